Context: an optimization exercise on an open-source flow, tuned for small area. The choices shown serve that exercise and are no tape-out recipe. Where RTL was checked, it was by simulation tests only, not by an equivalence proof against the original. Order is by start time. A run may have started before the one above it ended, and the first run may already hold edits. Not every run is shown, and edits may drop behaviour that the tests do not exercise. Function not checked in runs 3 to 9 and 23: the RTL went through the layout flow alone.

## design/flow/design.v

```verilog
package flowCtrlPkg;
  localparam int DEST_W = 2;
  localparam int NUM_CH = 1 << DEST_W;
  typedef logic [NUM_CH-1:0] chMask_t;
  typedef enum logic [2:0] {
    stReset,
    stInit,
    stIdle,
    stActive,
    stPause,
    stContinue,
    stError
  } fsmState_e;
endpackage
`timescale 1ns/1ps
module syncFifo #(
  parameter int WORD_W = 8,
  parameter int DEPTH  = 8,
  parameter int CNT_W  = 4
) (
  input  logic              CLK,
  input  logic              arstN,
  input  logic              push,
  input  logic [WORD_W-1:0] pushData,
  input  logic              pop,
  output logic [WORD_W-1:0] popData,
  input  logic [CNT_W-1:0]  lowThresh,
  input  logic [CNT_W-1:0]  highThresh,
  output logic              empty,
  output logic              full,
  output logic              almostFull,
  output logic              almostEmpty
);
  localparam int PTR_W = (DEPTH > 1) ? $clog2(DEPTH) : 1;
  logic [WORD_W-1:0] mem [DEPTH];
  logic [PTR_W-1:0]  wrPtr;
  logic [PTR_W-1:0]  rdPtr;
  logic [CNT_W-1:0]  count;
  logic              doPush;
  logic              doPop;
  assign doPush = push && !full;
  assign doPop  = pop && !empty;
  always_ff @(posedge CLK) begin
    if (doPush) begin
      mem[wrPtr] <= pushData;
    end
  end
  always_ff @(posedge CLK or negedge arstN) begin
    if (!arstN) begin
      wrPtr <= '0;
      rdPtr <= '0;
      count <= '0;
    end else begin
      if (doPush) begin
        wrPtr <= (wrPtr == PTR_W'(DEPTH - 1)) ? '0 : wrPtr + 1'b1;
      end
      if (doPop) begin
        rdPtr <= (rdPtr == PTR_W'(DEPTH - 1)) ? '0 : rdPtr + 1'b1;
      end
      case ({doPush, doPop})
        2'b10:   count <= count + 1'b1;
        2'b01:   count <= count - 1'b1;
        default: count <= count;
      endcase
    end
  end
  assign popData = mem[rdPtr];
  assign empty       = (count == '0);
  assign full        = (count == CNT_W'(DEPTH));
  assign almostFull  = (count >= highThresh);
  assign almostEmpty = (count <= lowThresh);
endmodule
`timescale 1ns/1ps
module flowCtrlFsm #(
  parameter int DEPTH = 8,
  parameter int CNT_W = 4
) (
  input  logic                   CLK,
  input  logic                   arstN,
  input  logic                   init,
  input  flowCtrlPkg::chMask_t   inEmpty,
  input  flowCtrlPkg::chMask_t   outFull,
  input  flowCtrlPkg::chMask_t   outAlmostFull,
  input  flowCtrlPkg::chMask_t   outAlmostEmpty,
  output flowCtrlPkg::chMask_t   outPaused,
  input  logic [CNT_W-1:0]       lowThreshIn,
  input  logic [CNT_W-1:0]       highThreshIn,
  output logic [CNT_W-1:0]       lowThresh,
  output logic [CNT_W-1:0]       highThresh,
  output logic                   arbEnable,
  output logic                   initBusy,
  output logic                   idle,
  output flowCtrlPkg::chMask_t   stbPause,
  output flowCtrlPkg::chMask_t   stbContinue,
  output flowCtrlPkg::chMask_t   error,
  output flowCtrlPkg::fsmState_e state
);
  flowCtrlPkg::fsmState_e nextState;
  flowCtrlPkg::chMask_t   afPrev;
  flowCtrlPkg::chMask_t   aePrev;
  flowCtrlPkg::chMask_t   pausedQ;
  flowCtrlPkg::chMask_t   pauseRise;
  flowCtrlPkg::chMask_t   contRise;
  logic                   eventsOn;
  logic                   runNext;
  assign eventsOn = (state == flowCtrlPkg::stActive) || (state == flowCtrlPkg::stPause) ||
                    (state == flowCtrlPkg::stContinue);
  assign arbEnable = eventsOn || (state == flowCtrlPkg::stIdle);
  assign runNext = (nextState == flowCtrlPkg::stIdle) || (nextState == flowCtrlPkg::stActive) ||
                   (nextState == flowCtrlPkg::stPause) || (nextState == flowCtrlPkg::stContinue);
  assign pauseRise = eventsOn ? (outAlmostFull & ~afPrev & ~pausedQ) : '0;
  assign contRise  = eventsOn ? (outAlmostEmpty & ~aePrev & pausedQ) : '0;
  assign outPaused = pausedQ;
  always_comb begin
    nextState = state;
    case (state)
      flowCtrlPkg::stReset: begin
        nextState = flowCtrlPkg::stInit;
      end
      flowCtrlPkg::stInit: begin
        if (!init) begin
          nextState = flowCtrlPkg::stIdle;
        end
      end
      flowCtrlPkg::stIdle: begin
        if (|outFull) begin
          nextState = flowCtrlPkg::stError;
        end else if (!(&inEmpty)) begin
          nextState = flowCtrlPkg::stActive;
        end
      end
      flowCtrlPkg::stActive, flowCtrlPkg::stPause, flowCtrlPkg::stContinue: begin
        if (|outFull) begin
          nextState = flowCtrlPkg::stError;
        end else if (|pauseRise) begin
          nextState = flowCtrlPkg::stPause;
        end else if (|contRise) begin
          nextState = flowCtrlPkg::stContinue;
        end else begin
          nextState = flowCtrlPkg::stActive;
        end
      end
      flowCtrlPkg::stError: begin
        nextState = flowCtrlPkg::stError;
      end
      default: begin
        nextState = flowCtrlPkg::stReset;
      end
    endcase
  end
  always_ff @(posedge CLK or negedge arstN) begin
    if (!arstN) begin
      state       <= flowCtrlPkg::stReset;
      stbPause    <= '0;
      stbContinue <= '0;
      pausedQ     <= '0;
      error       <= '0;
      afPrev      <= '0;
      aePrev      <= '0;
      initBusy    <= 1'b0;
      idle        <= 1'b0;
      lowThresh   <= '0;
      highThresh  <= CNT_W'(DEPTH);
    end else begin
      state       <= nextState;
      stbPause    <= pauseRise;
      stbContinue <= contRise;
      pausedQ     <= (pausedQ | pauseRise) & ~contRise;
      error       <= error | outFull;
      initBusy    <= (nextState == flowCtrlPkg::stInit);
      idle        <= runNext && (&inEmpty);
      if (eventsOn) begin
        afPrev <= outAlmostFull;
        aePrev <= outAlmostEmpty;
      end
      if (state == flowCtrlPkg::stInit) begin
        lowThresh <= lowThreshIn;
        highThresh <= (highThreshIn > CNT_W'(DEPTH)) ? CNT_W'(DEPTH) : highThreshIn;
      end
    end
  end
endmodule
`timescale 1ns/1ps
module rrArbiter #(
  parameter int WORD_W = 8
) (
  input  logic                                       CLK,
  input  logic                                       arstN,
  input  logic                                       enable,
  input  flowCtrlPkg::chMask_t                       inEmpty,
  input  logic [flowCtrlPkg::NUM_CH-1:0][WORD_W-1:0] inHead,
  output flowCtrlPkg::chMask_t                       inPop,
  input  flowCtrlPkg::chMask_t                       outFull,
  input  flowCtrlPkg::chMask_t                       outPaused,
  output flowCtrlPkg::chMask_t                       outPush,
  output logic [WORD_W-1:0]                          outWord
);
  localparam int IDX_W = $clog2(flowCtrlPkg::NUM_CH);
  logic [flowCtrlPkg::NUM_CH-1:0][flowCtrlPkg::DEST_W-1:0] headDest;
  flowCtrlPkg::chMask_t eligible;
  logic [IDX_W-1:0]     lastGrant;
  logic [IDX_W-1:0]     grant;
  logic [IDX_W-1:0]     idx;
  logic                 found;
  always_comb begin
    for (int i = 0; i < flowCtrlPkg::NUM_CH; i++) begin
      headDest[i] = inHead[i][WORD_W-1 -: flowCtrlPkg::DEST_W];
      eligible[i] = enable && !inEmpty[i]
                    && !outPaused[headDest[i]] && !outFull[headDest[i]];
    end
  end
  always_comb begin
    found = 1'b0;
    grant = lastGrant;
    idx   = lastGrant;
    for (int k = 1; k <= flowCtrlPkg::NUM_CH; k++) begin
      idx = lastGrant + IDX_W'(k);
      if (!found && eligible[idx]) begin
        found = 1'b1;
        grant = idx;
      end
    end
  end
  always_comb begin
    inPop   = '0;
    outPush = '0;
    if (found) begin
      inPop[grant]             = 1'b1;
      outPush[headDest[grant]] = 1'b1;
    end
  end
  assign outWord = inHead[grant];
  always_ff @(posedge CLK or negedge arstN) begin
    if (!arstN) begin
      lastGrant <= IDX_W'(flowCtrlPkg::NUM_CH - 1);
    end else if (found) begin
      lastGrant <= grant;
    end
  end
endmodule
`timescale 1ns/1ps
module vcSwitch #(
  parameter int WORD_W = 8,
  parameter int DEPTH  = 8,
  parameter int CNT_W  = $clog2(DEPTH + 1)
) (
  input  logic                                       CLK,
  input  logic                                       arstN,
  input  logic                                       init,
  input  logic [CNT_W-1:0]                           lowThreshIn,
  input  logic [CNT_W-1:0]                           highThreshIn,
  input  flowCtrlPkg::chMask_t                       inPush,
  input  logic [flowCtrlPkg::NUM_CH-1:0][WORD_W-1:0] inData,
  output flowCtrlPkg::chMask_t                       creditReturn,
  input  flowCtrlPkg::chMask_t                       outPop,
  output logic [flowCtrlPkg::NUM_CH-1:0][WORD_W-1:0] outData,
  output flowCtrlPkg::chMask_t                       outEmpty,
  output logic                                       idle,
  output logic                                       initBusy,
  output flowCtrlPkg::chMask_t                       stbPause,
  output flowCtrlPkg::chMask_t                       stbContinue,
  output flowCtrlPkg::chMask_t                       error,
  output flowCtrlPkg::fsmState_e                     state
);
  flowCtrlPkg::chMask_t                       inEmpty;
  flowCtrlPkg::chMask_t                       inPop;
  flowCtrlPkg::chMask_t                       outPush;
  logic [flowCtrlPkg::NUM_CH-1:0][WORD_W-1:0] inHead;
  logic [WORD_W-1:0]                          outWord;
  logic [CNT_W-1:0]                           lowThresh;
  logic [CNT_W-1:0]                           highThresh;
  logic                                       arbEnable;
  flowCtrlPkg::chMask_t                       outFull;
  flowCtrlPkg::chMask_t                       outAlmostFull;
  flowCtrlPkg::chMask_t                       outAlmostEmpty;
  flowCtrlPkg::chMask_t                       outPaused;
  for (genvar ch = 0; ch < flowCtrlPkg::NUM_CH; ch++) begin : gChan
    syncFifo #(.WORD_W(WORD_W), .DEPTH(DEPTH), .CNT_W(CNT_W)) inFifo_i (
      .CLK(CLK), .arstN(arstN),
      .push(inPush[ch]), .pushData(inData[ch]),
      .pop(inPop[ch]), .popData(inHead[ch]),
      .lowThresh(lowThresh), .highThresh(highThresh),
      .empty(inEmpty[ch]), .full(),
      .almostFull(), .almostEmpty()
    );
    syncFifo #(.WORD_W(WORD_W), .DEPTH(DEPTH), .CNT_W(CNT_W)) outFifo_i (
      .CLK(CLK), .arstN(arstN),
      .push(outPush[ch]), .pushData(outWord),
      .pop(outPop[ch]), .popData(outData[ch]),
      .lowThresh(lowThresh), .highThresh(highThresh),
      .empty(outEmpty[ch]), .full(outFull[ch]),
      .almostFull(outAlmostFull[ch]), .almostEmpty(outAlmostEmpty[ch])
    );
  end
  rrArbiter #(.WORD_W(WORD_W)) rrArbiter_i (
    .CLK(CLK), .arstN(arstN),
    .enable(arbEnable),
    .inEmpty(inEmpty), .inHead(inHead), .inPop(inPop),
    .outFull(outFull), .outPaused(outPaused),
    .outPush(outPush), .outWord(outWord)
  );
  flowCtrlFsm #(.DEPTH(DEPTH), .CNT_W(CNT_W)) flowCtrlFsm_i (
    .CLK(CLK), .arstN(arstN),
    .init(init), .inEmpty(inEmpty),
    .outFull(outFull), .outAlmostFull(outAlmostFull),
    .outAlmostEmpty(outAlmostEmpty), .outPaused(outPaused),
    .lowThreshIn(lowThreshIn), .highThreshIn(highThreshIn),
    .lowThresh(lowThresh), .highThresh(highThresh),
    .arbEnable(arbEnable), .initBusy(initBusy), .idle(idle),
    .stbPause(stbPause), .stbContinue(stbContinue),
    .error(error), .state(state)
  );
  always_ff @(posedge CLK or negedge arstN) begin
    if (!arstN) begin
      creditReturn <= '0;
    end else begin
      creditReturn <= inPop;
    end
  end
endmodule
```

## design/flow/run.sh

```bash
#!/bin/bash
# synth_recipe.tcl (not shown) runs the flow's synth.tcl, then flattens the netlist and writes it again
# the make line also repeats each setting of config.mk as NAME=value (left out here)
make -C /OpenROAD-flow-scripts/flow DESIGN_CONFIG=/design/flow/config.mk WORK_HOME=/design/flow/orfs CLKGATE_MAP_FILE= SYNTH_SCRIPT=/design/flow/synth_recipe.tcl finish
```

## design/flow/config.mk

```make
export PLATFORM = sky130hd
export DESIGN_NAME = vcSwitch
export DESIGN_NICKNAME = vcSwitch
export VERILOG_FILES = /design/flow/design.v
export SDC_FILE = /design/flow/constraint.sdc
export NUM_CORES = 4
export LEC_CHECK = 0
export CAP_MARGIN = 20
export CORE_MARGIN = 2
export CORE_UTILIZATION = 40
export SLEW_MARGIN = 20
```

## design/flow/constraint.sdc

```tcl
create_clock -name core_clock -period 5.0 [get_ports {CLK}]
set_input_delay 1.0000 -clock core_clock [delete_from_list [all_inputs] [get_ports {CLK}]]
set_output_delay 1.0000 -clock core_clock [all_outputs]
set_load 0.01 [all_outputs]
```

==> summary.txt, run 1 <==
Global routing
  • Largest net degree at the start of global routing: 96
  • Initial antenna violation count: 0
  • Vias in the first global route: 14,760
  • Global route overflow: 0
  • Total GRT Usage: 16.47%
  • Global-route wire length before repair: about 88,000 um

Finish
  • Final nets: about 1,900
  • Design area: 31,730 um2
  • Diode count: 0
  • Layout cell share with drive strength beyond 1: 23.30%
  • Fill cells: approximately 5,600
  • Area grow syn2layout: 17.01%

Place
  • RePlAce Congestion: 0.8307
  • Placed Area: 29,520 um2
  • HPWL Detailed: 37,060 um
  • IO Port Bufs: 107
  • Dpl ws: 0.4875 ns

STA
  • Final hold vios: 0
  • Hold WS: approximately 0.47 ns
  • Rel. slew slack: 27.89%
  • Worst Tran Pin Value: 1.078 ns
  • Worst Slack Setup Final: 0.4997 ns
  • Slew Limit Fails: 0
  • Final Cycle Share: 90.01%
  • Final min period: ~4.5 ns
  • Highest clock rate: 0.2222 GHz
  • RSZ-0062 raised after global routing: false
  • Setup TNS Final: 0 ns
  • Skew final: 0.02877 ns
  • Final setup fails: 0

Die
  • Die area: 69,890 um2
  • Die Width: 264.4 um
  • Site Rows: 95
  • Total core area: 67,160 um2
  • I/O Pins: 108
  • Starting Density: 40.38%
  • Die extent in y: 264.4 um

Synthesis
  • Post-synthesis xor/xnor area fraction: 1.034%
  • Cells after Synth: 1,564
  • Post-synthesis mux area share: 15.29%
  • Leading area contributor after synthesis: edfxtp_1
  • Main synth FF type: edfxtp_1
  • Largest cells by area after synthesis: edfxtp_1 (57%), dfrtp_1 (11%), mux4_2 (11%)
  • YS warnings: 4
  • Largest family of logic cells by synthesized area: multiplexers
  • Ys async rst share: 19.37%
  • Share of the synthesized area in the top cell type: between 50 and 60%
  • Synth unique cells: between 60 and 70
  • Sequential share of the synthesized area: 68.06%
  • EDFF count, synth: a little over 500
  • Cell with the most instances after synthesis: edfxtp_1
  • Most frequent cells after synthesis: edfxtp_1 (512), mux4_2 (129), dfrtp_1 (120), ha_1 (88), nor2_1 (88)
  • Flops & latches, synth: 635
  • Syn avg cell area: around 17 um2
  • Adder-cell share of the synthesized area: approximately 4.7%
  • Simple-gate share of the synthesized area: about 6.2%
  • Synthesized area: roughly 27,000 um2
  • Compound-cell area share of the yosys netlist: 2.930%

Setup path
  • Arr. time, crit path: roughly 5 ns
  • Worst Path Max Fanout: 8
  • Critical path startpoint category: flip-flop
  • Setup Crit Path Kind: flip-flop to flip-flop
  • Crit end category: flip-flop
  • Worst EP required: between 5 and 6 ns

Clock network
  • Root Driver: clkbuf_16
  • Worst-Skew Late Latency: 0.61 ns
  • Number of clock sinks: ~640
  • Clock Path Buffers: 3
  • Setup Buffers After CTS: 0
  • Clock transition at the registers of the reported paths: 0.06 ns
  • CTS resizes: 0
  • Cts hold-fix bufs: 0
  • CTS H-Tree Depth: 3
  • Cts bufs inserted: 68
  • TritonCTS clock tree: built

Routing
  • Routed vias/inst: between 5 and 6
  • Number of remaining DRC errors: 0
  • DR pass1 iterations: 5
  • Via count: 14,114
  • Post-route ant nets: 0
  • Drt total wl: 56,310 um
  • WL per Instance: about 21 um
  • First DRT Iteration DRCs: 984

Min path
  • HP Class: flip-flop to flip-flop

Run status
  • Status: complete, no violations

Run
  • Max_cap viols: 0
layer usage:
| metal | track usage, % | up-vias | routed length [um] |
|---|---|---|---|
| met3 | 2.945 | 110 | 1898 |
| met1 | 22.40 | 7288 | 25460 |
| met4 | 5.528 | 0 | 1615 |
| li1 | - | 6465 | - |
| met5 | 0 | - | 0 |
| met2 | 26.93 | 251 | 27330 |
final timing paths:
| path | from | end | slack (ns) | depth (start not counted) |
|---|---|---|---|---|
| worst min-delay path | flowCtrlFsm_i.error[1]$_DFF_PN0_ | flowCtrlFsm_i.error[1]$_DFF_PN0_ | 0.47 | 1 |
| worst max register to register | gChan[2].inFifo_i.rdPtr[0]$_DFFE_PN0P_ | gChan[2].outFifo_i.count[3]$_DFFE_PN0P_ | 0.50 | 17 |
| max in group asynchronous | arstN | gChan[3].outFifo_i.rdPtr[0]$_DFFE_PN0P_ | 3.44 | 2 |
| min in group asynchronous | arstN | gChan[3].inFifo_i.wrPtr[1]$_DFFE_PN0P_ | 0.50 | 1 |
| worst min register to register | flowCtrlFsm_i.error[1]$_DFF_PN0_ | flowCtrlFsm_i.error[1]$_DFF_PN0_ | 0.47 | 1 |
| worst max-delay path | gChan[2].inFifo_i.rdPtr[0]$_DFFE_PN0P_ | gChan[2].outFifo_i.count[3]$_DFFE_PN0P_ | 0.50 | 17 |
worst max-delay path, stage by stage, from the launching register on:
cell,delay (ns)
dfrtp_1,0.55
mux4_2,0.55
mux2i_1,0.17
buf_4,0.17
mux4_2,0.52
nor2_2,0.27
o311ai_4,0.18
a21oi_2,0.26
inv_2,0.08
and3_1,0.20
o22ai_2,0.25
ha_1,0.24
ha_1,0.25
a21o_1,0.18
a21oi_1,0.17
xnor2_1,0.13
nor2_1,0.06
xor2_1,0.14
logic make-up after synthesis:
group | after synthesis
adders and majority gates | 97
xor gates and xnor gates | 32
and+or+nand+nor | 326
buffers and inverters | 110
AOI/OAI and AO/OA | 123
DFF | 635
muxes | 241
registers in the layout, indices dropped and copies added (netlist names):
name and cells:
creditReturn 4, flowCtrlFsm_i.aePrev 4, flowCtrlFsm_i.afPrev 4, flowCtrlFsm_i.error 4
flowCtrlFsm_i.highThresh 4, flowCtrlFsm_i.idle 1, flowCtrlFsm_i.initBusy 1, flowCtrlFsm_i.lowThresh 4
flowCtrlFsm_i.pausedQ 4, flowCtrlFsm_i.state 3, flowCtrlFsm_i.stbContinue 4, flowCtrlFsm_i.stbPause 4
gChan.inFifo_i.count 16, gChan.inFifo_i.mem 256, gChan.inFifo_i.rdPtr 12, gChan.inFifo_i.wrPtr 12
gChan.outFifo_i.count 16, gChan.outFifo_i.mem 256, gChan.outFifo_i.rdPtr 12, gChan.outFifo_i.wrPtr 12
rrArbiter_i.lastGrant 2
layout make-up:
cell class              count  area, um2  area share, %
flip-flops and latches    635      18460          58.18
inverters                  50      187.7         0.5915
well taps                 873       1092          3.443
clock buffers              94       1902          5.994
multi-input cells         819       8235          25.96
repair buffers            170       1545          4.870
clock inverters            30      307.8         0.9701
stage by stage:
step | util [%] | instances
CTS | 47.24 | 2671
finish | 47.25 | 2671
floorplan | - | 1564
global route | 47.25 | 2671
detailed placement | 43.95 | 2547
global placement | 43.95 | 2547
cells in the final DEF (no fill, tap or decap), drive strengths merged, types with 4 or more instances in the layout:
cell type      count
xnor2             16
buf               64
nand2             71
nor2              89
edfxtp           512
nand3             13
a21o              21
a21oi             24
clkinv            17
inv               56
mux4             129
or2               13
nor2b             14
and3               4
nand4              6
o21a              10
nor4b              9
nand4b             4
o22ai              4
bufinv             5
clkdlybuf4s50    106
nor4              24
mux2              82
xor2              16
ha                88
o21ai             47
fa                 8
dfrtp            120
nor3              36
o211ai             8
clkbuf            94
nand2b            28
mux2i             30
Power of run 1 is not shown: the default activity estimate is doubtful for this run.
==> inputs of run 2 (changes only) <==
==> design/flow/design.v (replaced) <==
package flowCtrlPkg;
  localparam int DEST_W = 2;
  localparam int NUM_CH = 1 << DEST_W;
  typedef logic [NUM_CH-1:0] chMask_t;
  typedef enum logic [2:0] {
    stReset,
    stInit,
    stIdle,
    stActive,
    stPause,
    stContinue,
    stError
  } fsmState_e;
endpackage
`timescale 1ns/1ps
module syncFifo #(
  parameter int WORD_W     = 8,
  parameter int DEPTH      = 8,
  parameter int CNT_W      = 4,
  parameter bit GUARD_PUSH = 1'b1,   
  parameter bit GUARD_POP  = 1'b1    
) (
  input  logic              CLK,
  input  logic              arstN,
  input  logic              push,
  input  logic [WORD_W-1:0] pushData,
  input  logic              pop,
  output logic [WORD_W-1:0] popData,
  output logic [CNT_W-1:0]  count,
  output logic              empty,
  output logic              full
);
  logic [DEPTH-1:0][WORD_W-1:0] mem;
  logic [DEPTH-1:0]             hold;
  logic [DEPTH-1:0]             sel;
  logic                         doPush;
  logic                         doPop;
  assign empty  = (count == '0);
  assign full   = count[CNT_W-1];
  assign doPush = GUARD_PUSH ? (push && !full) : push;
  assign doPop  = GUARD_POP ? (pop && !empty) : pop;
  for (genvar i = 0; i < DEPTH; i++) begin : gEntry
    assign hold[i] = !doPush && (count > CNT_W'(i));
    assign sel[i]  = (count == CNT_W'(i + 1));
    if (i == 0) begin : gFirst
      always_ff @(posedge CLK) begin
        mem[i] <= ({WORD_W{doPush}} & pushData) | ({WORD_W{hold[i]}} & mem[i]);
      end
    end else begin : gNext
      always_ff @(posedge CLK) begin
        mem[i] <= ({WORD_W{doPush}} & mem[i-1]) | ({WORD_W{hold[i]}} & mem[i]);
      end
    end
  end
  always_comb begin
    popData = '0;
    for (int i = 0; i < DEPTH; i++) begin
      popData = popData | ({WORD_W{sel[i]}} & mem[i]);
    end
  end
  always_ff @(posedge CLK or negedge arstN) begin
    if (!arstN) begin
      count <= '0;
    end else begin
      case ({doPush, doPop})
        2'b10:   count <= count + 1'b1;
        2'b01:   count <= count - 1'b1;
        default: count <= count;
      endcase
    end
  end
endmodule
`timescale 1ns/1ps
module flowCtrlFsm #(
  parameter int DEPTH = 8,
  parameter int CNT_W = 4
) (
  input  logic                                      CLK,
  input  logic                                      arstN,
  input  logic                                      init,
  input  flowCtrlPkg::chMask_t                      inEmpty,
  input  flowCtrlPkg::chMask_t                      outFull,
  input  logic [flowCtrlPkg::NUM_CH-1:0][CNT_W-1:0] outCount,
  input  logic [CNT_W-1:0]                          lowThreshIn,
  input  logic [CNT_W-1:0]                          highThreshIn,
  output flowCtrlPkg::chMask_t                      outPaused,
  output logic                                      arbEnable,
  output logic                                      initBusy,
  output logic                                      idle,
  output flowCtrlPkg::chMask_t                      stbPause,
  output flowCtrlPkg::chMask_t                      stbContinue,
  output flowCtrlPkg::chMask_t                      error,
  output flowCtrlPkg::fsmState_e                    state
);
  flowCtrlPkg::fsmState_e nextState;
  flowCtrlPkg::chMask_t   almostFull;
  flowCtrlPkg::chMask_t   almostEmpty;
  flowCtrlPkg::chMask_t   afPrev;
  flowCtrlPkg::chMask_t   aePrev;
  flowCtrlPkg::chMask_t   pausedQ;
  flowCtrlPkg::chMask_t   pauseRise;
  flowCtrlPkg::chMask_t   contRise;
  logic [CNT_W-1:0]       lowThresh;
  logic [CNT_W-1:0]       highThresh;
  logic                   eventsOn;
  logic                   runNext;
  always_comb begin
    for (int d = 0; d < flowCtrlPkg::NUM_CH; d++) begin
      almostFull[d]  = (outCount[d] >= highThresh);
      almostEmpty[d] = (outCount[d] <= lowThresh);
    end
  end
  assign eventsOn = (state == flowCtrlPkg::stActive) || (state == flowCtrlPkg::stPause) ||
                    (state == flowCtrlPkg::stContinue);
  assign arbEnable = eventsOn || (state == flowCtrlPkg::stIdle);
  assign runNext = (nextState == flowCtrlPkg::stIdle) || (nextState == flowCtrlPkg::stActive) ||
                   (nextState == flowCtrlPkg::stPause) || (nextState == flowCtrlPkg::stContinue);
  assign initBusy = (state == flowCtrlPkg::stInit);
  assign pauseRise = eventsOn ? (almostFull & ~afPrev & ~pausedQ) : '0;
  assign contRise  = eventsOn ? (almostEmpty & ~aePrev & pausedQ) : '0;
  assign outPaused = pausedQ;
  always_comb begin
    nextState = state;
    case (state)
      flowCtrlPkg::stReset: begin
        nextState = flowCtrlPkg::stInit;
      end
      flowCtrlPkg::stInit: begin
        if (!init) begin
          nextState = flowCtrlPkg::stIdle;
        end
      end
      flowCtrlPkg::stIdle: begin
        if (|outFull) begin
          nextState = flowCtrlPkg::stError;
        end else if (!(&inEmpty)) begin
          nextState = flowCtrlPkg::stActive;
        end
      end
      flowCtrlPkg::stActive, flowCtrlPkg::stPause, flowCtrlPkg::stContinue: begin
        if (|outFull) begin
          nextState = flowCtrlPkg::stError;
        end else if (|pauseRise) begin
          nextState = flowCtrlPkg::stPause;
        end else if (|contRise) begin
          nextState = flowCtrlPkg::stContinue;
        end else begin
          nextState = flowCtrlPkg::stActive;
        end
      end
      flowCtrlPkg::stError: begin
        nextState = flowCtrlPkg::stError;
      end
      default: begin
        nextState = flowCtrlPkg::stReset;
      end
    endcase
  end
  always_ff @(posedge CLK or negedge arstN) begin
    if (!arstN) begin
      state       <= flowCtrlPkg::stReset;
      stbPause    <= '0;
      stbContinue <= '0;
      pausedQ     <= '0;
      error       <= '0;
      afPrev      <= '0;
      aePrev      <= '0;
      idle        <= 1'b0;
      lowThresh   <= '0;
      highThresh  <= CNT_W'(DEPTH);
    end else begin
      state       <= nextState;
      stbPause    <= pauseRise;
      stbContinue <= contRise;
      pausedQ     <= (pausedQ | pauseRise) & ~contRise;
      error       <= error | outFull;
      idle        <= runNext && (&inEmpty);
      if (eventsOn) begin
        afPrev <= almostFull;
        aePrev <= almostEmpty;
      end
      if (state == flowCtrlPkg::stInit) begin
        lowThresh  <= lowThreshIn;
        highThresh <= (highThreshIn > CNT_W'(DEPTH)) ? CNT_W'(DEPTH) : highThreshIn;
      end
    end
  end
endmodule
`timescale 1ns/1ps
module rrArbiter #(
  parameter int WORD_W = 8
) (
  input  logic                                       CLK,
  input  logic                                       arstN,
  input  logic                                       enable,
  input  flowCtrlPkg::chMask_t                       inEmpty,
  input  logic [flowCtrlPkg::NUM_CH-1:0][WORD_W-1:0] inHead,
  output flowCtrlPkg::chMask_t                       inPop,
  input  flowCtrlPkg::chMask_t                       outBlocked,
  output flowCtrlPkg::chMask_t                       outPush,
  output logic [WORD_W-1:0]                          outWord,
  output flowCtrlPkg::chMask_t                       creditReturn
);
  localparam int IDX_W = $clog2(flowCtrlPkg::NUM_CH);
  flowCtrlPkg::chMask_t eligible;
  logic [IDX_W-1:0]     lastGrant;
  logic                 grantedQ;
  logic [IDX_W-1:0]     grant;
  logic [IDX_W-1:0]     idx;
  logic                 found;
  always_comb begin
    for (int i = 0; i < flowCtrlPkg::NUM_CH; i++) begin
      eligible[i] = enable && !inEmpty[i]
                    && !outBlocked[inHead[i][WORD_W-1 -: flowCtrlPkg::DEST_W]];
    end
  end
  always_comb begin
    found = 1'b0;
    grant = lastGrant;
    for (int k = 1; k <= flowCtrlPkg::NUM_CH; k++) begin
      idx = lastGrant + IDX_W'(k);
      if (!found && eligible[idx]) begin
        found = 1'b1;
        grant = idx;
      end
    end
  end
  always_comb begin
    inPop   = '0;
    outPush = '0;
    outWord = '0;
    for (int i = 0; i < flowCtrlPkg::NUM_CH; i++) begin
      if (found && grant == IDX_W'(i)) begin
        inPop[i] = 1'b1;
        outWord  = inHead[i];
      end
    end
    if (found) begin
      outPush[outWord[WORD_W-1 -: flowCtrlPkg::DEST_W]] = 1'b1;
    end
  end
  always_comb begin
    creditReturn = '0;
    creditReturn[lastGrant] = grantedQ;
  end
  always_ff @(posedge CLK or negedge arstN) begin
    if (!arstN) begin
      lastGrant <= IDX_W'(flowCtrlPkg::NUM_CH - 1);
      grantedQ  <= 1'b0;
    end else begin
      grantedQ <= found;
      if (found) begin
        lastGrant <= grant;
      end
    end
  end
endmodule
`timescale 1ns/1ps
module vcSwitch #(
  parameter int WORD_W = 8,
  parameter int DEPTH  = 8,
  parameter int CNT_W  = $clog2(DEPTH + 1)
) (
  input  logic                                       CLK,
  input  logic                                       arstN,
  input  logic                                       init,
  input  logic [CNT_W-1:0]                           lowThreshIn,
  input  logic [CNT_W-1:0]                           highThreshIn,
  input  flowCtrlPkg::chMask_t                       inPush,
  input  logic [flowCtrlPkg::NUM_CH-1:0][WORD_W-1:0] inData,
  output flowCtrlPkg::chMask_t                       creditReturn,
  input  flowCtrlPkg::chMask_t                       outPop,
  output logic [flowCtrlPkg::NUM_CH-1:0][WORD_W-1:0] outData,
  output flowCtrlPkg::chMask_t                       outEmpty,
  output logic                                       idle,
  output logic                                       initBusy,
  output flowCtrlPkg::chMask_t                       stbPause,
  output flowCtrlPkg::chMask_t                       stbContinue,
  output flowCtrlPkg::chMask_t                       error,
  output flowCtrlPkg::fsmState_e                     state
);
  localparam int PAY_W = WORD_W - flowCtrlPkg::DEST_W;
  flowCtrlPkg::chMask_t                       inEmpty;
  flowCtrlPkg::chMask_t                       inPop;
  flowCtrlPkg::chMask_t                       outPush;
  logic [flowCtrlPkg::NUM_CH-1:0][WORD_W-1:0] inHead;
  logic [WORD_W-1:0]                          outWord;
  logic [flowCtrlPkg::NUM_CH-1:0][CNT_W-1:0]  outCount;
  logic                                       arbEnable;
  flowCtrlPkg::chMask_t                       outFull;
  flowCtrlPkg::chMask_t                       outPaused;
  for (genvar ch = 0; ch < flowCtrlPkg::NUM_CH; ch++) begin : gChan
    logic [PAY_W-1:0] outPayload;
    syncFifo #(.WORD_W(WORD_W), .DEPTH(DEPTH), .CNT_W(CNT_W),
               .GUARD_PUSH(1'b1), .GUARD_POP(1'b0)) inFifo_i (
      .CLK(CLK), .arstN(arstN),
      .push(inPush[ch]), .pushData(inData[ch]),
      .pop(inPop[ch]), .popData(inHead[ch]),
      .count(), .empty(inEmpty[ch]), .full()
    );
    syncFifo #(.WORD_W(PAY_W), .DEPTH(DEPTH), .CNT_W(CNT_W),
               .GUARD_PUSH(1'b0), .GUARD_POP(1'b1)) outFifo_i (
      .CLK(CLK), .arstN(arstN),
      .push(outPush[ch]), .pushData(outWord[PAY_W-1:0]),
      .pop(outPop[ch]), .popData(outPayload),
      .count(outCount[ch]), .empty(outEmpty[ch]), .full(outFull[ch])
    );
    assign outData[ch] = {flowCtrlPkg::DEST_W'(ch), outPayload};
  end
  rrArbiter #(.WORD_W(WORD_W)) rrArbiter_i (
    .CLK(CLK), .arstN(arstN),
    .enable(arbEnable),
    .inEmpty(inEmpty), .inHead(inHead), .inPop(inPop),
    .outBlocked(outPaused | outFull),
    .outPush(outPush), .outWord(outWord),
    .creditReturn(creditReturn)
  );
  flowCtrlFsm #(.DEPTH(DEPTH), .CNT_W(CNT_W)) flowCtrlFsm_i (
    .CLK(CLK), .arstN(arstN),
    .init(init), .inEmpty(inEmpty),
    .outFull(outFull), .outCount(outCount),
    .lowThreshIn(lowThreshIn), .highThreshIn(highThreshIn),
    .outPaused(outPaused),
    .arbEnable(arbEnable), .initBusy(initBusy), .idle(idle),
    .stbPause(stbPause), .stbContinue(stbContinue),
    .error(error), .state(state)
  );
endmodule
==> run 2 against run 1 <==
Effect of this change: critical path depth rose by 1; synthesized cell count rose by 64%; first-iteration DRC count increased by 120%; flip-flop and latch count fell by 116; hold slack worse by 0.039 ns; via count grew 45%; die area decreased by 12%; clock skew fell by 0.014 ns; fmax fell by 7.2%; routed wire length increased by 23%; non-clock buffer count increased by 9.
==> summary.txt, run 2 <==
Die
  • I/O Pins: 108 (unchanged)
  • Die extent in y: 247.7 um (-6.3%)
  • Die area: 61,330 um2 (-12%)
  • Starting Density: 40.31% (-0.065 points)
  • Total core area: 58,910 um2 (-12%)
  • Site Rows: 89 (-6.3%)
  • Die Width: 247.7 um (-6.3%)

Place
  • RePlAce Congestion: 0.8709 (+4.8%)
  • IO Port Bufs: 99 (-7.5%)
  • Dpl ws: 0.08650 ns (-0.4010 ns)
  • HPWL Detailed: 46,130 um (+24%)
  • Placed cells: 3,318 (+30%)

Setup path
  • Critical path startpoint category: flip-flop
  • Worst EP required: 5.53 ns (+0.05 ns)
  • Reg2reg path depth: 18 (+1)
  • Arr. time, crit path: 5.38 ns (+0.40 ns)
  • Setup Crit Path Kind: flip-flop to flip-flop
  • Crit end category: flip-flop
  • Worst Path Max Fanout: 6 (-2)

Finish
  • Max FFs per register: 256
  • Commonest non-fill, non-tap cells in the layout: dfxtp_1 (448), nand2_1 (291), a22o_1 (277), o21ai_0 (191), nand3_1 (161)
  • Diode count: 0 (unchanged)
  • Regs by FF count: gChan.inFifo_i.mem x256, gChan.outFifo_i.mem x192
  • Final nets: 2,735 (+45%)
  • Fill cells: 5,485 (-2.3%)
  • Area grow syn2layout: 16.18%
  • Most common cell after layout, fill and taps aside: dfxtp_1
  • Area of the multi-input gates: 12,100 um2 (+47%)
  • Reg with most FFs: gChan.inFifo_i.mem
  • Storage cell area: 10,750 um2 (-42%)
  • Layout Cells excl Fill: 3,430 (+28%)
  • Layout cell share with drive strength beyond 1: 9.522% (-14 points)

Run
  • Max_cap viols: 0 (unchanged)

Synthesis
  • Synthesized area: 23,750 um2 (-12%)
  • EDFF count, synth: 0 (-100%)
  • Flops & latches, synth: 519 (-18%)
  • Main synth FF type: dfxtp_1
  • Leading area contributor after synthesis: dfxtp_1
  • Share of the synthesized area in the top cell type: 37.77% (-19 points)
  • YS warnings: 4 (unchanged)
  • Largest cells by area after synthesis: dfxtp_1 (38%), a22o_1 (10%), dfrtp_1 (7.2%)
  • Cells after Synth: 2,566 (+64%)
  • Syn avg cell area: 9.254 um2 (-47%)
  • Cell with the most instances after synthesis: dfxtp_1
  • Ys async rst share: 13.68% (-5.7 points)
  • Most frequent cells after synthesis: dfxtp_1 (448), nand2_1 (291), a22o_1 (277), o21ai_0 (191), nand3_1 (161)
  • Synth unique cells: 77 (+22%)
  • Sequential share of the synthesized area: 45.27% (-23 points)

Clock network
  • Number of clock sinks: 519 (-18%)
  • Clock Path Buffers: 3 (unchanged)
  • Root Driver: clkbuf_16
  • Clock transition at the registers of the reported paths: 0.06 ns (about the same)
  • Cts hold-fix bufs: 0 (unchanged)
  • TritonCTS clock tree: built
  • CTS H-Tree Depth: 2 (-1)
  • Worst-Skew Late Latency: 0.61 ns (about the same)
  • Cts bufs inserted: 57 (-16%)

STA
  • Skew final: 0.01500 ns (-0.01376 ns)
  • Final setup fails: 0 (unchanged)
  • Worst Tran Pin Value: 1.089 ns (+0.01098 ns)
  • Final min period: 4.849 ns (+0.3489 ns)
  • Highest clock rate: 0.2062 GHz (-7.2%)
  • Final Cycle Share: 96.98% (+7.0 points)
  • Slew Limit Fails: 0 (unchanged)
  • Setup TNS Final: 0 ns (unchanged)
  • Final hold vios: 0 (unchanged)
  • Rel. slew slack: 27.27% (-0.62 points)
  • Worst Slack Setup Final: 0.1508 ns (-0.3489 ns)

Routing
  • DR WL met2: 31,560 um (+15%)
  • DR pass1 iterations: 7 (+2)
  • Via count: 20,452 (+45%)
  • Routed vias/inst: 5.963 (+13%)
  • Met3 wire len: 4714 um (+150%)
  • WL per Instance: 20.16 um (-4.4%)
  • Met1 Wirelength: 30,940 um (+22%)
  • Top sig layer: met5
  • Number of remaining DRC errors: 0 (unchanged)
  • First DRT Iteration DRCs: 2,186 (+120%)
  • Drt total wl: 69,140 um (+23%)
  • Post-route ant nets: 0 (unchanged)

Run status
  • Status: complete, no violations

Global routing
  • Global-route wire length before repair: 109,000 um (+24%)
  • Initial antenna violation count: 1 (+1)
  • Total GRT Usage: 22.01% (+5.5 points)
  • Global route overflow: 0 (unchanged)
  • Largest net degree at the start of global routing: 74 (-23%)
  • Vias in the first global route: 19,300 (+31%)

Min path
  • HP Class: input pin to asynchronous set/reset pin
## run 2: cell types whose count changed in the layout (fill, tap and decap cells not counted), moves of 41 or more
cell and delta:
a21oi_1 +44, a22o_1 +277, dfrtp_1 -54, dfxtp_1 +448, edfxtp_1 -512, mux2_2 -58, mux4_2 -128, nand2_1 +220
nand3_1 +149, o211ai_1 +41, o21ai_0 +155
## run 2: worst paths after layout
path                                                         from                                      end  slack (ns)
setup / recovery           gChan[1].inFifo_i.count[1]$_DFFE_PN0P_  gChan[1].outFifo_i.count[3]$_DFFE_PN0P_        0.15
hold / removal                                              arstN         flowCtrlFsm_i.error[3]$_DFF_PN0_        0.43
setup reg to reg           gChan[1].inFifo_i.count[1]$_DFFE_PN0P_  gChan[1].outFifo_i.count[3]$_DFFE_PN0P_        0.15
hold reg to reg                 gChan[3].inFifo_i.mem[56]$_DFF_P_        gChan[3].inFifo_i.mem[56]$_DFF_P_        0.45
max in group asynchronous                                   arstN   gChan[3].inFifo_i.count[1]$_DFFE_PN0P_        4.00
min in group core_clock         gChan[3].inFifo_i.mem[56]$_DFF_P_        gChan[3].inFifo_i.mem[56]$_DFF_P_        0.45
## run 2: area by class of cell
class | instances | share of cell area [%]
timing repair buffer | 179 | 5.773
multi-input combinational | 1800 | 43.87
clock buffer | 89 | 6.458
sequential | 519 | 38.98
clock inverter | 19 | 0.7211
tap | 773 | 3.506
inverter | 51 | 0.6939
## run 2: repair_timing
item / in CTS / in global routing
endpoints found under the setup margin: 0 / 60
setup buffers: 0 / 4
resized for setup: 0 / 18
## run 2: logic make-up after synthesis
family	after synthesis	synth area share, %
flops	519	45.27
mux	77	3.404
other cells	2	0.03163
xor+xnor	33	1.217
buf+inv	253	4.373
simple gates	761	15.27
fa+ha+maj	76	4.004
compound gates	845	26.43
## run 2: critical path: stages (launching register included)
cell and delay [ns]:
dfrtp_2 0.40, inv_1 0.09, ha_1 0.25, a221oi_2 0.30, a211oi_1 0.09, a211oi_2 0.30
mux2_2 0.38, mux2_2 0.27, a41o_1 0.24, o32ai_2 0.26, a21o_1 0.25, and2_1 0.19
mux2_2 0.35, and2_1 0.19, inv_1 0.08, ha_2 0.22, or4b_2 0.59, a21oi_1 0.17
xnor2_1 0.13
## run 2: metal layers
layer,GRT usage (%),up-vias
li1,-,9658
met1,30.35,9915
met2,34.79,749
met3,3.828,128
met4,7.415,2
met5,0,-
## run 2: per-stage QoR
step	util (%)	hold slack [ns]	cell area, um2
floorplan	-	0.4140	23770
CTS	46.67	0.4554	27490
global route	46.83	0.4735	27590
finish	46.83	0.4283	27590
detailed placement	43.31	0.4393	25510
global placement	43.29	0.4298	25500
Power of run 2 is not shown: the default activity estimate is doubtful for this run.
==> inputs of run 3 (changes only) <==
--- a/design/flow/design.v
+++ b/design/flow/design.v
@@ -39,34 +39,68 @@
   assign full   = count[CNT_W-1];
   assign doPush = GUARD_PUSH ? (push && !full) : push;
   assign doPop  = GUARD_POP ? (pop && !empty) : pop;
-  for (genvar i = 0; i < DEPTH; i++) begin : gEntry
-    assign hold[i] = !doPush && (count > CNT_W'(i));
-    assign sel[i]  = (count == CNT_W'(i + 1));
-    if (i == 0) begin : gFirst
-      always_ff @(posedge CLK) begin
-        mem[i] <= ({WORD_W{doPush}} & pushData) | ({WORD_W{hold[i]}} & mem[i]);
-      end
-    end else begin : gNext
-      always_ff @(posedge CLK) begin
-        mem[i] <= ({WORD_W{doPush}} & mem[i-1]) | ({WORD_W{hold[i]}} & mem[i]);
+  logic [DEPTH-1:0] valid;
+  always_comb begin
+    valid = '0;
+    sel   = '0;
+    for (int k = 1; k <= DEPTH; k++) begin
+      if (count == CNT_W'(k)) begin
+        valid = DEPTH'((1 << k) - 1);
+        sel   = DEPTH'(1 << (k - 1));
       end
     end
   end
-  always_comb begin
-    popData = '0;
-    for (int i = 0; i < DEPTH; i++) begin
-      popData = popData | ({WORD_W{sel[i]}} & mem[i]);
-    end
+  for (genvar i = 0; i < DEPTH; i++) begin : gEntry
+    assign hold[i] = !doPush && valid[i];
+    fifoRow #(.WORD_W(WORD_W)) row_i (
+      .CLK(CLK), .load(doPush), .keep(hold[i]),
+      .d((i == 0) ? pushData : mem[(i == 0) ? 0 : i-1]), .q(mem[i])
+    );
   end
+  fifoReadMux #(.WORD_W(WORD_W), .DEPTH(DEPTH)) readMux_i (
+    .sel(sel), .mem(mem), .data(popData)
+  );
   always_ff @(posedge CLK or negedge arstN) begin
     if (!arstN) begin
       count <= '0;
     end else begin
-      case ({doPush, doPop})
-        2'b10:   count <= count + 1'b1;
-        2'b01:   count <= count - 1'b1;
-        default: count <= count;
-      endcase
+      for (int k = 0; k <= DEPTH; k++) begin
+        if (count == CNT_W'(k)) begin
+          if (doPush && !doPop) begin
+            count <= CNT_W'(k + 1);
+          end else if (doPop && !doPush) begin
+            count <= CNT_W'(k - 1);
+          end
+        end
+      end
+    end
+  end
+endmodule
+module fifoRow #(
+  parameter int WORD_W = 8
+) (
+  input  logic              CLK,
+  input  logic              load,
+  input  logic              keep,
+  input  logic [WORD_W-1:0] d,
+  output logic [WORD_W-1:0] q
+);
+  always_ff @(posedge CLK) begin
+    q <= ({WORD_W{load}} & d) | ({WORD_W{keep}} & q);
+  end
+endmodule
+module fifoReadMux #(
+  parameter int WORD_W = 8,
+  parameter int DEPTH  = 8
+) (
+  input  logic [DEPTH-1:0]             sel,
+  input  logic [DEPTH-1:0][WORD_W-1:0] mem,
+  output logic [WORD_W-1:0]            data
+);
+  always_comb begin
+    data = '0;
+    for (int i = 0; i < DEPTH; i++) begin
+      data = data | ({WORD_W{sel[i]}} & mem[i]);
     end
   end
 endmodule
@@ -104,10 +138,18 @@
   logic [CNT_W-1:0]       highThresh;
   logic                   eventsOn;
   logic                   runNext;
+  function automatic logic geq(input logic [CNT_W-1:0] a, input logic [CNT_W-1:0] b);
+    logic r;
+    r = 1'b1;
+    for (int i = 0; i < CNT_W; i++) begin
+      r = (a[i] & ~b[i]) | ((a[i] | ~b[i]) & r);
+    end
+    geq = r;
+  endfunction
   always_comb begin
     for (int d = 0; d < flowCtrlPkg::NUM_CH; d++) begin
-      almostFull[d]  = (outCount[d] >= highThresh);
-      almostEmpty[d] = (outCount[d] <= lowThresh);
+      almostFull[d]  = geq(outCount[d], highThresh);
+      almostEmpty[d] = geq(lowThresh, outCount[d]);
     end
   end
   assign eventsOn = (state == flowCtrlPkg::stActive) || (state == flowCtrlPkg::stPause) ||
--- a/design/flow/config.mk
+++ b/design/flow/config.mk
@@ -9,3 +9,5 @@
 export CORE_MARGIN = 2
 export CORE_UTILIZATION = 40
 export SLEW_MARGIN = 20
+export SYNTH_HIERARCHICAL = 1
+export SYNTH_MINIMUM_KEEP_SIZE = 0
==> run 3 against run 2 <==
Effect of this change: still clean on timing, DRC and antenna; utilization is 0.84 points lower; register-to-register slack better by 0.18 ns; non-clock buffer count is 14 lower; area after synthesis is 4.3% lower; cell count is 12% lower; fmax is 3.7% higher; clock skew is 0.011 ns higher; via count is 12% lower; count of clock-buffer cells in the layout is 18 lower; global-route usage is 2.7 points lower; die area is 4.2% lower; critical endpoint is now gChan[2].outFifo_i.count[2]$_DFF_PN0_.
==> summary.txt, run 3 <==
Run status
  • Status: complete, no violations

Clock network
  • Number of clock sinks: 519 (unchanged)
  • Cts bufs inserted: 56 (-1.8%)
  • Setup Buffers After CTS: 0 (unchanged)
  • CTS H-Tree Depth: 2 (unchanged)
  • Worst-Skew Late Latency: 0.63 ns (+0.02 ns)
  • Cts hold-fix bufs: 0 (unchanged)
  • Root Driver: clkbuf_16
  • Clock Path Buffers: 3 (unchanged)
  • CTS resizes: 0 (unchanged)
  • Clock transition at the registers of the reported paths: 0.06 ns (about the same)
  • TritonCTS clock tree: built

Setup path
  • Arr. time, crit path: 5.19 ns (-0.19 ns)
  • Reg2reg path depth: 18 (unchanged)
  • Critical path startpoint category: flip-flop
  • Crit-path cells: buf_4 > nor2b_1 > nand2_1 > inv_1 > buf_4 > a22oi_1 > nand4_1 > mux4_2 > a211o_1 > a31oi_2 > a31oi_2 > mux2_4 > or3_1 > o22ai_4 > buf_12 > nand2b_4 > o31ai_1 > a32o_1
  • Crit path from: gChan[0].inFifo_i.count[0]$_DFF_PN0_
  • RR Endpoint: gChan[2].outFifo_i.count[2]$_DFF_PN0_
  • Crit end category: flip-flop
  • Worst path slowest cell: dfrtp_1
  • Worst Path Max Fanout: 65 (+59)
  • Worst path depth: 18 (unchanged)
  • Worst path top cell family by delay: compound AO/OA/AOI/OAI gates
  • RR Startpoint: gChan[0].inFifo_i.count[0]$_DFF_PN0_
  • Setup Crit Path Kind: flip-flop to flip-flop
  • Worst stage delay on the critical path: 0.53 ns (-0.06 ns)
  • Worst EP required: 5.51 ns (-0.02 ns)
  • Buf/Inv on CP: 4 (+2)
  • Reg2reg setup slack: 0.33 ns (+0.18 ns)
  • Crit path capture: gChan[2].outFifo_i.count[2]$_DFF_PN0_

STA
  • Worst Tran Pin Value: 1.093 ns (+0.004356 ns)
  • Setup TNS Final: 0 ns (unchanged)
  • Final Cycle Share: 93.48% (-3.5 points)
  • Slew Limit Fails: 0 (unchanged)
  • Skew final: 0.02626 ns (+0.01125 ns)
  • Final hold vios: 0 (unchanged)
  • Final min period: 4.674 ns (-0.1751 ns)
  • Worst Slack Setup Final: 0.3259 ns (+0.1751 ns)
  • Hold WS: 0.3207 ns (-0.1076 ns)
  • RSZ-0062 raised after global routing: false
  • Highest clock rate: 0.2139 GHz (+3.7%)
  • Final setup fails: 0 (unchanged)
  • Rel. slew slack: 26.37% (-0.90 points)

Synthesis
  • Syn avg cell area: 10.52 um2 (+14%)
  • Synthesized area: 22,730 um2 (-4.3%)
  • Cells after Synth: 2,161 (-16%)
  • YS warnings: 14 (+10)

Routing
  • Drt total wl: 58,580 um (-15%)
  • Number of remaining DRC errors: 0 (unchanged)
  • Via count: 18,018 (-12%)
  • DR pass1 iterations: 5 (-2)
  • WL per Instance: 19.49 um (-3.3%)
  • Routed vias/inst: 5.994 (+0.53%)
  • Post-route ant nets: 0 (unchanged)
  • First DRT Iteration DRCs: 1,492 (-32%)

Die
  • Starting Density: 40.38% (+0.070 points)
  • I/O Pins: 108 (unchanged)
  • Total core area: 56,280 um2 (-4.5%)
  • Die area: 58,740 um2 (-4.2%)
  • Die Width: 242.4 um (-2.1%)
  • Die extent in y: 242.4 um (-2.1%)
  • Site Rows: 87 (-2.2%)

Place
  • IO Port Bufs: 99 (unchanged)
  • RePlAce Congestion: 0.9083 (+4.3%)
  • HPWL Detailed: 40,930 um (-11%)
  • Dpl ws: 0.2179 ns (+0.1314 ns)

Global routing
  • GRT busiest layer: met2
  • Met1 Resource Use GR: 27.12% (-3.2 points)
  • Total GRT Usage: 19.28% (-2.7 points)
  • Met2 GRT Util: 30.09% (-4.7 points)
  • GR Util met3: 2.714% (-1.1 points)
  • Global-route wire length before repair: 94,360 um (-13%)
  • Largest net degree at the start of global routing: 66 (-11%)
  • Global route overflow: 0 (unchanged)
  • Vias in the first global route: 17,168 (-11%)
  • Initial antenna violation count: 0 (-1)

Finish
  • Diode count: 0 (unchanged)
  • Max FFs per register: 256 (unchanged)
  • Fill cells: 5,229 (-4.7%)
  • Area grow syn2layout: 13.90%
  • Layout cell share with drive strength beyond 1: 11.33% (+1.8 points)
  • Commonest non-fill, non-tap cells in the layout: a22o_1 (452), dfxtp_1 (448), a22oi_1 (214), clkdlybuf4s50_1 (98), nor2_1 (75)
  • Final nets: 2,258 (-17%)
  • Most common cell after layout, fill and taps aside: a22o_1
  • Final core utilization: 45.99% (-0.84 points)
  • Regs by FF count: gChan.inFifo_i.gEntry.row_i.q x256, gChan.outFifo_i.gEntry.row_i.q x192
  • Reg with most FFs: gChan.inFifo_i.gEntry.row_i.q

Min path
  • HP Class: input pin to asynchronous set/reset pin

Run
  • Max_cap viols: 0 (unchanged)
==> run 3: cell count changes in the layout (fill, tap and decap cells not counted), sizes merged, moves of 75 or more <==
cell   previous run  this run
nand2           292        71
a22o            277       452
a22oi            42       226
o21ai           195        75
ha               76         1
nand3           161        13
==> run 3: area by class of cell <==
type	instances	area (um2)	share of cell area, %
inverter	45	168.9	0.6526
clock buffer	71	1529	5.907
timing repair buffer	165	1516	5.859
multi-input combinational	1419	10540	40.72
clock inverter	31	435.4	1.682
sequential	519	10750	41.53
tap	756	945.9	3.654
==> run 3: layer usage <==
| metal | up-vias | routed length [um] |
|---|---|---|
| met3 | 88 | 2664 |
| met2 | 459 | 26400 |
| met5 | - | 0 |
| met4 | 0 | 1672 |
| li1 | 8566 | - |
| met1 | 8905 | 27840 |
==> run 3: metrics by stage <==
stage	instance area, um2	instances
after floorplan	22770	2167
after global placement	23910	2904
after detailed placement	23910	2904
after CTS	25870	3006
after global routing	25880	3006
final	25880	3006
==> run 3: worst register-to-register path, cell delays in order (launching register included) <==
cell,delay [ns]
dfrtp_1,0.53
buf_4,0.22
nor2b_1,0.06
nand2_1,0.21
inv_1,0.11
buf_4,0.17
a22oi_1,0.16
nand4_1,0.22
mux4_2,0.42
a211o_1,0.27
a31oi_2,0.21
a31oi_2,0.09
mux2_4,0.33
or3_1,0.41
o22ai_4,0.29
buf_12,0.30
nand2b_4,0.23
o31ai_1,0.08
a32o_1,0.28
==> run 3: worst min-delay path by stage <==
stage,from,end
after global routing,arstN,flowCtrlFsm_i.error[1]$_DFF_PN0_
final,arstN,flowCtrlFsm_i.error[1]$_DFF_PN0_
after floorplan,flowCtrlFsm_i.aePrev[1]$_DFFE_PN0P_,flowCtrlFsm_i.aePrev[1]$_DFFE_PN0P_
after detailed placement,flowCtrlFsm_i.error[0]$_DFF_PN0_,flowCtrlFsm_i.error[0]$_DFF_PN0_
after CTS,arstN,flowCtrlFsm_i.error[1]$_DFF_PN0_
after global placement,flowCtrlFsm_i.error[1]$_DFF_PN0_,flowCtrlFsm_i.error[1]$_DFF_PN0_
Power of run 3 is not shown: the default activity estimate is doubtful for this run.
==> inputs of run 4 (changes only) <==
--- a/design/flow/design.v
+++ b/design/flow/design.v
@@ -31,7 +31,6 @@
   output logic              full
 );
   logic [DEPTH-1:0][WORD_W-1:0] mem;
-  logic [DEPTH-1:0]             hold;
   logic [DEPTH-1:0]             sel;
   logic                         doPush;
   logic                         doPop;
@@ -39,21 +38,17 @@
   assign full   = count[CNT_W-1];
   assign doPush = GUARD_PUSH ? (push && !full) : push;
   assign doPop  = GUARD_POP ? (pop && !empty) : pop;
-  logic [DEPTH-1:0] valid;
   always_comb begin
-    valid = '0;
-    sel   = '0;
+    sel = '0;
     for (int k = 1; k <= DEPTH; k++) begin
       if (count == CNT_W'(k)) begin
-        valid = DEPTH'((1 << k) - 1);
-        sel   = DEPTH'(1 << (k - 1));
+        sel = DEPTH'(1 << (k - 1));
       end
     end
   end
   for (genvar i = 0; i < DEPTH; i++) begin : gEntry
-    assign hold[i] = !doPush && valid[i];
     fifoRow #(.WORD_W(WORD_W)) row_i (
-      .CLK(CLK), .load(doPush), .keep(hold[i]),
+      .CLK(CLK), .load(doPush), .keep(!doPush),
       .d((i == 0) ? pushData : mem[(i == 0) ? 0 : i-1]), .q(mem[i])
     );
   end
@@ -214,13 +209,11 @@
       state       <= nextState;
       stbPause    <= pauseRise;
       stbContinue <= contRise;
-      pausedQ     <= (pausedQ | pauseRise) & ~contRise;
+      pausedQ     <= (pausedQ & ~contRise) | pauseRise;
       error       <= error | outFull;
       idle        <= runNext && (&inEmpty);
-      if (eventsOn) begin
-        afPrev <= almostFull;
-        aePrev <= almostEmpty;
-      end
+      afPrev      <= eventsOn ? almostFull : '0;
+      aePrev      <= eventsOn ? almostEmpty : '0;
       if (state == flowCtrlPkg::stInit) begin
         lowThresh  <= lowThreshIn;
         highThresh <= (highThreshIn > CNT_W'(DEPTH)) ? CNT_W'(DEPTH) : highThreshIn;
==> run 4 against run 3 <==
Effect of this change: area after synthesis decreased by 3.6%; routed wire length decreased by 2.6%; count of clock-buffer cells in the layout increased by 7; critical path depth decreased by 3; flip-flop and latch count unchanged; final area decreased by 2.7%; clock skew decreased by 0.0054 ns; sequential share of layout area increased by 1.2 points; critical path type unchanged.
==> summary.txt, run 4 <==
Run status
  • Status: complete, no violations

Die
  • Total core area: 54,030 um2 (-4.0%)
  • Die Width: 238.0 um (-1.8%)
  • Die extent in y: 238.0 um (-1.8%)
  • Die area: 56,660 um2 (-3.5%)
  • Site Rows: 85 (-2.3%)
  • Starting Density: 40.55% (+0.17 points)
  • I/O Pins: 108 (unchanged)

STA
  • Final min period: 4.730 ns (+0.05553 ns)
  • Skew final: 0.02088 ns (-0.005379 ns)
  • Highest clock rate: 0.2114 GHz (-1.2%)
  • Worst Tran Pin Value: 1.011 ns (-0.08232 ns)
  • Final setup fails: 0 (unchanged)
  • RSZ-0062 raised after global routing: false
  • Final hold vios: 0 (unchanged)
  • Slew Limit Fails: 0 (unchanged)
  • Rel. slew slack: 32.62% (+6.3 points)
  • Setup TNS Final: 0 ns (unchanged)
  • Final Cycle Share: 94.59% (+1.1 points)

Finish
  • Storage cell area: 10,750 um2 (unchanged)
  • Area of the multi-input gates: 9798 um2 (-7.0%)
  • Diode count: 0 (unchanged)
  • Reg with most FFs: gChan.inFifo_i.gEntry.row_i.q
  • Area grow syn2layout: 14.93%
  • Regs by FF count: gChan.inFifo_i.gEntry.row_i.q x256, gChan.outFifo_i.gEntry.row_i.q x192
  • Commonest non-fill, non-tap cells in the layout: a22o_1 (448), dfxtp_1 (448), a22oi_1 (219), clkdlybuf4s50_1 (98), nor2_1 (69)
  • Layout cell share with drive strength beyond 1: 10.77% (-0.56 points)
  • Max FFs per register: 256 (unchanged)
  • Fill cells: 4,958 (-5.2%)
  • Final nets: 2,151 (-4.7%)

Clock network
  • Cts hold-fix bufs: 0 (unchanged)
  • Number of clock sinks: 519 (unchanged)
  • Clock transition at the registers of the reported paths: 0.06 ns (about the same)
  • Worst-Skew Late Latency: 0.60 ns (-0.03 ns)
  • Cts bufs inserted: 54 (-3.6%)
  • Root Driver: clkbuf_16
  • CTS H-Tree Depth: 2 (unchanged)
  • Clock Path Buffers: 3 (unchanged)
  • TritonCTS clock tree: built

Global routing
  • Vias in the first global route: 16,351 (-4.8%)
  • Total GRT Usage: 19.58% (+0.30 points)
  • Global route overflow: 0 (unchanged)
  • Global-route wire length before repair: 90,630 um (-4.0%)
  • Initial antenna violation count: 2 (+2)
  • Largest net degree at the start of global routing: 66 (unchanged)

Setup path
  • Reg2reg setup slack: 0.27 ns (-0.06 ns)
  • Reg2reg path depth: 15 (-3)
  • Arr. time, crit path: 5.21 ns (+0.02 ns)
  • Worst path slowest cell: mux4_2
  • Crit end category: flip-flop
  • RR Endpoint: gChan[3].inFifo_i.count[2]$_DFF_PN0_
  • Critical path startpoint category: flip-flop
  • Worst Path Max Fanout: 8 (-88%)
  • Most used cell, CP: inv_1
  • Worst EP required: 5.48 ns (-0.03 ns)
  • Worst stage delay on the critical path: 0.61 ns (+0.08 ns)
  • RR Startpoint: gChan[3].inFifo_i.count[3]$_DFF_PN0_
  • Setup Crit Path Kind: flip-flop to flip-flop
  • Crit-path cells: inv_1 > nor4_1 > buf_4 > a22oi_2 > nand4_1 > mux4_2 > or3_1 > a221oi_1 > o22ai_1 > inv_1 > nand2_1 > nor2_1 > nand2b_1 > o311a_1 > o31a_1

Routing
  • Drt total wl: 57,050 um (-2.6%)
  • Via count: 17,329 (-3.8%)
  • First DRT Iteration DRCs: 1,513 (+1.4%)
  • WL per Instance: 20.09 um (+3.1%)
  • DR pass1 iterations: 6 (+1)
  • Number of remaining DRC errors: 0 (unchanged)
  • Routed vias/inst: 6.102 (+1.8%)
  • Post-route ant nets: 0 (unchanged)

Run
  • Max_cap viols: 0 (unchanged)

Place
  • RePlAce Congestion: 0.9186 (+1.1%)
  • IO Port Bufs: 99 (unchanged)
  • HPWL Detailed: 38,090 um (-6.9%)

Synthesis
  • Syn avg cell area: 10.84 um2 (+3.1%)
  • YS warnings: 14 (unchanged)
  • Synthesized area: 21,910 um2 (-3.6%)
  • Cells after Synth: 2,021 (-6.5%)

Min path
  • HP Class: input pin to asynchronous set/reset pin
[run 4: critical path, delay by kind of cell (launching register included)]
kind | cells | cell delay, ns
AOI/OAI and AO/OA | 5 | 1.18
buffers and inverters | 3 | 0.56
DFF | 1 | 0.45
muxes | 1 | 0.61
and+or+nand+nor | 6 | 1.81
[run 4: area by class of cell]
cell class	instances	share of cell area, %
flip-flops and latches	519	42.69
multi-input cells	1289	38.91
clock buffers	78	6.664
repair buffers	167	6.033
well taps	696	3.459
clock inverters	23	1.212
inverters	68	1.029
[run 4: per-stage QoR]
step / cell area [um2] / instances / util [%] / worst slack, ns / hold WS [ns]
6_report: 25180 / 2840 / 46.60 / 0.2703 / 0.3459
5_1_grt: 25180 / 2840 / 46.60 / 0.02292 / 0.3558
3_3_place_gp: 23150 / 2736 / 42.86 / 0.3673 / 0.4487
2_1_floorplan: 22010 / 2027 / - / -0.07452 / 0.4399
3_5_place_dp: 23150 / 2736 / 42.86 / 0.2799 / 0.4549
4_1_cts: 25140 / 2837 / 46.53 / 0.2314 / 0.3252
[run 4: how the worst max path moves through the flow]
stage                                               from                                         endpoint  slack, ns
floorplan           gChan[1].inFifo_i.count[0]$_DFF_PN0_  gChan[2].outFifo_i.gEntry[0].row_i.q[3]$_DFF_P_      -0.07
global placement    gChan[3].inFifo_i.count[3]$_DFF_PN0_  gChan[2].outFifo_i.gEntry[0].row_i.q[3]$_DFF_P_       0.37
detailed placement  gChan[3].inFifo_i.count[3]$_DFF_PN0_  gChan[2].outFifo_i.gEntry[0].row_i.q[3]$_DFF_P_       0.28
CTS                 gChan[3].inFifo_i.count[3]$_DFF_PN0_  gChan[2].outFifo_i.gEntry[0].row_i.q[3]$_DFF_P_       0.23
global route        gChan[3].inFifo_i.count[3]$_DFF_PN0_             gChan[3].inFifo_i.count[2]$_DFF_PN0_       0.02
finish              gChan[3].inFifo_i.count[3]$_DFF_PN0_             gChan[3].inFifo_i.count[2]$_DFF_PN0_       0.27
[run 4: layer usage]
layer | track usage [%] | vias up | wire (um)
li1 | - | 8190 | -
met1 | 27.83 | 8611 | 27120
met2 | 29.86 | 431 | 25440
met3 | 4.014 | 93 | 3004
met4 | 6.061 | 4 | 1466
met5 | 0 | - | 27
[run 4: repair_timing]
action / in CTS / in global routing
setup buffers: 0 / 3
gates resized for setup: 0 / 2
setup endpoints to repair: 0 / 50
Power of run 4 is not shown: the default activity estimate is doubtful for this run.
==> inputs of run 5 (changes only) <==
--- a/design/flow/config.mk
+++ b/design/flow/config.mk
@@ -8,6 +8,9 @@
 export CAP_MARGIN = 20
 export CORE_MARGIN = 2
 export CORE_UTILIZATION = 40
+export CTS_BUF_LIST = sky130_fd_sc_hd__clkbuf_16
+export CTS_CLUSTER_DIAMETER = 80
+export CTS_CLUSTER_SIZE = 30
 export SLEW_MARGIN = 20
 export SYNTH_HIERARCHICAL = 1
 export SYNTH_MINIMUM_KEEP_SIZE = 0
==> run 5 against run 4 <==
Effect of this change: highest routed layer unchanged; count of clock-buffer cells in the layout shrank 49; first-iteration DRC count grew 3.9%; routed wire length shrank 0.74%; fmax shrank 1.2%; flip-flop and latch count is the same; still clean; die area is the same; clock skew grew 0.0040 ns; critical path depth is the same; synthesized cell count is the same; area after synthesis is the same; largest cell class unchanged.
==> summary.txt, run 5 <==
Finish
  • Final nets: 2,125 (-1.2%)
  • Area of the multi-input gates: 9798 um2 (unchanged)
  • Layout cell share with drive strength beyond 1: 8.791% (-2.0 points)
  • Diode count: 0 (unchanged)
  • Area grow syn2layout: 10.47%
  • Storage cell area: 10,750 um2 (unchanged)
  • Layout Cells excl Fill: 2,789 (-1.8%)
  • Fill cells: 5,052 (+1.9%)
  • Max FFs per register: 256 (unchanged)
  • Regs by FF count: gChan.inFifo_i.gEntry.row_i.q x256, gChan.outFifo_i.gEntry.row_i.q x192
  • Reg with most FFs: gChan.inFifo_i.gEntry.row_i.q
  • Commonest non-fill, non-tap cells in the layout: a22o_1 (448), dfxtp_1 (448), a22oi_1 (219), clkdlybuf4s50_1 (98), nor2_1 (69)
  • Design area: 24,200 um2 (-3.9%)

STA
  • Final min period: 4.789 ns (+0.05966 ns)
  • RSZ-0062 raised after global routing: false
  • Slew Limit Fails: 0 (unchanged)
  • Final setup fails: 0 (unchanged)
  • Final hold vios: 0 (unchanged)
  • Hold WS: 0.3272 ns (-0.01876 ns)
  • Worst Tran Pin Value: 1.074 ns (+0.06310 ns)
  • Rel. slew slack: 27.87% (-4.8 points)
  • Highest clock rate: 0.2088 GHz (-1.2%)
  • Skew final: 0.02488 ns (+0.003998 ns)
  • Worst Slack Setup Final: 0.2107 ns (-0.05966 ns)
  • Final Cycle Share: 95.79% (+1.2 points)

Die
  • Die extent in y: 238.0 um (unchanged)
  • Starting Density: 40.55% (unchanged)
  • Die Width: 238.0 um (unchanged)
  • Die area: 56,660 um2 (unchanged)
  • Total core area: 54,030 um2 (unchanged)
  • I/O Pins: 108 (unchanged)
  • Site Rows: 85 (unchanged)

Clock network
  • Clock transition at the registers of the reported paths: 0.10 ns (+0.04 ns)
  • Clock Path Buffers: 3 (unchanged)
  • CTS H-Tree Depth: 1 (-1)
  • Cts hold-fix bufs: 0 (unchanged)
  • Worst-Skew Late Latency: 0.61 ns (about the same)
  • Number of clock sinks: 519 (unchanged)
  • Cts bufs inserted: 28 (-48%)
  • Root Driver: clkbuf_16
  • TritonCTS clock tree: built

Place
  • HPWL Detailed: 38,090 um (unchanged)
  • Dpl ws: 0.2799 ns (unchanged)
  • IO Port Bufs: 99 (unchanged)
  • RePlAce Congestion: 0.9186 (unchanged)
  • Placed cells: 2,736 (unchanged)
  • Placed Area: 23,150 um2 (unchanged)

Synthesis
  • Synthesized area: 21,910 um2 (unchanged)
  • Syn avg cell area: 10.84 um2 (unchanged)
  • YS warnings: 14 (unchanged)
  • Cells after Synth: 2,021 (unchanged)

Setup path
  • Crit end category: flip-flop
  • Most used cell, CP: inv_1
  • Arr. time, crit path: 5.29 ns (+0.08 ns)
  • Reg2reg setup slack: 0.21 ns (-0.06 ns)
  • Worst stage delay on the critical path: 0.62 ns (about the same)
  • Setup Crit Path Kind: flip-flop to flip-flop
  • Crit-path cells: inv_1 > nor4_1 > buf_4 > a22oi_2 > nand4_1 > mux4_2 > or3_1 > a221oi_1 > o22ai_1 > inv_1 > nand2_1 > nor2_1 > nand2b_1 > o311a_1 > o31a_1
  • Critical path startpoint category: flip-flop
  • Worst Path Max Fanout: 8 (unchanged)
  • Worst path slowest cell: mux4_2
  • Worst EP required: 5.50 ns (+0.02 ns)

Routing
  • DR pass1 iterations: 5 (-1)
  • First DRT Iteration DRCs: 1,572 (+3.9%)
  • Number of remaining DRC errors: 0 (unchanged)
  • Post-route ant nets: 0 (unchanged)
  • Routed vias/inst: 6.186 (+1.4%)
  • Via count: 17,252 (-0.44%)
  • Drt total wl: 56,630 um (-0.74%)
  • WL per Instance: 20.30 um (+1.1%)

Global routing
  • Total GRT Usage: 19.14% (-0.44 points)
  • Global route overflow: 0 (unchanged)
  • Largest net degree at the start of global routing: 66 (unchanged)
  • Initial antenna violation count: 2 (unchanged)
  • Vias in the first global route: 16,077 (-1.7%)
  • Global-route wire length before repair: 89,360 um (-1.4%)

Run status
  • Status: complete, no violations

Min path
  • HP Class: input pin to asynchronous set/reset pin

Run
  • Max_cap viols: 0 (unchanged)
-- run 5: layout make-up --
class / count / area share, %
well taps: 696 / 3.598
inverters: 68 / 1.070
multi-input cells: 1289 / 40.48
clock inverters: 21 / 1.163
repair buffers: 167 / 6.276
clock buffers: 29 / 2.998
flip-flops and latches: 519 / 44.41
-- run 5: metrics by stage --
step	util (%)	TNS (ns)
2_1_floorplan	-	-2.325
3_3_place_gp	42.86	0
3_5_place_dp	42.86	0
4_1_cts	44.72	0
5_1_grt	44.80	0
6_report	44.80	0
-- run 5: worst max-delay path: cells and delay by family (launching register included) --
| kind | cells | cell delay, ns |
|---|---|---|
| buffers and inverters | 3 | 0.57 |
| DFF | 1 | 0.47 |
| muxes | 1 | 0.62 |
| and+or+nand+nor | 6 | 1.84 |
| AOI/OAI and AO/OA | 5 | 1.17 |
-- run 5: per-layer routing --
| metal | up-vias | routed length, um | track usage (%) |
|---|---|---|---|
| li1 | 8119 | - | - |
| met1 | 8619 | 27080 | 27.73 |
| met2 | 430 | 25290 | 29.73 |
| met3 | 80 | 2890 | 2.823 |
| met4 | 4 | 1340 | 5.208 |
| met5 | - | 27 | 0 |
-- run 5: what timing repair did --
item | 4_1_cts | 5_1_grt
setup buffers | 0 | 3
setup endpoints to repair | 0 | 50
gates resized for setup | 0 | 2
-- run 5: path summary, 6_finish.rpt --
kind | from | endpoint | cells past startpoint
min | arstN | flowCtrlFsm_i.error[1]$_DFF_PN0_ | 1
min reg2reg | flowCtrlFsm_i.error[3]$_DFF_PN0_ | flowCtrlFsm_i.error[3]$_DFF_PN0_ | 1
max in group asynchronous | arstN | rrArbiter_i.lastGrant[0]$_DFFE_PN1P_ | 2
max reg2reg | gChan[3].inFifo_i.count[3]$_DFF_PN0_ | gChan[3].inFifo_i.count[2]$_DFF_PN0_ | 15
min in group core_clock | flowCtrlFsm_i.error[3]$_DFF_PN0_ | flowCtrlFsm_i.error[3]$_DFF_PN0_ | 1
max | gChan[3].inFifo_i.count[3]$_DFF_PN0_ | gChan[3].inFifo_i.count[2]$_DFF_PN0_ | 15
Power of run 5 is not shown: the default activity estimate is doubtful for this run.
==> inputs of run 6 (changes only) <==
==> design/flow/flow/run.sh (new file) <==
#!/bin/bash
# The standard layout, with two changes to what the tools are told:
#  - port buffers are the smallest buffer cell instead of the tool's pick
#  - CTS inserts no dummy loads, and clusters sinks under large leaf buffers
set -euo pipefail
export BUFFER_PORTS_ARGS="-buffer_cell sky130_fd_sc_hd__buf_1"
export CTS_ARGS="-sink_clustering_enable -repair_clock_nets -dont_use_dummy_load -buf_list sky130_fd_sc_hd__clkbuf_16 -sink_clustering_size 30 -sink_clustering_max_diameter 80"
bash standard.sh > standard.log 2>&1
==> design/flow/standard.sh (new file) <==
#!/bin/bash
# synth_recipe.tcl (not shown) runs the flow's synth.tcl, then flattens the netlist and writes it again
# the make line also repeats each setting of config.mk as NAME=value (left out here)
make -C /OpenROAD-flow-scripts/flow DESIGN_CONFIG=/design/flow/config.mk WORK_HOME=/design/flow/orfs CLKGATE_MAP_FILE= SYNTH_SCRIPT=/design/flow/synth_recipe.tcl "${@:-finish}"
--- a/design/flow/config.mk
+++ b/design/flow/config.mk
@@ -8,9 +8,6 @@
 export CAP_MARGIN = 20
 export CORE_MARGIN = 2
 export CORE_UTILIZATION = 40
-export CTS_BUF_LIST = sky130_fd_sc_hd__clkbuf_16
-export CTS_CLUSTER_DIAMETER = 80
-export CTS_CLUSTER_SIZE = 30
 export SLEW_MARGIN = 20
 export SYNTH_HIERARCHICAL = 1
 export SYNTH_MINIMUM_KEEP_SIZE = 0
removed: design/flow/run.sh
==> run 6 against run 5 <==
Effect of this change: first-iteration DRC count increased by 14%; worst setup slack improved by 0.13 ns; sequential share of layout area increased by 1.6 points; routed wire length decreased by 0.40%; utilization decreased by 1.5 points; non-clock buffer count increased by 2; final area decreased by 3.4%.
==> summary.txt, run 6 <==
Synthesis
  • YS warnings: 14 (unchanged)
  • Synthesized area: 21,910 um2 (unchanged)
  • Syn avg cell area: 10.84 um2 (unchanged)
  • Cells after Synth: 2,021 (unchanged)

Finish
  • Layout cell share with drive strength beyond 1: 8.193% (-0.60 points)
  • Max FFs per register: 256 (unchanged)
  • Area of the multi-input gates: 9807 um2 (about the same)
  • Fill cells: 5,139 (+1.7%)
  • Commonest non-fill, non-tap cells in the layout: a22o_1 (448), dfxtp_1 (448), a22oi_1 (219), buf_1 (98)
  • Final nets: 2,129 (+0.19%)
  • Layout Cells excl Fill: 2,772 (-0.61%)
  • Regs by FF count: gChan.inFifo_i.gEntry.row_i.q x256, gChan.outFifo_i.gEntry.row_i.q x192
  • Area grow syn2layout: 6.682%
  • Reg with most FFs: gChan.inFifo_i.gEntry.row_i.q
  • Storage cell area: 10,750 um2 (unchanged)

Clock network
  • Cts bufs inserted: 30 (+7.1%)
  • Root Driver: clkbuf_16
  • TritonCTS clock tree: built
  • Cts hold-fix bufs: 0 (unchanged)
  • Worst-Skew Late Latency: 0.62 ns (about the same)
  • Clock transition at the registers of the reported paths: 0.11 ns (about the same)
  • Number of clock sinks: 519 (unchanged)
  • Clock Path Buffers: 3 (unchanged)
  • CTS H-Tree Depth: 1 (unchanged)

Run
  • Max_cap viols: 0 (unchanged)

STA
  • Highest clock rate: 0.2146 GHz (+2.8%)
  • Final setup fails: 0 (unchanged)
  • Final hold vios: 0 (unchanged)
  • Slew Limit Fails: 0 (unchanged)
  • Worst Tran Pin Value: 1.084 ns (+0.01014 ns)
  • Hold WS: 0.2029 ns (-0.1242 ns)
  • Final min period: 4.659 ns (-0.1299 ns)
  • Skew final: 0.06723 ns (+0.04235 ns)
  • Rel. slew slack: 27.74% (-0.13 points)
  • RSZ-0062 raised after global routing: false
  • Final Cycle Share: 93.19% (-2.6 points)

Setup path
  • Setup Crit Path Kind: flip-flop to flip-flop
  • Critical path startpoint category: flip-flop
  • Crit-path cells: inv_1 > nand2_1 > nor2_1 > a22oi_2 > nand4_1 > mux4_2 > or3_1 > a221oi_1 > o22ai_1 > inv_1 > nand2_1 > nor2_1 > nand2b_1 > o311a_1 > o31a_1
  • Reg2reg setup slack: 0.34 ns (+0.13 ns)
  • Worst stage delay on the critical path: 0.60 ns (-0.02 ns)
  • Crit end category: flip-flop
  • Worst path top cell family by delay: simple AND/OR/NAND/NOR gates
  • Worst path slowest cell: mux4_2
  • Arr. time, crit path: 5.16 ns (-0.13 ns)
  • Worst Path Max Fanout: 8 (unchanged)
  • Buf/Inv on CP: 2 (-1)
  • Worst EP required: 5.50 ns (about the same)

Place
  • IO Port Bufs: 99 (unchanged)
  • RePlAce Congestion: 0.9108 (-0.85%)
  • HPWL Detailed: 37,550 um (-1.4%)
  • Placed cells: 2,736 (unchanged)

Routing
  • DR pass1 iterations: 7 (+2)
  • Drt total wl: 56,400 um (-0.40%)
  • WL per Instance: 20.35 um (+0.21%)
  • First DRT Iteration DRCs: 1,792 (+14%)
  • Post-route ant nets: 0 (unchanged)
  • Routed vias/inst: 6.207 (+0.35%)
  • Via count: 17,206 (-0.27%)
  • Number of remaining DRC errors: 0 (unchanged)

Global routing
  • Global route overflow: 0 (unchanged)
  • Largest net degree at the start of global routing: 69 (+4.5%)
  • Initial antenna violation count: 2 (unchanged)
  • Global-route wire length before repair: 88,670 um (-0.78%)
  • Vias in the first global route: 15,885 (-1.2%)
  • Total GRT Usage: 19.01% (-0.13 points)

Die
  • Total core area: 54,030 um2 (unchanged)
  • Starting Density: 40.55% (unchanged)
  • Site Rows: 85 (unchanged)
  • I/O Pins: 108 (unchanged)
  • Die Width: 238.0 um (unchanged)
  • Die area: 56,660 um2 (unchanged)
  • Die extent in y: 238.0 um (unchanged)

Run status
  • Status: complete, no violations

Min path
  • HP Class: input pin to asynchronous set/reset pin
[run 6: final timing paths]
kind	from	to	cells past startpoint
max reg2reg	gChan[3].inFifo_i.count[3]$_DFF_PN0_	gChan[3].inFifo_i.count[2]$_DFF_PN0_	15
min reg2reg	flowCtrlFsm_i.error[1]$_DFF_PN0_	flowCtrlFsm_i.error[1]$_DFF_PN0_	1
min in group core_clock	flowCtrlFsm_i.error[1]$_DFF_PN0_	flowCtrlFsm_i.error[1]$_DFF_PN0_	1
max in group asynchronous	arstN	gChan[1].inFifo_i.count[0]$_DFF_PN0_	2
max	gChan[3].inFifo_i.count[3]$_DFF_PN0_	gChan[3].inFifo_i.count[2]$_DFF_PN0_	15
min	arstN	flowCtrlFsm_i.error[1]$_DFF_PN0_	1
[run 6: per-stage QoR]
step           TNS (ns)  setup WS [ns]  utilization (%)  instance area (um2)
6_report              0         0.3406            43.26                23370
4_1_cts               0         0.2647            43.15                23310
5_1_grt               0       0.009113            43.26                23370
3_3_place_gp          0         0.3539            41.74                22550
3_5_place_dp          0         0.2512            41.76                22560
2_1_floorplan    -2.325       -0.07452                -                22010
[run 6: final cells by class]
type | instances | share of cell area, %
flip-flops and latches | 519 | 45.99
multi-input cells | 1289 | 41.96
repair buffers | 169 | 3.994
well taps | 696 | 3.726
clock buffers | 30 | 3.212
inverters | 68 | 1.108
diodes | 1 | 0.01071
[run 6: worst reg2reg max path: cells and delay by family, from the launching register on]
kind                   cells  cell delay, ns
multiplexers               1            0.60
AND/OR/NAND/NOR            7            1.96
flip-flops                 1            0.45
buffers and inverters      2            0.36
AO/OA/AOI/OAI              5            1.19
[run 6: metal layers]
layer	global-route usage, %	wire (um)
met1	27.71	26700
met2	29.10	25020
met3	3.008	3356
met4	5.284	1305
met5	0	16
[run 6: what timing repair did]
| item | in CTS | in global routing |
|---|---|---|
| endpoints found under the setup margin | 0 | 50 |
| gates resized for setup | 0 | 1 |
| setup buffers | 0 | 4 |
| endpoints found under the hold margin | 0 | 0 |
Power of run 6 is not shown: the default activity estimate is doubtful for this run.
==> inputs of run 7 (changes only) <==
--- a/design/flow/config.mk
+++ b/design/flow/config.mk
@@ -5,9 +5,9 @@
 export SDC_FILE = /design/flow/constraint.sdc
 export NUM_CORES = 4
 export LEC_CHECK = 0
-export CAP_MARGIN = 20
+export CAP_MARGIN = 0
 export CORE_MARGIN = 2
 export CORE_UTILIZATION = 40
-export SLEW_MARGIN = 20
+export SLEW_MARGIN = 0
 export SYNTH_HIERARCHICAL = 1
 export SYNTH_MINIMUM_KEEP_SIZE = 0
==> run 7 against run 6 <==
Effect of this change: critical path depth grew 1; flip-flop and latch count is the same; sequential share of layout area grew 0.091 points; fmax grew 1.2%; non-clock buffer count shrank 2; count of clock-buffer cells in the layout is the same; via count shrank 0.71%; die area is the same; utilization shrank 0.086 points; cell count is essentially flat; synthesized cell count is the same.
==> summary.txt, run 7 <==
Run status
  • Status: complete, no violations

Global routing
  • Total GRT Usage: 18.92% (-0.082 points)
  • Global-route wire length before repair: 88,320 um (-0.39%)
  • Global route overflow: 0 (unchanged)
  • Initial antenna violation count: 2 (unchanged)
  • Largest net degree at the start of global routing: 69 (unchanged)
  • Vias in the first global route: 15,814 (-0.45%)

Finish
  • Reg with most FFs: gChan.inFifo_i.gEntry.row_i.q
  • Max FFs per register: 256 (unchanged)
  • Fill cells: 5,127 (-0.23%)
  • Regs by FF count: gChan.inFifo_i.gEntry.row_i.q x256, gChan.outFifo_i.gEntry.row_i.q x192
  • Layout cell share with drive strength beyond 1: 8.008% (-0.19 points)
  • Commonest non-fill, non-tap cells in the layout: a22o_1 (448), dfxtp_1 (448), a22oi_1 (219), buf_1 (98), nor2_1 (69)
  • Final nets: 2,127 (-0.094%)
  • Area grow syn2layout: 6.470%

Setup path
  • RR Endpoint: gChan[0].outFifo_i.count[2]$_DFF_PN0_
  • Worst stage delay on the critical path: 0.58 ns (-0.02 ns)
  • Setup Crit Path Kind: flip-flop to flip-flop
  • Crit path capture: gChan[0].outFifo_i.count[2]$_DFF_PN0_
  • RR Startpoint: gChan[2].inFifo_i.count[3]$_DFF_PN0_
  • Buf/Inv on CP: 3 (+1)
  • Worst path slowest cell: mux4_2
  • Arr. time, crit path: 5.06 ns (-0.10 ns)
  • Crit path from: gChan[2].inFifo_i.count[3]$_DFF_PN0_
  • Critical path startpoint category: flip-flop
  • Reg2reg setup slack: 0.39 ns (+0.05 ns)
  • Crit end category: flip-flop
  • Worst Path Max Fanout: 21 (+13)
  • Worst path depth: 16 (+1)
  • Crit-path cells: inv_1 > nand2_1 > nor2_1 > a22oi_2 > nand4_1 > mux4_2 > nor2_1 > o21ai_0 > o22ai_1 > inv_1 > a211o_1 > o22ai_4 > buf_4 > nand2b_1 > o22ai_1 > o221ai_1
  • Reg2reg path depth: 16 (+1)
  • Worst path top cell family by delay: compound AO/OA/AOI/OAI gates
  • Worst EP required: 5.45 ns (-0.05 ns)

Clock network
  • Root Driver: clkbuf_16
  • Cts bufs inserted: 30 (unchanged)
  • Number of clock sinks: 519 (unchanged)
  • Setup Buffers After CTS: 0 (unchanged)
  • TritonCTS clock tree: built
  • Cts hold-fix bufs: 0 (unchanged)
  • Clock Path Buffers: 3 (unchanged)
  • CTS resizes: 0 (unchanged)
  • Clock transition at the registers of the reported paths: 0.09 ns (-0.02 ns)
  • Worst-Skew Late Latency: 0.62 ns (about the same)
  • CTS H-Tree Depth: 1 (unchanged)

STA
  • Worst Tran Pin Value: 1.134 ns (+0.05058 ns)
  • Final Cycle Share: 92.11% (-1.1 points)
  • Final min period: 4.605 ns (-0.05398 ns)
  • Rel. slew slack: 24.29% (-3.5 points)
  • Skew final: 0.06230 ns (-0.004924 ns)
  • Final setup fails: 0 (unchanged)
  • Highest clock rate: 0.2171 GHz (+1.2%)
  • RSZ-0062 raised after global routing: false
  • Hold WS: 0.2011 ns (-0.001818 ns)
  • Slew Limit Fails: 0 (unchanged)
  • Worst Slack Setup Final: 0.3946 ns (+0.05398 ns)
  • Final hold vios: 0 (unchanged)

Routing
  • Post-route ant nets: 0 (unchanged)
  • Drt total wl: 56,140 um (-0.46%)
  • WL per Instance: 20.27 um (-0.39%)
  • Via count: 17,083 (-0.71%)
  • DR pass1 iterations: 5 (-2)
  • Number of remaining DRC errors: 0 (unchanged)
  • First DRT Iteration DRCs: 1,655 (-7.6%)
  • Routed vias/inst: 6.167 (-0.64%)

Synthesis
  • Synthesized area: 21,910 um2 (unchanged)
  • YS warnings: 14 (unchanged)
  • Cells after Synth: 2,021 (unchanged)
  • Syn avg cell area: 10.84 um2 (unchanged)

Die
  • Die extent in y: 238.0 um (unchanged)
  • Starting Density: 40.55% (unchanged)
  • Total core area: 54,030 um2 (unchanged)
  • Die area: 56,660 um2 (unchanged)
  • I/O Pins: 108 (unchanged)
  • Die Width: 238.0 um (unchanged)
  • Site Rows: 85 (unchanged)

Min path
  • HP Class: input pin to asynchronous set/reset pin

Place
  • Dpl ws: 0.3046 ns (+0.05344 ns)
  • IO Port Bufs: 99 (unchanged)
  • HPWL Detailed: 37,460 um (-0.25%)
  • RePlAce Congestion: 0.9108 (unchanged)

Run
  • Max_cap viols: 0 (unchanged)
## run 7: worst min-delay path by stage
stage	end	cells past startpoint
finish	flowCtrlFsm_i.error[3]$_DFF_PN0_	1
global route	gChan[1].outFifo_i.count[0]$_DFF_PN0_	1
CTS	flowCtrlFsm_i.error[1]$_DFF_PN0_	1
detailed placement	gChan[3].inFifo_i.gEntry[7].row_i.q[2]$_DFF_P_	1
global placement	gChan[1].inFifo_i.gEntry[7].row_i.q[0]$_DFF_P_	1
floorplan	gChan[0].inFifo_i.gEntry[7].row_i.q[5]$_DFF_P_	1
## run 7: area by class of cell
class | count | area, um2 | area share, %
Antenna cell | 1 | 2.502 | 0.01073
Clock buffer | 30 | 750.7 | 3.218
Inverter | 68 | 259.0 | 1.110
Multi-Input combinational cell | 1289 | 9798 | 42.01
Sequential cell | 519 | 10750 | 46.08
Tap cell | 696 | 870.8 | 3.733
Timing Repair Buffer | 167 | 895.9 | 3.841
## run 7: per-layer routing
metal	vias up	track usage [%]	routed length [um]
met1	8455	27.53	26700
met3	82	2.892	3046
met4	2	5.587	1367
met2	436	28.97	25010
met5	-	0	16
li1	8108	-	-
## run 7: worst register-to-register path: cells and delay by family, from the launching register on
kind	cells	cell delay, ns
buffers and inverters	3	0.69
and+or+nand+nor	5	1.17
DFF	1	0.45
AOI/OAI and AO/OA	7	1.57
muxes	1	0.58
## run 7: through the flow
stage / utilization (%) / setup TNS (ns) / instances / instance area [um2]
floorplan: - / -2.325 / 2027 / 22010
global placement: 41.74 / 0 / 2736 / 22550
detailed placement: 41.74 / 0 / 2736 / 22550
CTS: 43.13 / 0 / 2766 / 23300
global route: 43.18 / 0 / 2770 / 23330
finish: 43.18 / 0 / 2770 / 23330
Power of run 7 is not shown: the default activity estimate is doubtful for this run.
==> inputs of run 8 (changes only) <==
==> design/flow/flow/run.sh (replaced) <==
#!/bin/bash
# The standard layout, with two changes to what the tools are told:
#  - port buffers are the smallest buffer cell instead of the tool's pick
#  - CTS inserts no dummy loads, and clusters sinks under large leaf buffers
set -euo pipefail
export BUFFER_PORTS_ARGS="-buffer_cell sky130_fd_sc_hd__buf_1"
export CTS_ARGS="-sink_clustering_enable -repair_clock_nets -dont_use_dummy_load -buf_list sky130_fd_sc_hd__clkbuf_16 -sink_clustering_size 40 -sink_clustering_max_diameter 80"
bash standard.sh > standard.log 2>&1
--- a/design/flow/config.mk
+++ b/design/flow/config.mk
@@ -5,9 +5,9 @@
 export SDC_FILE = /design/flow/constraint.sdc
 export NUM_CORES = 4
 export LEC_CHECK = 0
-export CAP_MARGIN = 0
+export CAP_MARGIN = 20
 export CORE_MARGIN = 2
 export CORE_UTILIZATION = 40
-export SLEW_MARGIN = 0
+export SLEW_MARGIN = 20
 export SYNTH_HIERARCHICAL = 1
 export SYNTH_MINIMUM_KEEP_SIZE = 0
==> run 8 against run 7 <==
Effect of this change: utilization increased by 0.086 points; sequential share of layout area is 0.091 points lower; count of clock-buffer cells in the layout is the same; synthesized cell count unchanged; routed wire length increased by 0.56%; via count up 0.58%; final area grew 0.20%; critical endpoint is now gChan[3].inFifo_i.count[2]$_DFF_PN0_.
==> summary.txt, run 8 <==
Global routing
  • Total GRT Usage: 19.00% (+0.077 points)
  • Largest net degree at the start of global routing: 69 (unchanged)
  • Global-route wire length before repair: 88,670 um (+0.40%)
  • Global route overflow: 0 (unchanged)
  • Vias in the first global route: 15,882 (+0.43%)
  • Initial antenna violation count: 2 (unchanged)

STA
  • Final Cycle Share: 93.51% (+1.4 points)
  • Worst Tran Pin Value: 1.100 ns (-0.03463 ns)
  • Hold WS: 0.1999 ns (-0.001259 ns)
  • Final hold vios: 0 (unchanged)
  • Final setup fails: 0 (unchanged)
  • Final min period: 4.676 ns (+0.07024 ns)
  • RSZ-0062 raised after global routing: false
  • Highest clock rate: 0.2139 GHz (-1.5%)
  • Slew Limit Fails: 0 (unchanged)
  • Skew final: 0.07423 ns (+0.01193 ns)
  • Rel. slew slack: 26.68% (+2.4 points)

Clock network
  • TritonCTS clock tree: built
  • Worst-Skew Late Latency: 0.62 ns (about the same)
  • Clock transition at the registers of the reported paths: 0.10 ns (about the same)
  • Cts hold-fix bufs: 0 (unchanged)
  • Clock Path Buffers: 3 (unchanged)
  • Root Driver: clkbuf_16
  • Number of clock sinks: 519 (unchanged)
  • Cts bufs inserted: 30 (unchanged)
  • CTS H-Tree Depth: 1 (unchanged)

Routing
  • Post-route ant nets: 0 (unchanged)
  • DR pass1 iterations: 6 (+1)
  • First DRT Iteration DRCs: 1,700 (+2.7%)
  • Drt total wl: 56,460 um (+0.56%)
  • Via count: 17,182 (+0.58%)
  • WL per Instance: 20.37 um (+0.49%)
  • Routed vias/inst: 6.198 (+0.51%)
  • Number of remaining DRC errors: 0 (unchanged)

Run
  • Max_cap viols: 0 (unchanged)

Die
  • Die Width: 238.0 um (unchanged)
  • Site Rows: 85 (unchanged)
  • Total core area: 54,030 um2 (unchanged)
  • Starting Density: 40.55% (unchanged)
  • Die extent in y: 238.0 um (unchanged)
  • I/O Pins: 108 (unchanged)
  • Die area: 56,660 um2 (unchanged)

Setup path
  • Critical path startpoint category: flip-flop
  • Worst Path Max Fanout: 8 (-62%)
  • Arr. time, crit path: 5.16 ns (+0.10 ns)
  • Setup Crit Path Kind: flip-flop to flip-flop
  • Crit end category: flip-flop
  • Reg2reg setup slack: 0.32 ns (-0.07 ns)
  • Worst EP required: 5.49 ns (+0.04 ns)

Finish
  • Max FFs per register: 256 (unchanged)
  • Area grow syn2layout: 6.682%
  • Layout Cells excl Fill: 2,772 (+0.072%)
  • Regs by FF count: gChan.inFifo_i.gEntry.row_i.q x256, gChan.outFifo_i.gEntry.row_i.q x192
  • Reg with most FFs: gChan.inFifo_i.gEntry.row_i.q
  • Area of the multi-input gates: 9807 um2 (about the same)
  • Commonest non-fill, non-tap cells in the layout: a22o_1 (448), dfxtp_1 (448), a22oi_1 (219), buf_1 (98)
  • Final nets: 2,129 (+0.094%)
  • Storage cell area: 10,750 um2 (unchanged)
  • Fill cells: 5,136 (+0.18%)
  • Layout cell share with drive strength beyond 1: 8.193% (+0.19 points)

Synthesis
  • YS warnings: 14 (unchanged)
  • Synthesized area: 21,910 um2 (unchanged)
  • Cells after Synth: 2,021 (unchanged)
  • Syn avg cell area: 10.84 um2 (unchanged)

Run status
  • Status: complete, no violations

Place
  • RePlAce Congestion: 0.9108 (unchanged)
  • IO Port Bufs: 99 (unchanged)
  • Placed cells: 2,736 (unchanged)
  • HPWL Detailed: 37,550 um (+0.25%)

Min path
  • HP Class: input pin to asynchronous set/reset pin
==> run 8: repair_timing <==
action	4_1_cts	5_1_grt
gates resized for setup	0	1
setup buffers	0	4
endpoints found under the setup margin	0	50
==> run 8: routing by layer <==
layer,GRT usage (%),part of all wire [%],vias up
met4,5.208,2.3,2
met3,3.031,5.8,90
met2,29.09,44,497
li1,-,-,8098
met1,27.71,48,8495
met5,0,0.028,-
==> run 8: final timing paths <==
kind / to / start / depth (start not counted)
hold / removal: flowCtrlFsm_i.error[3]$_DFF_PN0_ / arstN / 1
setup / recovery: gChan[3].inFifo_i.count[2]$_DFF_PN0_ / gChan[3].inFifo_i.count[3]$_DFF_PN0_ / 15
hold reg to reg: gChan[1].inFifo_i.gEntry[2].row_i.q[1]$_DFF_P_ / gChan[1].inFifo_i.gEntry[1].row_i.q[1]$_DFF_P_ / 1
max in group asynchronous: gChan[1].inFifo_i.count[0]$_DFF_PN0_ / arstN / 2
setup reg to reg: gChan[3].inFifo_i.count[2]$_DFF_PN0_ / gChan[3].inFifo_i.count[3]$_DFF_PN0_ / 15
min in group core_clock: gChan[1].inFifo_i.gEntry[2].row_i.q[1]$_DFF_P_ / gChan[1].inFifo_i.gEntry[1].row_i.q[1]$_DFF_P_ / 1
==> run 8: cell type report <==
class                           instances  area share [%]
Sequential cell                       519           45.99
Multi-Input combinational cell       1289           41.96
Timing Repair Buffer                  169           3.994
Tap cell                              696           3.726
Clock buffer                           30           3.212
Inverter                               68           1.108
Antenna cell                            1         0.01071
==> run 8: critical path: stages, from the launching register on <==
cell and delay, ns:
dfrtp_1 0.45, inv_1 0.17, nand2_1 0.13, nor2_1 0.39
a22oi_2 0.14, nand4_1 0.25, mux4_2 0.60, or3_1 0.33
a221oi_1 0.26, o22ai_1 0.19, inv_1 0.18, nand2_1 0.25
nor2_1 0.43, nand2b_1 0.19, o311a_1 0.32, o31a_1 0.28
==> run 8: through the flow <==
stage | util [%] | setup slack, ns | area (um2) | setup TNS (ns)
after global placement | 41.74 | 0.3539 | 22550 | 0
after CTS | 43.15 | 0.2675 | 23310 | 0
final | 43.26 | 0.3244 | 23370 | 0
after floorplan | - | -0.07452 | 22010 | -2.325
after global routing | 43.26 | 0.009737 | 23370 | 0
after detailed placement | 41.76 | 0.2512 | 22560 | 0
Power of run 8 is not shown: the default activity estimate is doubtful for this run.
==> inputs of run 9 (changes only) <==
--- a/design/flow/design.v
+++ b/design/flow/design.v
@@ -39,11 +39,9 @@
   assign doPush = GUARD_PUSH ? (push && !full) : push;
   assign doPop  = GUARD_POP ? (pop && !empty) : pop;
   always_comb begin
-    sel = '0;
-    for (int k = 1; k <= DEPTH; k++) begin
-      if (count == CNT_W'(k)) begin
-        sel = DEPTH'(1 << (k - 1));
-      end
+    sel[DEPTH-1] = count[CNT_W-1];
+    for (int k = 1; k < DEPTH; k++) begin
+      sel[k-1] = (count[CNT_W-2:0] == (CNT_W-1)'(k));
     end
   end
   for (genvar i = 0; i < DEPTH; i++) begin : gEntry
@@ -55,19 +53,25 @@
   fifoReadMux #(.WORD_W(WORD_W), .DEPTH(DEPTH)) readMux_i (
     .sel(sel), .mem(mem), .data(popData)
   );
+  logic up;
+  logic down;
+  logic [CNT_W-1:0] carry;
+  logic [CNT_W-1:0] borrow;
+  assign up   = doPush && !doPop;
+  assign down = doPop && !doPush;
+  always_comb begin
+    carry[0]  = 1'b1;
+    borrow[0] = 1'b1;
+    for (int i = 1; i < CNT_W; i++) begin
+      carry[i]  = carry[i-1] && count[i-1];
+      borrow[i] = borrow[i-1] && !count[i-1];
+    end
+  end
   always_ff @(posedge CLK or negedge arstN) begin
     if (!arstN) begin
       count <= '0;
     end else begin
-      for (int k = 0; k <= DEPTH; k++) begin
-        if (count == CNT_W'(k)) begin
-          if (doPush && !doPop) begin
-            count <= CNT_W'(k + 1);
-          end else if (doPop && !doPush) begin
-            count <= CNT_W'(k - 1);
-          end
-        end
-      end
+      count <= count ^ (({CNT_W{up}} & carry) | ({CNT_W{down}} & borrow));
     end
   end
 endmodule
@@ -92,13 +96,45 @@
   input  logic [DEPTH-1:0][WORD_W-1:0] mem,
   output logic [WORD_W-1:0]            data
 );
-  always_comb begin
-    data = '0;
-    for (int i = 0; i < DEPTH; i++) begin
-      data = data | ({WORD_W{sel[i]}} & mem[i]);
-    end
+  for (genvar b = 0; b < WORD_W; b++) begin : gBit
+    logic lo;
+    logic mid;
+    aoi222 lo_i (
+      .a1(sel[0]), .a2(mem[0][b]), .b1(sel[1]), .b2(mem[1][b]),
+      .c1(sel[2]), .c2(mem[2][b]), .y(lo)
+    );
+    aoi222 mid_i (
+      .a1(sel[3]), .a2(mem[3][b]), .b1(sel[4]), .b2(mem[4][b]),
+      .c1(sel[5]), .c2(mem[5][b]), .y(mid)
+    );
+    aoi22Nand hi_i (
+      .a1(sel[6]), .a2(mem[6][b]), .b1(sel[7]), .b2(mem[7][b]),
+      .p(lo), .q(mid), .y(data[b])
+    );
   end
 endmodule
+module aoi222 (
+  input  logic a1,
+  input  logic a2,
+  input  logic b1,
+  input  logic b2,
+  input  logic c1,
+  input  logic c2,
+  output logic y
+);
+  assign y = !((a1 && a2) || (b1 && b2) || (c1 && c2));
+endmodule
+module aoi22Nand (
+  input  logic a1,
+  input  logic a2,
+  input  logic b1,
+  input  logic b2,
+  input  logic p,
+  input  logic q,
+  output logic y
+);
+  assign y = !(p && q && !((a1 && a2) || (b1 && b2)));
+endmodule
 `timescale 1ns/1ps
 module flowCtrlFsm #(
   parameter int DEPTH = 8,
==> design/flow/flow/run.sh (replaced) <==
#!/bin/bash
# The standard layout, with two changes to what the tools are told:
#  - port buffers are the smallest buffer cell instead of the tool's pick
#  - CTS inserts no dummy loads, and clusters sinks under large leaf buffers
set -euo pipefail
export BUFFER_PORTS_ARGS="-buffer_cell sky130_fd_sc_hd__buf_1"
export CTS_ARGS="-sink_clustering_enable -repair_clock_nets -dont_use_dummy_load -buf_list sky130_fd_sc_hd__clkbuf_16 -sink_clustering_size 30 -sink_clustering_max_diameter 80"
bash standard.sh > standard.log 2>&1
--- a/design/flow/config.mk
+++ b/design/flow/config.mk
@@ -5,9 +5,9 @@
 export SDC_FILE = /design/flow/constraint.sdc
 export NUM_CORES = 4
 export LEC_CHECK = 0
-export CAP_MARGIN = 20
+export CAP_MARGIN = 0
 export CORE_MARGIN = 2
 export CORE_UTILIZATION = 40
-export SLEW_MARGIN = 20
+export SLEW_MARGIN = 0
 export SYNTH_HIERARCHICAL = 1
 export SYNTH_MINIMUM_KEEP_SIZE = 0
==> run 9 against run 8 <==
Effect of this change: global-route usage shrank 0.24 points; non-clock buffer count fell by 32; critical path depth grew 1; final area decreased by 4.1%; worst setup slack worse by 0.16 ns; clock skew shrank 0.022 ns; first-iteration DRC count rose by 14%; area after synthesis decreased by 5.2%; sequential share of layout area up 2.0 points; die area is 5.1% lower; hold slack gained 0.20 ns; synthesized cell count is 12% lower; critical path type unchanged; critical endpoint is now gChan[2].outFifo_i.count[3]$_DFF_PN0_; highest routed layer unchanged.
==> summary.txt, run 9 <==
Clock network
  • Number of clock sinks: 519 (unchanged)
  • Cts bufs inserted: 28 (-6.7%)
  • TritonCTS clock tree: built
  • Clock Path Buffers: 3 (unchanged)
  • Clock transition at the registers of the reported paths: 0.10 ns (about the same)
  • CTS H-Tree Depth: 1 (unchanged)
  • Worst-Skew Late Latency: 0.60 ns (-0.02 ns)
  • Root Driver: clkbuf_16

Setup path
  • Critical path startpoint category: flip-flop
  • Crit end category: flip-flop
  • Arr. time, crit path: 5.27 ns (+0.11 ns)
  • Worst stage delay on the critical path: 0.50 ns (-0.10 ns)
  • Setup Crit Path Kind: flip-flop to flip-flop
  • Worst EP required: 5.43 ns (-0.06 ns)
  • Worst Path Max Fanout: 17 (+9)
  • Worst path slowest cell: dfrtp_1
  • RR Startpoint: gChan[3].inFifo_i.count[0]$_DFF_PN0_
  • Crit-path cells: inv_1 > nor3b_2 > buf_4 > a222oi_1 > nand3_1 > mux4_2 > or3_1 > a221oi_1 > o22ai_2 > a211o_1 > o32ai_4 > buf_6 > ha_1 > nand2_1 > a2bb2oi_2 > xnor2_1
  • Crit path from: gChan[3].inFifo_i.count[0]$_DFF_PN0_

Global routing
  • Vias in the first global route: 14,599 (-8.1%)
  • Total GRT Usage: 18.76% (-0.24 points)
  • Initial antenna violation count: 1 (-1)
  • Largest net degree at the start of global routing: 66 (-4.3%)
  • Global route overflow: 0 (unchanged)
  • Global-route wire length before repair: 82,430 um (-7.0%)

Routing
  • Routed vias/inst: 6.172 (-0.42%)
  • Via count: 15,591 (-9.3%)
  • Drt total wl: 52,090 um (-7.7%)
  • First DRT Iteration DRCs: 1,937 (+14%)
  • Post-route ant nets: 0 (unchanged)
  • WL per Instance: 20.62 um (+1.3%)
  • DR pass1 iterations: 7 (+1)
  • Number of remaining DRC errors: 0 (unchanged)

Die
  • Site Rows: 83 (-2.4%)
  • Die area: 53,790 um2 (-5.1%)
  • I/O Pins: 108 (unchanged)
  • Die extent in y: 231.9 um (-2.6%)
  • Total core area: 51,300 um2 (-5.0%)
  • Die Width: 231.9 um (-2.6%)
  • Starting Density: 40.51% (-0.046 points)

Finish
  • Regs by FF count: gChan.inFifo_i.gEntry.row_i.q x256, gChan.outFifo_i.gEntry.row_i.q x192
  • Max FFs per register: 256 (unchanged)
  • Area grow syn2layout: 7.833%
  • Commonest non-fill, non-tap cells in the layout: a22o_1 (448), dfxtp_1 (448), a222oi_1 (112), buf_1 (98), dfrtp_1 (64)
  • Layout cell share with drive strength beyond 1: 9.317% (+1.1 points)
  • Final nets: 1,916 (-10%)
  • Reg with most FFs: gChan.inFifo_i.gEntry.row_i.q
  • Diode count: 0 (-1)
  • Final core utilization: 43.68% (+0.42 points)

STA
  • Worst Tran Pin Value: 1.000 ns (-0.09972 ns)
  • Rel. slew slack: 33.18% (+6.5 points)
  • Highest clock rate: 0.2069 GHz (-3.3%)
  • Final min period: 4.834 ns (+0.1582 ns)
  • Final Cycle Share: 96.68% (+3.2 points)
  • RSZ-0062 raised after global routing: false
  • Final hold vios: 0 (unchanged)
  • Slew Limit Fails: 0 (unchanged)
  • Skew final: 0.05253 ns (-0.02170 ns)
  • Final setup fails: 0 (unchanged)

Place
  • RePlAce Congestion: 0.8635 (-5.2%)
  • HPWL Detailed: 35,040 um (-6.7%)
  • IO Port Bufs: 99 (unchanged)

Synthesis
  • Cells after Synth: 1,783 (-12%)
  • Synthesized area: 20,780 um2 (-5.2%)
  • Syn avg cell area: 11.65 um2 (+7.5%)
  • YS warnings: 12 (-2)

Min path
  • HP Class: input pin to asynchronous set/reset pin

Run
  • Max_cap viols: 0 (unchanged)

Run status
  • Status: complete, no violations
[run 9: cell count changes in the layout (fill, tap and decap cells not counted), sizes merged, moves of 20 or more]
| cell | change |
|---|---|
| a222oi | +112 |
| a22oi | -172 |
| buf | -32 |
| inv | -21 |
| nand3 | +56 |
| nand4 | -56 |
| nor2 | -28 |
| nor3b | +28 |
| xnor2 | +20 |
[run 9: area by class of cell]
type,instances,area (um2)
sequential,519,10750
clock buffer,28,700.7
tap,680,850.8
fill,4867,28890
inverter,52,206.4
timing repair buffer,137,664.4
multi-input combinational,1110,9231
[run 9: final timing paths]
check | endpoint | slack, ns | cells after the start
worst min-delay path | gChan[1].inFifo_i.count[2]$_DFF_PN0_ | 0.40 | 1
min in group core_clock | gChan[2].inFifo_i.gEntry[2].row_i.q[1]$_DFF_P_ | 0.47 | 1
max in group asynchronous | flowCtrlFsm_i.highThresh[3]$_DFFE_PN1P_ | 3.61 | 2
worst min register to register | gChan[2].inFifo_i.gEntry[2].row_i.q[1]$_DFF_P_ | 0.47 | 1
worst max-delay path | gChan[2].outFifo_i.count[3]$_DFF_PN0_ | 0.17 | 16
worst max register to register | gChan[2].outFifo_i.count[3]$_DFF_PN0_ | 0.17 | 16
[run 9: through the flow]
| stage | cell area [um2] | hold WS, ns | setup slack (ns) | cells | setup TNS [ns] |
|---|---|---|---|---|---|
| after floorplan | 21000 | 0.4396 | -0.9003 | 1789 | -39.05 |
| after global placement | 21620 | 0.4509 | 0.1326 | 2495 | 0 |
| after detailed placement | 21620 | 0.4506 | 0.02737 | 2495 | 0 |
| after CTS | 22320 | 0.4098 | 0.04337 | 2523 | 0 |
| after global routing | 22410 | 0.4193 | 0.005643 | 2526 | 0 |
| final | 22410 | 0.3953 | 0.1662 | 2526 | 0 |
[run 9: worst max-delay path, delay by kind of cell (launching register included)]
family,cells,cell delay (ns)
mux,1,0.43
simple gates,4,0.85
flops,1,0.50
xor+xnor,1,0.14
fa+ha+maj,1,0.20
compound gates,6,1.93
buf+inv,3,0.64
[run 9: layer usage]
layer | part of all wire [%] | vias to the layer above | GRT usage (%)
li1 | - | 7285 | -
met1 | 48 | 7770 | 27.36
met2 | 45 | 454 | 29.29
met3 | 4.9 | 80 | 2.493
met4 | 2.4 | 2 | 4.547
met5 | 0.023 | - | 0
[run 9: timing repair]
| item | CTS | global route |
|---|---|---|
| cloned | 0 | 0 |
| endpoints found under the setup margin | 1 | 66 |
| hold endpoints to repair | 0 | 0 |
| resized for setup | 1 | 16 |
| pin swaps | 0 | 6 |
| hold buffers | 0 | 0 |
| setup buffers | 0 | 3 |
Power of run 9 is not shown: the default activity estimate is doubtful for this run.
==> inputs of run 10 (changes only) <==
--- a/design/flow/design.v
+++ b/design/flow/design.v
@@ -158,40 +158,28 @@
   output flowCtrlPkg::fsmState_e                    state
 );
   flowCtrlPkg::fsmState_e nextState;
-  flowCtrlPkg::chMask_t   almostFull;
-  flowCtrlPkg::chMask_t   almostEmpty;
-  flowCtrlPkg::chMask_t   afPrev;
-  flowCtrlPkg::chMask_t   aePrev;
-  flowCtrlPkg::chMask_t   pausedQ;
   flowCtrlPkg::chMask_t   pauseRise;
   flowCtrlPkg::chMask_t   contRise;
   logic [CNT_W-1:0]       lowThresh;
   logic [CNT_W-1:0]       highThresh;
   logic                   eventsOn;
   logic                   runNext;
-  function automatic logic geq(input logic [CNT_W-1:0] a, input logic [CNT_W-1:0] b);
-    logic r;
-    r = 1'b1;
-    for (int i = 0; i < CNT_W; i++) begin
-      r = (a[i] & ~b[i]) | ((a[i] | ~b[i]) & r);
-    end
-    geq = r;
-  endfunction
-  always_comb begin
-    for (int d = 0; d < flowCtrlPkg::NUM_CH; d++) begin
-      almostFull[d]  = geq(outCount[d], highThresh);
-      almostEmpty[d] = geq(lowThresh, outCount[d]);
-    end
-  end
   assign eventsOn = (state == flowCtrlPkg::stActive) || (state == flowCtrlPkg::stPause) ||
                     (state == flowCtrlPkg::stContinue);
   assign arbEnable = eventsOn || (state == flowCtrlPkg::stIdle);
   assign runNext = (nextState == flowCtrlPkg::stIdle) || (nextState == flowCtrlPkg::stActive) ||
                    (nextState == flowCtrlPkg::stPause) || (nextState == flowCtrlPkg::stContinue);
   assign initBusy = (state == flowCtrlPkg::stInit);
-  assign pauseRise = eventsOn ? (almostFull & ~afPrev & ~pausedQ) : '0;
-  assign contRise  = eventsOn ? (almostEmpty & ~aePrev & pausedQ) : '0;
-  assign outPaused = pausedQ;
+  for (genvar d = 0; d < flowCtrlPkg::NUM_CH; d++) begin : gChan
+    chanFlowCtrl #(.CNT_W(CNT_W)) chan_i (
+      .CLK(CLK), .arstN(arstN), .eventsOn(eventsOn),
+      .count(outCount[d]), .lowThresh(lowThresh), .highThresh(highThresh),
+      .full(outFull[d]),
+      .pauseRise(pauseRise[d]), .contRise(contRise[d]),
+      .paused(outPaused[d]), .stbPause(stbPause[d]), .stbContinue(stbContinue[d]),
+      .error(error[d])
+    );
+  end
   always_comb begin
     nextState = state;
     case (state)
@@ -232,24 +220,12 @@
   always_ff @(posedge CLK or negedge arstN) begin
     if (!arstN) begin
       state       <= flowCtrlPkg::stReset;
-      stbPause    <= '0;
-      stbContinue <= '0;
-      pausedQ     <= '0;
-      error       <= '0;
-      afPrev      <= '0;
-      aePrev      <= '0;
       idle        <= 1'b0;
       lowThresh   <= '0;
       highThresh  <= CNT_W'(DEPTH);
     end else begin
       state       <= nextState;
-      stbPause    <= pauseRise;
-      stbContinue <= contRise;
-      pausedQ     <= (pausedQ & ~contRise) | pauseRise;
-      error       <= error | outFull;
       idle        <= runNext && (&inEmpty);
-      afPrev      <= eventsOn ? almostFull : '0;
-      aePrev      <= eventsOn ? almostEmpty : '0;
       if (state == flowCtrlPkg::stInit) begin
         lowThresh  <= lowThreshIn;
         highThresh <= (highThreshIn > CNT_W'(DEPTH)) ? CNT_W'(DEPTH) : highThreshIn;
@@ -257,6 +233,57 @@
     end
   end
 endmodule
+module chanFlowCtrl #(
+  parameter int CNT_W = 4
+) (
+  input  logic             CLK,
+  input  logic             arstN,
+  input  logic             eventsOn,
+  input  logic [CNT_W-1:0] count,
+  input  logic [CNT_W-1:0] lowThresh,
+  input  logic [CNT_W-1:0] highThresh,
+  input  logic             full,
+  output logic             pauseRise,
+  output logic             contRise,
+  output logic             paused,
+  output logic             stbPause,
+  output logic             stbContinue,
+  output logic             error
+);
+  logic almostFull;
+  logic almostEmpty;
+  logic afPrev;
+  logic aePrev;
+  function automatic logic geq(input logic [CNT_W-1:0] a, input logic [CNT_W-1:0] b);
+    logic r;
+    r = 1'b1;
+    for (int i = 0; i < CNT_W; i++) begin
+      r = (a[i] & ~b[i]) | ((a[i] | ~b[i]) & r);
+    end
+    geq = r;
+  endfunction
+  assign almostFull  = geq(count, highThresh);
+  assign almostEmpty = geq(lowThresh, count);
+  assign pauseRise = eventsOn && almostFull && !afPrev && !paused;
+  assign contRise  = eventsOn && almostEmpty && !aePrev && paused;
+  always_ff @(posedge CLK or negedge arstN) begin
+    if (!arstN) begin
+      afPrev      <= 1'b0;
+      aePrev      <= 1'b0;
+      paused      <= 1'b0;
+      stbPause    <= 1'b0;
+      stbContinue <= 1'b0;
+      error       <= 1'b0;
+    end else begin
+      afPrev      <= eventsOn && almostFull;
+      aePrev      <= eventsOn && almostEmpty;
+      paused      <= (paused && !contRise) || pauseRise;
+      stbPause    <= pauseRise;
+      stbContinue <= contRise;
+      error       <= error || full;
+    end
+  end
+endmodule
 `timescale 1ns/1ps
 module rrArbiter #(
   parameter int WORD_W = 8
@@ -272,60 +299,104 @@
   output logic [WORD_W-1:0]                          outWord,
   output flowCtrlPkg::chMask_t                       creditReturn
 );
-  localparam int IDX_W = $clog2(flowCtrlPkg::NUM_CH);
+  localparam int NUM_CH = flowCtrlPkg::NUM_CH;
+  localparam int IDX_W  = $clog2(NUM_CH);
+  localparam int DEST_W = flowCtrlPkg::DEST_W;
   flowCtrlPkg::chMask_t eligible;
+  flowCtrlPkg::chMask_t grant;       
   logic [IDX_W-1:0]     lastGrant;
+  logic [IDX_W-1:0]     lastGrantN;  
+  logic [IDX_W-1:0]     grantIdx;
   logic                 grantedQ;
-  logic [IDX_W-1:0]     grant;
-  logic [IDX_W-1:0]     idx;
   logic                 found;
-  always_comb begin
-    for (int i = 0; i < flowCtrlPkg::NUM_CH; i++) begin
-      eligible[i] = enable && !inEmpty[i]
-                    && !outBlocked[inHead[i][WORD_W-1 -: flowCtrlPkg::DEST_W]];
-    end
+  assign lastGrant = ~lastGrantN;
+  for (genvar i = 0; i < NUM_CH; i++) begin : gSrc
+    arbEligible #(.DEST_W(DEST_W)) elig_i (
+      .enable(enable), .empty(inEmpty[i]),
+      .dest(inHead[i][WORD_W-1 -: DEST_W]), .blocked(outBlocked),
+      .eligible(eligible[i])
+    );
+  end
+  arbPick pick_i (.eligible(eligible), .last(lastGrant), .grant(grant), .grantIdx(grantIdx));
+  assign found = |eligible;
+  assign inPop = grant;
+  for (genvar b = 0; b < WORD_W; b++) begin : gWord
+    andOr4 word_i (
+      .s0(grant[0]), .d0(inHead[0][b]), .s1(grant[1]), .d1(inHead[1][b]),
+      .s2(grant[2]), .d2(inHead[2][b]), .s3(grant[3]), .d3(inHead[3][b]),
+      .y(outWord[b])
+    );
   end
   always_comb begin
-    found = 1'b0;
-    grant = lastGrant;
-    for (int k = 1; k <= flowCtrlPkg::NUM_CH; k++) begin
-      idx = lastGrant + IDX_W'(k);
-      if (!found && eligible[idx]) begin
-        found = 1'b1;
-        grant = idx;
-      end
+    for (int d = 0; d < NUM_CH; d++) begin
+      outPush[d] = found && (outWord[WORD_W-1 -: DEST_W] == DEST_W'(d));
     end
   end
   always_comb begin
-    inPop   = '0;
-    outPush = '0;
-    outWord = '0;
-    for (int i = 0; i < flowCtrlPkg::NUM_CH; i++) begin
-      if (found && grant == IDX_W'(i)) begin
-        inPop[i] = 1'b1;
-        outWord  = inHead[i];
-      end
+    for (int i = 0; i < NUM_CH; i++) begin
+      creditReturn[i] = grantedQ && (lastGrant == IDX_W'(i));
     end
-    if (found) begin
-      outPush[outWord[WORD_W-1 -: flowCtrlPkg::DEST_W]] = 1'b1;
-    end
-  end
-  always_comb begin
-    creditReturn = '0;
-    creditReturn[lastGrant] = grantedQ;
   end
   always_ff @(posedge CLK or negedge arstN) begin
     if (!arstN) begin
-      lastGrant <= IDX_W'(flowCtrlPkg::NUM_CH - 1);
-      grantedQ  <= 1'b0;
+      lastGrantN <= '0;
+      grantedQ   <= 1'b0;
     end else begin
       grantedQ <= found;
       if (found) begin
-        lastGrant <= grant;
+        lastGrantN <= ~grantIdx;
       end
     end
   end
 endmodule
+module arbEligible #(
+  parameter int DEST_W = 2
+) (
+  input  logic                  enable,
+  input  logic                  empty,
+  input  logic [DEST_W-1:0]     dest,
+  input  logic [(1<<DEST_W)-1:0] blocked,
+  output logic                  eligible
+);
+  assign eligible = enable && !empty && !blocked[dest];
+endmodule
+module arbPick (
+  input  logic [3:0] eligible,
+  input  logic [1:0] last,
+  output logic [3:0] grant,
+  output logic [1:0] grantIdx
+);
+  always_comb begin
+    logic [3:0] pick;
+    logic       taken;
+    grant = '0;
+    for (int l = 0; l < 4; l++) begin
+      pick  = '0;
+      taken = 1'b0;
+      for (int k = 1; k <= 4; k++) begin
+        pick[(l + k) % 4] = eligible[(l + k) % 4] && !taken;
+        taken = taken || eligible[(l + k) % 4];
+      end
+      if (last == 2'(l)) begin
+        grant = pick;
+      end
+    end
+    grantIdx = {grant[3] | grant[2], grant[3] | grant[1]};
+  end
+endmodule
+module andOr4 (
+  input  logic s0,
+  input  logic d0,
+  input  logic s1,
+  input  logic d1,
+  input  logic s2,
+  input  logic d2,
+  input  logic s3,
+  input  logic d3,
+  output logic y
+);
+  assign y = (s0 && d0) || (s1 && d1) || (s2 && d2) || (s3 && d3);
+endmodule
 `timescale 1ns/1ps
 module vcSwitch #(
   parameter int WORD_W = 8,
==> design/flow/flow/run.sh (replaced) <==
#!/bin/bash
# The standard layout, with two changes to what the tools are told:
#  - port buffers are the smallest buffer cell instead of the tool's pick
#  - CTS inserts no dummy loads, and clusters sinks under large leaf buffers
set -euo pipefail
export BUFFER_PORTS_ARGS="-buffer_cell sky130_fd_sc_hd__buf_1"
export CTS_ARGS="-sink_clustering_enable -repair_clock_nets -dont_use_dummy_load -buf_list sky130_fd_sc_hd__clkbuf_16 -sink_clustering_size 35 -sink_clustering_max_diameter 90"
bash standard.sh > standard.log 2>&1
==> run 10 against run 9 <==
Effect of this change: still clean on timing, DRC and antenna; utilization grew 0.057 points; routed wire length shrank 5.8%; count of clock-buffer cells in the layout shrank 5; critical path depth grew 2; flip-flop and latch count is the same; die area shrank 2.2%; global-route usage shrank 0.82 points; sequential share of layout area grew 1.0 points; cell count shrank 2.7%; highest routed layer is now met4.
==> summary.txt, run 10 <==
Clock network
  • Clock Path Buffers: 3 (unchanged)
  • Number of clock sinks: 519 (unchanged)
  • Cts bufs inserted: 23 (-18%)
  • Root Driver: clkbuf_16
  • TritonCTS clock tree: built
  • Clock transition at the registers of the reported paths: 0.11 ns (about the same)
  • CTS H-Tree Depth: 1 (unchanged)
  • Worst-Skew Late Latency: 0.60 ns (about the same)

Setup path
  • Worst Path Max Fanout: 49 (+32)
  • RR Startpoint: gChan[3].inFifo_i.count[0]$_DFF_PN0_
  • Worst EP required: 5.46 ns (+0.03 ns)
  • RR Endpoint: gChan[1].outFifo_i.count[3]$_DFF_PN0_
  • Arr. time, crit path: 5.21 ns (-0.06 ns)
  • Critical path startpoint category: flip-flop
  • Crit end category: flip-flop
  • Crit path from: gChan[3].inFifo_i.count[0]$_DFF_PN0_
  • Crit path capture: gChan[1].outFifo_i.count[3]$_DFF_PN0_
  • Setup Crit Path Kind: flip-flop to flip-flop
  • Reg2reg path depth: 18 (+2)
  • Reg2reg setup slack: 0.26 ns (+0.09 ns)

Global routing
  • Global route overflow: 0 (unchanged)
  • Vias in the first global route: 13,675 (-6.3%)
  • Total GRT Usage: 17.94% (-0.82 points)
  • Largest net degree at the start of global routing: 66 (unchanged)
  • Initial antenna violation count: 0 (-1)
  • Global-route wire length before repair: 77,510 um (-6.0%)

Finish
  • Reg with most FFs: gChan.inFifo_i.gEntry.row_i.q
  • Area grow syn2layout: 8.013%
  • Area of the multi-input gates: 8877 um2 (-3.8%)
  • Regs by FF count: gChan.inFifo_i.gEntry.row_i.q x256, gChan.outFifo_i.gEntry.row_i.q x192
  • Storage cell area: 10,750 um2 (about the same)
  • Layout cell share with drive strength beyond 1: 10.53% (+1.2 points)
  • Final nets: 1,855 (-3.2%)
  • Max FFs per register: 256 (unchanged)
  • Diode count: 0 (unchanged)
  • Fill cells: 4,667 (-4.1%)
  • Commonest non-fill, non-tap cells in the layout: a22o_1 (448), dfxtp_1 (448), a222oi_1 (112), buf_1 (98), a22oi_1 (71)

Place
  • HPWL Detailed: 32,450 um (-7.4%)
  • IO Port Bufs: 99 (unchanged)
  • RePlAce Congestion: 0.8205 (-5.0%)

STA
  • Rel. slew slack: 26.36% (-6.8 points)
  • Skew final: 0.06430 ns (+0.01177 ns)
  • Slew Limit Fails: 0 (unchanged)
  • Final min period: 4.745 ns (-0.08896 ns)
  • Worst Tran Pin Value: 1.102 ns (+0.1021 ns)
  • Final setup fails: 0 (unchanged)
  • Final Cycle Share: 94.90% (-1.8 points)
  • Highest clock rate: 0.2108 GHz (+1.9%)
  • Hold WS: 0.4504 ns (+0.05512 ns)
  • Final hold vios: 0 (unchanged)

Routing
  • Routed vias/inst: 6.057 (-1.9%)
  • Number of remaining DRC errors: 0 (unchanged)
  • Post-route ant nets: 0 (unchanged)
  • DR WL met2: 21,290 um (-9.1%)
  • Drt total wl: 49,070 um (-5.8%)
  • WL per Instance: 19.96 um (-3.2%)
  • Via count: 14,888 (-4.5%)
  • Met3 wire len: 2579 um (+0.35%)
  • DR pass1 iterations: 8 (+1)
  • Met1 Wirelength: 24,150 um (-2.8%)
  • Top sig layer: met4
  • First DRT Iteration DRCs: 1,974 (+1.9%)

Synthesis
  • YS warnings: 14 (+2)
  • Cells after Synth: 1,713 (-3.9%)
  • Synthesized area: 20,310 um2 (-2.2%)
  • Syn avg cell area: 11.86 um2 (+1.8%)

Die
  • Die Width: 229.4 um (-1.1%)
  • Starting Density: 40.49% (about the same)
  • I/O Pins: 108 (unchanged)
  • Site Rows: 82 (-1.2%)
  • Die extent in y: 229.4 um (-1.1%)
  • Total core area: 50,170 um2 (-2.2%)
  • Die area: 52,600 um2 (-2.2%)

Run
  • Max_cap viols: 0 (unchanged)

Min path
  • HP Class: flip-flop to flip-flop

Run status
  • Status: complete, no violations
## run 10: metal layers
layer,up-vias,track usage (%)
met5,-,0
met4,0,4.160
met3,57,2.378
met2,440,26.73
met1,7377,27.36
li1,7014,-
## run 10: cell type report
class,count,share of cell area (%)
flip-flops and latches,519,48.99
multi-input cells,1057,40.46
well taps,672,3.832
repair buffers,144,3.307
clock buffers,23,2.623
inverters,43,0.7869
## run 10: critical path, stage by stage, from the launching register on
cell,delay (ns)
dfrtp_2,0.51
clkinvlp_4,0.19
nor3b_4,0.07
buf_4,0.15
a222oi_1,0.48
nand3_1,0.23
mux4_2,0.36
nor3b_4,0.35
nor2b_4,0.25
o21ai_0,0.09
and3_4,0.25
a22oi_1,0.26
nand2_2,0.15
nor3b_4,0.35
buf_12,0.27
ha_1,0.24
nand2_1,0.08
a2bb2oi_2,0.15
xnor2_1,0.18
## run 10: repair_timing
action / 4_1_cts / 5_1_grt
hold endpoints to repair: 0 / 0
hold buffers: 0 / 0
pin swaps: 0 / 7
setup endpoints to repair: 3 / 57
gates resized for setup: 2 / 16
setup buffers: 1 / 6
## run 10: how the worst min path moves through the flow
stage	start	endpoint	slack, ns	cells after the start
2_1_floorplan	flowCtrlFsm_i.gChan[2].chan_i.aePrev$_DFF_PN0_	flowCtrlFsm_i.gChan[2].chan_i.stbContinue$_DFF_PN0_	0.42	1
3_3_place_gp	flowCtrlFsm_i.gChan[0].chan_i.aePrev$_DFF_PN0_	flowCtrlFsm_i.gChan[0].chan_i.stbContinue$_DFF_PN0_	0.45	1
3_5_place_dp	gChan[0].outFifo_i.gEntry[7].row_i.q[4]$_DFF_P_	gChan[0].outFifo_i.gEntry[7].row_i.q[4]$_DFF_P_	0.45	1
4_1_cts	flowCtrlFsm_i.gChan[2].chan_i.aePrev$_DFF_PN0_	flowCtrlFsm_i.gChan[2].chan_i.stbContinue$_DFF_PN0_	0.45	1
5_1_grt	flowCtrlFsm_i.gChan[2].chan_i.aePrev$_DFF_PN0_	flowCtrlFsm_i.gChan[2].chan_i.stbContinue$_DFF_PN0_	0.47	1
6_report	flowCtrlFsm_i.gChan[0].chan_i.aePrev$_DFF_PN0_	flowCtrlFsm_i.gChan[0].chan_i.stbContinue$_DFF_PN0_	0.45	1
## run 10: stage by stage
step / cells / util (%) / worst slack (ns) / TNS (ns) / cell area [um2]
2_1_floorplan: 1719 / - / -0.8760 / -59.01 / 20560
6_report: 2458 / 43.74 / 0.2551 / 0 / 21940
3_3_place_gp: 2428 / 42.33 / 0.09209 / 0 / 21240
4_1_cts: 2452 / 43.51 / 0.009792 / 0 / 21830
5_1_grt: 2458 / 43.74 / -0.02502 / -0.02502 / 21940
3_5_place_dp: 2428 / 42.33 / -0.06799 / -0.1277 / 21240
Power of run 10 is not shown: the default activity estimate is doubtful for this run.
==> inputs of run 11 (changes only) <==
==> design/flow/flow/run.sh (replaced) <==
#!/bin/bash
# The standard layout, with two changes to what the tools are told:
#  - port buffers are the smallest buffer cell instead of the tool's pick
#  - CTS inserts no dummy loads, and clusters sinks under large leaf buffers
set -euo pipefail
export BUFFER_PORTS_ARGS="-buffer_cell sky130_fd_sc_hd__buf_1"
export CTS_ARGS="-sink_clustering_enable -repair_clock_nets -dont_use_dummy_load -buf_list sky130_fd_sc_hd__clkbuf_16 -sink_clustering_size 30 -sink_clustering_max_diameter 80"
bash standard.sh > standard.log 2>&1
==> run 11 against run 10 <==
Effect of this change: highest routed layer unchanged; cell count increased by 0.28%; still clean; utilization increased by 0.30 points; sequential share of layout area decreased by 0.34 points; count of clock-buffer cells in the layout increased by 6.
==> summary.txt, run 11 <==
Clock network
  • TritonCTS clock tree: built
  • Number of clock sinks: 519 (unchanged)
  • CTS H-Tree Depth: 1 (unchanged)
  • Worst-Skew Late Latency: 0.60 ns (about the same)
  • Clock transition at the registers of the reported paths: 0.07 ns (-0.04 ns)
  • Cts bufs inserted: 29 (+26%)
  • Root Driver: clkbuf_16
  • Cts hold-fix bufs: 0 (unchanged)
  • Clock Path Buffers: 3 (unchanged)

Setup path
  • Worst EP required: 5.50 ns (+0.04 ns)
  • Crit end category: flip-flop
  • Critical path startpoint category: flip-flop
  • Setup Crit Path Kind: flip-flop to flip-flop
  • Arr. time, crit path: 5.23 ns (+0.02 ns)
  • Worst Path Max Fanout: 9 (-82%)

Place
  • IO Port Bufs: 99 (unchanged)
  • HPWL Detailed: 32,450 um (unchanged)
  • Dpl ws: -0.06799 ns (unchanged)
  • RePlAce Congestion: 0.8205 (unchanged)

Finish
  • Layout cell share with drive strength beyond 1: 10.88% (+0.35 points)
  • Max FFs per register: 256 (unchanged)
  • Area grow syn2layout: 8.758%
  • Regs by FF count: gChan.inFifo_i.gEntry.row_i.q x256, gChan.outFifo_i.gEntry.row_i.q x192
  • Diode count: 0 (unchanged)
  • Fill cells: 4,657 (-0.21%)
  • Commonest non-fill, non-tap cells in the layout: a22o_1 (448), dfxtp_1 (448), a222oi_1 (112), buf_1 (98), a22oi_1 (71)
  • Area of the multi-input gates: 8871 um2 (about the same)
  • Reg with most FFs: gChan.inFifo_i.gEntry.row_i.q
  • Storage cell area: 10,750 um2 (unchanged)
  • Final nets: 1,862 (+0.38%)
  • Final core utilization: 44.04% (+0.30 points)

STA
  • Worst Slack Setup Final: 0.2672 ns (+0.01206 ns)
  • Skew final: 0.04283 ns (-0.02147 ns)
  • Rel. slew slack: 28.00% (+1.6 points)
  • Final hold vios: 0 (unchanged)
  • Highest clock rate: 0.2113 GHz (+0.25%)
  • Slew Limit Fails: 0 (unchanged)
  • Hold WS: 0.4621 ns (+0.01166 ns)
  • Final min period: 4.733 ns (-0.01206 ns)
  • Final setup fails: 0 (unchanged)
  • Final Cycle Share: 94.66% (-0.24 points)
  • Worst Tran Pin Value: 1.078 ns (-0.02456 ns)
  • RSZ-0062 raised after global routing: false
  • Setup TNS Final: 0 ns (unchanged)

Die
  • Die Width: 229.4 um (unchanged)
  • Starting Density: 40.49% (unchanged)
  • Site Rows: 82 (unchanged)
  • Die area: 52,600 um2 (unchanged)
  • Die extent in y: 229.4 um (unchanged)
  • I/O Pins: 108 (unchanged)
  • Total core area: 50,170 um2 (unchanged)

Routing
  • Via count: 14,943 (+0.37%)
  • DR pass1 iterations: 8 (unchanged)
  • Drt total wl: 49,230 um (+0.33%)
  • First DRT Iteration DRCs: 1,853 (-6.1%)
  • Routed vias/inst: 6.062 (about the same)
  • Number of remaining DRC errors: 0 (unchanged)
  • Post-route ant nets: 0 (unchanged)
  • WL per Instance: 19.97 um (about the same)

Global routing
  • Largest net degree at the start of global routing: 66 (unchanged)
  • Vias in the first global route: 13,844 (+1.2%)
  • Global route overflow: 0 (unchanged)
  • Total GRT Usage: 17.98% (+0.041 points)
  • Initial antenna violation count: 0 (unchanged)
  • Global-route wire length before repair: 77,770 um (+0.33%)

Synthesis
  • Syn avg cell area: 11.86 um2 (unchanged)
  • Synthesized area: 20,310 um2 (unchanged)
  • Cells after Synth: 1,713 (unchanged)
  • YS warnings: 14 (unchanged)

Run
  • Max_cap viols: 0 (unchanged)

Run status
  • Status: complete, no violations

Min path
  • HP Class: flip-flop to flip-flop
run 11: worst max-delay path, cell delays in order (launching register included):
cell	delay, ns
dfrtp_1	0.52
inv_1	0.29
nor3b_4	0.09
buf_4	0.15
a222oi_1	0.46
nand3_1	0.24
mux4_2	0.37
nor3b_4	0.42
a21oi_1	0.08
a21oi_1	0.17
o21ai_2	0.09
buf_4	0.16
a22oi_1	0.25
nand2_1	0.23
nor3b_4	0.31
inv_1	0.10
ha_1	0.22
nor3b_2	0.17
a31oi_1	0.20
xnor2_1	0.13
run 11: timing repair:
action,in CTS,in global routing
setup buffers,1,7
pin swaps,0,6
gates resized for setup,3,14
endpoints found under the hold margin,0,0
setup endpoints to repair,4,8
run 11: worst paths after layout:
kind	startpoint	end	slack (ns)	depth (start not counted)
max	gChan[1].inFifo_i.count[0]$_DFF_PN0_	gChan[2].outFifo_i.count[2]$_DFF_PN0_	0.27	19
min	flowCtrlFsm_i.gChan[0].chan_i.aePrev$_DFF_PN0_	flowCtrlFsm_i.gChan[0].chan_i.stbContinue$_DFF_PN0_	0.46	1
max reg2reg	gChan[1].inFifo_i.count[0]$_DFF_PN0_	gChan[2].outFifo_i.count[2]$_DFF_PN0_	0.27	19
min reg2reg	flowCtrlFsm_i.gChan[0].chan_i.aePrev$_DFF_PN0_	flowCtrlFsm_i.gChan[0].chan_i.stbContinue$_DFF_PN0_	0.46	1
max in group asynchronous	arstN	flowCtrlFsm_i.gChan[3].chan_i.afPrev$_DFF_PN0_	3.61	2
min in group asynchronous	arstN	gChan[1].inFifo_i.count[2]$_DFF_PN0_	0.49	1
run 11: area by class of cell:
| class | count | share of cell area, % |
|---|---|---|
| timing repair buffer | 145 | 3.319 |
| sequential | 519 | 48.66 |
| clock buffer | 29 | 3.285 |
| inverter | 43 | 0.7815 |
| tap | 672 | 3.806 |
| multi-input combinational | 1057 | 40.15 |
run 11: metal layers:
layer / global-route usage [%] / part of all wire, %
met1: 26.97 / 49
met2: 26.96 / 43
met3: 2.552 / 5.3
met4: 4.728 / 2.6
met5: 0 / 0
run 11: through the flow:
step                      instances  instance area (um2)
after floorplan                1719                20560
after global placement         2428                21240
after detailed placement       2428                21240
after CTS                      2458                21980
after global routing           2465                22090
final                          2465                22090
Power of run 11 is not shown: the default activity estimate is doubtful for this run.
==> inputs of run 12 (changes only) <==
--- a/design/flow/config.mk
+++ b/design/flow/config.mk
@@ -7,7 +7,8 @@
 export LEC_CHECK = 0
 export CAP_MARGIN = 0
 export CORE_MARGIN = 2
-export CORE_UTILIZATION = 40
+export CORE_UTILIZATION = 60
+export PLACE_DENSITY = 0.7
 export SLEW_MARGIN = 0
 export SYNTH_HIERARCHICAL = 1
 export SYNTH_MINIMUM_KEEP_SIZE = 0
==> run 12 against run 11 <==
Effect of this change: worst setup slack worse by 0.080 ns; critical path depth fell by 2; utilization is 21 points higher; synthesized cell count unchanged; first-iteration DRC count shrank 13%; non-clock buffer count fell by 2; clock skew increased by 0.030 ns; critical path type unchanged.
==> summary.txt, run 12 <==
Run status
  • Status: complete, no violations

Place
  • Placed Area: 20,940 um2 (-1.4%)
  • IO Port Bufs: 99 (unchanged)
  • HPWL Detailed: 30,200 um (-6.9%)
  • Placed cells: 2,201 (-9.3%)
  • RePlAce Congestion: 0.8935 (+8.9%)

Routing
  • WL per Instance: 20.82 um (+4.3%)
  • Routed vias/inst: 6.684 (+10%)
  • Post-route ant nets: 0 (unchanged)
  • DR pass1 iterations: 9 (+1)
  • Via count: 14,932 (-0.074%)
  • Drt total wl: 46,520 um (-5.5%)
  • First DRT Iteration DRCs: 1,620 (-13%)
  • Number of remaining DRC errors: 0 (unchanged)

Finish
  • Area grow syn2layout: 6.652%
  • Layout Cells excl Fill: 2,234 (-9.4%)
  • Regs by FF count: gChan.inFifo_i.gEntry.row_i.q x256, gChan.outFifo_i.gEntry.row_i.q x192
  • Max FFs per register: 256 (unchanged)
  • Layout cell share with drive strength beyond 1: 10.41% (-0.46 points)
  • Final nets: 1,855 (-0.38%)
  • Storage cell area: 10,750 um2 (about the same)
  • Diode count: 0 (unchanged)
  • Design area: 21,670 um2 (-1.9%)
  • Fill cells: 2,601 (-44%)
  • Area of the multi-input gates: 8877 um2 (about the same)
  • Commonest non-fill, non-tap cells in the layout: a22o_1 (448), dfxtp_1 (448), a222oi_1 (112), buf_1 (98), a22oi_1 (71)
  • Reg with most FFs: gChan.inFifo_i.gEntry.row_i.q
  • Final core utilization: 64.77% (+21 points)

Setup path
  • Worst EP required: 5.41 ns (-0.09 ns)
  • Worst path depth: 17 (-2)
  • Arr. time, crit path: 5.22 ns (about the same)
  • Reg2reg path depth: 17 (-2)
  • Buf/Inv on CP: 2 (-2)
  • Critical path startpoint category: flip-flop
  • Worst path top cell family by delay: simple AND/OR/NAND/NOR gates
  • Setup Crit Path Kind: flip-flop to flip-flop
  • Crit end category: flip-flop
  • Worst path slowest cell: nor3b_2
  • Crit-path cells: nor3b_2 > a222oi_1 > nand3_1 > mux4_2 > nor3b_4 > a21oi_1 > a21oi_1 > o21ai_2 > buf_4 > a22oi_1 > nand2_1 > nor3_4 > buf_4 > ha_1 > nand2_1 > a2bb2oi_2 > xnor2_1
  • Worst Path Max Fanout: 22 (+13)
  • Worst stage delay on the critical path: 0.64 ns (+0.12 ns)

STA
  • Highest clock rate: 0.2078 GHz (-1.7%)
  • Slew Limit Fails: 0 (unchanged)
  • Worst Tran Pin Value: 1.056 ns (-0.02142 ns)
  • Rel. slew slack: 29.58% (+1.6 points)
  • Final setup fails: 0 (unchanged)
  • Final hold vios: 0 (unchanged)
  • Final min period: 4.813 ns (+0.08005 ns)
  • Skew final: 0.07331 ns (+0.03048 ns)
  • Setup TNS Final: 0 ns (unchanged)
  • Final Cycle Share: 96.26% (+1.6 points)

Global routing
  • Vias in the first global route: 13,718 (-0.91%)
  • Global route overflow: 0 (unchanged)
  • Total GRT Usage: 25.65% (+7.7 points)
  • Met2 GRT Util: 39.33% (+12 points)
  • Initial antenna violation count: 0 (unchanged)
  • Global-route wire length before repair: 74,980 um (-3.6%)
  • Met1 Resource Use GR: 38.78% (+12 points)
  • Largest net degree at the start of global routing: 66 (unchanged)
  • GR Util met3: 3.088% (+0.54 points)
  • GRT busiest layer: met2

Clock network
  • Number of clock sinks: 519 (unchanged)
  • Root Driver: clkbuf_16
  • CTS H-Tree Depth: 1 (unchanged)
  • Cts bufs inserted: 24 (-17%)
  • Worst-Skew Late Latency: 0.58 ns (-0.02 ns)
  • Clock Path Buffers: 3 (unchanged)
  • Clock transition at the registers of the reported paths: 0.11 ns (+0.04 ns)
  • TritonCTS clock tree: built

Die
  • Die Width: 188.0 um (-18%)
  • Site Rows: 67 (-18%)
  • Die area: 35,350 um2 (-33%)
  • I/O Pins: 108 (unchanged)
  • Total core area: 33,450 um2 (-33%)
  • Die extent in y: 188.0 um (-18%)
  • Starting Density: 60.73% (+20 points)

Min path
  • HP Class: input pin to asynchronous set/reset pin

Synthesis
  • Cells after Synth: 1,713 (unchanged)
  • YS warnings: 14 (unchanged)
  • Syn avg cell area: 11.86 um2 (unchanged)
  • Synthesized area: 20,310 um2 (unchanged)

Run
  • Max_cap viols: 0 (unchanged)
## run 12: path summary, 6_finish.rpt
| kind | startpoint | endpoint | slack [ns] |
|---|---|---|---|
| min in group core_clock | flowCtrlFsm_i.gChan[1].chan_i.aePrev$_DFF_PN0_ | flowCtrlFsm_i.gChan[1].chan_i.stbContinue$_DFF_PN0_ | 0.47 |
| hold reg to reg | flowCtrlFsm_i.gChan[1].chan_i.aePrev$_DFF_PN0_ | flowCtrlFsm_i.gChan[1].chan_i.stbContinue$_DFF_PN0_ | 0.47 |
| setup / recovery | gChan[1].inFifo_i.count[1]$_DFF_PN0_ | gChan[0].outFifo_i.count[3]$_DFF_PN0_ | 0.19 |
| max in group asynchronous | arstN | gChan[1].outFifo_i.count[2]$_DFF_PN0_ | 3.48 |
| hold / removal | arstN | flowCtrlFsm_i.gChan[3].chan_i.error$_DFF_PN0_ | 0.47 |
| setup reg to reg | gChan[1].inFifo_i.count[1]$_DFF_PN0_ | gChan[0].outFifo_i.count[3]$_DFF_PN0_ | 0.19 |
## run 12: per-stage QoR
step / hold slack (ns) / worst slack (ns)
finish: 0.4655 / 0.1871
global route: 0.4748 / -0.08219
CTS: 0.4573 / 0.02518
detailed placement: 0.4479 / 0.1132
global placement: 0.4415 / 0.1931
floorplan: 0.4221 / -0.8760
## run 12: worst reg2reg max path: stages, from the launching register on
cell       delay, ns
dfrtp_1         0.52
nor3b_2         0.64
a222oi_1        0.23
nand3_1         0.22
mux4_2          0.56
nor3b_4         0.32
a21oi_1         0.11
a21oi_1         0.19
o21ai_2         0.10
buf_4           0.17
a22oi_1         0.24
nand2_1         0.24
nor3_4          0.23
buf_4           0.28
ha_1            0.24
nand2_1         0.08
a2bb2oi_2       0.15
xnor2_1         0.12
## run 12: timing repair
item / CTS / global route
setup endpoints to repair: 0 / 206
hold endpoints to repair: 0 / 0
hold buffers: 0 / 0
setup buffers: 0 / 9
resized for setup: 0 / 13
## run 12: area by class of cell
cell class                      instances  share of cell area [%]
Multi-Input combinational cell       1057                   40.97
Inverter                               43                  0.7970
Clock buffer                           24                   2.772
Sequential cell                       519                   49.61
Timing Repair Buffer                  143                   3.257
Tap cell                              448                   2.587
## run 12: per-layer routing
layer / share of wire (%) / wire length (um)
met5: 0 / 0
met4: 2.3 / 1082
met3: 6.0 / 2779
met2: 45 / 20820
met1: 47 / 21840
Power of run 12 is not shown: the default activity estimate is doubtful for this run.
==> inputs of run 13 (changes only) <==
--- a/design/flow/config.mk
+++ b/design/flow/config.mk
@@ -7,8 +7,8 @@
 export LEC_CHECK = 0
 export CAP_MARGIN = 0
 export CORE_MARGIN = 2
-export CORE_UTILIZATION = 60
-export PLACE_DENSITY = 0.7
+export CORE_UTILIZATION = 40
+export GPL_TIMING_DRIVEN = 0
 export SLEW_MARGIN = 0
 export SYNTH_HIERARCHICAL = 1
 export SYNTH_MINIMUM_KEEP_SIZE = 0
==> run 13 against run 12 <==
Effect of this change: final area rose by 6.3%; routed wire length is 12% higher; hold slack got worse by 0.16 ns; die area grew 49%; first-iteration DRC count rose by 4.8%; synthesized cell count unchanged; sequential share of layout area fell by 3.0 points; clock skew down 0.024 ns; non-clock buffer count rose by 97; register-to-register slack improved by 0.03 ns; count of clock-buffer cells in the layout rose by 3; global-route usage decreased by 6.3 points; critical path type unchanged.
==> summary.txt, run 13 <==
Finish
  • Area of the multi-input gates: 8900 um2 (+0.25%)
  • Regs by FF count: gChan.inFifo_i.gEntry.row_i.q x256, gChan.outFifo_i.gEntry.row_i.q x192
  • Max FFs per register: 256 (unchanged)
  • Reg with most FFs: gChan.inFifo_i.gEntry.row_i.q
  • Diode count: 0 (unchanged)
  • Fill cells: 4,606 (+77%)
  • Area grow syn2layout: 13.41%
  • Final nets: 1,964 (+5.9%)
  • Final core utilization: 45.92% (-19 points)
  • Layout cell share with drive strength beyond 1: 15.67% (+5.3 points)
  • Layout Cells excl Fill: 2,567 (+15%)
  • Storage cell area: 10,750 um2 (about the same)
  • Commonest non-fill, non-tap cells in the layout: a22o_1 (448), dfxtp_1 (448), a222oi_1 (112), buf_1 (98), a22oi_1 (70)

Routing
  • Routed vias/inst: 5.963 (-11%)
  • First DRT Iteration DRCs: 1,698 (+4.8%)
  • WL per Instance: 20.24 um (-2.8%)
  • Via count: 15,307 (+2.5%)
  • Drt total wl: 51,950 um (+12%)
  • DR pass1 iterations: 8 (-1)
  • Number of remaining DRC errors: 0 (unchanged)
  • Post-route ant nets: 0 (unchanged)

STA
  • Final hold vios: 0 (unchanged)
  • Final Cycle Share: 95.68% (-0.58 points)
  • Slew Limit Fails: 0 (unchanged)
  • Skew final: 0.04951 ns (-0.02380 ns)
  • Worst Slack Setup Final: 0.2162 ns (+0.02905 ns)
  • Rel. slew slack: 16.82% (-13 points)
  • Final min period: 4.784 ns (-0.02905 ns)
  • Worst Tran Pin Value: 1.245 ns (+0.1888 ns)
  • Final setup fails: 0 (unchanged)
  • Highest clock rate: 0.2090 GHz (+0.61%)

Setup path
  • Worst Path Max Fanout: 18 (-18%)
  • Critical path startpoint category: flip-flop
  • Worst EP required: 5.44 ns (+0.03 ns)
  • Worst stage delay on the critical path: 0.55 ns (-0.09 ns)
  • Crit-path cells: or2_4 > nor2_4 > a222oi_1 > nand3_1 > mux4_2 > nor3b_4 > a21oi_1 > a21oi_1 > o21ai_4 > a22oi_1 > nand2_4 > nor3_4 > buf_12 > buf_4 > buf_8 > ha_1 > nand2_1 > a2bb2oi_2 > xnor2_1
  • Worst path top cell family by delay: simple AND/OR/NAND/NOR gates
  • Most used cell, CP: a21oi_1
  • Setup Crit Path Kind: flip-flop to flip-flop
  • Buf/Inv on CP: 3 (+1)
  • Worst path slowest cell: dfrtp_1
  • Crit end category: flip-flop
  • Arr. time, crit path: 5.23 ns (about the same)

Run
  • Max_cap viols: 0 (unchanged)

Global routing
  • Initial antenna violation count: 0 (unchanged)
  • Global route overflow: 0 (unchanged)
  • Global-route wire length before repair: 83,180 um (+11%)
  • Vias in the first global route: 14,731 (+7.4%)
  • Total GRT Usage: 19.31% (-6.3 points)
  • Largest net degree at the start of global routing: 37 (-44%)

Place
  • HPWL Detailed: 35,780 um (+18%)
  • RePlAce Congestion: 0.8679 (-2.9%)
  • Placed cells: 2,498 (+13%)
  • IO Port Bufs: 99 (unchanged)
  • Dpl ws: -1.385 ns (-1.499 ns)

Clock network
  • Root Driver: clkbuf_16
  • Clock transition at the registers of the reported paths: 0.10 ns (about the same)
  • TritonCTS clock tree: built
  • Cts bufs inserted: 27 (+13%)
  • CTS H-Tree Depth: 1 (unchanged)
  • Cts hold-fix bufs: 0 (unchanged)
  • Number of clock sinks: 519 (unchanged)
  • Clock Path Buffers: 3 (unchanged)
  • Worst-Skew Late Latency: 0.59 ns (about the same)

Die
  • Site Rows: 82 (+22%)
  • Total core area: 50,170 um2 (+50%)
  • Die area: 52,600 um2 (+49%)
  • I/O Pins: 108 (unchanged)
  • Starting Density: 40.49% (-20 points)
  • Die Width: 229.4 um (+22%)
  • Die extent in y: 229.4 um (+22%)

Synthesis
  • Synthesized area: 20,310 um2 (unchanged)
  • Cells after Synth: 1,713 (unchanged)
  • Syn avg cell area: 11.86 um2 (unchanged)
  • YS warnings: 14 (unchanged)

Min path
  • HP Class: input pin to asynchronous set/reset pin

Run status
  • Status: complete, no violations
[run 13: changes by cell type in the layout (fill, tap and decap cells not counted), sizes merged]
cell      previous run  this run
clkbuf              25        27
clkinvlp             3        14
and3                 7         8
buf                142       240
clkinv               3         0
[run 13: through the flow]
| step | hold slack, ns | cell area, um2 | TNS [ns] |
|---|---|---|---|
| after detailed placement | 0.4505 | 21940 | -114.03 |
| after floorplan | 0.4221 | 20560 | -59.01 |
| after CTS | 0.2839 | 22820 | 0 |
| final | 0.3044 | 23040 | 0 |
| after global routing | 0.2985 | 23040 | -0.5612 |
| after global placement | 0.4492 | 21770 | -330.29 |
[run 13: final cells by class]
cell class	instances	area share, %
plain buffers	100	3.606
clock buffers	27	2.933
inverters	43	0.7983
multi-input cells	1058	38.63
flip-flops and latches	519	46.65
well taps	672	3.650
repair buffers	140	3.492
repair inverters	8	0.2390
[run 13: path summary, 6_finish.rpt]
path	start	to	cells past startpoint	slack, ns
min in group core_clock	flowCtrlFsm_i.gChan[3].chan_i.aePrev$_DFF_PN0_	flowCtrlFsm_i.gChan[3].chan_i.stbContinue$_DFF_PN0_	1	0.45
setup / recovery	gChan[0].inFifo_i.count[2]$_DFF_PN0_	gChan[0].outFifo_i.count[3]$_DFF_PN0_	19	0.22
hold reg to reg	flowCtrlFsm_i.gChan[3].chan_i.aePrev$_DFF_PN0_	flowCtrlFsm_i.gChan[3].chan_i.stbContinue$_DFF_PN0_	1	0.45
hold / removal	arstN	gChan[2].inFifo_i.count[0]$_DFF_PN0_	1	0.30
max in group asynchronous	arstN	flowCtrlFsm_i.gChan[0].chan_i.afPrev$_DFF_PN0_	3	3.92
setup reg to reg	gChan[0].inFifo_i.count[2]$_DFF_PN0_	gChan[0].outFifo_i.count[3]$_DFF_PN0_	19	0.22
[run 13: routing by layer]
layer,up-vias,track usage (%),wire length (um)
met4,0,5.256,1395
met5,-,0,0
li1,7227,-,-
met3,72,2.129,2492
met1,7569,27.93,24810
met2,439,30.58,23250
[run 13: repair_timing]
item                                    4_1_cts  5_1_grt
gates cloned                                  9        0
endpoints found under the hold margin         0        0
resized for setup                            14       15
pin swaps                                     8       14
endpoints found under the setup margin      208      140
setup buffers                                12       21
[run 13: worst register-to-register path, cell delays in order (launching register included)]
cell	delay, ns
dfrtp_1	0.55
or2_4	0.22
nor2_4	0.06
a222oi_1	0.41
nand3_1	0.27
mux4_2	0.52
nor3b_4	0.39
a21oi_1	0.11
a21oi_1	0.25
o21ai_4	0.17
a22oi_1	0.27
nand2_4	0.15
nor3_4	0.22
buf_12	0.14
buf_4	0.17
buf_8	0.19
ha_1	0.21
nand2_1	0.08
a2bb2oi_2	0.13
xnor2_1	0.12
Power of run 13 is not shown: the default activity estimate is doubtful for this run.
==> inputs of run 14 (changes only) <==
--- a/design/flow/config.mk
+++ b/design/flow/config.mk
@@ -7,8 +7,8 @@
 export LEC_CHECK = 0
 export CAP_MARGIN = 0
 export CORE_MARGIN = 2
-export CORE_UTILIZATION = 40
-export GPL_TIMING_DRIVEN = 0
+export CORE_UTILIZATION = 72
+export PLACE_DENSITY = 0.8
 export SLEW_MARGIN = 0
 export SYNTH_HIERARCHICAL = 1
 export SYNTH_MINIMUM_KEEP_SIZE = 0
==> run 14 against run 13 <==
Effect of this change: highest routed layer unchanged; routed wire length shrank 12%; count of clock-buffer cells in the layout shrank 6; non-clock buffer count shrank 106; final area shrank 7.1%; fmax grew 1.2%; utilization grew 31 points; register-to-register slack gained 0.06 ns; global-route usage grew 11 points; synthesized cell count is the same.
==> summary.txt, run 14 <==
Setup path
  • Crit path from: gChan[2].inFifo_i.count[0]$_DFF_PN0_
  • Crit-path cells: inv_1 > nor3b_2 > a222oi_1 > nand3_1 > mux4_2 > nor3b_2 > buf_4 > nor2_1 > o311a_4 > a22oi_1 > nand2_1 > nor3b_4 > inv_1 > ha_1 > nor3b_2 > a31oi_1 > xnor2_1
  • Worst path slowest cell: dfrtp_1
  • RR Startpoint: gChan[2].inFifo_i.count[0]$_DFF_PN0_
  • Worst EP required: 5.47 ns (+0.03 ns)
  • Setup Crit Path Kind: flip-flop to flip-flop
  • Most used cell, CP: nor3b_2
  • Crit end category: flip-flop
  • Worst Path Max Fanout: 10 (-8)
  • Arr. time, crit path: 5.20 ns (-0.03 ns)
  • Worst stage delay on the critical path: 0.56 ns (about the same)
  • Critical path startpoint category: flip-flop

Finish
  • Regs by FF count: gChan.inFifo_i.gEntry.row_i.q x256, gChan.outFifo_i.gEntry.row_i.q x192
  • Fill cells: 1,897 (-59%)
  • Layout cell share with drive strength beyond 1: 9.752% (-5.9 points)
  • Reg with most FFs: gChan.inFifo_i.gEntry.row_i.q
  • Diode count: 0 (unchanged)
  • Area grow syn2layout: 5.408%
  • Max FFs per register: 256 (unchanged)
  • Layout Cells excl Fill: 2,152 (-16%)
  • Final nets: 1,843 (-6.2%)
  • Commonest non-fill, non-tap cells in the layout: a22o_1 (448), dfxtp_1 (448), a222oi_1 (112), buf_1 (98), a22oi_1 (71)

Global routing
  • Global route overflow: 0 (unchanged)
  • Largest net degree at the start of global routing: 67 (+81%)
  • Vias in the first global route: 13,557 (-8.0%)
  • Initial antenna violation count: 0 (unchanged)
  • Total GRT Usage: 29.94% (+11 points)
  • Global-route wire length before repair: 72,120 um (-13%)

Routing
  • Routed vias/inst: 6.988 (+17%)
  • WL per Instance: 21.25 um (+5.0%)
  • Number of remaining DRC errors: 0 (unchanged)
  • Post-route ant nets: 0 (unchanged)
  • DR pass1 iterations: 9 (+1)
  • Drt total wl: 45,730 um (-12%)
  • Via count: 15,038 (-1.8%)
  • First DRT Iteration DRCs: 2,078 (+22%)

Die
  • Die area: 29,570 um2 (-44%)
  • Die Width: 172.0 um (-25%)
  • Starting Density: 73.12% (+33 points)
  • Site Rows: 61 (-26%)
  • Total core area: 27,780 um2 (-45%)
  • Die extent in y: 172.0 um (-25%)
  • I/O Pins: 108 (unchanged)

Min path
  • Hold Crit Start: gChan[2].inFifo_i.gEntry[4].row_i.q[1]$_DFF_P_
  • HP Class: flip-flop to flip-flop

Clock network
  • Root Driver: clkbuf_16
  • Cts bufs inserted: 21 (-22%)
  • Cts hold-fix bufs: 0 (unchanged)
  • TritonCTS clock tree: built
  • Clock Path Buffers: 3 (unchanged)
  • Clock transition at the registers of the reported paths: 0.11 ns (about the same)
  • CTS H-Tree Depth: 1 (unchanged)
  • Number of clock sinks: 519 (unchanged)
  • Worst-Skew Late Latency: 0.56 ns (-0.03 ns)

Run status
  • Status: complete, no violations

STA
  • Slew Limit Fails: 0 (unchanged)
  • Final hold vios: 0 (unchanged)
  • Highest clock rate: 0.2115 GHz (+1.2%)
  • Setup TNS Final: 0 ns (unchanged)
  • Rel. slew slack: 24.27% (+7.5 points)
  • Skew final: 0.04632 ns (-0.003193 ns)
  • Final Cycle Share: 94.55% (-1.1 points)
  • Final setup fails: 0 (unchanged)
  • Final min period: 4.727 ns (-0.05642 ns)
  • Worst Tran Pin Value: 1.134 ns (-0.1116 ns)

Place
  • Placed cells: 2,129 (-15%)
  • RePlAce Congestion: 0.8548 (-1.5%)
  • HPWL Detailed: 30,110 um (-16%)
  • IO Port Bufs: 99 (unchanged)

Synthesis
  • YS warnings: 14 (unchanged)
  • Syn avg cell area: 11.86 um2 (unchanged)
  • Cells after Synth: 1,713 (unchanged)
  • Synthesized area: 20,310 um2 (unchanged)

Run
  • Max_cap viols: 0 (unchanged)
run 14: worst paths after layout:
kind	to	slack, ns	depth (start not counted)
max	gChan[2].outFifo_i.count[2]$_DFF_PN0_	0.27	17
min	gChan[2].inFifo_i.gEntry[5].row_i.q[1]$_DFF_P_	0.47	1
max reg2reg	gChan[2].outFifo_i.count[2]$_DFF_PN0_	0.27	17
min reg2reg	gChan[2].inFifo_i.gEntry[5].row_i.q[1]$_DFF_P_	0.47	1
max in group asynchronous	flowCtrlFsm_i.gChan[0].chan_i.error$_DFF_PN0_	3.58	2
min in group asynchronous	gChan[3].outFifo_i.count[0]$_DFF_PN0_	0.48	1
run 14: cell type report:
class	instances	area (um2)	share of cell area, %
well taps	378	473.0	2.209
multi-input cells	1057	8856	41.36
repair buffers	134	638.1	2.980
inverters	43	172.7	0.8064
flip-flops and latches	519	10750	50.19
clock buffers	21	525.5	2.454
run 14: worst max-delay path: cells and delay by family (launching register included):
kind,cells,cell delay (ns)
xor+xnor,1,0.14
mux,1,0.53
compound gates,4,1.08
buf+inv,3,0.43
flops,1,0.56
fa+ha+maj,1,0.21
simple gates,7,1.68
run 14: repair_timing:
item,in CTS,in global routing
gates resized for setup,0,9
setup endpoints to repair,0,103
setup buffers,0,2
run 14: metal layers:
layer / part of all wire [%] / track usage (%) / vias up
met5: 0 / 0 / -
met4: 2.1 / 7.490 / 0
met3: 6.8 / 3.502 / 71
met2: 46 / 46.55 / 559
met1: 45 / 44.77 / 7452
li1: - / - / 6956
run 14: metrics by stage:
step | worst slack (ns) | instance area (um2) | hold WS (ns) | utilization (%)
finish | 0.2726 | 21410 | 0.4678 | 77.08
global route | -0.001458 | 21410 | 0.4854 | 77.08
CTS | 0.07249 | 21360 | 0.4683 | 76.88
detailed placement | 0.1159 | 20830 | 0.4499 | 74.99
global placement | 0.2721 | 20830 | 0.4452 | 74.99
floorplan | -0.8760 | 20560 | 0.4221 | -
Power of run 14 is not shown: the default activity estimate is doubtful for this run.
==> inputs of run 15 (changes only) <==
==> design/flow/flow/run.sh (replaced) <==
#!/bin/bash
# The standard layout, with two changes to what the tools are told:
#  - port buffers are the smallest buffer cell instead of the tool's pick
#  - CTS inserts no dummy loads, and clusters sinks under large leaf buffers
set -euo pipefail
export BUFFER_PORTS_ARGS="-buffer_cell sky130_fd_sc_hd__buf_1"
export CTS_ARGS="-sink_clustering_enable -repair_clock_nets -dont_use_dummy_load -buf_list {sky130_fd_sc_hd__clkbuf_8 sky130_fd_sc_hd__clkbuf_16} -sink_clustering_size 16 -sink_clustering_max_diameter 40"
bash standard.sh > standard.log 2>&1
--- a/design/flow/config.mk
+++ b/design/flow/config.mk
@@ -7,8 +7,8 @@
 export LEC_CHECK = 0
 export CAP_MARGIN = 0
 export CORE_MARGIN = 2
-export CORE_UTILIZATION = 72
-export PLACE_DENSITY = 0.8
+export CORE_UTILIZATION = 60
+export PLACE_DENSITY = 0.7
 export SLEW_MARGIN = 0
 export SYNTH_HIERARCHICAL = 1
 export SYNTH_MINIMUM_KEEP_SIZE = 0
==> run 15 against run 14 <==
Effect of this change: still clean on timing, DRC and antenna; hold slack worse by 0.046 ns; first-iteration DRC count down 16%; final area up 5.5%; global-route usage down 3.4 points; register-to-register slack worse by 0.07 ns; clock skew up 0.022 ns; worst setup slack worse by 0.070 ns.
==> summary.txt, run 15 <==
Run status
  • Status: complete, no violations

Clock network
  • Cts bufs inserted: 60 (+190%)
  • Clock transition at the registers of the reported paths: 0.06 ns (-0.05 ns)
  • Worst-Skew Late Latency: 0.62 ns (+0.06 ns)
  • Number of clock sinks: 519 (unchanged)
  • CTS H-Tree Depth: 2 (+1)
  • Clock Path Buffers: 3 (unchanged)
  • Root Driver: clkbuf_16
  • TritonCTS clock tree: built
  • Cts hold-fix bufs: 0 (unchanged)

Global routing
  • Initial antenna violation count: 0 (unchanged)
  • Vias in the first global route: 14,159 (+4.4%)
  • Global route overflow: 0 (unchanged)
  • Largest net degree at the start of global routing: 66 (-1.5%)
  • Global-route wire length before repair: 76,730 um (+6.4%)
  • Total GRT Usage: 26.57% (-3.4 points)

Setup path
  • Arr. time, crit path: 5.25 ns (+0.05 ns)
  • Setup Crit Path Kind: flip-flop to flip-flop
  • Worst EP required: 5.46 ns (about the same)
  • Crit-path cells: nor3b_2 > a222oi_1 > nand3_1 > mux4_2 > nor3b_4 > a21oi_1 > a21oi_1 > o21ai_2 > buf_4 > a22oi_1 > nand2_1 > nor3_4 > buf_4 > ha_1 > nand2_1 > a2bb2oi_2 > xnor2_1
  • Worst stage delay on the critical path: 0.62 ns (+0.06 ns)
  • Critical path startpoint category: flip-flop
  • Worst path slowest cell: nor3b_2
  • Worst Path Max Fanout: 22 (+12)
  • Crit end category: flip-flop

Finish
  • Area grow syn2layout: 11.21%
  • Reg with most FFs: gChan.inFifo_i.gEntry.row_i.q
  • Commonest non-fill, non-tap cells in the layout: a22o_1 (448), dfxtp_1 (448), a222oi_1 (112), buf_1 (98), a22oi_1 (71)
  • Fill cells: 2,537 (+34%)
  • Final nets: 1,896 (+2.9%)
  • Final core utilization: 67.54% (-9.5 points)
  • Max FFs per register: 256 (unchanged)
  • Area of the multi-input gates: 8865 um2 (about the same)
  • Design area: 22,590 um2 (+5.5%)
  • Regs by FF count: gChan.inFifo_i.gEntry.row_i.q x256, gChan.outFifo_i.gEntry.row_i.q x192
  • Layout cell share with drive strength beyond 1: 12.42% (+2.7 points)
  • Storage cell area: 10,750 um2 (about the same)
  • Diode count: 0 (unchanged)

Die
  • I/O Pins: 108 (unchanged)
  • Die extent in y: 188.0 um (+9.3%)
  • Die Width: 188.0 um (+9.3%)
  • Die area: 35,350 um2 (+20%)
  • Total core area: 33,450 um2 (+20%)
  • Starting Density: 60.73% (-12 points)
  • Site Rows: 67 (+9.8%)

Routing
  • Routed vias/inst: 6.666 (-4.6%)
  • Post-route ant nets: 0 (unchanged)
  • Drt total wl: 47,550 um (+4.0%)
  • Via count: 15,165 (+0.84%)
  • WL per Instance: 20.90 um (-1.6%)
  • First DRT Iteration DRCs: 1,754 (-16%)
  • DR pass1 iterations: 7 (-2)
  • Number of remaining DRC errors: 0 (unchanged)

STA
  • Rel. slew slack: 30.47% (+6.2 points)
  • Final min period: 4.797 ns (+0.06966 ns)
  • Worst Slack Setup Final: 0.2029 ns (-0.06966 ns)
  • Final hold vios: 0 (unchanged)
  • Final setup fails: 0 (unchanged)
  • Setup TNS Final: 0 ns (unchanged)
  • Final Cycle Share: 95.94% (+1.4 points)
  • Skew final: 0.06814 ns (+0.02182 ns)
  • Highest clock rate: 0.2085 GHz (-1.5%)
  • Worst Tran Pin Value: 1.041 ns (-0.09208 ns)
  • Slew Limit Fails: 0 (unchanged)

Place
  • RePlAce Congestion: 0.8935 (+4.5%)
  • Placed Area: 20,940 um2 (+0.49%)
  • Dpl ws: 0.1132 ns (-0.002667 ns)
  • HPWL Detailed: 30,200 um (+0.30%)
  • IO Port Bufs: 99 (unchanged)

Synthesis
  • Syn avg cell area: 11.86 um2 (unchanged)
  • Synthesized area: 20,310 um2 (unchanged)
  • YS warnings: 14 (unchanged)
  • Cells after Synth: 1,713 (unchanged)

Run
  • Max_cap viols: 0 (unchanged)

Min path
  • HP Class: input pin to asynchronous set/reset pin
## run 15: through the flow
| stage | instances | hold WS, ns |
|---|---|---|
| 3_5_place_dp | 2201 | 0.4479 |
| 4_1_cts | 2261 | 0.4183 |
| 2_1_floorplan | 1719 | 0.4221 |
| 6_report | 2275 | 0.4214 |
| 5_1_grt | 2275 | 0.4376 |
| 3_3_place_gp | 2201 | 0.4415 |
## run 15: worst paths after layout
path / start / end / slack (ns) / cells past startpoint
setup / recovery: gChan[1].inFifo_i.count[2]$_DFF_PN0_ / gChan[0].outFifo_i.count[3]$_DFF_PN0_ / 0.20 / 17
hold / removal: arstN / flowCtrlFsm_i.gChan[3].chan_i.error$_DFF_PN0_ / 0.42 / 1
setup reg to reg: gChan[1].inFifo_i.count[2]$_DFF_PN0_ / gChan[0].outFifo_i.count[3]$_DFF_PN0_ / 0.20 / 17
hold reg to reg: gChan[0].outFifo_i.gEntry[7].row_i.q[2]$_DFF_P_ / gChan[0].outFifo_i.gEntry[7].row_i.q[2]$_DFF_P_ / 0.47 / 1
max in group asynchronous: arstN / flowCtrlFsm_i.gChan[2].chan_i.stbContinue$_DFF_PN0_ / 3.56 / 2
min in group core_clock: gChan[0].outFifo_i.gEntry[7].row_i.q[2]$_DFF_P_ / gChan[0].outFifo_i.gEntry[7].row_i.q[2]$_DFF_P_ / 0.47 / 1
## run 15: final cells by class
| cell class | instances | share of cell area, % |
|---|---|---|
| clock buffers | 60 | 6.646 |
| multi-input cells | 1057 | 39.24 |
| repair buffers | 148 | 3.290 |
| flip-flops and latches | 519 | 47.58 |
| inverters | 43 | 0.7643 |
| well taps | 448 | 2.481 |
## run 15: layer usage
| layer | vias to the layer above | track usage [%] | wire [um] |
|---|---|---|---|
| li1 | 7073 | - | - |
| met1 | 7496 | 39.13 | 21940 |
| met2 | 516 | 39.81 | 21270 |
| met3 | 80 | 4.904 | 3233 |
| met4 | 0 | 7.874 | 1102 |
| met5 | - | 0 | 0 |
## run 15: timing repair
item	4_1_cts	5_1_grt
setup buffers	0	14
endpoints found under the setup margin	0	188
resized for setup	0	11
## run 15: worst max-delay path, delay by kind of cell, from the launching register on
family	cells	cell delay [ns]
adders and majority gates	1	0.24
DFF	1	0.52
and+or+nand+nor	6	1.71
xor gates and xnor gates	1	0.14
muxes	1	0.56
buffers and inverters	2	0.45
AOI/OAI and AO/OA	6	1.03
Power of run 15 is not shown: the default activity estimate is doubtful for this run.
==> inputs of run 16 (changes only) <==
==> design/flow/flow/run.sh (replaced) <==
#!/bin/bash
# The standard layout, with two changes to what the tools are told:
#  - port buffers are the smallest buffer cell instead of the tool's pick
#  - CTS inserts no dummy loads, and clusters sinks under large leaf buffers
set -euo pipefail
export BUFFER_PORTS_ARGS="-buffer_cell sky130_fd_sc_hd__buf_1"
export CTS_ARGS="-sink_clustering_enable -repair_clock_nets -dont_use_dummy_load -buf_list sky130_fd_sc_hd__clkbuf_16 -sink_clustering_size 30 -sink_clustering_max_diameter 80"
bash standard.sh > standard.log 2>&1
--- a/design/flow/config.mk
+++ b/design/flow/config.mk
@@ -7,8 +7,8 @@
 export LEC_CHECK = 0
 export CAP_MARGIN = 0
 export CORE_MARGIN = 2
-export CORE_UTILIZATION = 60
-export PLACE_DENSITY = 0.7
+export CORE_UTILIZATION = 80
+export PLACE_DENSITY = 0.88
 export SLEW_MARGIN = 0
 export SYNTH_HIERARCHICAL = 1
 export SYNTH_MINIMUM_KEEP_SIZE = 0
==> run 16 against run 15 <==
Effect of this change: still clean; via count is 2.4% higher; flip-flop and latch count stayed put; first-iteration DRC count is 47% higher; routed wire length is 0.40% lower; cell count is 7.4% lower; non-clock buffer count is 12 lower; count of clock-buffer cells in the layout is 39 lower; final area is 5.1% lower; die area is 25% lower; utilization is 18 points higher; worst setup slack better by 0.069 ns.
==> summary.txt, run 16 <==
STA
  • Highest clock rate: 0.2115 GHz (+1.5%)
  • Final min period: 4.728 ns (-0.06888 ns)
  • Hold WS: 0.4679 ns (+0.04653 ns)
  • Worst Tran Pin Value: 1.093 ns (+0.05195 ns)
  • Final setup fails: 0 (unchanged)
  • Rel. slew slack: 25.02% (-5.4 points)
  • Final Cycle Share: 94.56% (-1.4 points)
  • Final hold vios: 0 (unchanged)
  • Slew Limit Fails: 0 (unchanged)
  • Skew final: 0.04263 ns (-0.02552 ns)

Routing
  • Post-route ant nets: 0 (unchanged)
  • Number of remaining DRC errors: 0 (unchanged)
  • Routed vias/inst: 7.371 (+11%)
  • DR pass1 iterations: 9 (+2)
  • Via count: 15,531 (+2.4%)
  • First DRT Iteration DRCs: 2,580 (+47%)
  • WL per Instance: 22.48 um (+7.5%)
  • Drt total wl: 47,360 um (-0.40%)

Finish
  • Fill cells: 1,337 (-47%)
  • Layout cell share with drive strength beyond 1: 10.08% (-2.3 points)
  • Regs by FF count: gChan.inFifo_i.gEntry.row_i.q x256, gChan.outFifo_i.gEntry.row_i.q x192
  • Commonest non-fill, non-tap cells in the layout: a22o_1 (448), dfxtp_1 (448), a222oi_1 (112), buf_1 (98), a22oi_1 (71)
  • Max FFs per register: 256 (unchanged)
  • Reg with most FFs: gChan.inFifo_i.gEntry.row_i.q
  • Area grow syn2layout: 5.494%
  • Final nets: 1,845 (-2.7%)

Global routing
  • GRT busiest layer: met2
  • Vias in the first global route: 14,005 (-1.1%)
  • Total GRT Usage: 34.08% (+7.5 points)
  • Largest net degree at the start of global routing: 72 (+9.1%)
  • Met2 GRT Util: 53.26% (+13 points)
  • GR Util met3: 4.749% (-0.16 points)
  • Global route overflow: 0 (unchanged)
  • Met1 Resource Use GR: 49.17% (+10 points)
  • Global-route wire length before repair: 74,010 um (-3.5%)
  • Initial antenna violation count: 3 (+3)

Min path
  • Hold Crit Start: flowCtrlFsm_i.gChan[1].chan_i.aePrev$_DFF_PN0_
  • Hold path cells: 1
  • HP Class: flip-flop to flip-flop
  • Hold endpoint: flowCtrlFsm_i.gChan[1].chan_i.stbContinue$_DFF_PN0_

Setup path
  • Worst Path Max Fanout: 10 (-55%)
  • Crit end category: flip-flop
  • Worst EP required: 5.46 ns (about the same)
  • Worst stage delay on the critical path: 0.50 ns (-0.12 ns)
  • Arr. time, crit path: 5.19 ns (-0.06 ns)
  • Most used cell, CP: nor3b_4
  • Crit-path cells: clkinvlp_4 > nor3b_4 > buf_4 > a222oi_1 > nand3_1 > mux4_2 > nor3b_4 > nor2b_4 > o21ai_0 > and3_4 > a22oi_1 > nand2_2 > nor3b_4 > clkinvlp_4 > ha_4 > nor3b_4 > a31oi_1 > xnor2_1
  • RR Startpoint: gChan[3].inFifo_i.count[0]$_DFF_PN0_
  • Worst path top cell family by delay: simple AND/OR/NAND/NOR gates
  • Reg2reg setup slack: 0.27 ns (+0.07 ns)
  • Reg2reg path depth: 18 (+1)
  • Worst path slowest cell: a222oi_1
  • Critical path startpoint category: flip-flop
  • Buf/Inv on CP: 3 (+1)
  • RR Endpoint: gChan[1].outFifo_i.count[2]$_DFF_PN0_
  • Crit path from: gChan[3].inFifo_i.count[0]$_DFF_PN0_
  • Setup Crit Path Kind: flip-flop to flip-flop

Clock network
  • Cts bufs inserted: 21 (-65%)
  • Clock transition at the registers of the reported paths: 0.11 ns (+0.05 ns)
  • Root Driver: clkbuf_16
  • Worst-Skew Late Latency: 0.56 ns (-0.06 ns)
  • TritonCTS clock tree: built
  • Number of clock sinks: 519 (unchanged)
  • Clock Path Buffers: 3 (unchanged)
  • CTS H-Tree Depth: 1 (-1)

Synthesis
  • Cells after Synth: 1,713 (unchanged)
  • Synthesized area: 20,310 um2 (unchanged)
  • Syn avg cell area: 11.86 um2 (unchanged)
  • YS warnings: 14 (unchanged)

Place
  • IO Port Bufs: 99 (unchanged)
  • RePlAce Congestion: 0.9106 (+1.9%)
  • HPWL Detailed: 30,270 um (+0.23%)

Die
  • Die extent in y: 163.4 um (-13%)
  • Die area: 26,680 um2 (-25%)
  • Site Rows: 58 (-13%)
  • Total core area: 25,040 um2 (-25%)
  • I/O Pins: 108 (unchanged)
  • Die Width: 163.4 um (-13%)
  • Starting Density: 81.14% (+20 points)

Run
  • Max_cap viols: 0 (unchanged)

Run status
  • Status: complete, no violations
==> run 16: worst reg2reg max path: stages (launching register included) <==
cell,delay [ns]
dfrtp_2,0.48
clkinvlp_4,0.19
nor3b_4,0.10
buf_4,0.16
a222oi_1,0.50
nand3_1,0.25
mux4_2,0.36
nor3b_4,0.37
nor2b_4,0.24
o21ai_0,0.10
and3_4,0.26
a22oi_1,0.25
nand2_2,0.17
nor3b_4,0.33
clkinvlp_4,0.18
ha_4,0.17
nor3b_4,0.15
a31oi_1,0.21
xnor2_1,0.15
==> run 16: per-layer routing <==
metal,wire (um),share of wire (%),vias to the layer above
li1,-,-,6979
met1,19680,42,7688
met2,22260,47,735
met3,3770,8.0,127
met4,1627,3.4,2
met5,17,0.036,-
==> run 16: repair_timing <==
action                     4_1_cts  5_1_grt
setup buffers                    0       11
gates resized for setup          1       21
pin swaps                        0        5
setup endpoints to repair        1      201
hold buffers                     0        0
==> run 16: area by class of cell <==
cell class	instances	area [um2]	share of cell area, %
antenna	1	2.502	0.01168
clock buffer	21	525.5	2.452
inverter	43	172.7	0.8057
multi-input combinational	1057	8914	41.59
sequential	519	10750	50.16
tap	330	412.9	1.927
timing repair buffer	136	653.1	3.048
==> run 16: worst max path at each step <==
stage	cells after the start	slack [ns]	endpoint
6_report	18	0.27	gChan[1].outFifo_i.count[2]$_DFF_PN0_
3_3_place_gp	16	0.31	gChan[3].outFifo_i.count[2]$_DFF_PN0_
2_1_floorplan	18	-0.88	gChan[1].outFifo_i.count[2]$_DFF_PN0_
5_1_grt	17	-0.02	gChan[0].outFifo_i.count[2]$_DFF_PN0_
4_1_cts	16	0.11	gChan[3].outFifo_i.count[2]$_DFF_PN0_
3_5_place_dp	16	0.1	gChan[3].outFifo_i.count[2]$_DFF_PN0_
==> run 16: per-stage QoR <==
step	area [um2]	std cells	TNS (ns)	setup WS [ns]	utilization, %
2_1_floorplan	20560	1719	-59.01	-0.8760	-
5_1_grt	21430	2106	-0.01862	-0.01862	85.59
6_report	21430	2107	0	0.2718	85.60
3_3_place_gp	20720	2074	0	0.3146	82.76
3_5_place_dp	20720	2074	0	0.09808	82.76
4_1_cts	21250	2095	0	0.1093	84.88
Power of run 16 is not shown: the default activity estimate is doubtful for this run.
==> inputs of run 17 (changes only) <==
==> design/flow/flow/run.sh (replaced) <==
#!/bin/bash
# The standard layout, with two changes to what the tools are told:
#  - port buffers are the smallest buffer cell instead of the tool's pick
#  - CTS inserts no dummy loads, and clusters sinks under large leaf buffers
set -euo pipefail
export BUFFER_PORTS_ARGS="-buffer_cell sky130_fd_sc_hd__buf_1"
export CTS_ARGS="-sink_clustering_enable -repair_clock_nets -dont_use_dummy_load -buf_list sky130_fd_sc_hd__clkbuf_16 -sink_clustering_size 36 -sink_clustering_max_diameter 60"
bash standard.sh > standard.log 2>&1
--- a/design/flow/config.mk
+++ b/design/flow/config.mk
@@ -7,8 +7,8 @@
 export LEC_CHECK = 0
 export CAP_MARGIN = 0
 export CORE_MARGIN = 2
-export CORE_UTILIZATION = 80
-export PLACE_DENSITY = 0.88
+export CORE_UTILIZATION = 72
+export PLACE_DENSITY = 0.8
 export SLEW_MARGIN = 0
 export SYNTH_HIERARCHICAL = 1
 export SYNTH_MINIMUM_KEEP_SIZE = 0
==> run 17 against run 16 <==
Effect of this change: still clean; fmax is 0.79% higher; die area grew 11%; routed wire length fell by 1.7%; clock skew decreased by 0.0020 ns; synthesized cell count unchanged; utilization fell by 7.0 points; flip-flop and latch count unchanged; final area increased by 1.8%; cell count up 2.9%; sequential share of layout area fell by 0.91 points; via count shrank 0.91%; critical path type unchanged; critical endpoint is now gChan[3].outFifo_i.count[2]$_DFF_PN0_.
==> summary.txt, run 17 <==
Routing
  • Via count: 15,390 (-0.91%)
  • Top sig layer: met4
  • Met3 wire len: 3238 um (-14%)
  • Number of remaining DRC errors: 0 (unchanged)
  • DR pass1 iterations: 9 (unchanged)
  • DR WL met2: 21,340 um (-4.2%)
  • Post-route ant nets: 0 (unchanged)
  • Met1 Wirelength: 20,870 um (+6.0%)
  • Drt total wl: 46,570 um (-1.7%)
  • WL per Instance: 21.47 um (-4.5%)
  • First DRT Iteration DRCs: 2,066 (-20%)
  • Routed vias/inst: 7.095 (-3.7%)

Place
  • Placed Area: 20,830 um2 (+0.54%)
  • Placed cells: 2,129 (+2.7%)
  • RePlAce Congestion: 0.8548 (-6.1%)
  • Dpl ws: 0.1159 ns (+0.01777 ns)
  • IO Port Bufs: 99 (unchanged)
  • HPWL Detailed: 30,110 um (-0.52%)

Min path
  • Hold path cells: 1 (unchanged)
  • HP Class: flip-flop to flip-flop

Setup path
  • Arr. time, crit path: 5.06 ns (-0.13 ns)
  • RR Endpoint: gChan[3].outFifo_i.count[2]$_DFF_PN0_
  • Worst EP required: 5.36 ns (-0.10 ns)
  • Reg2reg setup slack: 0.31 ns (+0.04 ns)
  • Crit path capture: gChan[3].outFifo_i.count[2]$_DFF_PN0_
  • RR Startpoint: gChan[2].inFifo_i.count[0]$_DFF_PN0_
  • Crit path from: gChan[2].inFifo_i.count[0]$_DFF_PN0_
  • Crit end category: flip-flop
  • Critical path startpoint category: flip-flop
  • Setup Crit Path Kind: flip-flop to flip-flop
  • Worst Path Max Fanout: 22 (+12)
  • Reg2reg path depth: 17 (-1)

Clock network
  • Cts hold-fix bufs: 0 (unchanged)
  • Number of clock sinks: 519 (unchanged)
  • Worst-Skew Late Latency: 0.53 ns (-0.03 ns)
  • Cts bufs inserted: 36 (+71%)
  • Clock Path Buffers: 3 (unchanged)
  • Root Driver: clkbuf_16
  • TritonCTS clock tree: built
  • Clock transition at the registers of the reported paths: 0.06 ns (-0.05 ns)
  • CTS H-Tree Depth: 2 (+1)

Finish
  • Area of the multi-input gates: 8874 um2 (-0.45%)
  • Storage cell area: 10,750 um2 (about the same)
  • Design area: 21,820 um2 (+1.8%)
  • Final nets: 1,860 (+0.81%)
  • Diode count: 0 (-1)
  • Area grow syn2layout: 7.422%
  • Final core utilization: 78.55% (-7.0 points)
  • Max FFs per register: 256 (unchanged)
  • Regs by FF count: gChan.inFifo_i.gEntry.row_i.q x256, gChan.outFifo_i.gEntry.row_i.q x192
  • Fill cells: 1,835 (+37%)
  • Reg with most FFs: gChan.inFifo_i.gEntry.row_i.q
  • Layout Cells excl Fill: 2,169 (+2.9%)
  • Commonest non-fill, non-tap cells in the layout: a22o_1 (448), dfxtp_1 (448), a222oi_1 (112), buf_1 (98), a22oi_1 (71)
  • Layout cell share with drive strength beyond 1: 10.66% (+0.59 points)

Run
  • Max_cap viols: 0 (unchanged)

STA
  • Slew Limit Fails: 0 (unchanged)
  • Skew final: 0.04058 ns (-0.002047 ns)
  • Rel. slew slack: 25.67% (+0.65 points)
  • Final Cycle Share: 93.82% (-0.74 points)
  • RSZ-0062 raised after global routing: false
  • Highest clock rate: 0.2132 GHz (+0.79%)
  • Final min period: 4.691 ns (-0.03712 ns)
  • Worst Tran Pin Value: 1.113 ns (+0.01919 ns)
  • Final setup fails: 0 (unchanged)
  • Final hold vios: 0 (unchanged)
  • Worst Slack Setup Final: 0.3089 ns (+0.03712 ns)

Synthesis
  • Cells after Synth: 1,713 (unchanged)
  • YS warnings: 14 (unchanged)
  • Syn avg cell area: 11.86 um2 (unchanged)
  • Synthesized area: 20,310 um2 (unchanged)

Die
  • Die area: 29,570 um2 (+11%)
  • I/O Pins: 108 (unchanged)
  • Die extent in y: 172.0 um (+5.3%)
  • Total core area: 27,780 um2 (+11%)
  • Die Width: 172.0 um (+5.3%)
  • Site Rows: 61 (+5.2%)
  • Starting Density: 73.12% (-8.0 points)

Global routing
  • Initial antenna violation count: 0 (-3)
  • Global route overflow: 0 (unchanged)
  • Largest net degree at the start of global routing: 67 (-6.9%)
  • Vias in the first global route: 13,745 (-1.9%)
  • Total GRT Usage: 30.55% (-3.5 points)
  • Global-route wire length before repair: 73,280 um (-0.98%)

Run status
  • Status: complete, no violations
run 17: through the flow:
stage	TNS (ns)	hold slack, ns
4_1_cts	0	0.4511
6_report	0	0.4645
3_3_place_gp	0	0.4452
3_5_place_dp	0	0.4499
2_1_floorplan	-59.01	0.4221
5_1_grt	0	0.4672
run 17: worst min path at each step:
stage	end	slack, ns	startpoint
final	flowCtrlFsm_i.gChan[1].chan_i.stbContinue$_DFF_PN0_	0.46	flowCtrlFsm_i.gChan[1].chan_i.aePrev$_DFF_PN0_
after global routing	flowCtrlFsm_i.gChan[3].chan_i.stbContinue$_DFF_PN0_	0.47	flowCtrlFsm_i.gChan[3].chan_i.aePrev$_DFF_PN0_
after CTS	flowCtrlFsm_i.gChan[0].chan_i.stbContinue$_DFF_PN0_	0.45	flowCtrlFsm_i.gChan[0].chan_i.aePrev$_DFF_PN0_
after detailed placement	flowCtrlFsm_i.gChan[2].chan_i.error$_DFF_PN0_	0.45	flowCtrlFsm_i.gChan[2].chan_i.error$_DFF_PN0_
after global placement	flowCtrlFsm_i.gChan[1].chan_i.stbContinue$_DFF_PN0_	0.45	flowCtrlFsm_i.gChan[1].chan_i.aePrev$_DFF_PN0_
after floorplan	flowCtrlFsm_i.gChan[2].chan_i.stbContinue$_DFF_PN0_	0.42	flowCtrlFsm_i.gChan[2].chan_i.aePrev$_DFF_PN0_
run 17: routing by layer:
metal	vias to the layer above	global-route usage, %
li1	7001	-
met1	7630	45.16
met2	667	47.35
met3	92	4.028
met4	0	8.476
met5	-	0
run 17: layout make-up:
class	instances	area share, %
clock buffers	36	4.128
inverters	43	0.7912
repair buffers	136	2.993
multi-input cells	1057	40.66
flip-flops and latches	519	49.26
well taps	378	2.167
run 17: critical path: stages, from the launching register on:
cell	delay [ns]
dfrtp_1	0.54
inv_1	0.17
nor3b_2	0.52
a222oi_1	0.22
nand3_1	0.23
mux4_2	0.53
nor3b_2	0.16
buf_4	0.16
nor2_1	0.07
o311a_4	0.43
a22oi_1	0.20
nand2_1	0.22
and3_4	0.32
clkinvlp_4	0.11
ha_1	0.17
nor3b_2	0.23
a31oi_1	0.08
xnor2_1	0.17
run 17: timing repair:
| item | 4_1_cts | 5_1_grt |
|---|---|---|
| gates resized for setup | 0 | 13 |
| hold endpoints to repair | 0 | 0 |
| setup buffers | 0 | 4 |
| setup endpoints to repair | 0 | 107 |
Power of run 17 is not shown: the default activity estimate is doubtful for this run.
==> inputs of run 18 (changes only) <==
==> design/flow/flow/run.sh (replaced) <==
#!/bin/bash
# The standard layout, with these changes to what the tools are told:
#  - after the standard synthesis, combinational cells go to their smallest
#    drive strength (flow/downsize.py); the standard timing repair sizes the
#    critical ones back up
#  - port buffers are the smallest buffer cell instead of the tool's pick
#  - CTS inserts no dummy loads, and clusters sinks under large leaf buffers
set -euo pipefail
export BUFFER_PORTS_ARGS="-buffer_cell sky130_fd_sc_hd__buf_1"
export CTS_ARGS="-sink_clustering_enable -repair_clock_nets -dont_use_dummy_load -buf_list sky130_fd_sc_hd__clkbuf_16 -sink_clustering_size 30 -sink_clustering_max_diameter 80"
bash standard.sh synth > synth.log 2>&1
results=orfs/results/${FLOW_PLATFORM}/vcSwitch/base
lib=${FLOW_HOME}/platforms/${FLOW_PLATFORM}/lib/sky130_fd_sc_hd__tt_025C_1v80.lib
dont_use=$(sed -n '/DONT_USE_CELLS/,/^#/p' ${FLOW_HOME}/platforms/${FLOW_PLATFORM}/config.mk | grep -o 'sky130_fd_sc_hd__[a-z0-9_]*' || true)
cp ${results}/1_2_yosys.v synth_netlist.v
python3 flow/downsize.py ${results}/1_2_yosys.v ${lib} ${dont_use} > downsize.log 2>&1
bash standard.sh > standard.log 2>&1
==> design/flow/flow/downsize.py (new file) <==
"""Set every combinational cell of the synthesized netlist to its smallest
drive strength with the same pins, where that cell is smaller.

Synthesis sizes cells for a delay target it cannot meet, so it upsizes gates
that are not critical in the layout. The layout flow's timing repair sizes
the cells on critical paths back up. Flip-flops are left as synthesis made
them.

usage: downsize.py NETLIST LIBERTY DONT_USE...  (rewrites NETLIST in place)
"""
import re
import sys

netlist, liberty = sys.argv[1], sys.argv[2]
dont_use = set(sys.argv[3:])

area = {}
pins = {}
cell = None
for line in open(liberty):
    m = re.match(r'\s*cell\s*\(\s*"?([\w]+)"?\s*\)', line)
    if m:
        cell = m.group(1)
        pins[cell] = set()
        continue
    if cell is None:
        continue
    m = re.match(r'\s*area\s*:\s*([\d.]+)', line)
    if m:
        area[cell] = float(m.group(1))
    m = re.match(r'\s*pin\s*\(\s*"?([\w]+)"?\s*\)', line)
    if m:
        pins[cell].add(m.group(1))

SEQ = re.compile(r'sky130_fd_sc_hd__(df|edf|sdf|sedf|dl|lpflow|clk|conb|tap|fill|decap|diode)')


def smallest(cell):
    if SEQ.match(cell):
        return cell
    m = re.match(r'(sky130_fd_sc_hd__\w+?)_(\d+)$', cell)
    if not m:
        return cell
    best = cell
    for cand in area:
        mm = re.match(r'(sky130_fd_sc_hd__\w+?)_(\d+)$', cand)
        if not mm or mm.group(1) != m.group(1) or cand in dont_use:
            continue
        if pins.get(cand) != pins.get(cell):
            continue
        if area[cand] < area[best] - 1e-9:
            best = cand
    return best


text = open(netlist).read()
changed = {}


def swap(m):
    c = m.group(1)
    n = smallest(c)
    if n != c:
        changed[(c, n)] = changed.get((c, n), 0) + 1
    return n + m.group(2)


text = re.sub(r'\b(sky130_fd_sc_hd__\w+)(\s+\S+\s*\()', swap, text)
open(netlist, 'w').write(text)
saved = 0.0
for (c, n), k in sorted(changed.items()):
    saved += k * (area[c] - area[n])
    print(f'{k:4d} {c} -> {n}')
print(f'area saved: {saved:.1f}')
==> run 18 against run 17 <==
Effect of this change: hold slack lost 0.061 ns; final area shrank 3.2%; cell count down 2.8%; global-route usage grew 0.81 points; synthesized cell count did not move; via count decreased by 2.2%; fmax fell by 1.1%; count of clock-buffer cells in the layout is 15 lower; critical path type unchanged; routed wire length fell by 2.1%; die area down 3.4%; utilization rose by 0.073 points; clock skew rose by 0.015 ns.
==> summary.txt, run 18 <==
Run status
  • Status: complete, no violations

Global routing
  • Initial antenna violation count: 0 (unchanged)
  • Total GRT Usage: 31.36% (+0.81 points)
  • Vias in the first global route: 13,692 (-0.39%)
  • Global-route wire length before repair: 73,630 um (+0.47%)
  • Largest net degree at the start of global routing: 67 (unchanged)
  • Global route overflow: 0 (unchanged)

Routing
  • Met1 Wirelength: 20,260 um (-2.9%)
  • DR WL met2: 20,690 um (-3.1%)
  • Post-route ant nets: 0 (unchanged)
  • Top sig layer: met4
  • First DRT Iteration DRCs: 2,276 (+10%)
  • WL per Instance: 21.62 um (+0.68%)
  • DR pass1 iterations: 7 (-2)
  • Drt total wl: 45,590 um (-2.1%)
  • Number of remaining DRC errors: 0 (unchanged)
  • Via count: 15,054 (-2.2%)
  • Met3 wire len: 3318 um (+2.5%)
  • Routed vias/inst: 7.138 (+0.60%)

Die
  • Total core area: 26,880 um2 (-3.3%)
  • Die Width: 169.0 um (-1.7%)
  • I/O Pins: 108 (unchanged)
  • Starting Density: 72.97% (-0.15 points)
  • Site Rows: 60 (-1.6%)
  • Die area: 28,580 um2 (-3.4%)
  • Die extent in y: 169.0 um (-1.7%)

Clock network
  • Number of clock sinks: 519 (unchanged)
  • CTS H-Tree Depth: 1 (-1)
  • Clock transition at the registers of the reported paths: 0.11 ns (+0.05 ns)
  • TritonCTS clock tree: built
  • Cts bufs inserted: 21 (-42%)
  • Root Driver: clkbuf_16
  • Worst-Skew Late Latency: 0.57 ns (+0.04 ns)
  • Clock Path Buffers: 3 (unchanged)

STA
  • Final hold vios: 0 (unchanged)
  • Worst Tran Pin Value: 1.146 ns (+0.03374 ns)
  • Final min period: 4.744 ns (+0.05265 ns)
  • Skew final: 0.05526 ns (+0.01468 ns)
  • RSZ-0062 raised after global routing: false
  • Slew Limit Fails: 0 (unchanged)
  • Final setup fails: 0 (unchanged)
  • Setup TNS Final: 0 ns (unchanged)
  • Rel. slew slack: 21.39% (-4.3 points)
  • Highest clock rate: 0.2108 GHz (-1.1%)
  • Final Cycle Share: 94.87% (+1.1 points)

Min path
  • HP Class: input pin to asynchronous set/reset pin

Setup path
  • Critical path startpoint category: flip-flop
  • Crit path capture: gChan[3].outFifo_i.count[3]$_DFF_PN0_
  • Arr. time, crit path: 5.21 ns (+0.15 ns)
  • Worst Path Max Fanout: 49 (+120%)
  • RR Startpoint: gChan[1].inFifo_i.count[0]$_DFF_PN0_
  • Reg2reg setup slack: 0.26 ns (-0.05 ns)
  • Worst EP required: 5.47 ns (+0.11 ns)
  • Reg2reg path depth: 16 (-1)
  • Setup Crit Path Kind: flip-flop to flip-flop
  • RR Endpoint: gChan[3].outFifo_i.count[3]$_DFF_PN0_
  • Crit path from: gChan[1].inFifo_i.count[0]$_DFF_PN0_
  • Crit end category: flip-flop

Finish
  • Commonest non-fill, non-tap cells in the layout: a22o_1 (448), dfxtp_1 (448), a222oi_1 (112), buf_1 (98), a22oi_1 (70)
  • Storage cell area: 10,750 um2 (unchanged)
  • Regs by FF count: gChan.inFifo_i.gEntry.row_i.q x256, gChan.outFifo_i.gEntry.row_i.q x192
  • Diode count: 0 (unchanged)
  • Final nets: 1,837 (-1.2%)
  • Fill cells: 1,753 (-4.5%)
  • Area of the multi-input gates: 8663 um2 (-2.4%)
  • Max FFs per register: 256 (unchanged)
  • Reg with most FFs: gChan.inFifo_i.gEntry.row_i.q
  • Area grow syn2layout: 7.739%
  • Layout cell share with drive strength beyond 1: 6.844% (-3.8 points)

Place
  • IO Port Bufs: 99 (unchanged)
  • RePlAce Congestion: 0.8397 (-1.8%)
  • HPWL Detailed: 29,460 um (-2.2%)

Synthesis
  • Cells after Synth: 1,713 (unchanged)
  • Synthesized area: 19,610 um2 (-3.5%)
  • YS warnings: 14 (unchanged)
  • Syn avg cell area: 11.45 um2 (-3.5%)

Run
  • Max_cap viols: 0 (unchanged)
-- run 18: cell types whose count changed in the layout (fill, tap and decap cells not counted), sizes merged --
cell / delta
inv: -1
clkbuf: -15
buf: -8
clkinv: +1
-- run 18: worst min-delay path by stage --
stage	from	end	slack, ns	cells past startpoint
detailed placement	flowCtrlFsm_i.gChan[1].chan_i.aePrev$_DFF_PN0_	flowCtrlFsm_i.gChan[1].chan_i.stbContinue$_DFF_PN0_	0.44	1
CTS	arstN	flowCtrlFsm_i.lowThresh[3]$_DFFE_PN0P_	0.41	1
floorplan	flowCtrlFsm_i.gChan[2].chan_i.aePrev$_DFF_PN0_	flowCtrlFsm_i.gChan[2].chan_i.stbContinue$_DFF_PN0_	0.42	1
global route	arstN	flowCtrlFsm_i.lowThresh[3]$_DFFE_PN0P_	0.43	1
global placement	flowCtrlFsm_i.gChan[1].chan_i.aePrev$_DFF_PN0_	flowCtrlFsm_i.gChan[1].chan_i.stbContinue$_DFF_PN0_	0.43	1
finish	arstN	gChan[2].outFifo_i.count[0]$_DFF_PN0_	0.40	1
-- run 18: final cells by class --
class                   count  area share, %
well taps                 341          2.019
repair buffers            128          2.807
clock buffers              21          2.487
flip-flops and latches    519          50.87
inverters                  43         0.8171
multi-input cells        1057          41.00
-- run 18: timing repair --
action | in CTS | in global routing
hold buffers | 0 | 0
gates resized for setup | 0 | 5
setup buffers | 0 | 2
setup endpoints to repair | 0 | 105
-- run 18: routing by layer --
metal | up-vias | GRT usage [%]
met2 | 568 | 48.15
met1 | 7431 | 47.04
met3 | 89 | 3.811
met4 | 0 | 9.030
li1 | 6966 | -
met5 | - | 0
-- run 18: worst max-delay path: stages (launching register included) --
cell and delay [ns]:
dfrtp_1 0.51, inv_1 0.27, nor2_2 0.15, a222oi_1 0.49, nand3_1 0.24, mux4_2 0.51, nor3b_4 0.37, a21oi_1 0.16
o221a_2 0.37, a22oi_2 0.22, nand2_2 0.14, and3_2 0.23, buf_4 0.28, ha_1 0.30, nand2_1 0.08, a2bb2oi_1 0.20
xnor2_1 0.13
-- run 18: metrics by stage --
stage / hold slack, ns / std cells / util (%) / setup slack, ns / area [um2]
detailed placement: 0.4379 / 2086 / 76.57 / 0.2708 / 20580
global placement: 0.4337 / 2086 / 76.57 / 0.4346 / 20580
floorplan: 0.4218 / 1719 / - / -0.8107 / 19960
finish: 0.4036 / 2109 / 78.62 / 0.2563 / 21130
CTS: 0.4053 / 2107 / 78.53 / 0.1994 / 21110
global route: 0.4280 / 2109 / 78.62 / 0.0007252 / 21130
Power of run 18 is not shown: the default activity estimate is doubtful for this run.
==> inputs of run 19 (changes only) <==
--- a/design/flow/design.v
+++ b/design/flow/design.v
@@ -217,19 +217,19 @@
       end
     endcase
   end
+  always_ff @(posedge CLK) begin
+    if (state == flowCtrlPkg::stInit) begin
+      lowThresh  <= lowThreshIn;
+      highThresh <= (highThreshIn > CNT_W'(DEPTH)) ? CNT_W'(DEPTH) : highThreshIn;
+    end
+  end
   always_ff @(posedge CLK or negedge arstN) begin
     if (!arstN) begin
       state       <= flowCtrlPkg::stReset;
       idle        <= 1'b0;
-      lowThresh   <= '0;
-      highThresh  <= CNT_W'(DEPTH);
     end else begin
       state       <= nextState;
       idle        <= runNext && (&inEmpty);
-      if (state == flowCtrlPkg::stInit) begin
-        lowThresh  <= lowThreshIn;
-        highThresh <= (highThreshIn > CNT_W'(DEPTH)) ? CNT_W'(DEPTH) : highThreshIn;
-      end
     end
   end
 endmodule
@@ -268,21 +268,21 @@
   assign contRise  = eventsOn && almostEmpty && !aePrev && paused;
   always_ff @(posedge CLK or negedge arstN) begin
     if (!arstN) begin
-      afPrev      <= 1'b0;
-      aePrev      <= 1'b0;
       paused      <= 1'b0;
       stbPause    <= 1'b0;
       stbContinue <= 1'b0;
       error       <= 1'b0;
     end else begin
-      afPrev      <= eventsOn && almostFull;
-      aePrev      <= eventsOn && almostEmpty;
       paused      <= (paused && !contRise) || pauseRise;
       stbPause    <= pauseRise;
       stbContinue <= contRise;
       error       <= error || full;
     end
   end
+  always_ff @(posedge CLK) begin
+    afPrev <= eventsOn && almostFull;
+    aePrev <= eventsOn && almostEmpty;
+  end
 endmodule
 `timescale 1ns/1ps
 module rrArbiter #(
==> run 19 against run 18 <==
Effect of this change: still clean; utilization fell by 0.16 points; largest cell class unchanged; clock skew shrank 0.0078 ns; final area decreased by 0.48%; synthesized cell count down 0.64%; non-clock buffer count is 1 lower.
==> summary.txt, run 19 <==
Run status
  • Status: complete, no violations

STA
  • Final hold vios: 0 (unchanged)
  • Slew Limit Fails: 0 (unchanged)
  • Final min period: 4.716 ns (-0.02741 ns)
  • Worst Slack Setup Final: 0.2837 ns (+0.02741 ns)
  • Worst Tran Pin Value: 1.090 ns (-0.05659 ns)
  • Rel. slew slack: 25.27% (+3.9 points)
  • Final setup fails: 0 (unchanged)
  • Skew final: 0.04748 ns (-0.007773 ns)
  • Highest clock rate: 0.2120 GHz (+0.58%)
  • Setup TNS Final: 0 ns (unchanged)
  • RSZ-0062 raised after global routing: false
  • Final Cycle Share: 94.33% (-0.55 points)

Setup path
  • Crit path from: gChan[1].inFifo_i.count[0]$_DFF_PN0_
  • Critical path startpoint category: flip-flop
  • Crit end category: flip-flop
  • Worst EP required: 5.46 ns (about the same)
  • RR Startpoint: gChan[1].inFifo_i.count[0]$_DFF_PN0_
  • Setup Crit Path Kind: flip-flop to flip-flop
  • Worst Path Max Fanout: 10 (-80%)
  • Arr. time, crit path: 5.17 ns (-0.04 ns)

Place
  • HPWL Detailed: 29,070 um (-1.3%)
  • IO Port Bufs: 99 (unchanged)
  • RePlAce Congestion: 0.8570 (+2.1%)
  • Placed cells: 2,072 (-0.67%)
  • Dpl ws: 0.3596 ns (+0.08883 ns)

Synthesis
  • Synthesized area: 19,510 um2 (-0.50%)
  • YS warnings: 14 (unchanged)
  • Syn avg cell area: 11.47 um2 (+0.15%)
  • Cells after Synth: 1,702 (-0.64%)

Die
  • Total core area: 26,800 um2 (-0.28%)
  • I/O Pins: 108 (unchanged)
  • Die area: 28,440 um2 (-0.48%)
  • Die extent in y: 168.6 um (-0.24%)
  • Die Width: 168.6 um (-0.24%)
  • Starting Density: 72.82% (-0.16 points)
  • Site Rows: 60 (unchanged)

Global routing
  • Vias in the first global route: 13,769 (+0.56%)
  • Total GRT Usage: 30.64% (-0.72 points)
  • Initial antenna violation count: 0 (unchanged)
  • Largest net degree at the start of global routing: 67 (unchanged)
  • Global-route wire length before repair: 71,800 um (-2.5%)
  • Global route overflow: 0 (unchanged)

Clock network
  • Worst-Skew Late Latency: 0.55 ns (-0.02 ns)
  • Clock Path Buffers: 3 (unchanged)
  • Clock transition at the registers of the reported paths: 0.11 ns (about the same)
  • TritonCTS clock tree: built
  • Number of clock sinks: 519 (unchanged)
  • CTS H-Tree Depth: 1 (unchanged)
  • Root Driver: clkbuf_16
  • Cts bufs inserted: 21 (unchanged)

Routing
  • WL per Instance: 21.42 um (-0.89%)
  • Number of remaining DRC errors: 0 (unchanged)
  • DR pass1 iterations: 8 (+1)
  • First DRT Iteration DRCs: 2,328 (+2.3%)
  • Routed vias/inst: 7.155 (+0.24%)
  • Via count: 15,005 (-0.33%)
  • Post-route ant nets: 0 (unchanged)
  • Drt total wl: 44,930 um (-1.5%)

Finish
  • Layout Cells excl Fill: 2,097 (-0.57%)
  • Fill cells: 1,797 (+2.5%)
  • Layout cell share with drive strength beyond 1: 6.891% (+0.047 points)
  • Max FFs per register: 256 (unchanged)
  • Commonest non-fill, non-tap cells in the layout: dfxtp_1 (456), a22o_1 (449), a222oi_1 (112), buf_1 (98), a22oi_1 (70)
  • Diode count: 0 (unchanged)
  • Final core utilization: 78.46% (-0.16 points)
  • Most common cell after layout, fill and taps aside: dfxtp_1
  • Regs by FF count: gChan.inFifo_i.gEntry.row_i.q x256, gChan.outFifo_i.gEntry.row_i.q x192
  • Final nets: 1,825 (-0.65%)
  • Area grow syn2layout: 7.758% (about the same)
  • Reg with most FFs: gChan.inFifo_i.gEntry.row_i.q

Min path
  • HP Class: flip-flop to flip-flop
  • Hold Crit Start: flowCtrlFsm_i.gChan[0].chan_i.aePrev$_DFF_P_

Run
  • Max_cap viols: 0 (unchanged)
-- run 19: path summary, 6_finish.rpt --
kind,to,depth (start not counted),slack [ns]
min in group asynchronous,gChan[2].inFifo_i.count[0]$_DFF_PN0_,2,0.61
min reg2reg,flowCtrlFsm_i.gChan[0].chan_i.stbContinue$_DFF_PN0_,1,0.44
max in group asynchronous,gChan[0].inFifo_i.count[2]$_DFF_PN0_,2,3.80
min,flowCtrlFsm_i.gChan[0].chan_i.stbContinue$_DFF_PN0_,1,0.44
max reg2reg,gChan[0].outFifo_i.count[2]$_DFF_PN0_,16,0.28
max,gChan[0].outFifo_i.count[2]$_DFF_PN0_,16,0.28
-- run 19: area by class of cell --
type	count	area, um2	share of cell area, %
flip-flops and latches	519	10750	51.12
multi-input cells	1046	8572	40.76
repair buffers	127	583.1	2.773
clock buffers	21	525.5	2.499
well taps	341	426.7	2.029
inverters	43	172.7	0.8211
-- run 19: stage by stage --
stage,area [um2],hold WS (ns)
floorplan,19860,0.4051
global placement,20460,0.4244
detailed placement,20460,0.4359
CTS,20980,0.4400
global route,21030,0.4614
finish,21030,0.4372
-- run 19: metal layers --
layer / vias to the layer above / GRT usage (%) / share of wire [%]
met5: - / 0 / 0
met4: 0 / 10.16 / 3.3
met3: 86 / 4.279 / 7.1
met2: 562 / 47.07 / 45
met1: 7446 / 45.02 / 44
li1: 6911 / - / -
-- run 19: timing repair --
item	in CTS	in global routing
setup buffers	0	4
resized for setup	0	8
hold buffers	0	0
endpoints found under the setup margin	0	7
-- run 19: critical path, cell delays in order (launching register included) --
cell and delay [ns]:
dfrtp_1 0.56, inv_1 0.22, nor3b_4 0.44, a222oi_1 0.18
nand3_1 0.21, mux4_2 0.56, nor3b_4 0.38, a21oi_1 0.15
o221a_2 0.38, a22oi_2 0.22, nand2_2 0.14, nor3_4 0.30
inv_1 0.10, ha_1 0.22, nor3b_1 0.15, a31oi_1 0.24
xnor2_1 0.16
Power of run 19 is not shown: the default activity estimate is doubtful for this run.
==> inputs of run 20 (changes only) <==
--- a/design/flow/flow/run.sh
+++ b/design/flow/flow/run.sh
@@ -7,7 +7,7 @@
 #  - CTS inserts no dummy loads, and clusters sinks under large leaf buffers
 set -euo pipefail
 export BUFFER_PORTS_ARGS="-buffer_cell sky130_fd_sc_hd__buf_1"
-export CTS_ARGS="-sink_clustering_enable -repair_clock_nets -dont_use_dummy_load -buf_list sky130_fd_sc_hd__clkbuf_16 -sink_clustering_size 30 -sink_clustering_max_diameter 80"
+export CTS_ARGS="-sink_clustering_enable -repair_clock_nets -dont_use_dummy_load -buf_list sky130_fd_sc_hd__clkbuf_16 -sink_clustering_size 36 -sink_clustering_max_diameter 70"
 bash standard.sh synth > synth.log 2>&1
 results=orfs/results/${FLOW_PLATFORM}/vcSwitch/base
 lib=${FLOW_HOME}/platforms/${FLOW_PLATFORM}/lib/sky130_fd_sc_hd__tt_025C_1v80.lib
==> run 20 against run 19 <==
Effect of this change: sequential share of layout area down 0.18 points; critical endpoint is now gChan[1].outFifo_i.count[2]$_DFF_PN0_; die area unchanged; via count decreased by 0.35%; critical path depth stayed put; utilization rose by 0.28 points; first-iteration DRC count fell by 4.9%; hold slack improved by 0.00085 ns; synthesized cell count is the same; count of clock-buffer cells in the layout is 3 higher; global-route usage fell by 0.058 points; flip-flop and latch count unchanged.
==> summary.txt, run 20 <==
Finish
  • Reg with most FFs: gChan.inFifo_i.gEntry.row_i.q
  • Max FFs per register: 256 (unchanged)
  • Commonest non-fill, non-tap cells in the layout: dfxtp_1 (456), a22o_1 (449), a222oi_1 (112), buf_1 (98), a22oi_1 (70)
  • Final nets: 1,828 (+0.16%)
  • Most common cell after layout, fill and taps aside: dfxtp_1
  • Regs by FF count: gChan.inFifo_i.gEntry.row_i.q x256, gChan.outFifo_i.gEntry.row_i.q x192
  • Final core utilization: 78.74% (+0.28 points)
  • Layout cell share with drive strength beyond 1: 6.993% (+0.10 points)
  • Fill cells: 1,793 (-0.22%)
  • Layout Cells excl Fill: 2,100 (+0.14%)
  • Diode count: 0 (unchanged)
  • Area grow syn2layout: 8.136%

Clock network
  • TritonCTS clock tree: built
  • Worst-Skew Late Latency: 0.58 ns (+0.03 ns)
  • Clock Path Buffers: 3 (unchanged)
  • Clock transition at the registers of the reported paths: 0.10 ns (about the same)
  • Root Driver: clkbuf_16
  • Cts hold-fix bufs: 0 (unchanged)
  • Cts bufs inserted: 24 (+14%)
  • Number of clock sinks: 519 (unchanged)
  • CTS H-Tree Depth: 1 (unchanged)

Setup path
  • Arr. time, crit path: 5.22 ns (+0.05 ns)
  • RR Endpoint: gChan[1].outFifo_i.count[2]$_DFF_PN0_
  • Worst EP required: 5.46 ns (about the same)
  • Critical path startpoint category: flip-flop
  • Setup Crit Path Kind: flip-flop to flip-flop
  • Crit end category: flip-flop
  • Crit path capture: gChan[1].outFifo_i.count[2]$_DFF_PN0_
  • Reg2reg path depth: 16 (unchanged)
  • Reg2reg setup slack: 0.24 ns (-0.05 ns)
  • RR Startpoint: gChan[1].inFifo_i.count[0]$_DFF_PN0_
  • Worst Path Max Fanout: 10 (unchanged)
  • Crit path from: gChan[1].inFifo_i.count[0]$_DFF_PN0_

Place
  • RePlAce Congestion: 0.8570 (unchanged)
  • HPWL Detailed: 29,070 um (unchanged)
  • IO Port Bufs: 99 (unchanged)
  • Placed cells: 2,072 (unchanged)

Die
  • Die Width: 168.6 um (unchanged)
  • Die extent in y: 168.6 um (unchanged)
  • I/O Pins: 108 (unchanged)
  • Starting Density: 72.82% (unchanged)
  • Site Rows: 60 (unchanged)
  • Total core area: 26,800 um2 (unchanged)
  • Die area: 28,440 um2 (unchanged)

Routing
  • Routed vias/inst: 7.120 (-0.49%)
  • DR pass1 iterations: 7 (-1)
  • First DRT Iteration DRCs: 2,213 (-4.9%)
  • Via count: 14,953 (-0.35%)
  • Post-route ant nets: 0 (unchanged)
  • WL per Instance: 21.43 um (about the same)
  • Drt total wl: 45,010 um (+0.18%)
  • Number of remaining DRC errors: 0 (unchanged)

STA
  • Final Cycle Share: 95.24% (+0.91 points)
  • Skew final: 0.08370 ns (+0.03622 ns)
  • RSZ-0062 raised after global routing: false
  • Hold WS: 0.4380 ns (+0.0008510 ns)
  • Final setup fails: 0 (unchanged)
  • Highest clock rate: 0.2100 GHz (-0.96%)
  • Rel. slew slack: 22.55% (-2.7 points)
  • Final min period: 4.762 ns (+0.04556 ns)
  • Setup TNS Final: 0 ns (unchanged)
  • Final hold vios: 0 (unchanged)
  • Worst Tran Pin Value: 1.129 ns (+0.03976 ns)
  • Slew Limit Fails: 0 (unchanged)

Global routing
  • Total GRT Usage: 30.58% (-0.058 points)
  • Vias in the first global route: 13,695 (-0.54%)
  • Global-route wire length before repair: 71,640 um (-0.23%)
  • Global route overflow: 0 (unchanged)
  • Initial antenna violation count: 0 (unchanged)
  • Largest net degree at the start of global routing: 67 (unchanged)

Synthesis
  • YS warnings: 14 (unchanged)
  • Synthesized area: 19,510 um2 (unchanged)
  • Syn avg cell area: 11.47 um2 (unchanged)
  • Cells after Synth: 1,702 (unchanged)

Run
  • Max_cap viols: 0 (unchanged)

Min path
  • Hold Crit Start: flowCtrlFsm_i.gChan[1].chan_i.aePrev$_DFF_P_
  • HP Class: flip-flop to flip-flop

Run status
  • Status: complete, no violations
-- run 20: cell type report --
class | count | area (um2) | share of cell area (%)
Inverter | 43 | 172.7 | 0.8182
Clock buffer | 24 | 600.6 | 2.846
Timing Repair Buffer | 127 | 583.1 | 2.763
Multi-Input combinational cell | 1046 | 8572 | 40.62
Sequential cell | 519 | 10750 | 50.93
Tap cell | 341 | 426.7 | 2.022
-- run 20: timing repair --
action                                  4_1_cts  5_1_grt
resized for setup                             0        7
endpoints found under the setup margin        0        5
setup buffers                                 0        4
-- run 20: critical path, cell delays in order, from the launching register on --
cell and delay (ns):
dfrtp_1 0.56, inv_1 0.22, nor3b_4 0.45, a222oi_1 0.18, nand3_1 0.20, mux4_2 0.56, nor3b_4 0.36, a21oi_1 0.14
o221a_2 0.38, a22oi_2 0.22, nand2_2 0.14, nor3b_4 0.34, clkinvlp_4 0.20, ha_4 0.18, nor3b_1 0.15, a31oi_1 0.22
xnor2_1 0.14
-- run 20: metrics by stage --
step	setup WS (ns)	cell area (um2)
floorplan	-0.8107	19860
detailed placement	0.3596	20460
global placement	0.4618	20460
finish	0.2381	21100
CTS	0.2417	21060
global route	0.03272	21100
-- run 20: metal layers --
| layer | share of wire, % | up-vias | track usage (%) | wire [um] |
|---|---|---|---|---|
| li1 | - | 6913 | - | - |
| met1 | 45 | 7406 | 45.04 | 20230 |
| met2 | 45 | 552 | 47.09 | 20390 |
| met3 | 6.7 | 82 | 4.162 | 2994 |
| met4 | 3.1 | 0 | 9.820 | 1385 |
| met5 | 0 | - | 0 | 0 |
-- run 20: worst min path at each step --
stage                                                          endpoint  slack, ns  cells past startpoint
floorplan           flowCtrlFsm_i.gChan[2].chan_i.stbContinue$_DFF_PN0_       0.41                      1
global placement    flowCtrlFsm_i.gChan[1].chan_i.stbContinue$_DFF_PN0_       0.42                      1
detailed placement  flowCtrlFsm_i.gChan[0].chan_i.stbContinue$_DFF_PN0_       0.44                      1
CTS                 flowCtrlFsm_i.gChan[0].chan_i.stbContinue$_DFF_PN0_       0.43                      1
global route        flowCtrlFsm_i.gChan[0].chan_i.stbContinue$_DFF_PN0_       0.47                      1
finish              flowCtrlFsm_i.gChan[1].chan_i.stbContinue$_DFF_PN0_       0.44                      1
Power of run 20 is not shown: the default activity estimate is doubtful for this run.
==> inputs of run 21 (changes only) <==
--- a/design/flow/flow/run.sh
+++ b/design/flow/flow/run.sh
@@ -7,7 +7,7 @@
 #  - CTS inserts no dummy loads, and clusters sinks under large leaf buffers
 set -euo pipefail
 export BUFFER_PORTS_ARGS="-buffer_cell sky130_fd_sc_hd__buf_1"
-export CTS_ARGS="-sink_clustering_enable -repair_clock_nets -dont_use_dummy_load -buf_list sky130_fd_sc_hd__clkbuf_16 -sink_clustering_size 36 -sink_clustering_max_diameter 70"
+export CTS_ARGS="-sink_clustering_enable -repair_clock_nets -dont_use_dummy_load -buf_list sky130_fd_sc_hd__clkbuf_16 -sink_clustering_size 30 -sink_clustering_max_diameter 80"
 bash standard.sh synth > synth.log 2>&1
 results=orfs/results/${FLOW_PLATFORM}/vcSwitch/base
 lib=${FLOW_HOME}/platforms/${FLOW_PLATFORM}/lib/sky130_fd_sc_hd__tt_025C_1v80.lib
--- a/design/flow/config.mk
+++ b/design/flow/config.mk
@@ -8,7 +8,7 @@
 export CAP_MARGIN = 0
 export CORE_MARGIN = 2
 export CORE_UTILIZATION = 72
-export PLACE_DENSITY = 0.8
+export PLACE_DENSITY = 0.9
 export SLEW_MARGIN = 0
 export SYNTH_HIERARCHICAL = 1
 export SYNTH_MINIMUM_KEEP_SIZE = 0
==> run 21 against run 20 <==
Effect of this change: utilization decreased by 0.23 points; clock skew decreased by 0.045 ns; cell count barely moved; count of clock-buffer cells in the layout down 3.
==> summary.txt, run 21 <==
Run status
  • Status: complete, no violations

Place
  • Placed cells: 2,073 (+0.048%)
  • RePlAce Congestion: 0.8762 (+2.2%)
  • HPWL Detailed: 30,120 um (+3.6%)
  • Dpl ws: 0.2941 ns (-0.06550 ns)
  • IO Port Bufs: 99 (unchanged)

Clock network
  • Clock transition at the registers of the reported paths: 0.11 ns (about the same)
  • Number of clock sinks: 519 (unchanged)
  • Root Driver: clkbuf_16
  • TritonCTS clock tree: built
  • Clock Path Buffers: 3 (unchanged)
  • CTS H-Tree Depth: 1 (unchanged)
  • Cts bufs inserted: 21 (-13%)
  • Worst-Skew Late Latency: 0.56 ns (-0.02 ns)

Finish
  • Fill cells: 1,737 (-3.1%)
  • Max FFs per register: 256 (unchanged)
  • Regs by FF count: gChan.inFifo_i.gEntry.row_i.q x256, gChan.outFifo_i.gEntry.row_i.q x192
  • Diode count: 0 (unchanged)
  • Layout cell share with drive strength beyond 1: 7.114% (+0.12 points)
  • Most common cell after layout, fill and taps aside: dfxtp_1
  • Layout Cells excl Fill: 2,098 (-0.095%)
  • Reg with most FFs: gChan.inFifo_i.gEntry.row_i.q
  • Area grow syn2layout: 7.822%
  • Final core utilization: 78.51% (-0.23 points)
  • Final nets: 1,826 (-0.11%)
  • Commonest non-fill, non-tap cells in the layout: dfxtp_1 (456), a22o_1 (449), a222oi_1 (112), buf_1 (98), a22oi_1 (70)

Setup path
  • RR Startpoint: gChan[2].inFifo_i.count[1]$_DFF_PN0_
  • Worst stage delay on the critical path: 0.55 ns (about the same)
  • RR Endpoint: gChan[1].outFifo_i.count[3]$_DFF_PN0_
  • Worst Path Max Fanout: 19 (+9)
  • Reg2reg path depth: 16 (unchanged)
  • Setup Crit Path Kind: flip-flop to flip-flop
  • Worst path slowest cell: dfrtp_1
  • Reg2reg setup slack: 0.31 ns (+0.07 ns)
  • Arr. time, crit path: 5.11 ns (-0.11 ns)
  • Crit-path cells: nand2_1 > nor2_1 > a222oi_1 > nand3_1 > mux4_2 > nor3b_2 > nor2_1 > o311a_4 > a22oi_2 > nand2_2 > nor3b_4 > buf_4 > ha_1 > nand2_1 > a2bb2oi_1 > xnor2_1
  • Critical path startpoint category: flip-flop
  • Crit end category: flip-flop
  • Worst EP required: 5.42 ns (-0.04 ns)

STA
  • Final hold vios: 0 (unchanged)
  • Final min period: 4.689 ns (-0.07309 ns)
  • Skew final: 0.03828 ns (-0.04542 ns)
  • Setup TNS Final: 0 ns (unchanged)
  • Slew Limit Fails: 0 (unchanged)
  • Worst Slack Setup Final: 0.3112 ns (+0.07309 ns)
  • Highest clock rate: 0.2133 GHz (+1.6%)
  • Final setup fails: 0 (unchanged)
  • Worst Tran Pin Value: 1.187 ns (+0.05737 ns)
  • Rel. slew slack: 18.61% (-3.9 points)
  • RSZ-0062 raised after global routing: false
  • Final Cycle Share: 93.78% (-1.5 points)

Routing
  • Routed vias/inst: 7.215 (+1.3%)
  • Number of remaining DRC errors: 0 (unchanged)
  • DR pass1 iterations: 10 (+3)
  • WL per Instance: 21.79 um (+1.7%)
  • Via count: 15,138 (+1.2%)
  • Post-route ant nets: 0 (unchanged)
  • Drt total wl: 45,720 um (+1.6%)
  • First DRT Iteration DRCs: 1,987 (-10%)

Synthesis
  • Cells after Synth: 1,702 (unchanged)
  • Synthesized area: 19,510 um2 (unchanged)
  • Syn avg cell area: 11.47 um2 (unchanged)
  • YS warnings: 14 (unchanged)

Die
  • Die Width: 168.6 um (unchanged)
  • I/O Pins: 108 (unchanged)
  • Site Rows: 60 (unchanged)
  • Total core area: 26,800 um2 (unchanged)
  • Starting Density: 72.82% (unchanged)
  • Die extent in y: 168.6 um (unchanged)
  • Die area: 28,440 um2 (unchanged)

Run
  • Max_cap viols: 0 (unchanged)

Global routing
  • Total GRT Usage: 31.12% (+0.54 points)
  • Global-route wire length before repair: 73,250 um (+2.3%)
  • Initial antenna violation count: 0 (unchanged)
  • Global route overflow: 0 (unchanged)
  • Vias in the first global route: 13,980 (+2.1%)
  • Largest net degree at the start of global routing: 67 (unchanged)

Min path
  • Hold path cells: 1 (unchanged)
  • HP Class: flip-flop to flip-flop
  • Hold Crit Start: flowCtrlFsm_i.gChan[0].chan_i.aePrev$_DFF_P_
  • Hold endpoint: flowCtrlFsm_i.gChan[0].chan_i.stbContinue$_DFF_PN0_
-- run 21: cell types whose count changed in the layout (fill, tap and decap cells not counted), sizes merged --
cell,previous run,this run
clkbuf,24,21
buf,127,128
inv,36,37
clkinv,4,3
-- run 21: worst max-delay path by stage --
stage,from,to,slack [ns],depth (start not counted)
floorplan,gChan[3].inFifo_i.count[0]$_DFF_PN0_,gChan[1].outFifo_i.count[2]$_DFF_PN0_,-0.81,18
detailed placement,gChan[3].inFifo_i.count[0]$_DFF_PN0_,gChan[3].outFifo_i.count[3]$_DFF_PN0_,0.29,17
finish,gChan[2].inFifo_i.count[1]$_DFF_PN0_,gChan[1].outFifo_i.count[3]$_DFF_PN0_,0.31,16
CTS,gChan[3].inFifo_i.count[0]$_DFF_PN0_,gChan[3].outFifo_i.count[3]$_DFF_PN0_,0.24,17
global route,gChan[2].inFifo_i.count[1]$_DFF_PN0_,gChan[2].outFifo_i.count[2]$_DFF_PN0_,0.04,16
global placement,gChan[3].inFifo_i.count[0]$_DFF_PN0_,gChan[3].outFifo_i.count[3]$_DFF_PN0_,0.45,17
-- run 21: worst max-delay path: cells and delay by family (launching register included) --
kind            cells  cell delay [ns]
mux                 1             0.53
simple gates        8             1.83
xor+xnor            1             0.15
compound gates      4             0.96
flops               1             0.55
buf+inv             1             0.29
fa+ha+maj           1             0.23
-- run 21: area by class of cell --
class | count | area, um2 | share of cell area, %
clock buffers | 21 | 525.5 | 2.497
inverters | 43 | 172.7 | 0.8206
multi-input cells | 1046 | 8569 | 40.73
flip-flops and latches | 519 | 10750 | 51.10
well taps | 341 | 426.7 | 2.028
repair buffers | 128 | 594.3 | 2.825
-- run 21: metal layers --
metal / global-route usage (%) / vias up / wire length [um]
met5: 0 / - / 0
met4: 8.846 / 0 / 1205
met3: 4.162 / 88 / 3422
met2: 49.87 / 647 / 21340
met1: 44.70 / 7494 / 19760
li1: - / 6909 / -
-- run 21: per-stage QoR --
stage,hold WS [ns],cell area [um2]
floorplan,0.4051,19860
global placement,0.4266,20460
detailed placement,0.4352,20460
CTS,0.4532,20990
global route,0.4758,21040
finish,0.4534,21040
-- run 21: timing repair --
action,CTS,global route
setup buffers,0,4
gates resized for setup,0,12
endpoints found under the setup margin,0,23
hold buffers,0,0
Power of run 21 is not shown: the default activity estimate is doubtful for this run.
==> inputs of run 22 (changes only) <==
--- a/design/flow/config.mk
+++ b/design/flow/config.mk
@@ -7,8 +7,8 @@
 export LEC_CHECK = 0
 export CAP_MARGIN = 0
 export CORE_MARGIN = 2
-export CORE_UTILIZATION = 72
-export PLACE_DENSITY = 0.9
+export CORE_UTILIZATION = 66
+export PLACE_DENSITY = 0.75
 export SLEW_MARGIN = 0
 export SYNTH_HIERARCHICAL = 1
 export SYNTH_MINIMUM_KEEP_SIZE = 0
==> run 22 against run 21 <==
Effect of this change: clock skew rose by 0.0086 ns; synthesized cell count did not move; highest routed layer is now met5; die area rose by 8.9%; routed wire length rose by 0.10%; first-iteration DRC count rose by 2.0%; still clean on timing, DRC and antenna; count of clock-buffer cells in the layout did not move; flip-flop and latch count did not move.
==> summary.txt, run 22 <==
Run status
  • Status: complete, no violations

Routing
  • Number of remaining DRC errors: 0 (unchanged)
  • Drt total wl: 45,770 um (+0.10%)
  • Routed vias/inst: 6.981 (-3.2%)
  • DR pass1 iterations: 8 (-2)
  • Post-route ant nets: 0 (unchanged)
  • First DRT Iteration DRCs: 2,027 (+2.0%)
  • WL per Instance: 21.39 um (-1.9%)
  • Via count: 14,940 (-1.3%)

Die
  • Site Rows: 62 (+3.3%)
  • Die extent in y: 176.0 um (+4.3%)
  • Die area: 30,960 um2 (+8.9%)
  • I/O Pins: 108 (unchanged)
  • Starting Density: 67.44% (-5.4 points)
  • Total core area: 28,940 um2 (+8.0%)
  • Die Width: 176.0 um (+4.3%)

STA
  • Slew Limit Fails: 0 (unchanged)
  • Final hold vios: 0 (unchanged)
  • Worst Slack Setup Final: 0.2313 ns (-0.07994 ns)
  • Worst Tran Pin Value: 1.054 ns (-0.1331 ns)
  • Rel. slew slack: 27.74% (+9.1 points)
  • Setup TNS Final: 0 ns (unchanged)
  • Final setup fails: 0 (unchanged)
  • RSZ-0062 raised after global routing: false
  • Final min period: 4.769 ns (+0.07994 ns)
  • Highest clock rate: 0.2097 GHz (-1.7%)
  • Skew final: 0.04685 ns (+0.008569 ns)
  • Final Cycle Share: 95.37% (+1.6 points)

Clock network
  • Root Driver: clkbuf_16
  • Clock transition at the registers of the reported paths: 0.10 ns (about the same)
  • Number of clock sinks: 519 (unchanged)
  • CTS H-Tree Depth: 1 (unchanged)
  • Clock Path Buffers: 3 (unchanged)
  • Cts hold-fix bufs: 0 (unchanged)
  • Cts bufs inserted: 21 (unchanged)
  • Worst-Skew Late Latency: 0.57 ns (about the same)
  • TritonCTS clock tree: built

Synthesis
  • Synthesized area: 19,510 um2 (unchanged)
  • YS warnings: 14 (unchanged)
  • Cells after Synth: 1,702 (unchanged)
  • Syn avg cell area: 11.47 um2 (unchanged)

Global routing
  • Largest net degree at the start of global routing: 66 (-1.5%)
  • Initial antenna violation count: 1 (+1)
  • Global-route wire length before repair: 73,530 um (+0.39%)
  • Global route overflow: 0 (unchanged)
  • Vias in the first global route: 13,821 (-1.1%)
  • Total GRT Usage: 28.90% (-2.2 points)

Finish
  • Final nets: 1,825 (-0.055%)
  • Commonest non-fill, non-tap cells in the layout: dfxtp_1 (456), a22o_1 (449), a222oi_1 (112), buf_1 (98), a22oi_1 (70)
  • Storage cell area: 10,750 um2 (about the same)
  • Max FFs per register: 256 (unchanged)
  • Regs by FF count: gChan.inFifo_i.gEntry.row_i.q x256, gChan.outFifo_i.gEntry.row_i.q x192
  • Reg with most FFs: gChan.inFifo_i.gEntry.row_i.q
  • Diode count: 0 (unchanged)
  • Layout cell share with drive strength beyond 1: 6.549% (-0.57 points)
  • Final core utilization: 72.84% (-5.7 points)
  • Design area: 21,080 um2 (+0.17%)
  • Fill cells: 2,073 (+19%)
  • Most common cell after layout, fill and taps aside: dfxtp_1
  • Area of the multi-input gates: 8569 um2 (unchanged)
  • Area grow syn2layout: 8.002%

Setup path
  • Crit-path cells: clkinvlp_4 > nor3b_4 > a222oi_1 > nand3_1 > mux4_2 > nor3b_4 > nor2b_4 > nor2_2 > o311a_4 > a22oi_2 > nand2_2 > nor3b_4 > clkinvlp_4 > ha_4 > nor3b_1 > a31oi_1 > xnor2_1
  • Crit end category: flip-flop
  • Worst EP required: 5.46 ns (+0.04 ns)
  • Most used cell, CP: nor3b_4
  • Critical path startpoint category: flip-flop
  • Setup Crit Path Kind: flip-flop to flip-flop
  • Worst stage delay on the critical path: 0.57 ns (+0.02 ns)
  • Worst Path Max Fanout: 10 (-9)
  • RR Endpoint: gChan[1].outFifo_i.count[2]$_DFF_PN0_
  • Reg2reg path depth: 17 (+1)
  • Reg2reg setup slack: 0.23 ns (-0.08 ns)
  • Arr. time, crit path: 5.23 ns (+0.12 ns)
  • Crit path capture: gChan[1].outFifo_i.count[2]$_DFF_PN0_
  • RR Startpoint: gChan[3].inFifo_i.count[0]$_DFF_PN0_
  • Crit path from: gChan[3].inFifo_i.count[0]$_DFF_PN0_
  • Worst path slowest cell: dfrtp_1

Place
  • HPWL Detailed: 29,700 um (-1.4%)
  • RePlAce Congestion: 0.8445 (-3.6%)
  • Dpl ws: 0.3361 ns (+0.04197 ns)
  • IO Port Bufs: 99 (unchanged)
  • Placed Area: 20,530 um2 (+0.30%)

Run
  • Max_cap viols: 0 (unchanged)

Min path
  • HP Class: input pin to asynchronous set/reset pin
run 22: critical path, delay by kind of cell, from the launching register on:
kind | cells | cell delay [ns]
AOI/OAI and AO/OA | 4 | 0.93
xor gates and xnor gates | 1 | 0.14
adders and majority gates | 1 | 0.17
buffers and inverters | 2 | 0.47
DFF | 1 | 0.57
muxes | 1 | 0.55
and+or+nand+nor | 8 | 1.82
run 22: cell type report:
class                           instances  area share (%)
Inverter                               43          0.8192
Multi-Input combinational cell       1046           40.66
Tap cell                              384           2.280
Timing Repair Buffer                  127           2.766
Clock buffer                           21           2.493
Sequential cell                       519           50.98
run 22: timing repair:
item,in CTS,in global routing
endpoints found under the setup margin,0,6
endpoints found under the hold margin,0,0
resized for setup,0,3
setup buffers,0,2
run 22: metrics by stage:
step | instances | hold slack [ns]
4_1_cts | 2138 | 0.4433
6_report | 2140 | 0.4411
2_1_floorplan | 1708 | 0.4051
3_5_place_dp | 2117 | 0.4301
5_1_grt | 2140 | 0.4534
3_3_place_gp | 2117 | 0.4244
run 22: how the worst min path moves through the flow:
stage | from | end | slack, ns | cells past startpoint
floorplan | flowCtrlFsm_i.gChan[2].chan_i.aePrev$_DFF_P_ | flowCtrlFsm_i.gChan[2].chan_i.stbContinue$_DFF_PN0_ | 0.41 | 1
global placement | flowCtrlFsm_i.gChan[1].chan_i.aePrev$_DFF_P_ | flowCtrlFsm_i.gChan[1].chan_i.stbContinue$_DFF_PN0_ | 0.42 | 1
global route | arstN | flowCtrlFsm_i.gChan[3].chan_i.error$_DFF_PN0_ | 0.45 | 1
CTS | arstN | flowCtrlFsm_i.gChan[3].chan_i.error$_DFF_PN0_ | 0.44 | 1
finish | arstN | flowCtrlFsm_i.gChan[3].chan_i.error$_DFF_PN0_ | 0.44 | 1
detailed placement | flowCtrlFsm_i.gChan[1].chan_i.aePrev$_DFF_P_ | flowCtrlFsm_i.gChan[1].chan_i.stbContinue$_DFF_PN0_ | 0.43 | 1
run 22: per-layer routing:
| layer | wire [um] | vias up | part of all wire [%] | GRT usage [%] |
|---|---|---|---|---|
| li1 | - | 6917 | - | - |
| met1 | 20670 | 7387 | 45 | 42.13 |
| met2 | 20810 | 542 | 45 | 45.01 |
| met3 | 2867 | 92 | 6.3 | 4.070 |
| met4 | 1411 | 2 | 3.1 | 8.643 |
| met5 | 13 | - | 0.028 | 0 |
Power of run 22 is not shown: the default activity estimate is doubtful for this run.
==> inputs of run 23 (changes only) <==
--- a/design/flow/design.v
+++ b/design/flow/design.v
@@ -18,7 +18,8 @@
   parameter int DEPTH      = 8,
   parameter int CNT_W      = 4,
   parameter bit GUARD_PUSH = 1'b1,   
-  parameter bit GUARD_POP  = 1'b1    
+  parameter bit GUARD_POP  = 1'b1,   
+  parameter bit JOHNSON    = 1'b0    
 ) (
   input  logic              CLK,
   input  logic              arstN,
@@ -34,14 +35,73 @@
   logic [DEPTH-1:0]             sel;
   logic                         doPush;
   logic                         doPop;
-  assign empty  = (count == '0);
-  assign full   = count[CNT_W-1];
-  assign doPush = GUARD_PUSH ? (push && !full) : push;
-  assign doPop  = GUARD_POP ? (pop && !empty) : pop;
-  always_comb begin
-    sel[DEPTH-1] = count[CNT_W-1];
-    for (int k = 1; k < DEPTH; k++) begin
-      sel[k-1] = (count[CNT_W-2:0] == (CNT_W-1)'(k));
+  if (JOHNSON) begin : gJohnson
+    localparam int J_W = DEPTH / 2 + 1;
+    logic [J_W-1:0] john;
+    logic [DEPTH:0] level;
+    logic           up;
+    logic           down;
+    always_comb begin
+      for (int k = 0; k <= DEPTH; k++) begin
+        if (k == 0) begin
+          level[k] = !john[J_W-1] && !john[0];
+        end else if (k < J_W) begin
+          level[k] = john[k-1] && !john[k];
+        end else if (k == J_W) begin
+          level[k] = john[J_W-1] && john[0];
+        end else begin
+          level[k] = !john[k-J_W-1] && john[k-J_W];
+        end
+      end
+    end
+    assign empty  = level[0];
+    assign full   = level[DEPTH];
+    assign sel    = level[DEPTH:1];
+    assign count  = '0;
+    assign doPush = GUARD_PUSH ? (push && !full) : push;
+    assign doPop  = GUARD_POP ? (pop && !empty) : pop;
+    assign up     = doPush && !doPop;
+    assign down   = doPop && !doPush;
+    always_ff @(posedge CLK or negedge arstN) begin
+      if (!arstN) begin
+        john <= '0;
+      end else if (up) begin
+        john <= {john[J_W-2:0], !john[J_W-1]};
+      end else if (down) begin
+        john <= {!john[0], john[J_W-1:1]};
+      end
+    end
+  end else begin : gBinary
+    assign empty  = (count == '0);
+    assign full   = count[CNT_W-1];
+    assign doPush = GUARD_PUSH ? (push && !full) : push;
+    assign doPop  = GUARD_POP ? (pop && !empty) : pop;
+    always_comb begin
+      sel[DEPTH-1] = count[CNT_W-1];
+      for (int k = 1; k < DEPTH; k++) begin
+        sel[k-1] = (count[CNT_W-2:0] == (CNT_W-1)'(k));
+      end
+    end
+    logic up;
+    logic down;
+    logic [CNT_W-1:0] carry;
+    logic [CNT_W-1:0] borrow;
+    assign up   = doPush && !doPop;
+    assign down = doPop && !doPush;
+    always_comb begin
+      carry[0]  = 1'b1;
+      borrow[0] = 1'b1;
+      for (int i = 1; i < CNT_W; i++) begin
+        carry[i]  = carry[i-1] && count[i-1];
+        borrow[i] = borrow[i-1] && !count[i-1];
+      end
+    end
+    always_ff @(posedge CLK or negedge arstN) begin
+      if (!arstN) begin
+        count <= '0;
+      end else begin
+        count <= count ^ (({CNT_W{up}} & carry) | ({CNT_W{down}} & borrow));
+      end
     end
   end
   for (genvar i = 0; i < DEPTH; i++) begin : gEntry
@@ -53,27 +113,6 @@
   fifoReadMux #(.WORD_W(WORD_W), .DEPTH(DEPTH)) readMux_i (
     .sel(sel), .mem(mem), .data(popData)
   );
-  logic up;
-  logic down;
-  logic [CNT_W-1:0] carry;
-  logic [CNT_W-1:0] borrow;
-  assign up   = doPush && !doPop;
-  assign down = doPop && !doPush;
-  always_comb begin
-    carry[0]  = 1'b1;
-    borrow[0] = 1'b1;
-    for (int i = 1; i < CNT_W; i++) begin
-      carry[i]  = carry[i-1] && count[i-1];
-      borrow[i] = borrow[i-1] && !count[i-1];
-    end
-  end
-  always_ff @(posedge CLK or negedge arstN) begin
-    if (!arstN) begin
-      count <= '0;
-    end else begin
-      count <= count ^ (({CNT_W{up}} & carry) | ({CNT_W{down}} & borrow));
-    end
-  end
 endmodule
 module fifoRow #(
   parameter int WORD_W = 8
@@ -434,7 +473,7 @@
   for (genvar ch = 0; ch < flowCtrlPkg::NUM_CH; ch++) begin : gChan
     logic [PAY_W-1:0] outPayload;
     syncFifo #(.WORD_W(WORD_W), .DEPTH(DEPTH), .CNT_W(CNT_W),
-               .GUARD_PUSH(1'b1), .GUARD_POP(1'b0)) inFifo_i (
+               .GUARD_PUSH(1'b1), .GUARD_POP(1'b0), .JOHNSON(1'b1)) inFifo_i (
       .CLK(CLK), .arstN(arstN),
       .push(inPush[ch]), .pushData(inData[ch]),
       .pop(inPop[ch]), .popData(inHead[ch]),
--- a/design/flow/config.mk
+++ b/design/flow/config.mk
@@ -7,8 +7,8 @@
 export LEC_CHECK = 0
 export CAP_MARGIN = 0
 export CORE_MARGIN = 2
-export CORE_UTILIZATION = 66
-export PLACE_DENSITY = 0.75
+export CORE_UTILIZATION = 72
+export PLACE_DENSITY = 0.8
 export SLEW_MARGIN = 0
 export SYNTH_HIERARCHICAL = 1
 export SYNTH_MINIMUM_KEEP_SIZE = 0
==> run 23 against run 22 <==
Effect of this change: via count up 1.0%; global-route usage grew 1.8 points; first-iteration DRC count rose by 6.7%; fmax barely moved; count of clock-buffer cells in the layout did not move; highest routed layer is now met4; flip-flop and latch count rose by 4; cell count shrank 1.1%; critical endpoint is now gChan[3].outFifo_i.count[3]$_DFF_PN0_; register-to-register slack about the same; worst setup slack lost 0.0043 ns; die area shrank 6.9%.
==> summary.txt, run 23 <==
Routing
  • Number of remaining DRC errors: 0 (unchanged)
  • DR pass1 iterations: 7 (-1)
  • WL per Instance: 21.38 um (about the same)
  • Post-route ant nets: 0 (unchanged)
  • Drt total wl: 45,260 um (-1.1%)
  • Via count: 15,095 (+1.0%)
  • Routed vias/inst: 7.130 (+2.1%)
  • First DRT Iteration DRCs: 2,163 (+6.7%)

Finish
  • Fill cells: 1,809 (-13%)
  • Final core utilization: 78.35% (+5.5 points)
  • Layout Cells excl Fill: 2,117 (-1.1%)
  • Layout cell share with drive strength beyond 1: 5.800% (-0.75 points)
  • Diode count: 0 (unchanged)
  • Area grow syn2layout: 6.749%
  • Most common cell after layout, fill and taps aside: dfxtp_1
  • Final nets: 1,845 (+1.1%)
  • Commonest non-fill, non-tap cells in the layout: dfxtp_1 (456), a22o_1 (448), a222oi_1 (112), buf_1 (98), a22oi_1 (71)
  • Reg with most FFs: gChan.inFifo_i.gEntry.row_i.q
  • Max FFs per register: 256 (unchanged)
  • Regs by FF count: gChan.inFifo_i.gEntry.row_i.q x256, gChan.outFifo_i.gEntry.row_i.q x192, gChan.inFifo_i.gJohnson.john x20

Global routing
  • Vias in the first global route: 13,758 (-0.46%)
  • Largest net degree at the start of global routing: 67 (+1.5%)
  • Global route overflow: 0 (unchanged)
  • Initial antenna violation count: 0 (-1)
  • Global-route wire length before repair: 72,660 um (-1.2%)
  • Total GRT Usage: 30.74% (+1.8 points)

Die
  • Die area: 28,820 um2 (-6.9%)
  • Total core area: 26,950 um2 (-6.9%)
  • Die extent in y: 169.8 um (-3.5%)
  • Die Width: 169.8 um (-3.5%)
  • I/O Pins: 108 (unchanged)
  • Site Rows: 60 (-3.2%)
  • Starting Density: 73.40% (+6.0 points)

Setup path
  • Worst Path Max Fanout: 49 (+39)
  • Setup Crit Path Kind: flip-flop to flip-flop
  • Crit path from: gChan[3].inFifo_i.gJohnson.john[0]$_DFFE_PN0P_
  • Crit end category: flip-flop
  • Worst stage delay on the critical path: 0.51 ns (-0.06 ns)
  • Reg2reg setup slack: 0.23 ns (about the same)
  • Crit-path cells: and2_0 > a222oi_1 > nand3_1 > mux4_2 > nor3b_4 > nor2b_4 > o21ai_0 > and3_2 > a22oi_1 > nand2_1 > and3_2 > buf_4 > ha_1 > nand2_1 > a2bb2oi_1 > xnor2_1
  • Critical path startpoint category: flip-flop
  • Worst path slowest cell: mux4_2
  • Worst EP required: 5.46 ns (about the same)
  • Arr. time, crit path: 5.23 ns (about the same)
  • RR Startpoint: gChan[3].inFifo_i.gJohnson.john[0]$_DFFE_PN0P_

Clock network
  • Number of clock sinks: 523 (+0.77%)
  • Root Driver: clkbuf_16
  • CTS H-Tree Depth: 1 (unchanged)
  • Setup Buffers After CTS: 0 (unchanged)
  • Clock transition at the registers of the reported paths: 0.10 ns (about the same)
  • Clock Path Buffers: 3 (unchanged)
  • TritonCTS clock tree: built
  • Cts bufs inserted: 21 (unchanged)
  • Worst-Skew Late Latency: 0.56 ns (about the same)

STA
  • Final setup fails: 0 (unchanged)
  • Worst Tran Pin Value: 1.150 ns (+0.09644 ns)
  • Worst Slack Setup Final: 0.2270 ns (-0.004296 ns)
  • Highest clock rate: 0.2095 GHz (about the same)
  • RSZ-0062 raised after global routing: false
  • Final min period: 4.773 ns (+0.004296 ns)
  • Skew final: 0.04185 ns (-0.005000 ns)
  • Final Cycle Share: 95.46% (about the same)
  • Setup TNS Final: 0 ns (unchanged)
  • Slew Limit Fails: 0 (unchanged)
  • Final hold vios: 0 (unchanged)
  • Rel. slew slack: 23.05% (-4.7 points)

Place
  • HPWL Detailed: 29,690 um (about the same)
  • Dpl ws: 0.2185 ns (-0.1176 ns)
  • IO Port Bufs: 99 (unchanged)
  • RePlAce Congestion: 0.8810 (+4.3%)
  • Placed cells: 2,096 (-0.99%)

Synthesis
  • YS warnings: 14 (unchanged)
  • Syn avg cell area: 11.47 um2 (about the same)
  • Synthesized area: 19,780 um2 (+1.4%)
  • Cells after Synth: 1,725 (+1.4%)

Run
  • Max_cap viols: 0 (unchanged)

Min path
  • HP Class: flip-flop to flip-flop
  • Hold Crit Start: flowCtrlFsm_i.gChan[3].chan_i.aePrev$_DFF_P_

Run status
  • Status: complete, no violations
-- run 23: worst max-delay path: cells and delay by family, from the launching register on --
family	cells	cell delay, ns
compound gates	4	0.89
mux	1	0.51
flops	1	0.47
simple gates	8	2.04
buf+inv	1	0.27
xor+xnor	1	0.14
fa+ha+maj	1	0.30
-- run 23: metrics by stage --
stage	hold WS, ns	cell area, um2
after floorplan	0.4051	19920
after global placement	0.4185	20530
after detailed placement	0.4364	20530
after CTS	0.4514	21060
after global routing	0.4753	21120
final	0.4496	21120
-- run 23: routing by layer --
| layer | global-route usage, % | share of wire [%] | routed length [um] | vias up |
|---|---|---|---|---|
| met4 | 7.618 | 2.4 | 1088 | 0 |
| met2 | 47.88 | 46 | 20790 | 534 |
| li1 | - | - | - | 7000 |
| met3 | 3.965 | 6.9 | 3134 | 68 |
| met1 | 45.80 | 45 | 20250 | 7493 |
| met5 | 0 | 0 | 0 | - |
-- run 23: area by class of cell --
type / count / area, um2 / share of cell area [%]
inverters: 38 / 146.4 / 0.6932
multi-input cells: 1074 / 8642 / 40.93
clock buffers: 21 / 525.5 / 2.489
repair buffers: 120 / 530.5 / 2.512
flip-flops and latches: 523 / 10850 / 51.36
well taps: 341 / 426.7 / 2.021
-- run 23: path summary, 6_finish.rpt --
check / to / depth (start not counted)
worst max-delay path: gChan[3].outFifo_i.count[3]$_DFF_PN0_ / 16
worst min-delay path: flowCtrlFsm_i.gChan[3].chan_i.stbContinue$_DFF_PN0_ / 1
worst max register to register: gChan[3].outFifo_i.count[3]$_DFF_PN0_ / 16
worst min register to register: flowCtrlFsm_i.gChan[3].chan_i.stbContinue$_DFF_PN0_ / 1
max in group asynchronous: gChan[3].outFifo_i.count[1]$_DFF_PN0_ / 2
min in group asynchronous: flowCtrlFsm_i.gChan[2].chan_i.error$_DFF_PN0_ / 2
-- run 23: what timing repair did --
| item | in CTS | in global routing |
|---|---|---|
| resized for setup | 0 | 19 |
| setup endpoints to repair | 0 | 40 |
| hold buffers | 0 | 0 |
Power of run 23 is not shown: the default activity estimate is doubtful for this run.
==> inputs of run 24 (changes only) <==
==> design/flow/design.v: back to that of run 19 <==
--- a/design/flow/config.mk
+++ b/design/flow/config.mk
@@ -12,3 +12,4 @@
 export SLEW_MARGIN = 0
 export SYNTH_HIERARCHICAL = 1
 export SYNTH_MINIMUM_KEEP_SIZE = 0
+export TNS_END_PERCENT = 0
==> run 24 against run 23 <==
Effect of this change: still clean on timing, DRC and antenna; cell count down 0.85%; flip-flop and latch count down 4; worst setup slack better by 0.048 ns; sequential share of layout area down 0.20 points; clock skew up 0.011 ns; non-clock buffer count up 9; synthesized cell count down 1.3%; area after synthesis down 1.3%; global-route usage up 0.52 points; first-iteration DRC count up 8.5%; utilization up 0.061 points; register-to-register slack better by 0.05 ns; largest cell class unchanged.
==> summary.txt, run 24 <==
Run status
  • Status: complete, no violations

Routing
  • WL per Instance: 21.62 um (+1.1%)
  • Routed vias/inst: 7.145 (+0.21%)
  • Drt total wl: 45,380 um (+0.26%)
  • DR pass1 iterations: 9 (+2)
  • Number of remaining DRC errors: 0 (unchanged)
  • First DRT Iteration DRCs: 2,346 (+8.5%)
  • Post-route ant nets: 0 (unchanged)
  • Via count: 14,998 (-0.64%)

Setup path
  • Arr. time, crit path: 5.18 ns (-0.05 ns)
  • Reg2reg path depth: 16 (unchanged)
  • Critical path startpoint category: flip-flop
  • RR Startpoint: gChan[3].inFifo_i.count[1]$_DFF_PN0_
  • Reg2reg setup slack: 0.28 ns (+0.05 ns)
  • RR Endpoint: gChan[1].outFifo_i.count[3]$_DFF_PN0_
  • Crit end category: flip-flop
  • Worst EP required: 5.45 ns (about the same)
  • Worst Path Max Fanout: 10 (-80%)
  • Setup Crit Path Kind: flip-flop to flip-flop

Global routing
  • Largest net degree at the start of global routing: 66 (-1.5%)
  • Initial antenna violation count: 0 (unchanged)
  • Global route overflow: 0 (unchanged)
  • Global-route wire length before repair: 73,080 um (+0.57%)
  • Total GRT Usage: 31.26% (+0.52 points)
  • Vias in the first global route: 13,929 (+1.2%)

Min path
  • HP Class: input pin to asynchronous set/reset pin

Finish
  • Commonest non-fill, non-tap cells in the layout: dfxtp_1 (456), a22o_1 (449), a222oi_1 (112), buf_1 (98), a22oi_1 (71)
  • Reg with most FFs: gChan.inFifo_i.gEntry.row_i.q
  • Most common cell after layout, fill and taps aside: dfxtp_1
  • Max FFs per register: 256 (unchanged)
  • Fill cells: 1,805 (-0.22%)
  • Final core utilization: 78.41% (about the same)
  • Layout cell share with drive strength beyond 1: 6.712% (+0.91 points)
  • Area grow syn2layout: 7.688%
  • Regs by FF count: gChan.inFifo_i.gEntry.row_i.q x256, gChan.outFifo_i.gEntry.row_i.q x192
  • Final nets: 1,827 (-0.98%)
  • Diode count: 0 (unchanged)

Clock network
  • TritonCTS clock tree: built
  • Clock transition at the registers of the reported paths: 0.11 ns (about the same)
  • Cts bufs inserted: 21 (unchanged)
  • CTS H-Tree Depth: 1 (unchanged)
  • Number of clock sinks: 519 (-0.76%)
  • Root Driver: clkbuf_16
  • Clock Path Buffers: 3 (unchanged)
  • Cts hold-fix bufs: 0 (unchanged)
  • Worst-Skew Late Latency: 0.57 ns (about the same)

Die
  • Site Rows: 60 (unchanged)
  • Die Width: 168.6 um (-0.66%)
  • Starting Density: 72.82% (-0.58 points)
  • Total core area: 26,800 um2 (-0.56%)
  • Die area: 28,440 um2 (-1.3%)
  • I/O Pins: 108 (unchanged)
  • Die extent in y: 168.6 um (-0.66%)

Place
  • RePlAce Congestion: 0.8586 (-2.5%)
  • HPWL Detailed: 29,500 um (-0.65%)
  • IO Port Bufs: 99 (unchanged)

STA
  • Final min period: 4.725 ns (-0.04807 ns)
  • Slew Limit Fails: 0 (unchanged)
  • Hold WS: 0.3651 ns (-0.08449 ns)
  • Skew final: 0.05294 ns (+0.01109 ns)
  • Final Cycle Share: 94.50% (-0.96 points)
  • Highest clock rate: 0.2116 GHz (+1.0%)
  • Rel. slew slack: 15.30% (-7.7 points)
  • Worst Tran Pin Value: 1.235 ns (+0.08493 ns)
  • RSZ-0062 raised after global routing: false
  • Final hold vios: 0 (unchanged)
  • Final setup fails: 0 (unchanged)
  • Setup TNS Final: 0 ns (unchanged)

Synthesis
  • Syn avg cell area: 11.47 um2 (about the same)
  • Synthesized area: 19,510 um2 (-1.3%)
  • Cells after Synth: 1,702 (-1.3%)
  • YS warnings: 14 (unchanged)

Run
  • Max_cap viols: 0 (unchanged)
-- run 24: cell count changes in the layout (fill, tap and decap cells not counted), sizes merged, moves of 9 or more --
cell	before	now
nor3b	26	42
mux2i	20	7
nor2	18	29
xor2	1	13
nor2b	57	25
buf	120	129
-- run 24: layout make-up --
cell class,instances,area [um2],area share [%]
inverter,43,168.9,0.8038
timing repair buffer,129,598.1,2.846
sequential,519,10750,51.15
tap,341,426.7,2.030
multi-input combinational,1046,8546,40.66
clock buffer,21,525.5,2.501
-- run 24: what timing repair did --
item,CTS,global route
setup buffers,0,6
hold endpoints to repair,0,0
gates resized for setup,0,10
setup endpoints to repair,0,69
-- run 24: per-stage QoR --
step / area, um2 / std cells / setup slack [ns]
2_1_floorplan: 19830 / 1708 / -0.8110
6_report: 21020 / 2099 / 0.2751
5_1_grt: 21020 / 2099 / 0.03638
3_5_place_dp: 20430 / 2072 / 0.2435
4_1_cts: 20960 / 2093 / 0.1858
3_3_place_gp: 20430 / 2072 / 0.4777
-- run 24: how the worst max path moves through the flow --
stage / startpoint / end / slack, ns / depth (start not counted)
floorplan: gChan[3].inFifo_i.count[0]$_DFF_PN0_ / gChan[1].outFifo_i.count[2]$_DFF_PN0_ / -0.81 / 18
detailed placement: gChan[0].inFifo_i.count[1]$_DFF_PN0_ / gChan[1].outFifo_i.count[3]$_DFF_PN0_ / 0.24 / 17
global placement: gChan[0].inFifo_i.count[1]$_DFF_PN0_ / gChan[2].outFifo_i.count[2]$_DFF_PN0_ / 0.48 / 17
finish: gChan[3].inFifo_i.count[1]$_DFF_PN0_ / gChan[1].outFifo_i.count[3]$_DFF_PN0_ / 0.28 / 16
CTS: gChan[3].inFifo_i.count[0]$_DFF_PN0_ / gChan[1].outFifo_i.count[3]$_DFF_PN0_ / 0.19 / 17
global route: gChan[1].inFifo_i.count[2]$_DFF_PN0_ / gChan[1].outFifo_i.count[3]$_DFF_PN0_ / 0.04 / 17
-- run 24: worst max-delay path, cell delays in order (launching register included) --
cell and delay [ns]:
dfrtp_1 0.53, nor3b_2 0.60, a222oi_1 0.24, nand3_1 0.17, mux4_2 0.55, nor3b_4 0.33
nor2b_4 0.22, o21ai_0 0.09, and3_4 0.25, a22oi_1 0.29, nand2_2 0.17, nor3b_4 0.31
clkinvlp_4 0.18, ha_4 0.17, nor3b_1 0.14, a2bb2oi_1 0.22, xnor2_1 0.15
-- run 24: layer usage --
metal / vias to the layer above / GRT usage [%] / wire length (um) / share of wire (%)
met2: 554 / 48.20 / 20900 / 46
met3: 91 / 4.910 / 3071 / 6.8
li1: 6926 / - / - / -
met5: - / 0 / 0 / 0
met4: 0 / 11.39 / 1626 / 3.6
met1: 7427 / 45.02 / 19780 / 44
Power of run 24 is not shown: the default activity estimate is doubtful for this run.
==> inputs of run 25 (changes only) <==
--- a/design/flow/flow/run.sh
+++ b/design/flow/flow/run.sh
@@ -6,6 +6,7 @@
 #  - port buffers are the smallest buffer cell instead of the tool's pick
 #  - CTS inserts no dummy loads, and clusters sinks under large leaf buffers
 set -euo pipefail
+export REMOVE_ABC_BUFFERS=1
 export BUFFER_PORTS_ARGS="-buffer_cell sky130_fd_sc_hd__buf_1"
 export CTS_ARGS="-sink_clustering_enable -repair_clock_nets -dont_use_dummy_load -buf_list sky130_fd_sc_hd__clkbuf_16 -sink_clustering_size 30 -sink_clustering_max_diameter 80"
 bash standard.sh synth > synth.log 2>&1
--- a/design/flow/config.mk
+++ b/design/flow/config.mk
@@ -12,4 +12,3 @@
 export SLEW_MARGIN = 0
 export SYNTH_HIERARCHICAL = 1
 export SYNTH_MINIMUM_KEEP_SIZE = 0
-export TNS_END_PERCENT = 0
==> run 25 against run 24 <==
Effect of this change: still clean on timing, DRC and antenna; global-route usage down 0.39 points; via count up 0.55%; count of clock-buffer cells in the layout unchanged; sequential share of layout area up 0.25 points; routed wire length down 0.12%; utilization down 0.41 points; worst setup slack worse by 0.046 ns.
==> summary.txt, run 25 <==
STA
  • Skew final: 0.05442 ns (+0.001478 ns)
  • Worst Tran Pin Value: 1.143 ns (-0.09211 ns)
  • Highest clock rate: 0.2096 GHz (-0.97%)
  • Final hold vios: 0 (unchanged)
  • Slew Limit Fails: 0 (unchanged)
  • Rel. slew slack: 21.62% (+6.3 points)
  • Final setup fails: 0 (unchanged)
  • Final Cycle Share: 95.43% (+0.93 points)
  • Final min period: 4.771 ns (+0.04646 ns)

Routing
  • DR WL met2: 20,630 um (-1.3%)
  • Drt total wl: 45,330 um (-0.12%)
  • First DRT Iteration DRCs: 2,092 (-11%)
  • Met1 Wirelength: 20,230 um (+2.3%)
  • Number of remaining DRC errors: 0 (unchanged)
  • DR pass1 iterations: 9 (unchanged)
  • Via count: 15,080 (+0.55%)
  • WL per Instance: 21.41 um (-0.97%)
  • Top sig layer: met4
  • Met3 wire len: 3191 um (+3.9%)
  • Post-route ant nets: 0 (unchanged)
  • Routed vias/inst: 7.123 (-0.31%)

Global routing
  • Initial antenna violation count: 0 (unchanged)
  • Global route overflow: 0 (unchanged)
  • Total GRT Usage: 30.87% (-0.39 points)
  • Vias in the first global route: 13,761 (-1.2%)
  • Global-route wire length before repair: 71,960 um (-1.5%)
  • Largest net degree at the start of global routing: 66 (unchanged)

Run status
  • Status: complete, no violations

Setup path
  • Setup Crit Path Kind: flip-flop to flip-flop
  • Crit end category: flip-flop
  • Reg2reg setup slack: 0.23 ns (-0.05 ns)
  • Arr. time, crit path: 5.17 ns (about the same)
  • Worst EP required: 5.40 ns (-0.05 ns)
  • Worst Path Max Fanout: 10 (unchanged)
  • Critical path startpoint category: flip-flop

Clock network
  • Cts hold-fix bufs: 0 (unchanged)
  • CTS H-Tree Depth: 1 (unchanged)
  • Cts bufs inserted: 21 (unchanged)
  • Root Driver: clkbuf_16
  • Clock transition at the registers of the reported paths: 0.11 ns (about the same)
  • Clock Path Buffers: 3 (unchanged)
  • Worst-Skew Late Latency: 0.57 ns (about the same)
  • TritonCTS clock tree: built
  • Number of clock sinks: 519 (unchanged)

Finish
  • Area grow syn2layout: 7.130%
  • Max FFs per register: 256 (unchanged)
  • Final nets: 1,845 (+0.99%)
  • Fill cells: 1,825 (+1.1%)
  • Final core utilization: 78.01% (-0.41 points)
  • Reg with most FFs: gChan.inFifo_i.gEntry.row_i.q
  • Commonest non-fill, non-tap cells in the layout: dfxtp_1 (456), a22o_1 (449), a222oi_1 (112), buf_1 (98), a22oi_1 (72)
  • Most common cell after layout, fill and taps aside: dfxtp_1
  • Diode count: 0 (unchanged)
  • Regs by FF count: gChan.inFifo_i.gEntry.row_i.q x256, gChan.outFifo_i.gEntry.row_i.q x192
  • Layout cell share with drive strength beyond 1: 5.574% (-1.1 points)

Synthesis
  • Synthesized area: 19,510 um2 (unchanged)
  • YS warnings: 14 (unchanged)
  • Syn avg cell area: 11.47 um2 (unchanged)
  • Cells after Synth: 1,702 (unchanged)

Min path
  • HP Class: flip-flop to flip-flop

Place
  • RePlAce Congestion: 0.9123 (+6.3%)
  • HPWL Detailed: 29,310 um (-0.64%)
  • IO Port Bufs: 99 (unchanged)

Die
  • Die Width: 168.6 um (unchanged)
  • Starting Density: 72.82% (unchanged)
  • I/O Pins: 108 (unchanged)
  • Die area: 28,440 um2 (unchanged)
  • Total core area: 26,800 um2 (unchanged)
  • Site Rows: 60 (unchanged)
  • Die extent in y: 168.6 um (unchanged)

Run
  • Max_cap viols: 0 (unchanged)
run 25: routing by layer:
layer | GRT usage, % | up-vias
met4 | 8.958 | 0
li1 | - | 6944
met5 | 0 | -
met3 | 4.209 | 79
met1 | 44.76 | 7487
met2 | 48.83 | 570
run 25: cell type report:
class,instances,area (um2),share of cell area [%]
flip-flops and latches,519,10750,51.40
multi-input cells,1046,8313,39.76
repair buffers,147,733.2,3.507
clock buffers,21,525.5,2.514
well taps,341,426.7,2.041
inverters,43,161.4,0.7720
run 25: through the flow:
step                      instances   TNS [ns]  setup WS (ns)  hold slack [ns]  instance area, um2
after floorplan                1608    -525.75         -3.722           0.4051               19160
after global placement         2095          0         0.3435           0.4245               20340
after detailed placement       2095          0         0.1021           0.4408               20340
after CTS                      2116          0         0.1405           0.4554               20870
after global routing           2117  -0.005816      -0.005816           0.4710               20910
final                          2117          0         0.2286           0.4590               20910
run 25: path summary, 6_finish.rpt:
path / start / end / cells past startpoint
setup / recovery: gChan[1].inFifo_i.count[1]$_DFF_PN0_ / gChan[0].outFifo_i.count[3]$_DFF_PN0_ / 17
hold / removal: gChan[2].inFifo_i.gEntry[4].row_i.q[2]$_DFF_P_ / gChan[2].inFifo_i.gEntry[5].row_i.q[2]$_DFF_P_ / 1
setup reg to reg: gChan[1].inFifo_i.count[1]$_DFF_PN0_ / gChan[0].outFifo_i.count[3]$_DFF_PN0_ / 17
hold reg to reg: gChan[2].inFifo_i.gEntry[4].row_i.q[2]$_DFF_P_ / gChan[2].inFifo_i.gEntry[5].row_i.q[2]$_DFF_P_ / 1
max in group asynchronous: arstN / gChan[3].outFifo_i.count[3]$_DFF_PN0_ / 2
min in group asynchronous: arstN / flowCtrlFsm_i.gChan[2].chan_i.stbPause$_DFF_PN0_ / 1
run 25: timing repair:
item	in CTS	in global routing
gates resized for setup	1	7
gates cloned	0	0
pin swaps	0	1
setup endpoints to repair	1	7
setup buffers	0	1
run 25: critical path, stage by stage, from the launching register on:
cell and delay, ns:
dfrtp_1 0.50, or2_0 0.29, nor2_1 0.52, a222oi_1 0.24
nand3_1 0.19, mux4_2 0.52, nor3b_1 0.23, buf_4 0.20
a21oi_1 0.07, o221a_2 0.34, a22oi_1 0.22, nand2_1 0.19
nor3_4 0.30, inv_1 0.09, ha_1 0.22, nor3b_1 0.18
a2bb2oi_1 0.23, xnor2_1 0.10
Power of run 25 is not shown: the default activity estimate is doubtful for this run.
==> inputs of run 26 (changes only) <==
--- a/design/flow/flow/run.sh
+++ b/design/flow/flow/run.sh
@@ -3,6 +3,9 @@
 #  - after the standard synthesis, combinational cells go to their smallest
 #    drive strength (flow/downsize.py); the standard timing repair sizes the
 #    critical ones back up
+#  - the floorplan step removes synthesis's buffers instead of repairing
+#    timing there, where it only has wire-load estimates and upsizes gates
+#    that the later, placement-based repairs do not need upsized
 #  - port buffers are the smallest buffer cell instead of the tool's pick
 #  - CTS inserts no dummy loads, and clusters sinks under large leaf buffers
 set -euo pipefail
==> run 26 against run 25 <==
Effect of this change: register-to-register slack hardly changed; global-route usage stayed put; die area stayed put; utilization stayed put; fmax stayed put; synthesized cell count stayed put; area after synthesis stayed put; via count stayed put; still clean; final area stayed put; critical endpoint unchanged; non-clock buffer count stayed put.
==> summary.txt, run 26 <==
Die
  • Site Rows: 60 (unchanged)
  • Die area: 28,440 um2 (unchanged)
  • Die Width: 168.6 um (unchanged)
  • Starting Density: 72.82% (unchanged)
  • Die extent in y: 168.6 um (unchanged)
  • Total core area: 26,800 um2 (unchanged)
  • I/O Pins: 108 (unchanged)

STA
  • Setup TNS Final: 0 ns (unchanged)
  • Skew final: 0.05442 ns (unchanged)
  • Highest clock rate: 0.2096 GHz (unchanged)
  • Slew Limit Fails: 0 (unchanged)
  • Final hold vios: 0 (unchanged)
  • Final min period: 4.771 ns (unchanged)
  • Worst Tran Pin Value: 1.143 ns (unchanged)
  • Final setup fails: 0 (unchanged)
  • Final Cycle Share: 95.43% (unchanged)
  • Rel. slew slack: 21.62% (unchanged)

Finish
  • Most common cell after layout, fill and taps aside: dfxtp_1
  • Reg with most FFs: gChan.inFifo_i.gEntry.row_i.q
  • Final nets: 1,845 (unchanged)
  • Fill cells: 1,825 (unchanged)
  • Layout Cells excl Fill: 2,117 (unchanged)
  • Layout cell share with drive strength beyond 1: 5.574% (unchanged)
  • Final core utilization: 78.01% (unchanged)
  • Diode count: 0 (unchanged)
  • Design area: 20,910 um2 (unchanged)
  • Regs by FF count: gChan.inFifo_i.gEntry.row_i.q x256, gChan.outFifo_i.gEntry.row_i.q x192
  • Commonest non-fill, non-tap cells in the layout: dfxtp_1 (456), a22o_1 (449), a222oi_1 (112), buf_1 (98), a22oi_1 (72)
  • Area grow syn2layout: 7.130% (unchanged)
  • Max FFs per register: 256 (unchanged)

Setup path
  • Worst Path Max Fanout: 10 (unchanged)
  • Worst stage delay on the critical path: 0.52 ns (about the same)
  • Worst path slowest cell: nor2_1
  • Reg2reg path depth: 17 (unchanged)
  • Reg2reg setup slack: 0.23 ns (about the same)
  • Crit end category: flip-flop
  • Most used cell, CP: nor3b_1
  • Crit-path cells: or2_0 > nor2_1 > a222oi_1 > nand3_1 > mux4_2 > nor3b_1 > buf_4 > a21oi_1 > o221a_2 > a22oi_1 > nand2_1 > nor3_4 > inv_1 > ha_1 > nor3b_1 > a2bb2oi_1 > xnor2_1
  • RR Endpoint: gChan[0].outFifo_i.count[3]$_DFF_PN0_
  • Setup Crit Path Kind: flip-flop to flip-flop
  • RR Startpoint: gChan[1].inFifo_i.count[1]$_DFF_PN0_
  • Arr. time, crit path: 5.17 ns (about the same)
  • Critical path startpoint category: flip-flop
  • Worst EP required: 5.40 ns (about the same)

Routing
  • WL per Instance: 21.41 um (unchanged)
  • Routed vias/inst: 7.123 (unchanged)
  • First DRT Iteration DRCs: 2,092 (unchanged)
  • Number of remaining DRC errors: 0 (unchanged)
  • Drt total wl: 45,330 um (unchanged)
  • DR pass1 iterations: 9 (unchanged)
  • Post-route ant nets: 0 (unchanged)
  • Via count: 15,080 (unchanged)

Global routing
  • Global-route wire length before repair: 71,960 um (unchanged)
  • Total GRT Usage: 30.87% (unchanged)
  • Vias in the first global route: 13,761 (unchanged)
  • Largest net degree at the start of global routing: 66 (unchanged)
  • Initial antenna violation count: 0 (unchanged)
  • Global route overflow: 0 (unchanged)

Synthesis
  • YS warnings: 14 (unchanged)
  • Synthesized area: 19,510 um2 (unchanged)
  • Syn avg cell area: 11.47 um2 (unchanged)
  • Cells after Synth: 1,702 (unchanged)

Run status
  • Status: complete, no violations

Clock network
  • Cts bufs inserted: 21 (unchanged)
  • TritonCTS clock tree: built
  • CTS H-Tree Depth: 1 (unchanged)
  • Root Driver: clkbuf_16
  • Clock transition at the registers of the reported paths: 0.11 ns (about the same)
  • Number of clock sinks: 519 (unchanged)
  • Worst-Skew Late Latency: 0.57 ns (about the same)
  • Clock Path Buffers: 3 (unchanged)

Run
  • Max_cap viols: 0 (unchanged)

Min path
  • Hold endpoint: gChan[2].inFifo_i.gEntry[5].row_i.q[2]$_DFF_P_
  • HP Class: flip-flop to flip-flop
  • Hold Crit Start: gChan[2].inFifo_i.gEntry[4].row_i.q[2]$_DFF_P_
  • Hold path cells: 1 (unchanged)

Place
  • Placed cells: 2,095 (unchanged)
  • IO Port Bufs: 99 (unchanged)
  • HPWL Detailed: 29,310 um (unchanged)
  • RePlAce Congestion: 0.9123 (unchanged)
  • Placed Area: 20,340 um2 (unchanged)
## run 26: cell counts in the layout (fill, tap and decap cells not counted)
No cell type changed its count.
## run 26: cell type report
cell class	instances	area, um2	share of cell area, %
clock buffers	21	525.5	2.514
inverters	43	161.4	0.7720
multi-input cells	1046	8313	39.76
flip-flops and latches	519	10750	51.40
well taps	341	426.7	2.041
repair buffers	147	733.2	3.507
## run 26: worst max path at each step
stage                                                    start                               endpoint  slack [ns]  depth (start not counted)
after floorplan           gChan[3].inFifo_i.count[0]$_DFF_PN0_  gChan[1].outFifo_i.count[2]$_DFF_PN0_       -3.72                         16
after global placement    gChan[3].inFifo_i.count[1]$_DFF_PN0_  gChan[1].outFifo_i.count[2]$_DFF_PN0_        0.34                         18
after detailed placement  gChan[3].inFifo_i.count[1]$_DFF_PN0_  gChan[1].outFifo_i.count[2]$_DFF_PN0_        0.10                         18
after CTS                 gChan[1].inFifo_i.count[0]$_DFF_PN0_  gChan[1].outFifo_i.count[2]$_DFF_PN0_        0.14                         16
after global routing      gChan[3].inFifo_i.count[1]$_DFF_PN0_  gChan[0].outFifo_i.count[2]$_DFF_PN0_      -0.006                         18
final                     gChan[1].inFifo_i.count[1]$_DFF_PN0_  gChan[0].outFifo_i.count[3]$_DFF_PN0_        0.23                         17
## run 26: layer usage
metal	up-vias	global-route usage (%)	part of all wire, %
met4	0	8.958	2.8
met2	570	48.83	46
li1	6944	-	-
met5	-	0	0
met3	79	4.209	7.0
met1	7487	44.76	45
## run 26: critical path, delay by kind of cell (launching register included)
kind / cells / cell delay (ns)
flops: 1 / 0.50
xor+xnor: 1 / 0.10
buf+inv: 2 / 0.29
compound gates: 5 / 1.10
mux: 1 / 0.52
fa+ha+maj: 1 / 0.22
simple gates: 7 / 1.90
## run 26: timing repair
item	in CTS	in global routing
setup buffers	0	1
pin swaps	0	1
endpoints found under the setup margin	1	7
hold buffers	0	0
gates resized for setup	1	7
## run 26: metrics by stage
stage                     setup WS, ns  hold slack [ns]
after floorplan                 -3.722           0.4051
after global placement          0.3435           0.4245
after detailed placement        0.1021           0.4408
after CTS                       0.1405           0.4554
after global routing         -0.005816           0.4710
final                           0.2286           0.4590
Power of run 26 is not shown: the default activity estimate is doubtful for this run.

==> separate check: timing with driven ports <==
How much do the figures lean on ideal ports? The routed layouts below were timed once more, with nothing changed but the port constraints. Step 1, drivers: a clkbuf_16 drives CLK and a buf_2 each remaining input, both assumed. Step 2 moves the port delays by t, midway between the first and last clock arrival at a register: inputs arrive t later, outputs are due t later. That takes back most of the time a late clock gives input paths. Three values: ideal ports, drivers, drivers and shift; two values: the first two.
| run | t (ns) | setup slack, ns | hold WS [ns] | worst setup path at the end | clock arrival spread, ns |
|---|---|---|---|---|---|
| run 1 | 0.651 | 0.500 / 0.500 / 0.500 | 0.467 / 0.467 / 0.467 | register to register | 0.028 / 0.029 |
| run 2 | 0.665 | 0.151 / 0.151 / 0.151 | 0.428 / 0.407 / 0.455 | register to register | 0.015 / 0.015 |
| run 3 | 0.674 | 0.326 / 0.326 / 0.326 | 0.321 / 0.298 / 0.470 | register to register | 0.026 / 0.026 |
| run 4 | 0.649 | 0.270 / 0.270 / 0.270 | 0.346 / 0.318 / 0.472 | register to register | 0.020 / 0.021 |
| run 5 | 0.653 | 0.211 / 0.211 / 0.211 | 0.327 / 0.302 / 0.483 | register to register | 0.027 / 0.027 |
| run 6 | 0.645 | 0.341 / 0.341 / 0.341 | 0.203 / 0.171 / 0.470 | register to register | 0.067 / 0.067 |
| run 7 | 0.645 | 0.395 / 0.395 / 0.395 | 0.201 / 0.177 / 0.479 | register to register | 0.062 / 0.063 |
| run 8 | 0.643 | 0.324 / 0.324 / 0.324 | 0.200 / 0.168 / 0.470 | register to register | 0.074 / 0.074 |
| run 9 | 0.638 | 0.166 / 0.166 / 0.166 | 0.395 / 0.375 / 0.467 | register to register | 0.057 / 0.056 |
| run 10 | 0.623 | 0.255 / 0.255 / 0.255 | 0.450 / 0.441 / 0.450 | register to register | 0.065 / 0.065 |
| run 11 | 0.634 | 0.267 / 0.267 / 0.267 | 0.462 / 0.462 / 0.462 | register to register | 0.044 / 0.044 |
| run 12 | 0.595 | 0.187 / 0.187 / 0.187 | 0.465 / 0.456 / 0.472 | register to register | 0.074 / 0.074 |
| run 13 | 0.630 | 0.216 / 0.216 / 0.216 | 0.304 / 0.269 / 0.448 | register to register | 0.056 / 0.056 |
| run 14 | 0.584 | 0.273 / 0.273 / 0.273 | 0.468 / 0.450 / 0.468 | register to register | 0.047 / 0.047 |
| run 15 | 0.639 | 0.203 / 0.203 / 0.203 | 0.421 / 0.417 / 0.466 | register to register | 0.071 / 0.071 |
| run 16 | 0.589 | 0.272 / 0.272 / 0.272 | 0.468 / 0.468 / 0.468 | register to register | 0.042 / 0.043 |
| run 17 | 0.564 | 0.309 / 0.309 / 0.309 | 0.465 / 0.460 / 0.465 | register to register | 0.041 / 0.040 |
| run 18 | 0.591 | 0.256 / 0.256 / 0.256 | 0.404 / 0.389 / 0.469 | register to register | 0.055 / 0.055 |
| run 19 | 0.577 | 0.284 / 0.284 / 0.284 | 0.437 / 0.437 / 0.437 | register to register | 0.047 / 0.048 |
| run 20 | 0.592 | 0.238 / 0.238 / 0.238 | 0.438 / 0.438 / 0.438 | register to register | 0.084 / 0.084 |
| run 21 | 0.589 | 0.311 / 0.311 / 0.311 | 0.453 / 0.453 / 0.453 | register to register | 0.039 / 0.039 |
| run 22 | 0.597 | 0.231 / 0.231 / 0.231 | 0.441 / 0.409 / 0.444 | register to register | 0.048 / 0.047 |
| run 23 | 0.592 | 0.227 / 0.227 / 0.227 | 0.450 / 0.450 / 0.450 | register to register | 0.043 / 0.044 |
| run 24 | 0.591 | 0.275 / 0.275 / 0.275 | 0.365 / 0.335 / 0.458 | register to register | 0.053 / 0.053 |
| run 25 | 0.593 | 0.229 / 0.229 / 0.229 | 0.459 / 0.454 / 0.459 | register to register | 0.057 / 0.057 |
| run 26 | 0.593 | 0.229 / 0.229 / 0.229 | 0.459 / 0.454 / 0.459 | register to register | 0.057 / 0.057 |
After both steps every run listed still meets setup and hold.
